This is an optimization exercise on Yosys and OpenROAD, whose aim is a short achievable clock period and few clock cycles, not a production implementation. Function was checked by simulation only, so behaviour that the tests miss may differ from the original. Runs are listed by start time; runs that overlapped did not see each other's results, and the first one shown may already differ from the original design. Not every run is shown, and edits may drop behaviour that the tests do not exercise. Power and IR drop assume default switching activity.

[config.mk]
export PLATFORM = sky130hd
export DESIGN_NAME = rv_core
export DESIGN_NICKNAME = rv_core
export VERILOG_FILES = /design/flow/design.v
export SDC_FILE = /design/flow/constraint.sdc
export NUM_CORES = 4
export LEC_CHECK = 0
export CAP_MARGIN = 20
export CORE_MARGIN = 2
export CORE_UTILIZATION = 40
export SETUP_SLACK_MARGIN = 0.2
export SLEW_MARGIN = 20
[constraint.sdc]
create_clock -name core_clock -period 10.0 [get_ports {i_clk}]
set_input_delay 2.0000 -clock core_clock [delete_from_list [all_inputs] [get_ports {i_clk}]]
set_output_delay 2.0000 -clock core_clock [all_outputs]
set_load 0.01 [all_outputs]
[design.v]
`timescale 1ns/100ps
package rv_pkg;
	typedef struct packed {
		logic [6:0]	funct7;
		logic [4:0]	rs2;
		logic [4:0]	rs1;
		logic [2:0]	funct3;
		logic [4:0]	rd;
		logic [6:0]	opcode;
	} r_fmt_t;
	typedef struct packed {
		logic [11:0]	imm;
		logic [4:0]		rs1;
		logic [2:0]		funct3;
		logic [4:0]		rd;
		logic [6:0]		opcode;
	} i_fmt_t;
	typedef struct packed {
		logic [6:0]	imm_hi;
		logic [4:0]	rs2;
		logic [4:0]	rs1;
		logic [2:0]	funct3;
		logic [4:0]	imm_lo;
		logic [6:0]	opcode;
	} s_fmt_t;
	typedef struct packed {
		logic		imm12;
		logic [5:0]	imm10_5;
		logic [4:0]	rs2;
		logic [4:0]	rs1;
		logic [2:0]	funct3;
		logic [3:0]	imm4_1;
		logic		imm11;
		logic [6:0]	opcode;
	} b_fmt_t;
	typedef struct packed {
		logic [19:0]	imm;
		logic [4:0]		rd;
		logic [6:0]		opcode;
	} u_fmt_t;
	typedef struct packed {
		logic		imm20;
		logic [9:0]	imm10_1;
		logic		imm11;
		logic [7:0]	imm19_12;
		logic [4:0]	rd;
		logic [6:0]	opcode;
	} j_fmt_t;
	typedef union packed {
		r_fmt_t	r_fmt;
		i_fmt_t	i_fmt;
		s_fmt_t	s_fmt;
		b_fmt_t	b_fmt;
		u_fmt_t	u_fmt;
		j_fmt_t	j_fmt;
	} instr_u;
	typedef enum logic [3:0] {
		ALU_ADD, ALU_SUB, ALU_AND, ALU_OR, ALU_XOR,
		ALU_SLL, ALU_SRL, ALU_SRA, ALU_SLT, ALU_SLTU
	} alu_op_e;
	typedef struct packed {
		alu_op_e	alu_op;
		logic		src_a_pc;
		logic		src_b_imm;
		logic		reg_we;
		logic		mem_we;
		logic		mem_re;
		logic		is_branch;
		logic		is_jal;
		logic		is_jalr;
		logic		wb_link;
		logic [2:0]	funct3;
	} ex_ctrl_t;
	typedef struct packed {
		logic				valid;
		logic [32-1:0]	pc;
		logic [32-1:0]	rs1_data;
		logic [32-1:0]	rs2_data;
		logic [32-1:0]	imm;
		logic [4:0]			rs1;
		logic [4:0]			rs2;
		logic [4:0]			rd;
		ex_ctrl_t			ctrl;
	} de_stage_t;
	typedef struct packed {
		logic				valid;
		logic [32-1:0]	pc;
		logic [4:0]			rd;
		logic				reg_we;
		logic				is_load;
		logic [32-1:0]	value;
	} ew_stage_t;
	typedef struct packed {
		logic				re;
		logic				we;
		logic [32-1:0]	addr;
		logic [32-1:0]	wdata;
	} dmem_req_t;
	typedef struct packed {
		logic				valid;
		logic [32-1:0]	pc;
		logic [4:0]			rd;
		logic				we;
		logic [32-1:0]	value;
	} retire_t;
	typedef struct packed {
		logic				we;
		logic [4:0]			rd;
		logic [32-1:0]	value;
	} wb_fwd_t;
endpackage
`timescale 1ns/100ps
module rv_regfile (
	input  logic				i_clk,
	input  logic				i_rstn,
	input  logic [4:0]			i_rs1,
	input  logic [4:0]			i_rs2,
	input  rv_pkg::wb_fwd_t		i_wb,
	output logic [32-1:0]	o_rs1_data,
	output logic [32-1:0]	o_rs2_data
);
	logic [32-1:0]	regs [1:31];
	always_ff @(posedge i_clk) begin
		if (i_wb.we && i_wb.rd != 5'd0) begin
			regs[i_wb.rd] <= i_wb.value;
		end
	end
	assign o_rs1_data = (i_rs1 == 5'd0) ? '0 :
		(i_wb.we && i_wb.rd == i_rs1) ? i_wb.value : regs[i_rs1];
	assign o_rs2_data = (i_rs2 == 5'd0) ? '0 :
		(i_wb.we && i_wb.rd == i_rs2) ? i_wb.value : regs[i_rs2];
endmodule
`timescale 1ns/100ps
module rv_decode (
	input  logic				i_clk,
	input  logic				i_rstn,
	output logic [32-1:0]	o_imem_addr,
	input  logic [32-1:0]	i_imem_data,
	input  logic				i_redirect_valid,
	input  logic [32-1:0]	i_redirect_pc,
	input  rv_pkg::wb_fwd_t		i_wb,
	output rv_pkg::de_stage_t	o_de
);
	logic [32-1:0]	pc;
	logic				fd_valid;
	logic [32-1:0]	fd_pc;
	rv_pkg::instr_u		fd_instr;
	rv_pkg::ex_ctrl_t	ctrl;
	logic [32-1:0]	imm;
	logic [4:0]			rs1;
	logic [32-1:0]	rs1_data;
	logic [32-1:0]	rs2_data;
	function automatic rv_pkg::alu_op_e alu_sel(input logic [2:0] f3, input logic alt);
		case (f3)
			3'b000:	alu_sel = alt ? rv_pkg::ALU_SUB : rv_pkg::ALU_ADD;
			3'b001:	alu_sel = rv_pkg::ALU_SLL;
			3'b010:	alu_sel = rv_pkg::ALU_SLT;
			3'b011:	alu_sel = rv_pkg::ALU_SLTU;
			3'b100:	alu_sel = rv_pkg::ALU_XOR;
			3'b101:		alu_sel = alt ? rv_pkg::ALU_SRA : rv_pkg::ALU_SRL;
			3'b110:		alu_sel = rv_pkg::ALU_OR;
			default:	alu_sel = rv_pkg::ALU_AND;
		endcase
	endfunction
	assign o_imem_addr = pc;
	always_ff @(posedge i_clk) begin
		if (!i_rstn) begin
			pc			<= 32'h0000_0000;
			fd_valid	<= 1'b0;
		end else begin
			pc			<= i_redirect_valid ? i_redirect_pc : pc + 32'd4;
			fd_valid	<= !i_redirect_valid;
		end
	end
	always_ff @(posedge i_clk) begin
		fd_pc		<= pc;
		fd_instr	<= i_imem_data;
	end
	always_comb begin
		ctrl		= '0;
		ctrl.funct3	= fd_instr.r_fmt.funct3;
		imm			= {{20{fd_instr.i_fmt.imm[11]}}, fd_instr.i_fmt.imm};
		rs1			= fd_instr.r_fmt.rs1;
		case (fd_instr.r_fmt.opcode)
			7'b0110011: begin
				ctrl.alu_op	= alu_sel(fd_instr.r_fmt.funct3, fd_instr.r_fmt.funct7[5]);
				ctrl.reg_we	= 1'b1;
			end
			7'b0010011: begin
				ctrl.alu_op		= alu_sel(fd_instr.r_fmt.funct3,
					fd_instr.r_fmt.funct3 == 3'b101 && fd_instr.r_fmt.funct7[5]);
				ctrl.src_b_imm	= 1'b1;
				ctrl.reg_we		= 1'b1;
			end
			7'b0110111: begin
				ctrl.src_b_imm	= 1'b1;
				ctrl.reg_we		= 1'b1;
				imm				= {fd_instr.u_fmt.imm, 12'b0};
				rs1				= 5'd0;
			end
			7'b0010111: begin
				ctrl.src_a_pc	= 1'b1;
				ctrl.src_b_imm	= 1'b1;
				ctrl.reg_we		= 1'b1;
				imm				= {fd_instr.u_fmt.imm, 12'b0};
			end
			7'b0000011: begin
				ctrl.src_b_imm	= fd_instr.i_fmt.funct3 == 3'b010;
				ctrl.reg_we		= fd_instr.i_fmt.funct3 == 3'b010;
				ctrl.mem_re		= fd_instr.i_fmt.funct3 == 3'b010;
			end
			7'b0100011: begin
				ctrl.src_b_imm	= fd_instr.s_fmt.funct3 == 3'b010;
				ctrl.mem_we		= fd_instr.s_fmt.funct3 == 3'b010;
				imm = {{20{fd_instr.s_fmt.imm_hi[6]}}, fd_instr.s_fmt.imm_hi,
					fd_instr.s_fmt.imm_lo};
			end
			7'b1100011: begin
				ctrl.is_branch	= 1'b1;
				imm = {{20{fd_instr.b_fmt.imm12}}, fd_instr.b_fmt.imm11,
					fd_instr.b_fmt.imm10_5, fd_instr.b_fmt.imm4_1, 1'b0};
			end
			7'b1101111: begin
				ctrl.is_jal		= 1'b1;
				ctrl.reg_we		= 1'b1;
				ctrl.wb_link	= 1'b1;
				imm = {{12{fd_instr.j_fmt.imm20}}, fd_instr.j_fmt.imm19_12,
					fd_instr.j_fmt.imm11, fd_instr.j_fmt.imm10_1, 1'b0};
			end
			7'b1100111: begin
				ctrl.is_jalr	= 1'b1;
				ctrl.reg_we		= 1'b1;
				ctrl.wb_link	= 1'b1;
			end
			default: begin
			end
		endcase
	end
	rv_regfile u_regfile (
		.i_clk			(i_clk						),
		.i_rstn			(i_rstn						),
		.i_rs1			(rs1						),
		.i_rs2			(fd_instr.r_fmt.rs2			),
		.i_wb			(i_wb						),
		.o_rs1_data		(rs1_data					),
		.o_rs2_data		(rs2_data					)
	);
	always_ff @(posedge i_clk) begin
		if (!i_rstn) begin
			o_de.valid	<= 1'b0;
		end else begin
			o_de.valid	<= fd_valid && !i_redirect_valid;
		end
		o_de.pc			<= fd_pc;
		o_de.rs1_data	<= rs1_data;
		o_de.rs2_data	<= rs2_data;
		o_de.imm		<= imm;
		o_de.rs1		<= rs1;
		o_de.rs2		<= fd_instr.r_fmt.rs2;
		o_de.rd			<= fd_instr.r_fmt.rd;
		o_de.ctrl		<= ctrl;
	end
endmodule
`timescale 1ns/100ps
module rv_execute (
	input  logic				i_clk,
	input  logic				i_rstn,
	input  rv_pkg::de_stage_t	i_de,
	input  rv_pkg::wb_fwd_t		i_wb,
	output logic				o_redirect_valid,
	output logic [32-1:0]	o_redirect_pc,
	output rv_pkg::dmem_req_t	o_dmem,
	output rv_pkg::ew_stage_t	o_ew
);
	logic [32-1:0]	rs1_val;
	logic [32-1:0]	rs2_val;
	logic [32-1:0]	op_a;
	logic [32-1:0]	op_b;
	logic [32-1:0]	alu_res;
	logic [32-1:0]	pc_plus4;
	logic [32-1:0]	jalr_sum;
	logic				taken;
	function automatic logic [32-1:0] fwd(input logic [4:0] idx,
		input logic [32-1:0] data, input rv_pkg::wb_fwd_t wb);
		fwd = (wb.we && wb.rd != 5'd0 && wb.rd == idx) ? wb.value : data;
	endfunction
	assign rs1_val	= fwd(i_de.rs1, i_de.rs1_data, i_wb);
	assign rs2_val	= fwd(i_de.rs2, i_de.rs2_data, i_wb);
	assign op_a		= i_de.ctrl.src_a_pc ? i_de.pc : rs1_val;
	assign op_b		= i_de.ctrl.src_b_imm ? i_de.imm : rs2_val;
	always_comb begin
		case (i_de.ctrl.alu_op)
			rv_pkg::ALU_SUB:	alu_res = op_a - op_b;
			rv_pkg::ALU_AND:	alu_res = op_a & op_b;
			rv_pkg::ALU_OR:		alu_res = op_a | op_b;
			rv_pkg::ALU_XOR:	alu_res = op_a ^ op_b;
			rv_pkg::ALU_SLL:	alu_res = op_a << op_b[4:0];
			rv_pkg::ALU_SRL:	alu_res = op_a >> op_b[4:0];
			rv_pkg::ALU_SRA:	alu_res = $signed(op_a) >>> op_b[4:0];
			rv_pkg::ALU_SLT:	alu_res = 32'($signed(op_a) < $signed(op_b));
			rv_pkg::ALU_SLTU:	alu_res = 32'(op_a < op_b);
			default:			alu_res = op_a + op_b;
		endcase
	end
	always_comb begin
		case (i_de.ctrl.funct3)
			3'b000:	taken = rs1_val == rs2_val;
			3'b001:	taken = rs1_val != rs2_val;
			3'b100:	taken = $signed(rs1_val) < $signed(rs2_val);
			3'b101:	taken = $signed(rs1_val) >= $signed(rs2_val);
			3'b110:	taken = rs1_val < rs2_val;
			3'b111:	taken = rs1_val >= rs2_val;
			default:	taken = 1'b0;
		endcase
	end
	assign pc_plus4	= i_de.pc + 32'd4;
	assign jalr_sum	= rs1_val + i_de.imm;
	assign o_redirect_valid = i_de.valid && (i_de.ctrl.is_jal || i_de.ctrl.is_jalr ||
		(i_de.ctrl.is_branch && taken));
	assign o_redirect_pc = i_de.ctrl.is_jalr ? {jalr_sum[32-1:1], 1'b0} :
		i_de.pc + i_de.imm;
	assign o_dmem.re	= i_de.valid && i_de.ctrl.mem_re;
	assign o_dmem.we	= i_de.valid && i_de.ctrl.mem_we;
	assign o_dmem.addr	= alu_res;
	assign o_dmem.wdata	= rs2_val;
	always_ff @(posedge i_clk) begin
		if (!i_rstn) begin
			o_ew.valid		<= 1'b0;
			o_ew.reg_we		<= 1'b0;
			o_ew.is_load	<= 1'b0;
		end else begin
			o_ew.valid		<= i_de.valid;
			o_ew.reg_we		<= i_de.valid && i_de.ctrl.reg_we;
			o_ew.is_load	<= i_de.valid && i_de.ctrl.mem_re;
		end
		o_ew.pc		<= i_de.pc;
		o_ew.rd		<= i_de.rd;
		o_ew.value	<= i_de.ctrl.wb_link ? pc_plus4 : alu_res;
	end
endmodule
`timescale 1ns/100ps
module rv_result (
	input  logic				i_clk,
	input  logic				i_rstn,
	input  rv_pkg::ew_stage_t	i_ew,
	input  logic [32-1:0]	i_dmem_rdata,
	output rv_pkg::wb_fwd_t		o_wb,
	output rv_pkg::retire_t		o_retire
);
	logic				wb_we;
	logic [32-1:0]	wb_value;
	assign wb_value	= i_ew.is_load ? i_dmem_rdata : i_ew.value;
	assign wb_we	= i_ew.valid && i_ew.reg_we && i_ew.rd != 5'd0;
	assign o_wb.we		= wb_we;
	assign o_wb.rd		= i_ew.rd;
	assign o_wb.value	= wb_value;
	assign o_retire.valid	= i_ew.valid;
	assign o_retire.pc		= i_ew.pc;
	assign o_retire.rd		= i_ew.rd;
	assign o_retire.we		= wb_we;
	assign o_retire.value	= wb_we ? wb_value : '0;
endmodule
`timescale 1ns/100ps
module rv_core (
	input  logic				i_clk,
	input  logic				i_rstn,
	output logic [32-1:0]	o_imem_addr,
	input  logic [32-1:0]	i_imem_data,
	output logic				o_dmem_re,
	output logic				o_dmem_we,
	output logic [32-1:0]	o_dmem_addr,
	output logic [32-1:0]	o_dmem_wdata,
	input  logic [32-1:0]	i_dmem_rdata,
	output logic				o_retire_valid,
	output logic [32-1:0]	o_retire_pc,
	output logic [4:0]			o_retire_rd,
	output logic				o_retire_we,
	output logic [32-1:0]	o_retire_value
);
	rv_pkg::dmem_req_t	dmem;
	rv_pkg::retire_t	retire;
	rv_pkg::de_stage_t	de;
	rv_pkg::ew_stage_t	ew;
	rv_pkg::wb_fwd_t	wb;
	logic				redirect_valid;
	logic [32-1:0]	redirect_pc;
	rv_decode u_decode (
		.i_clk				(i_clk				),
		.i_rstn				(i_rstn				),
		.o_imem_addr		(o_imem_addr		),
		.i_imem_data		(i_imem_data		),
		.i_redirect_valid	(redirect_valid		),
		.i_redirect_pc		(redirect_pc		),
		.i_wb				(wb					),
		.o_de				(de					)
	);
	rv_execute u_execute (
		.i_clk				(i_clk				),
		.i_rstn				(i_rstn				),
		.i_de				(de					),
		.i_wb				(wb					),
		.o_redirect_valid	(redirect_valid		),
		.o_redirect_pc		(redirect_pc		),
		.o_dmem				(dmem				),
		.o_ew				(ew					)
	);
	rv_result u_result (
		.i_clk				(i_clk				),
		.i_rstn				(i_rstn				),
		.i_ew				(ew					),
		.i_dmem_rdata		(i_dmem_rdata		),
		.o_wb				(wb					),
		.o_retire			(retire			)
	);
	assign o_dmem_re		= dmem.re;
	assign o_dmem_we		= dmem.we;
	assign o_dmem_addr		= dmem.addr;
	assign o_dmem_wdata		= dmem.wdata;
	assign o_retire_valid	= retire.valid;
	assign o_retire_pc		= retire.pc;
	assign o_retire_rd		= retire.rd;
	assign o_retire_we		= retire.we;
	assign o_retire_value	= retire.value;
endmodule
[run.sh]
#!/bin/bash
# synth_recipe.tcl (not shown) runs the flow's synth.tcl, then flattens the netlist and writes it again
# the make line also repeats each setting of config.mk as NAME=value (left out here)
make -C /OpenROAD-flow-scripts/flow DESIGN_CONFIG=/design/flow/config.mk WORK_HOME=/design/flow/orfs CLKGATE_MAP_FILE= SYNTH_SCRIPT=/design/flow/synth_recipe.tcl finish
==> run summary, run 1 <==
On the final layout, the worst clock skew is 0.0433 ns. The overall routing resource usage is 34.0%. The final max-slew violation count came out at 0.

The tightest min-delay check is of the reg -> reg type. The clock passes through at most 3 buffers. The leakage power figure came out at 28.8 nW. The number of hold violations in the final report came out at 0. The mean post-synth cell area is 11.2 sq um. The area growth from synthesis to layout is 15.2%. The number of antenna-violating nets in the routed design is 0. CTS placed an instance of clkbuf_16 at the clock tree root. TritonCTS built the clock tree. The worst-case hold slack came out at 0.322 ns. The top cell types in the final layout, fill and taps aside, are edfxtp_1, nand2_1, nor2_1, dfxtp_1, buf_4. The net count after synthesis came out at 6597. Counting stages on the worst path, the most repeated cell is o21ai_0. STA classifies the critical path startpoint as a primary input. At the pin with the least slew margin, the transition time is 1.28 ns. For this run, asynchronously set or reset flops after synthesis account for 0%. On the worst path, the slowest cell contributes a delay of 0.72 ns. The cell area power density is 199 nW/um^2. The worst setup path is of the in -> out kind. The count of input and output buffers is 234. Clock-pin slew was measured on the worst setup and hold paths at 0.06 ns. The data required time of the critical path came out at 8.00 ns. The reported max-cap violation count is 0. The share of the clock period used by the worst path after layout came out at 97.6%. The core region is 176000 sq um. The count of routing violations after the opening detailed-route iteration came out at 8182. For this run, the register share of the synthesized area comes to 51.1%. The number of levels in the clock H-tree came out at 4. The cell at the slowest stage of the critical path is o21ai_0.

After clock tree synthesis, the flow added hold-fix buffers numbering 0. The kind of cell with the highest combined delay along the critical path is compound AO/OA/AOI/OAI gates. The global-route congestion overflow total came out at 0.

The internal power component came out at 0.0109 W. The count of unresolved DRC violations after routing is 0. The final-report setup violation count is 0. The number of global-route vias before repair is 56.2k. After detailed routing, the number of vias per cell comes to 6.53. In this run the power spent charging and discharging nets is 0.00544 W.

The initial utilization of the core area, before any placement, comes to 40.4%. The post-synthesis sequential element count is 1321. The first-pass iteration count of the detailed router is 8.

The minimum clock period came out at 9.76 ns. The count of warnings emitted by yosys came out at 3. The total clock buffers created by CTS came out at 146. The normalized max-slew margin is 13.6%. The most used flip-flop cell after synthesis is edfxtp_1. The floorplan step set the die height to 426 um.

The number of nets in the layout came out at 6794. The mapped netlist covers 71300 sq um. The sum of net half-perimeters after detailed placement is 209000 um. The maximum fanout along the worst path is 12. In this run, the combinational gates consume 26.2% of the power. Across all layers, the routed design uses 58.7k vias. The library cell used most frequently in the layout, excluding fill and tap cells, is edfxtp_1. The initial antenna violation count is 13. Counting flops with a built-in enable in the synthesized netlist gives 992. Synthesis handed over a netlist of 6335 instances. IR analysis of the VDD net gives a maximum drop of 131 uV.

The data arrival time of the critical path came out at 7.76 ns. In this run the core area contains 154 standard-cell rows. The total length of routed wires came out at 315000 um.

The routability congestion estimate from global placement is 1.05. The maximum number of pins on one net before global-route repair came out at 134. The number of clock sinks seen by CTS is 1321.

For this run, the top clock speed supported by timing is 102 MHz. The signal on the critical path passes through clkdlybuf4s50_1 > mux2i_1 > buf_4 > nand2_1 > o21ai_0 > o21ai_0 > ha_1 > buf_4 > or4_1 > nor4_1 > o21a_1 > o21ai_0 > o21a_1 > and2_1 > o32a_1 > or3_1 > clkdlybuf4s50_1. The global-route wire length before repair is 436000 um. The count of unique library cells instantiated by Yosys came out at 90. Of the cells placed in the final design, the portion with a size suffix greater than 1 is 15.1%.

The fraction of power spent switching nets came out at 33.3%. The worst setup path is captured at an output port. The buffer and inverter count on the worst path is 4. The share of the core filled with cells in the final layout is 46.5%.

Setup repair after global routing left no endpoint under its margin. The design draws 0.0163 W. The average detailed-routed wire length per instance is 35.1 um. The clock network accounts for 33.0% of the total power.

The area of the die is 182000 sq um. 235 I/O pins were placed. The source-to-sink clock delay at the later pin of the worst-skew pair came out at 0.85 ns. Registers are responsible for 40.9% of the overall power. The die width is 426 um. The flow ran to the end and the layout has no timing, DRC or antenna violations.
[synthesized netlist by cell type, types with 17 or more instances]
| cell | number | area share, % |
|---|---|---|
| a221oi_1 | 22 | 0.27 |
| nor2_1 | 403 | 2.1 |
| mux4_2 | 290 | 9.2 |
| and2_1 | 22 | 0.19 |
| o221ai_1 | 228 | 2.8 |
| o21bai_1 | 21 | 0.22 |
| o31ai_1 | 42 | 0.44 |
| o21ai_0 | 243 | 1.7 |
| o22ai_1 | 36 | 0.32 |
| nor4_1 | 43 | 0.38 |
| ha_1 | 192 | 3.4 |
| inv_1 | 197 | 1.0 |
| nor3_1 | 62 | 0.44 |
| nor2b_1 | 22 | 0.19 |
| nand4_1 | 36 | 0.32 |
| and3_1 | 47 | 0.41 |
| dfxtp_1 | 329 | 9.2 |
| buf_2 | 34 | 0.24 |
| xnor2_1 | 87 | 1.1 |
| o2111ai_1 | 23 | 0.28 |
| a211oi_1 | 114 | 1.2 |
| a21oi_1 | 306 | 2.1 |
| a31oi_1 | 179 | 1.6 |
| nand2_1 | 777 | 4.1 |
| mux2_2 | 73 | 1.2 |
| o211ai_1 | 51 | 0.54 |
| edfxtp_1 | 992 | 42 |
| or3_1 | 17 | 0.15 |
| nand2b_1 | 52 | 0.46 |
| nand3_1 | 299 | 2.1 |
| buf_4 | 44 | 0.46 |
| xor2_1 | 52 | 0.64 |
| buf_1 | 67 | 0.35 |
| mux2i_1 | 212 | 3.0 |
| a2111oi_0 | 25 | 0.31 |
| clkbuf_1 | 364 | 1.9 |
| o21a_1 | 23 | 0.24 |
| a21o_1 | 81 | 0.85 |
[stage by stage]
step	instances	worst slack (ns)	TNS (ns)	area, sq um
floorplan	6335	2.04	0	71300
finish	8988	0.242	0	82100
detailed placement	8722	-0.209	-0.250	77300
CTS	8983	0.219	0	82100
global placement	8722	-0.0990	-0.0990	77300
global route	8985	0.211	0	82100
[cells by family after synthesis]
family | after synthesis | share of synthesized area (%)
adders and majority gates | 196 | 3.48
xor gates and xnor gates | 139 | 1.71
AOI/OAI and AO/OA | 1556 | 15.0
muxes | 575 | 13.3
buffers and inverters | 718 | 4.08
DFF | 1321 | 51.1
and+or+nand+nor | 1830 | 11.4
[flip-flops by register name (all words and copies together) (netlist names)]
name	count
u_decode.fd_pc	32
u_decode.pc	32
u_execute.o_ew	72
u_decode.u_regfile.regs	992
u_decode.fd_valid	1
u_decode.o_de	160
u_decode.fd_instr	32
[power by group through the flow]
stage	logic (W)	registers, W	clock network (W)
6_report	0.00427	0.00667	0.00538
5_1_grt	0.00444	0.00667	0.00566
4_1_cts	0.00413	0.00666	0.00544
3_5_place_dp	0.00411	0.00678	0
3_3_place_gp	0.00410	0.00678	0
2_1_floorplan	0.00219	0.00671	0
[worst paths after layout]
check,end,slack (ns),cells after the start,startpoint
min reg2reg,u_decode.o_de[152]$_DFF_P_,0.32,0,u_decode.fd_pc[25]$_DFF_P_
max,o_dmem_addr[27],0.24,17,i_dmem_rdata[18]
max reg2reg,u_execute.o_ew[27]$_DFF_P_,3.07,18,u_execute.o_ew[36]$_DFF_P_
min,u_decode.o_de[152]$_DFF_P_,0.32,0,u_decode.fd_pc[25]$_DFF_P_
[per-layer routing]
metal  global-route usage, %  share of wire (%)
met2                    53.2                 45
met5                       0              0.023
met1                    41.5                 36
met4                    25.6                9.0
met3                    7.14                9.3
[repair_timing]
item                                    4_1_cts  5_1_grt
endpoints found under the setup margin        5        3
setup buffers                                 0        2
resized for setup                             4        2
[layout make-up]
class                   instances  area, sq um
diodes                          3         7.51
clock buffers                 182         3820
clock inverters                79          903
fillers                     16181        94400
inverters                     209          810
multi-input cells            4296        32400
flip-flops and latches       1321        36400
well taps                    2340         2930
repair buffers                558         4860
Testbench counts, summed over its fixed seeds: cycles 235,427.
==> run 2: changes to the inputs <==
==> design.v (replaced) <==
`timescale 1ns/100ps
package rv_pkg;
	localparam int BTB_IDX_W = 5;
endpackage
`timescale 1ns/100ps
module rv_core (
	input  logic				i_clk,
	input  logic				i_rstn,
	output logic [32-1:0]	o_imem_addr,
	input  logic [32-1:0]	i_imem_data,
	output logic				o_dmem_re,
	output logic				o_dmem_we,
	output logic [32-1:0]	o_dmem_addr,
	output logic [32-1:0]	o_dmem_wdata,
	input  logic [32-1:0]	i_dmem_rdata,
	output logic				o_retire_valid,
	output logic [32-1:0]	o_retire_pc,
	output logic [4:0]			o_retire_rd,
	output logic				o_retire_we,
	output logic [32-1:0]	o_retire_value
);
	localparam int BI = rv_pkg::BTB_IDX_W;
	localparam int NB = 1 << BI;
	localparam int TW = 8;
	function automatic logic sum_eq(input logic [31:0] a, input logic [31:0] b,
		input logic [31:0] c);
		logic [31:0] cin;
		cin[0] = 1'b0;
		for (int i = 1; i < 32; i++)
			cin[i] = (a[i-1] ^ b[i-1]) ? ~c[i-1] : a[i-1];
		sum_eq = ((a ^ b ^ c) == cin);
	endfunction
	function automatic logic jalr_eq(input logic [31:0] a, input logic [31:0] b,
		input logic [31:0] c);
		logic [31:0] cc;
		cc = {c[31:1], a[0] ^ b[0]};
		jalr_eq = sum_eq(a, b, cc) && !c[0];
	endfunction
	logic [31:0]	pc;
	logic			btb_v	[NB];
	logic [TW-1:0]	btb_tag	[NB];
	logic [31:0]	btb_tgt	[NB];
	logic [1:0]		btb_ctr	[NB];
	logic			btb_ret	[NB];
	logic [31:0]	ras;
	logic			d_valid;
	logic [31:0]	d_ir;
	logic [31:0]	d_pc;
	logic [31:0]	d_pnpc;
	logic			d_bhit;
	logic [1:0]		d_bctr;
	logic			e_valid;
	logic [31:0]	e_pc;
	logic [31:0]	e_pc4;
	logic [31:0]	e_tgt;
	logic [31:0]	e_pnpc;
	logic [31:0]	e_a;
	logic [31:0]	e_b;
	logic [31:0]	e_s;
	logic			e_fa_m, e_fa_w, e_fb_m, e_fb_w, e_fs_m, e_fs_w;
	logic			e_sub;
	logic			e_sel_add, e_sel_and, e_sel_or, e_sel_xor, e_sel_sll, e_sel_sr;
	logic			e_sel_slt, e_sel_sltu, e_sel_link;
	logic			e_sra;
	logic			e_is_br, e_is_jal, e_is_jalr;
	logic [2:0]		e_f3;
	logic			e_we;
	logic [4:0]		e_rd;
	logic			e_load, e_store;
	logic			e_tgt_eq, e_pc4_eq;
	logic			e_ret, e_call;
	logic			e_bhit;
	logic [1:0]		e_bctr;
	logic			m_valid;
	logic [31:0]	m_pc;
	logic [4:0]		m_rd;
	logic			m_we;
	logic			m_load;
	logic [31:0]	m_value;
	logic			m_re, m_wr;
	logic [31:0]	m_addr, m_wdata;
	logic			m_ctrl, m_br, m_taken, m_ret, m_call, m_bhit;
	logic [1:0]		m_bctr;
	logic [31:0]	m_target;
	logic			w_valid;
	logic [31:0]	w_pc;
	logic [4:0]		w_rd;
	logic			w_we;
	logic			w_load;
	logic [31:0]	w_value;
	logic			r_valid;
	logic [31:0]	r_pc;
	logic [4:0]		r_rd;
	logic			r_we;
	logic [31:0]	r_value;
	logic [31:0]	rf [1:31];
	logic [BI-1:0]	f_idx;
	logic			f_hit;
	logic			f_taken;
	logic [31:0]	f_next;
	assign o_imem_addr	= pc;
	assign f_idx		= pc[BI+1:2];
	assign f_hit		= btb_v[f_idx] && btb_tag[f_idx] == pc[BI+2+TW-1:BI+2];
	assign f_taken		= f_hit && (btb_ret[f_idx] || btb_ctr[f_idx][1]);
	assign f_next		= !f_taken ? pc + 32'd4 : btb_ret[f_idx] ? ras : btb_tgt[f_idx];
	logic [6:0]		d_opc;
	logic [2:0]		d_f3;
	logic [4:0]		d_rs1, d_rs2, d_rd;
	logic			d_op, d_opimm, d_lui, d_auipc, d_ld, d_st, d_br, d_jal, d_jalr;
	logic			d_lw, d_sw;
	logic [31:0]	d_imm_i, d_imm_s, d_imm_u, d_imm_bj, d_imm;
	logic [31:0]	d_tgt, d_pc4;
	logic			d_tgt_eq, d_pc4_eq, d_imm4;
	logic			d_to_tgt, d_to_pc4;
	logic			d_redirect;
	logic [31:0]	d_rtarget;
	logic			d_use1, d_use2;
	logic			d_stall;
	logic			d_wreg;
	logic [31:0]	d_rv1, d_rv2;
	logic [31:0]	wb_value;
	assign d_opc	= d_ir[6:0];
	assign d_f3		= d_ir[14:12];
	assign d_rs1	= d_ir[19:15];
	assign d_rs2	= d_ir[24:20];
	assign d_rd		= d_ir[11:7];
	assign d_op		= d_opc == 7'b0110011;
	assign d_opimm	= d_opc == 7'b0010011;
	assign d_lui	= d_opc == 7'b0110111;
	assign d_auipc	= d_opc == 7'b0010111;
	assign d_ld		= d_opc == 7'b0000011;
	assign d_st		= d_opc == 7'b0100011;
	assign d_br		= d_opc == 7'b1100011;
	assign d_jal	= d_opc == 7'b1101111;
	assign d_jalr	= d_opc == 7'b1100111;
	assign d_lw		= d_ld && d_f3 == 3'b010;
	assign d_sw		= d_st && d_f3 == 3'b010;
	assign d_imm_i	= {{20{d_ir[31]}}, d_ir[31:20]};
	assign d_imm_s	= {{20{d_ir[31]}}, d_ir[31:25], d_ir[11:7]};
	assign d_imm_u	= {d_ir[31:12], 12'b0};
	assign d_imm_bj	= d_ir[3] ?
		{{12{d_ir[31]}}, d_ir[19:12], d_ir[20], d_ir[30:21], 1'b0} :
		{{20{d_ir[31]}}, d_ir[7], d_ir[30:25], d_ir[11:8], 1'b0};
	assign d_imm	= (d_lui || d_auipc) ? d_imm_u : d_st ? d_imm_s : d_imm_i;
	assign d_tgt	= d_pc + d_imm_bj;
	assign d_pc4	= d_pc + 32'd4;
	assign d_tgt_eq	= sum_eq(d_pc, d_imm_bj, d_pnpc);
	assign d_pc4_eq	= sum_eq(d_pc, 32'd4, d_pnpc);
	assign d_imm4	= d_imm_bj == 32'd4;
	always_comb begin
		d_to_tgt = 1'b0;
		d_to_pc4 = 1'b0;
		if (d_jal) begin
			d_to_tgt = !d_tgt_eq;
		end else if (d_br) begin
			d_to_tgt = !d_tgt_eq && d_ir[31];
			d_to_pc4 = !d_tgt_eq && !d_pc4_eq && !d_ir[31];
		end else if (!d_jalr) begin
			d_to_pc4 = !d_pc4_eq;
		end
	end
	assign d_use1	= d_op || d_opimm || d_ld || d_st || d_br || d_jalr;
	assign d_use2	= d_op || d_st || d_br;
	assign d_stall	= d_valid && (
		(e_valid && e_load && e_we &&
			((d_use1 && e_rd == d_rs1) || (d_use2 && e_rd == d_rs2))) ||
		(m_load && m_we &&
			((d_use1 && m_rd == d_rs1) || (d_use2 && m_rd == d_rs2))));
	assign d_wreg	= (d_op || d_opimm || d_lui || d_auipc || d_lw || d_jal || d_jalr) &&
		d_rd != 5'd0;
	assign wb_value	= w_load ? i_dmem_rdata : w_value;
	assign d_rv1	= (d_rs1 == 5'd0) ? 32'd0 :
		(w_we && w_rd == d_rs1) ? wb_value : rf[d_rs1];
	assign d_rv2	= (d_rs2 == 5'd0) ? 32'd0 :
		(w_we && w_rd == d_rs2) ? wb_value : rf[d_rs2];
	logic [31:0]	x_a, x_b, x_s, x_bi;
	logic [32:0]	x_sum;
	logic			x_lt, x_ltu, x_eq, x_cond, x_taken, x_mis;
	logic [31:0]	x_sr, x_sl, x_res;
	logic [31:0]	x_target;
	logic			e_redirect;
	assign x_a	= e_fa_m ? m_value : e_fa_w ? w_value : e_a;
	assign x_b	= e_fb_m ? m_value : e_fb_w ? w_value : e_b;
	assign x_s	= e_fs_m ? m_value : e_fs_w ? w_value : e_s;
	assign x_bi		= x_b ^ {32{e_sub}};
	assign x_sum	= {1'b0, x_a} + {1'b0, x_bi} + {32'd0, e_sub};
	assign x_ltu	= !x_sum[32];
	assign x_lt		= (x_a[31] != x_b[31]) ? x_a[31] : x_sum[31];
	assign x_eq		= x_a == x_b;
	assign x_sl		= x_a << x_b[4:0];
	assign x_sr		= 32'($signed({e_sra && x_a[31], x_a}) >>> x_b[4:0]);
	assign x_res =
		({32{e_sel_add}}	& x_sum[31:0])	|
		({32{e_sel_and}}	& (x_a & x_b))	|
		({32{e_sel_or}}		& (x_a | x_b))	|
		({32{e_sel_xor}}	& (x_a ^ x_b))	|
		({32{e_sel_sll}}	& x_sl)			|
		({32{e_sel_sr}}		& x_sr)			|
		{31'd0, (e_sel_slt && x_lt) || (e_sel_sltu && x_ltu)} |
		({32{e_sel_link}}	& e_pc4);
	always_comb begin
		case (e_f3)
			3'b000:	x_cond = x_eq;
			3'b001:	x_cond = !x_eq;
			3'b100:	x_cond = x_lt;
			3'b101:	x_cond = !x_lt;
			3'b110:	x_cond = x_ltu;
			3'b111:	x_cond = !x_ltu;
			default:	x_cond = 1'b0;
		endcase
	end
	always_comb begin
		if (e_is_br) begin
			x_taken		= x_cond;
			x_mis		= x_cond ? !e_tgt_eq : !e_pc4_eq;
			x_target	= x_cond ? e_tgt : e_pc4;
		end else if (e_is_jal) begin
			x_taken		= 1'b1;
			x_mis		= !e_tgt_eq;
			x_target	= e_tgt;
		end else if (e_is_jalr) begin
			x_taken		= 1'b1;
			x_mis		= !jalr_eq(x_a, x_b, e_pnpc);
			x_target	= {x_sum[31:1], 1'b0};
		end else begin
			x_taken		= 1'b0;
			x_mis		= !e_pc4_eq;
			x_target	= e_pc4;
		end
	end
	assign e_redirect = e_valid && x_mis;
	assign d_redirect = d_valid && !d_stall && (d_to_tgt || d_to_pc4);
	assign d_rtarget  = d_to_tgt ? d_tgt : d_pc4;
	always_ff @(posedge i_clk) begin
		if (!i_rstn) begin
			pc		<= 32'h0000_0000;
			d_valid	<= 1'b0;
		end else if (e_redirect) begin
			pc		<= x_target;
			d_valid	<= 1'b0;
		end else if (d_redirect) begin
			pc		<= d_rtarget;
			d_valid	<= 1'b0;
		end else if (!d_stall) begin
			pc		<= f_next;
			d_valid	<= 1'b1;
		end
	end
	always_ff @(posedge i_clk) begin
		if (!d_stall) begin
			d_ir	<= i_imem_data;
			d_pc	<= pc;
			d_pnpc	<= f_next;
			d_bhit	<= f_hit;
			d_bctr	<= btb_ctr[f_idx];
		end
	end
	always_ff @(posedge i_clk) begin
		if (!i_rstn)
			e_valid <= 1'b0;
		else
			e_valid <= d_valid && !d_stall && !e_redirect;
	end
	always_ff @(posedge i_clk) begin
		e_pc		<= d_pc;
		e_pc4		<= d_pc4;
		e_tgt		<= d_tgt;
		e_pnpc		<= d_pnpc;
		e_a			<= d_auipc ? d_pc : d_lui ? 32'd0 : d_rv1;
		e_b			<= (d_op || d_br) ? d_rv2 : d_imm;
		e_s			<= d_rv2;
		e_fa_m		<= !d_auipc && !d_lui && e_valid && e_we && e_rd == d_rs1;
		e_fa_w		<= !d_auipc && !d_lui && m_we && m_rd == d_rs1;
		e_fb_m		<= (d_op || d_br) && e_valid && e_we && e_rd == d_rs2;
		e_fb_w		<= (d_op || d_br) && m_we && m_rd == d_rs2;
		e_fs_m		<= e_valid && e_we && e_rd == d_rs2;
		e_fs_w		<= m_we && m_rd == d_rs2;
		e_sub		<= d_br || (d_op && d_ir[30] && d_f3 == 3'b000) ||
			((d_op || d_opimm) && (d_f3 == 3'b010 || d_f3 == 3'b011));
		e_sel_add	<= ((d_op || d_opimm) && d_f3 == 3'b000) || d_lui || d_auipc ||
			d_ld || d_st;
		e_sel_and	<= (d_op || d_opimm) && d_f3 == 3'b111;
		e_sel_or	<= (d_op || d_opimm) && d_f3 == 3'b110;
		e_sel_xor	<= (d_op || d_opimm) && d_f3 == 3'b100;
		e_sel_sll	<= (d_op || d_opimm) && d_f3 == 3'b001;
		e_sel_sr	<= (d_op || d_opimm) && d_f3 == 3'b101;
		e_sel_slt	<= (d_op || d_opimm) && d_f3 == 3'b010;
		e_sel_sltu	<= (d_op || d_opimm) && d_f3 == 3'b011;
		e_sel_link	<= d_jal || d_jalr;
		e_sra		<= d_ir[30];
		e_is_br		<= d_br;
		e_is_jal	<= d_jal;
		e_is_jalr	<= d_jalr;
		e_f3		<= d_f3;
		e_we		<= d_wreg;
		e_rd		<= d_rd;
		e_load		<= d_lw;
		e_store		<= d_sw;
		e_tgt_eq	<= d_to_tgt || (d_to_pc4 ? d_imm4 : d_tgt_eq);
		e_pc4_eq	<= d_to_pc4 || (d_to_tgt ? d_imm4 : d_pc4_eq);
		e_ret		<= d_jalr && d_rs1 == 5'd1 && d_rd == 5'd0;
		e_call		<= (d_jal || d_jalr) && d_rd == 5'd1;
		e_bhit		<= d_bhit;
		e_bctr		<= d_bctr;
	end
	always_ff @(posedge i_clk) begin
		if (!i_rstn) begin
			m_valid	<= 1'b0;
			m_re	<= 1'b0;
			m_wr	<= 1'b0;
			m_ctrl	<= 1'b0;
			m_we	<= 1'b0;
			m_load	<= 1'b0;
		end else begin
			m_valid	<= e_valid;
			m_re	<= e_valid && e_load;
			m_wr	<= e_valid && e_store;
			m_ctrl	<= e_valid && (e_is_br || e_is_jal || e_is_jalr);
			m_we	<= e_valid && e_we;
			m_load	<= e_valid && e_load;
		end
		m_pc		<= e_pc;
		m_rd		<= e_rd;
		m_value		<= x_res;
		m_addr		<= x_sum[31:0];
		m_wdata		<= x_s;
		m_br		<= e_is_br;
		m_taken		<= x_taken;
		m_target	<= x_target;
		m_ret		<= e_ret;
		m_call		<= e_call;
		m_bhit		<= e_bhit;
		m_bctr		<= e_bctr;
	end
	assign o_dmem_re	= m_re;
	assign o_dmem_we	= m_wr;
	assign o_dmem_addr	= m_addr;
	assign o_dmem_wdata	= m_wdata;
	logic [BI-1:0]	m_idx;
	assign m_idx = m_pc[BI+1:2];
	always_ff @(posedge i_clk) begin
		if (!i_rstn) begin
			for (int i = 0; i < NB; i++)
				btb_v[i] <= 1'b0;
		end else if (m_ctrl && m_taken) begin
			btb_v[m_idx] <= 1'b1;
		end
	end
	always_ff @(posedge i_clk) begin
		if (m_ctrl) begin
			if (m_taken) begin
				btb_tag[m_idx]	<= m_pc[BI+2+TW-1:BI+2];
				btb_tgt[m_idx]	<= m_target;
				btb_ret[m_idx]	<= m_ret;
				btb_ctr[m_idx]	<= !m_br ? 2'd3 : !m_bhit ? 2'd2 :
					(m_bctr == 2'd3 ? 2'd3 : m_bctr + 2'd1);
			end else if (m_bhit) begin
				btb_ctr[m_idx]	<= m_bctr == 2'd0 ? 2'd0 : m_bctr - 2'd1;
			end
		end
	end
	always_ff @(posedge i_clk) begin
		if (!i_rstn)
			ras <= 32'd0;
		else if (m_ctrl && m_call)
			ras <= m_value;
	end
	always_ff @(posedge i_clk) begin
		if (!i_rstn) begin
			w_valid	<= 1'b0;
			w_we	<= 1'b0;
			w_load	<= 1'b0;
		end else begin
			w_valid	<= m_valid;
			w_we	<= m_we;
			w_load	<= m_load;
		end
		w_pc	<= m_pc;
		w_rd	<= m_rd;
		w_value	<= m_value;
	end
	always_ff @(posedge i_clk) begin
		if (w_we)
			rf[w_rd] <= wb_value;
	end
	always_ff @(posedge i_clk) begin
		if (!i_rstn)
			r_valid	<= 1'b0;
		else
			r_valid	<= w_valid;
		r_pc	<= w_pc;
		r_rd	<= w_rd;
		r_we	<= w_we;
		r_value	<= w_we ? wb_value : 32'd0;
	end
	assign o_retire_valid	= r_valid;
	assign o_retire_pc		= r_pc;
	assign o_retire_rd		= r_rd;
	assign o_retire_we		= r_we;
	assign o_retire_value	= r_value;
endmodule
--- a/config.mk
+++ b/config.mk
@@ -5,8 +5,9 @@
 export SDC_FILE = /design/flow/constraint.sdc
 export NUM_CORES = 4
 export LEC_CHECK = 0
+export ABC_CLOCK_PERIOD_IN_PS = 3000
 export CAP_MARGIN = 20
 export CORE_MARGIN = 2
 export CORE_UTILIZATION = 40
-export SETUP_SLACK_MARGIN = 0.2
+export SETUP_SLACK_MARGIN = 5
 export SLEW_MARGIN = 20
==> run 2 against run 1 <==
Non-clock buffer count fell by 46. Largest cell class unchanged. Synthesized cell count rose by 36%. Total power rose by 95%. Clock power rose by 130%. Utilization fell by 0.30 points. Worst hold slack got worse by 0.061 ns. Still clean on timing, DRC and antenna. Design area rose by 93%. Area after synthesis rose by 93%. Critical path type is now reg -> reg. Die area rose by 92%. Via count rose by 45%.
==> run summary, run 2 <==
Run status: finished clean (unchanged). The cell area power density came to 201 nW/um^2 (was 199 nW/um^2). The number of instances in the synthesized netlist is 8596 (was 6335). The overall routing resource usage is 27.6% (was 34.0%). The net count after synthesis came out at 8824 (was 6597). The biggest area consumer among synthesized cells is edfxtp_1 (unchanged).

The number of nets in the layout is 9116 (was 6794). The mean post-synth cell area came out at 16.0 sq um (was 11.2 sq um). The hold-critical path endpoint was m_bctr[0]$_DFF_P_ (was u_decode.o_de[152]$_DFF_P_). The data required time of the critical path is 10.69 ns (was 8.00 ns). The most common cell after layout, fill and taps aside is edfxtp_1 (unchanged). The combinational fraction of design power is 13.4% (was 26.2%). The startpoint of the worst hold path is e_bctr[0]$_DFF_P_ (was u_decode.fd_pc[25]$_DFF_P_). The worst clock skew on the final layout came out at 0.119 ns (was 0.0433 ns).

Unrepaired setup endpoints after global routing: yes (was no). The final worst setup slack was 5.06 ns (was 0.242 ns). The leakage power figure came out at 53.4 nW (was 28.8 nW).

The area of the die came out at 349000 sq um (was 182000 sq um). The minimum clock period came out at 4.94 ns (was 9.76 ns). The part of the total power dissipated in sequential elements is 46.9% (was 40.9%). The worst IR drop on VDD came to 146 uV (was 131 uV). The nature of the critical path endpoint was a flip-flop (was output port).

The hold path depth came out at 0 (unchanged). The leading cell type by number of instances after synthesis is edfxtp_1 (unchanged). The area growth from synthesis to layout came out at 15.0% (was 15.2%). The transition time at the pin with the least slew margin is 1.19 ns (was 1.28 ns). Regs by FF count: btb_tgt x1024, rf x992, btb_tag x256 (was u_decode.u_regfile.regs x992, u_decode.o_de x160, u_execute.o_ew x72). The overall die height came out at 591 um (was 426 um). The share of the synthesized area in the top cell type is 53.7% (was 41.8%). The source-to-sink clock delay at the later pin of the worst-skew pair was 0.96 ns (was 0.85 ns). Leading post-synthesis cells by instance count: edfxtp_1, mux4_2, dfxtp_1, nand2_1, nor2_1 (was edfxtp_1, nand2_1, nor2_1, clkbuf_1, dfxtp_1).

The final cell count without fillers came to 13.8k (was 8988). The global-route wire length before repair is 674000 um (was 436000 um). The number of levels in the clock H-tree was 5 (was 4).

The data arrival time of the critical path came out at 5.63 ns (was 7.76 ns). The share of async-settable or async-resettable flops after synthesis came out at 0% (unchanged). The maximum fanout along the worst path came out at 18 (was 12). The count of warnings emitted by yosys is 1 (was 3). The count of unresolved DRC violations after routing came out at 0 (unchanged). The number of flip-flops under the largest register name came out at 1024 (was 992). The post-synthesis sequential element count came to 3159 (was 1321). The fraction of power spent switching nets was 26.5% (was 33.3%). The global-route congestion overflow total is 0 (unchanged).

The share of the clock period used by the worst path after layout came out at 49.4% (was 97.6%). The number of antenna-violating nets in the routed design came to 0 (unchanged). The count of unique library cells instantiated by Yosys came out at 97 (was 90). The total clock buffers created by CTS came out at 339 (was 146). Top library cells by usage in the layout, fill and taps aside: edfxtp_1, mux4_2, dfxtp_1, nand2_1, nor2_1 (was edfxtp_1, nand2_1, nor2_1, dfxtp_1, buf_4). The number of clock sinks seen by CTS is 3159 (was 1321). The sequential area share after synthesis came out at 63.8% (was 51.1%). The sum of net half-perimeters after detailed placement is 316000 um (was 209000 um). The buffer levels on the longest clock path came out at 4 (was 3). The core footprint is 343000 sq um (was 176000 sq um). The kind of launch point of the worst setup path is a flip-flop (was primary input). The internal power component is 0.0234 W (was 0.0109 W). The row count is 215 (was 154).

The initial antenna violation count is 38 (was 13). The average via count per standard cell is 6.21 (was 6.53). The summed negative setup slack over all endpoints came out at 0 ns (unchanged). The power dissipated by switching net loads came out at 0.00843 W (was 0.00544 W). The reported max-cap violation count came out at 0 (unchanged). The first-pass iteration count of the detailed router is 6 (was 8). The final max-slew violation count came to 0 (unchanged). The fraction of final layout cells with drive strength greater than 1 came out at 22.8% (was 15.1%).

The die width came out at 591 um (was 426 um). The average detailed-routed wire length per instance was 35.8 um (was 35.1 um). The clock input transition at the sequential cells of the worst setup and hold paths is 0.06 ns (about the same). The clock power share is 39.7% (was 33.0%). The hold buffer count at CTS came out at 0 (unchanged). The number of cell instances on the worst register-to-register path is 13 (was 18). The count of input and output buffers is 234 (unchanged). The detailed-route via count was 85.4k (was 58.7k). The worst reg2reg path startpoint is e_fb_w$_DFF_P_ (was u_execute.o_ew[36]$_DFF_P_). The worst-case hold slack is 0.261 ns (was 0.322 ns). The cell at the root of the clock tree was clkbuf_16 (unchanged).

The starting utilization of the core area is 40.2% (was 40.4%). The netlist area before placement came out at 138000 sq um (was 71300 sq um). The number of ports placed on the die boundary came out at 235 (unchanged). The peak clock frequency supported by timing is 203 MHz (was 102 MHz). The overall power was 0.0318 W (was 0.0163 W). The final-report setup violation count came out at 0 (unchanged). The worst flop-to-flop path endpoint is m_value[10]$_DFF_P_ (was u_execute.o_ew[27]$_DFF_P_). The register containing the most flip-flops in the final layout was btb_tgt (was u_decode.u_regfile.regs). The maximum number of pins on one net before global-route repair came out at 112 (was 134). The total length of routed wires came out at 492000 um (was 315000 um). The number of hold violations in the final report came out at 0 (unchanged). The type of the worst setup path is reg -> reg (was in -> out). The CTS tree is built (unchanged). The number of placed instances with taps included was 13.1k (was 8722). The number of synthesized flops with an enable pin was 2467 (was 992). Cell types with the largest area share after synthesis: edfxtp_1, mux4_2, dfxtp_1 (was edfxtp_1, dfxtp_1, mux4_2). The routability congestion estimate from global placement is 0.983 (was 1.05). The slack of the worst reg-to-reg path came out at 5.06 ns (was 3.07 ns).

The leading register cell type out of synthesis is edfxtp_1 (unchanged). The class of the most critical hold timing path is reg -> reg (unchanged). The number of global-route vias before repair came to 83.3k (was 56.2k). The count of routing violations after the opening detailed-route iteration is 11.2k (was 8182). The normalized max-slew margin came out at 20.2% (was 13.6%). The worst setup slack after placement came out at 3.40 ns (was -0.209 ns).
-- run 2: changes by cell type in the layout (fill, tap and decap cells not counted), moves of 62 or more --
cell,change
dfxtp_1,+324
edfxtp_1,+1475
xnor2_1,+106
clkbuf_16,+202
a31oi_1,-161
mux4_2,+694
o221ai_1,-218
nand2_1,-239
nor2_1,+87
nand3_1,-206
mux2i_1,+230
inv_1,-62
buf_4,-81
-- run 2: cell families (layout without fill, tap and decap cells) --
logic type	count (synthesis)	in the layout	synth area share [%]
compound gates	1159	1159	5.46
xor+xnor	292	292	1.86
fa+ha+maj	162	162	1.48
buf+inv	708	1282	2.09
flops	3159	3159	63.8
mux	1509	1510	20.0
other cells	0	23	0
simple gates	1607	1607	5.33
-- run 2: what timing repair did --
action | 4_1_cts | 5_1_grt
endpoints found under the setup margin | 86 | 52
pin swaps | 4 | 7
gates cloned | 6 | 3
resized for setup | 63 | 67
setup buffers | 24 | 9
hold endpoints to repair | 0 | 0
-- run 2: worst max-delay path by stage --
stage / cells past startpoint / end / startpoint / slack (ns)
after global placement: 19 / flip-flop / e_fb_w$_DFF_P_ / 3.43
after floorplan: 22 / flip-flop / e_fb_w$_DFF_P_ / 5.02
final: 13 / m_value[10]$_DFF_P_ / e_fb_w$_DFF_P_ / 5.06
after detailed placement: 19 / flip-flop / e_fb_w$_DFF_P_ / 3.40
after CTS: 19 / pc[15]$_SDFFE_PN0P_ / e_fb_w$_DFF_P_ / 5.00
after global routing: 18 / pc[15]$_SDFFE_PN0P_ / e_fb_w$_DFF_P_ / 4.95
-- run 2: per-layer routing --
| layer | up-vias | global-route usage [%] | routed length (um) |
|---|---|---|---|
| met2 | 4637 | 42.6 | 224000 |
| met4 | 18 | 12.8 | 26000 |
| met1 | 45173 | 38.3 | 198000 |
| met3 | 911 | 4.59 | 43000 |
| met5 | - | 0 | 119 |
| li1 | 34658 | - | - |
-- run 2: final cells by class --
cell class,instances,area [sq um]
fillers,29367,184000
repair buffers,512,4950
diodes,23,57.6
multi-input cells,4730,48100
clock inverters,181,1890
clock buffers,443,9230
flip-flops and latches,3159,88000
well taps,4557,5700
inverters,146,558
-- run 2: stage by stage --
step	utilization, %	instance area, sq um
after global placement	42.6	146000
after CTS	46.1	158000
final	46.2	158000
after floorplan	-	138000
after global routing	46.2	158000
after detailed placement	42.6	146000
-- run 2: power groups by stage --
stage,Combinational [W],Sequential [W],Clock (W)
3_5_place_dp,0.00408,0.0152,0
5_1_grt,0.00442,0.0150,0.0133
4_1_cts,0.00416,0.0149,0.0128
3_3_place_gp,0.00407,0.0152,0
2_1_floorplan,0.00246,0.0149,0
6_report,0.00425,0.0149,0.0126
-- run 2: worst max-delay path, cell delays in order, from the launching register on --
cell and delay, ns:
dfxtp_4 0.42, buf_12 0.14, mux2_4 0.29, mux2_2 0.29, buf_12 0.17, clkinv_1 0.30
buf_4 0.42, mux2i_1 0.78, mux2_2 0.32, nand2_1 0.06, o21ai_0 0.14, nor2_1 0.06
o311ai_0 0.80, o211ai_1 0.45
Testbench counts for the RTL of run 2, summed over its fixed seeds: cycles 186,810.
==> run 3: changes to the inputs <==
--- a/design.v
+++ b/design.v
@@ -60,7 +60,7 @@
 	logic			e_fa_m, e_fa_w, e_fb_m, e_fb_w, e_fs_m, e_fs_w;
 	logic			e_sub;
 	logic			e_sel_add, e_sel_and, e_sel_or, e_sel_xor, e_sel_sll, e_sel_sr;
-	logic			e_sel_slt, e_sel_sltu, e_sel_link;
+	logic			e_sel_slt, e_sel_link;
 	logic			e_sra;
 	logic			e_is_br, e_is_jal, e_is_jalr;
 	logic [2:0]		e_f3;
@@ -68,6 +68,7 @@
 	logic [4:0]		e_rd;
 	logic			e_load, e_store;
 	logic			e_tgt_eq, e_pc4_eq;
+	logic			e_br_eq, e_br_lt, e_br_inv, e_cmp_s;
 	logic			e_ret, e_call;
 	logic			e_bhit;
 	logic [1:0]		e_bctr;
@@ -175,7 +176,7 @@
 		(w_we && w_rd == d_rs2) ? wb_value : rf[d_rs2];
 	logic [31:0]	x_a, x_b, x_s, x_bi;
 	logic [32:0]	x_sum;
-	logic			x_lt, x_ltu, x_eq, x_cond, x_taken, x_mis;
+	logic			x_lt, x_eq, x_cond, x_taken, x_mis;
 	logic [31:0]	x_sr, x_sl, x_res;
 	logic [31:0]	x_target;
 	logic			e_redirect;
@@ -184,8 +185,7 @@
 	assign x_s	= e_fs_m ? m_value : e_fs_w ? w_value : e_s;
 	assign x_bi		= x_b ^ {32{e_sub}};
 	assign x_sum	= {1'b0, x_a} + {1'b0, x_bi} + {32'd0, e_sub};
-	assign x_ltu	= !x_sum[32];
-	assign x_lt		= (x_a[31] != x_b[31]) ? x_a[31] : x_sum[31];
+	assign x_lt		= {x_a[31] ^ e_cmp_s, x_a[30:0]} < {x_b[31] ^ e_cmp_s, x_b[30:0]};
 	assign x_eq		= x_a == x_b;
 	assign x_sl		= x_a << x_b[4:0];
 	assign x_sr		= 32'($signed({e_sra && x_a[31], x_a}) >>> x_b[4:0]);
@@ -196,19 +196,9 @@
 		({32{e_sel_xor}}	& (x_a ^ x_b))	|
 		({32{e_sel_sll}}	& x_sl)			|
 		({32{e_sel_sr}}		& x_sr)			|
-		{31'd0, (e_sel_slt && x_lt) || (e_sel_sltu && x_ltu)} |
+		{31'd0, e_sel_slt && x_lt} |
 		({32{e_sel_link}}	& e_pc4);
-	always_comb begin
-		case (e_f3)
-			3'b000:	x_cond = x_eq;
-			3'b001:	x_cond = !x_eq;
-			3'b100:	x_cond = x_lt;
-			3'b101:	x_cond = !x_lt;
-			3'b110:	x_cond = x_ltu;
-			3'b111:	x_cond = !x_ltu;
-			default:	x_cond = 1'b0;
-		endcase
-	end
+	assign x_cond = ((e_br_eq && x_eq) || (e_br_lt && x_lt)) ^ e_br_inv;
 	always_comb begin
 		if (e_is_br) begin
 			x_taken		= x_cond;
@@ -275,8 +265,11 @@
 		e_fb_w		<= (d_op || d_br) && m_we && m_rd == d_rs2;
 		e_fs_m		<= e_valid && e_we && e_rd == d_rs2;
 		e_fs_w		<= m_we && m_rd == d_rs2;
-		e_sub		<= d_br || (d_op && d_ir[30] && d_f3 == 3'b000) ||
-			((d_op || d_opimm) && (d_f3 == 3'b010 || d_f3 == 3'b011));
+		e_sub		<= d_op && d_ir[30] && d_f3 == 3'b000;
+		e_br_eq		<= d_f3[2:1] == 2'b00;
+		e_br_lt		<= d_f3[2];
+		e_br_inv	<= d_f3[0] && (d_f3[2] || !d_f3[1]);
+		e_cmp_s		<= d_br ? !d_f3[1] : !d_f3[0];
 		e_sel_add	<= ((d_op || d_opimm) && d_f3 == 3'b000) || d_lui || d_auipc ||
 			d_ld || d_st;
 		e_sel_and	<= (d_op || d_opimm) && d_f3 == 3'b111;
@@ -284,8 +277,7 @@
 		e_sel_xor	<= (d_op || d_opimm) && d_f3 == 3'b100;
 		e_sel_sll	<= (d_op || d_opimm) && d_f3 == 3'b001;
 		e_sel_sr	<= (d_op || d_opimm) && d_f3 == 3'b101;
-		e_sel_slt	<= (d_op || d_opimm) && d_f3 == 3'b010;
-		e_sel_sltu	<= (d_op || d_opimm) && d_f3 == 3'b011;
+		e_sel_slt	<= (d_op || d_opimm) && d_f3[2:1] == 2'b01;
 		e_sel_link	<= d_jal || d_jalr;
 		e_sra		<= d_ir[30];
 		e_is_br		<= d_br;
==> flow/run.sh (new file) <==
#!/bin/bash
# Standard layout, with timing repair aimed well below the clock period
# (the constraints are the design's; only the repair margin is larger).
set -euo pipefail
cd "$(dirname "$0")/.."
bash standard.sh SETUP_SLACK_MARGIN=6.5 finish > make_flow.log 2>&1
==> standard.sh (new file) <==
#!/bin/bash
# synth_recipe.tcl (not shown) runs the flow's synth.tcl, then flattens the netlist and writes it again
# the make line also repeats each setting of config.mk as NAME=value (left out here)
make -C /OpenROAD-flow-scripts/flow DESIGN_CONFIG=/design/flow/config.mk WORK_HOME=/design/flow/orfs CLKGATE_MAP_FILE= SYNTH_SCRIPT=/design/flow/synth_recipe.tcl "${@:-finish}"
--- a/config.mk
+++ b/config.mk
@@ -9,5 +9,4 @@
 export CAP_MARGIN = 20
 export CORE_MARGIN = 2
 export CORE_UTILIZATION = 40
-export SETUP_SLACK_MARGIN = 5
 export SLEW_MARGIN = 20
removed: run.sh
==> run 3 against run 2 <==
Design area increased by 5.5%. Combinational power increased by 4%. Die area increased by 0.56%. Via count increased by 5.3%. Sequential power about the same. Area after synthesis increased by 0.56%. Non-clock buffer count increased by 407. Utilization increased by 2.2 points. Fmax increased by 4.5%. Synthesized cell count increased by 1.3%. Critical path type unchanged.
==> run summary, run 3 <==
The buffer and inverter count on the worst path was 6 (was 4). The number of levels in the clock H-tree came out at 5 (unchanged). The worst clock skew on the final layout is 0.110 ns (was 0.119 ns). The clock input transition at the sequential cells of the worst setup and hold paths came out at 0.07 ns (was 0.06 ns). The total clock buffers created by CTS came to 340 (was 339).

Cell types with the largest area share after synthesis: edfxtp_1, mux4_2, dfxtp_1 (unchanged). The number of flip-flops under the largest register name is 1024 (unchanged). The post-synthesis sequential element count is 3159 (unchanged). The overall routing resource usage was 29.4% (was 27.6%). The data arrival time of the critical path is 5.56 ns (was 5.63 ns). The hold buffer count at CTS is 0 (unchanged). The detailed-route via count came out at 89.9k (was 85.4k). The most common cell after layout, fill and taps aside was edfxtp_1 (unchanged).

The area growth from synthesis to layout came out at 20.6% (was 15.0%). The area of the die came out at 351000 sq um (was 349000 sq um). The kind of launch point of the worst setup path is a flip-flop (unchanged).

The register containing the most flip-flops in the final layout was btb_tgt (unchanged). The global-route wire length before repair is 715000 um (was 674000 um). The number of clock sinks seen by CTS was 3159 (unchanged). The reported max-cap violation count came out at 0 (unchanged).

The core footprint came out at 346000 sq um (was 343000 sq um). The number of ports placed on the die boundary came to 235 (unchanged). The delay of the slowest critical-path stage is 0.57 ns (was 0.80 ns).

The number of synthesized flops with an enable pin came out at 2467 (unchanged). The row count is 216 (was 215). The buffer levels on the longest clock path came out at 4 (unchanged).

The slack of the worst reg-to-reg path came out at 5.28 ns (was 5.06 ns). The number of placed instances with taps included is 13.2k (was 13.1k). Cells traversed along the worst timing path: buf_12 > buf_12 > mux2_4 > mux2i_4 > ha_4 > buf_4 > nor2_2 > a211oi_2 > xnor2_1 > or4_4 > nor4_4 > or4b_4 > o21ai_4 > o311ai_4 > buf_12 > buf_8 > buf_6 > or3_1 > and4_1 (was buf_12 > mux2_4 > mux2_2 > buf_12 > clkinv_1 > buf_4 > mux2i_1 > mux2_2 > nand2_1 > o21ai_0 > nor2_1 > o311ai_0 > o211ai_1). The CTS tree was built (unchanged). The initial antenna violation count is 36 (was 38).

The share of async-settable or async-resettable flops after synthesis came out at 0% (unchanged). The maximum fanout along the worst path is 8 (was 18). The number of hold violations in the final report came out at 0 (unchanged).

The average detailed-routed wire length per instance is 36.8 um (was 35.8 um). The overall die height is 593 um (was 591 um). Leading post-synthesis cells by instance count: edfxtp_1, mux4_2, dfxtp_1, nand2_1, nor2_1 (unchanged). The number of cell instances on the worst register-to-register path came out at 19 (was 13). The netlist area before placement is 139000 sq um (was 138000 sq um). The footprint of the flip-flops and latches came to 88200 sq um (was 88000 sq um). The first-pass iteration count of the detailed router was 6 (unchanged). The leakage power figure is 57.2 nW (was 53.4 nW).

The total length of routed wires is 527000 um (was 492000 um). The average via count per standard cell is 6.29 (was 6.21). The class of the most critical hold timing path is reg -> reg (unchanged). The sequential area share after synthesis came out at 63.4% (was 63.8%).

The die width is 593 um (was 591 um). The count of unique library cells instantiated by Yosys is 90 (was 97). The sum of net half-perimeters after detailed placement came out at 327000 um (was 316000 um).

The area occupied by multi-input gates is 51900 sq um (was 48100 sq um). The routability congestion estimate from global placement came out at 1.02 (was 0.983). The peak clock frequency supported by timing was 212 MHz (was 203 MHz). The maximum number of pins on one net before global-route repair came out at 84 (was 112). The number of nets in the layout came out at 9679 (was 9116). The final max-slew violation count is 0 (unchanged).

The layout filler cell count came to 28.9k (was 29.4k). The leading register cell type out of synthesis is edfxtp_1 (unchanged). The start point of the critical path was e_fa_w$_DFF_P_ (was e_fb_w$_DFF_P_). The final-report setup violation count came out at 0 (unchanged).

The worst reg2reg path startpoint was e_fa_w$_DFF_P_ (was e_fb_w$_DFF_P_). The transition time at the pin with the least slew margin is 1.17 ns (was 1.19 ns). The type of the worst setup path is reg -> reg (unchanged). The count of input and output buffers came out at 234 (unchanged).

The count of warnings emitted by yosys came out at 1 (unchanged). The net count after synthesis came out at 8963 (was 8824). Unrepaired setup endpoints after global routing: yes (unchanged).

The final cell count without fillers came out at 14.3k (was 13.8k). The cell at the slowest stage of the critical path is or4_4 (was o311ai_0). The fraction of final layout cells with drive strength greater than 1 is 31.4% (was 22.8%). The summed negative setup slack over all endpoints is 0 ns (unchanged). The number of instances in the synthesized netlist is 8704 (was 8596). The worst IR drop on VDD came out at 138 uV (was 146 uV). The number of cells on the critical path came out at 19 (was 13). The mean post-synth cell area came out at 15.9 sq um (was 16.0 sq um). The biggest area consumer among synthesized cells is edfxtp_1 (unchanged). The cell repeated most along the worst path is buf_12. The count of routing violations after the opening detailed-route iteration is 13.0k (was 11.2k). The leading cell type by number of instances after synthesis is edfxtp_1 (unchanged).

The largest delay contributor family on the critical path is simple AND/OR/NAND/NOR gates (was multiplexers). Top library cells by usage in the layout, fill and taps aside: edfxtp_1, mux4_2, dfxtp_1, nand2_1, buf_4 (was edfxtp_1, mux4_2, dfxtp_1, nand2_1, nor2_1). The share of the clock period used by the worst path after layout is 47.2% (was 49.4%).

The data required time of the critical path was 10.84 ns (was 10.69 ns). The cell area power density is 190 nW/um^2 (was 201 nW/um^2). The number of global-route vias before repair is 86.7k (was 83.3k). The normalized max-slew margin is 22.1% (was 20.2%). The minimum clock period came out at 4.72 ns (was 4.94 ns). The startpoint of the worst hold path is e_pc[4]$_DFF_P_ (was e_bctr[0]$_DFF_P_).

The number of antenna-violating nets in the routed design is 0 (unchanged). The source-to-sink clock delay at the later pin of the worst-skew pair was 0.96 ns (about the same). Run status: finished clean (unchanged).

The overall power came out at 0.0317 W (was 0.0318 W). The nature of the critical path endpoint is a flip-flop (unchanged). The global-route congestion overflow total came out at 0 (unchanged).

The cell at the root of the clock tree is clkbuf_16 (unchanged). The share of the core filled with cells in the final layout is 48.4% (was 46.2%). The share of the synthesized area in the top cell type is 53.4% (was 53.7%). The count of unresolved DRC violations after routing was 0 (unchanged). Regs by FF count: btb_tgt x1024, rf x992, btb_tag x256 (unchanged).

The starting utilization of the core area came out at 40.1% (was 40.2%).
[run 3: cell count changes in the layout (fill, tap and decap cells not counted), sizes merged, moves of 18 or more]
cell,before,now
buf,270,766
clkdlybuf4s15,0,54
nand3,95,113
a21o,20,44
clkbuf,447,466
clkdlybuf4s50,233,65
xor2,89,119
xnor2,203,177
nand2b,22,47
ha,160,191
mux2i,447,415
nand2,536,555
[run 3: timing repair]
action / CTS / global route
pin swaps: 134 / 97
setup endpoints to repair: 1052 / 342
setup buffers: 314 / 93
gates cloned: 39 / 5
resized for setup: 1361 / 191
[run 3: routing by layer]
metal  track usage (%)  part of all wire (%)
met5                 0                 0.015
met4              14.3                   5.9
met3              6.22                    11
met2              44.4                    44
met1              40.6                    39
[run 3: cell families (layout without fill, tap and decap cells)]
family	Yosys count	after routing	share of synthesized area [%]
flops	3159	3159	63.4
compound gates	1163	1167	5.45
xor+xnor	297	297	1.89
other cells	0	23	0
fa+ha+maj	193	193	1.75
buf+inv	720	1704	2.07
simple gates	1694	1700	5.73
mux	1478	1478	19.7
[run 3: report_power, final]
| group | switching [W] | leakage [nW] | total (W) | internal, W |
|---|---|---|---|---|
| combinational | 0.00258 | 22.8 | 0.00444 | 0.00186 |
| sequential | 0.000308 | 28.9 | 0.0146 | 0.0143 |
| clock | 0.00533 | 5.44 | 0.0126 | 0.00727 |
[run 3: worst min path at each step]
| stage | end | depth (start not counted) |
|---|---|---|
| finish | m_pc[4]$_DFF_P_ | 0 |
| global placement | m_pc[22]$_DFF_P_ | 0 |
| detailed placement | m_bctr[1]$_DFF_P_ | 0 |
| CTS | w_pc[27]$_DFF_P_ | 0 |
| global route | r_pc[25]$_DFF_P_ | 0 |
| floorplan | m_bctr[0]$_DFF_P_ | 0 |
[run 3: layout make-up]
type | instances | share of cell area (%)
diodes | 23 | 0.0344
clock buffers | 454 | 5.75
clock inverters | 166 | 0.890
inverters | 164 | 0.374
multi-input cells | 4835 | 31.0
flip-flops and latches | 3159 | 52.7
well taps | 4578 | 3.43
repair buffers | 919 | 5.76
repair inverters | 1 | 0.00299
[run 3: per-stage QoR]
step / area (sq um) / hold WS [ns] / setup WS, ns
finish: 167000 / 0.324 / 5.28
global route: 167000 / 0.328 / 5.16
CTS: 165000 / 0.322 / 5.43
detailed placement: 148000 / 0.312 / 3.12
global placement: 147000 / 0.310 / 3.23
floorplan: 139000 / 0.310 / 5.83
Testbench counts for the RTL of run 3, summed over its fixed seeds: cycles 186,810.
==> run 4: changes to the inputs <==
--- a/design.v
+++ b/design.v
@@ -30,6 +30,28 @@
 			cin[i] = (a[i-1] ^ b[i-1]) ? ~c[i-1] : a[i-1];
 		sum_eq = ((a ^ b ^ c) == cin);
 	endfunction
+	function automatic logic [31:0] ks_add(input logic [31:0] a, input logic [31:0] b,
+		input logic cin);
+		logic [31:0] g, p, gn, pn, p0;
+		p0	= a ^ b;
+		g	= a & b;
+		p	= p0;
+		g[0] = g[0] | (p[0] & cin);
+		for (int d = 1; d < 32; d = d * 2) begin
+			for (int i = 0; i < 32; i++) begin
+				if (i >= d) begin
+					gn[i] = g[i] | (p[i] & g[i-d]);
+					pn[i] = p[i] & p[i-d];
+				end else begin
+					gn[i] = g[i];
+					pn[i] = p[i];
+				end
+			end
+			g = gn;
+			p = pn;
+		end
+		ks_add = p0 ^ {g[30:0], cin};
+	endfunction
 	function automatic logic jalr_eq(input logic [31:0] a, input logic [31:0] b,
 		input logic [31:0] c);
 		logic [31:0] cc;
@@ -48,6 +70,9 @@
 	logic [31:0]	d_pc;
 	logic [31:0]	d_pnpc;
 	logic			d_bhit;
+	logic			d_bret;
+	logic [31:0]	d_imm_bj;
+	logic			d_pc4_eq, d_imm4;
 	logic [1:0]		d_bctr;
 	logic			e_valid;
 	logic [31:0]	e_pc;
@@ -57,7 +82,7 @@
 	logic [31:0]	e_a;
 	logic [31:0]	e_b;
 	logic [31:0]	e_s;
-	logic			e_fa_m, e_fa_w, e_fb_m, e_fb_w, e_fs_m, e_fs_w;
+	logic			e_fa_m, e_fb_m, e_fs_m;
 	logic			e_sub;
 	logic			e_sel_add, e_sel_and, e_sel_or, e_sel_xor, e_sel_sll, e_sel_sr;
 	logic			e_sel_slt, e_sel_link;
@@ -71,6 +96,7 @@
 	logic			e_br_eq, e_br_lt, e_br_inv, e_cmp_s;
 	logic			e_ret, e_call;
 	logic			e_bhit;
+	logic			e_fixmis;
 	logic [1:0]		e_bctr;
 	logic			m_valid;
 	logic [31:0]	m_pc;
@@ -101,18 +127,33 @@
 	logic [31:0]	f_next;
 	assign o_imem_addr	= pc;
 	assign f_idx		= pc[BI+1:2];
-	assign f_hit		= btb_v[f_idx] && btb_tag[f_idx] == pc[BI+2+TW-1:BI+2];
-	assign f_taken		= f_hit && (btb_ret[f_idx] || btb_ctr[f_idx][1]);
+	logic [NB-1:0]	f_hitv, f_takev;
+	always_comb begin
+		for (int i = 0; i < NB; i++) begin
+			f_hitv[i]	= btb_v[i] && btb_tag[i] == pc[BI+2+TW-1:BI+2];
+			f_takev[i]	= f_hitv[i] && (btb_ret[i] || btb_ctr[i][1]);
+		end
+	end
+	assign f_hit		= f_hitv[f_idx];
+	assign f_taken		= f_takev[f_idx];
 	assign f_next		= !f_taken ? pc + 32'd4 : btb_ret[f_idx] ? ras : btb_tgt[f_idx];
+	logic [31:0]	f_imm_bj;
+	logic			f_imm4;
+	assign f_imm_bj	= i_imem_data[3] ?
+		{{12{i_imem_data[31]}}, i_imem_data[19:12], i_imem_data[20],
+			i_imem_data[30:21], 1'b0} :
+		{{20{i_imem_data[31]}}, i_imem_data[7], i_imem_data[30:25],
+			i_imem_data[11:8], 1'b0};
+	assign f_imm4	= f_imm_bj == 32'd4;
 	logic [6:0]		d_opc;
 	logic [2:0]		d_f3;
 	logic [4:0]		d_rs1, d_rs2, d_rd;
 	logic			d_op, d_opimm, d_lui, d_auipc, d_ld, d_st, d_br, d_jal, d_jalr;
 	logic			d_lw, d_sw;
-	logic [31:0]	d_imm_i, d_imm_s, d_imm_u, d_imm_bj, d_imm;
+	logic [31:0]	d_imm_i, d_imm_s, d_imm_u, d_imm;
 	logic [31:0]	d_tgt, d_pc4;
-	logic			d_tgt_eq, d_pc4_eq, d_imm4;
-	logic			d_to_tgt, d_to_pc4;
+	logic			d_to_tgt, d_to_pc4, d_to_ras;
+	logic			d_tgt_eq;
 	logic			d_redirect;
 	logic [31:0]	d_rtarget;
 	logic			d_use1, d_use2;
@@ -139,24 +180,21 @@
 	assign d_imm_i	= {{20{d_ir[31]}}, d_ir[31:20]};
 	assign d_imm_s	= {{20{d_ir[31]}}, d_ir[31:25], d_ir[11:7]};
 	assign d_imm_u	= {d_ir[31:12], 12'b0};
-	assign d_imm_bj	= d_ir[3] ?
-		{{12{d_ir[31]}}, d_ir[19:12], d_ir[20], d_ir[30:21], 1'b0} :
-		{{20{d_ir[31]}}, d_ir[7], d_ir[30:25], d_ir[11:8], 1'b0};
 	assign d_imm	= (d_lui || d_auipc) ? d_imm_u : d_st ? d_imm_s : d_imm_i;
 	assign d_tgt	= d_pc + d_imm_bj;
 	assign d_pc4	= d_pc + 32'd4;
 	assign d_tgt_eq	= sum_eq(d_pc, d_imm_bj, d_pnpc);
-	assign d_pc4_eq	= sum_eq(d_pc, 32'd4, d_pnpc);
-	assign d_imm4	= d_imm_bj == 32'd4;
 	always_comb begin
 		d_to_tgt = 1'b0;
 		d_to_pc4 = 1'b0;
+		d_to_ras = 1'b0;
 		if (d_jal) begin
-			d_to_tgt = !d_tgt_eq;
+			d_to_tgt = d_pc4_eq;
 		end else if (d_br) begin
-			d_to_tgt = !d_tgt_eq && d_ir[31];
-			d_to_pc4 = !d_tgt_eq && !d_pc4_eq && !d_ir[31];
-		end else if (!d_jalr) begin
+			d_to_tgt = d_pc4_eq && d_ir[31];
+		end else if (d_jalr) begin
+			d_to_ras = d_rs1 == 5'd1 && d_rd == 5'd0 && !(d_bhit && d_bret);
+		end else begin
 			d_to_pc4 = !d_pc4_eq;
 		end
 	end
@@ -171,26 +209,29 @@
 		d_rd != 5'd0;
 	assign wb_value	= w_load ? i_dmem_rdata : w_value;
 	assign d_rv1	= (d_rs1 == 5'd0) ? 32'd0 :
+		(m_we && m_rd == d_rs1) ? m_value :
 		(w_we && w_rd == d_rs1) ? wb_value : rf[d_rs1];
 	assign d_rv2	= (d_rs2 == 5'd0) ? 32'd0 :
+		(m_we && m_rd == d_rs2) ? m_value :
 		(w_we && w_rd == d_rs2) ? wb_value : rf[d_rs2];
 	logic [31:0]	x_a, x_b, x_s, x_bi;
-	logic [32:0]	x_sum;
+	logic [31:0]	x_sum;
 	logic			x_lt, x_eq, x_cond, x_taken, x_mis;
 	logic [31:0]	x_sr, x_sl, x_res;
-	logic [31:0]	x_target;
 	logic			e_redirect;
-	assign x_a	= e_fa_m ? m_value : e_fa_w ? w_value : e_a;
-	assign x_b	= e_fb_m ? m_value : e_fb_w ? w_value : e_b;
-	assign x_s	= e_fs_m ? m_value : e_fs_w ? w_value : e_s;
+	logic			m_redirect;
+	assign x_a	= e_fa_m ? m_value : e_a;
+	assign x_b	= e_fb_m ? m_value : e_b;
+	assign x_s	= e_fs_m ? m_value : e_s;
 	assign x_bi		= x_b ^ {32{e_sub}};
-	assign x_sum	= {1'b0, x_a} + {1'b0, x_bi} + {32'd0, e_sub};
+	assign x_sum	= ks_add(x_a, x_bi, e_sub);
 	assign x_lt		= {x_a[31] ^ e_cmp_s, x_a[30:0]} < {x_b[31] ^ e_cmp_s, x_b[30:0]};
 	assign x_eq		= x_a == x_b;
 	assign x_sl		= x_a << x_b[4:0];
 	assign x_sr		= 32'($signed({e_sra && x_a[31], x_a}) >>> x_b[4:0]);
-	assign x_res =
-		({32{e_sel_add}}	& x_sum[31:0])	|
+	logic [31:0]	x_oth;
+	assign x_res = e_sel_add ? x_sum[31:0] : x_oth;
+	assign x_oth =
 		({32{e_sel_and}}	& (x_a & x_b))	|
 		({32{e_sel_or}}		& (x_a | x_b))	|
 		({32{e_sel_xor}}	& (x_a ^ x_b))	|
@@ -199,41 +240,26 @@
 		{31'd0, e_sel_slt && x_lt} |
 		({32{e_sel_link}}	& e_pc4);
 	assign x_cond = ((e_br_eq && x_eq) || (e_br_lt && x_lt)) ^ e_br_inv;
-	always_comb begin
-		if (e_is_br) begin
-			x_taken		= x_cond;
-			x_mis		= x_cond ? !e_tgt_eq : !e_pc4_eq;
-			x_target	= x_cond ? e_tgt : e_pc4;
-		end else if (e_is_jal) begin
-			x_taken		= 1'b1;
-			x_mis		= !e_tgt_eq;
-			x_target	= e_tgt;
-		end else if (e_is_jalr) begin
-			x_taken		= 1'b1;
-			x_mis		= !jalr_eq(x_a, x_b, e_pnpc);
-			x_target	= {x_sum[31:1], 1'b0};
-		end else begin
-			x_taken		= 1'b0;
-			x_mis		= !e_pc4_eq;
-			x_target	= e_pc4;
-		end
-	end
-	assign e_redirect = e_valid && x_mis;
-	assign d_redirect = d_valid && !d_stall && (d_to_tgt || d_to_pc4);
-	assign d_rtarget  = d_to_tgt ? d_tgt : d_pc4;
+	logic			x_jmis;
+	logic [31:0]	x_dtarget;
+	assign x_taken		= e_is_br ? x_cond : (e_is_jal || e_is_jalr);
+	assign x_mis		= e_is_br ? (x_cond ? !e_tgt_eq : !e_pc4_eq) : e_fixmis;
+	assign x_dtarget	= (e_is_br ? x_cond : e_is_jal) ? e_tgt : e_pc4;
+	assign x_jmis		= e_is_jalr && !jalr_eq(x_a, x_b, e_pnpc);
+	assign e_redirect = e_valid && !m_redirect && x_mis;
+	assign d_redirect = d_valid && !d_stall && (d_to_tgt || d_to_pc4 || d_to_ras);
+	assign d_rtarget  = d_to_tgt ? d_tgt : d_to_ras ? ras : d_pc4;
+	logic			any_redirect;
+	logic [31:0]	redirect_pc;
+	assign any_redirect	= m_redirect || e_redirect || d_redirect;
+	assign redirect_pc	= m_redirect ? m_target : e_redirect ? x_dtarget : d_rtarget;
 	always_ff @(posedge i_clk) begin
 		if (!i_rstn) begin
 			pc		<= 32'h0000_0000;
 			d_valid	<= 1'b0;
-		end else if (e_redirect) begin
-			pc		<= x_target;
-			d_valid	<= 1'b0;
-		end else if (d_redirect) begin
-			pc		<= d_rtarget;
-			d_valid	<= 1'b0;
-		end else if (!d_stall) begin
-			pc		<= f_next;
-			d_valid	<= 1'b1;
+		end else if (any_redirect || !d_stall) begin
+			pc		<= any_redirect ? redirect_pc : f_next;
+			d_valid	<= !any_redirect;
 		end
 	end
 	always_ff @(posedge i_clk) begin
@@ -242,29 +268,30 @@
 			d_pc	<= pc;
 			d_pnpc	<= f_next;
 			d_bhit	<= f_hit;
+			d_bret	<= btb_ret[f_idx];
 			d_bctr	<= btb_ctr[f_idx];
+			d_imm_bj	<= f_imm_bj;
+			d_imm4		<= f_imm4;
+			d_pc4_eq	<= !f_taken;
 		end
 	end
 	always_ff @(posedge i_clk) begin
 		if (!i_rstn)
 			e_valid <= 1'b0;
 		else
-			e_valid <= d_valid && !d_stall && !e_redirect;
+			e_valid <= d_valid && !d_stall && !e_redirect && !m_redirect;
 	end
 	always_ff @(posedge i_clk) begin
 		e_pc		<= d_pc;
 		e_pc4		<= d_pc4;
 		e_tgt		<= d_tgt;
-		e_pnpc		<= d_pnpc;
+		e_pnpc		<= d_to_ras ? ras : d_pnpc;
 		e_a			<= d_auipc ? d_pc : d_lui ? 32'd0 : d_rv1;
 		e_b			<= (d_op || d_br) ? d_rv2 : d_imm;
 		e_s			<= d_rv2;
 		e_fa_m		<= !d_auipc && !d_lui && e_valid && e_we && e_rd == d_rs1;
-		e_fa_w		<= !d_auipc && !d_lui && m_we && m_rd == d_rs1;
 		e_fb_m		<= (d_op || d_br) && e_valid && e_we && e_rd == d_rs2;
-		e_fb_w		<= (d_op || d_br) && m_we && m_rd == d_rs2;
 		e_fs_m		<= e_valid && e_we && e_rd == d_rs2;
-		e_fs_w		<= m_we && m_rd == d_rs2;
 		e_sub		<= d_op && d_ir[30] && d_f3 == 3'b000;
 		e_br_eq		<= d_f3[2:1] == 2'b00;
 		e_br_lt		<= d_f3[2];
@@ -289,6 +316,8 @@
 		e_load		<= d_lw;
 		e_store		<= d_sw;
 		e_tgt_eq	<= d_to_tgt || (d_to_pc4 ? d_imm4 : d_tgt_eq);
+		e_fixmis	<= d_jal ? !(d_to_tgt || d_tgt_eq) :
+			!d_jalr && !d_br && !(d_to_pc4 || d_pc4_eq);
 		e_pc4_eq	<= d_to_pc4 || (d_to_tgt ? d_imm4 : d_pc4_eq);
 		e_ret		<= d_jalr && d_rs1 == 5'd1 && d_rd == 5'd0;
 		e_call		<= (d_jal || d_jalr) && d_rd == 5'd1;
@@ -298,18 +327,20 @@
 	always_ff @(posedge i_clk) begin
 		if (!i_rstn) begin
 			m_valid	<= 1'b0;
+			m_redirect	<= 1'b0;
 			m_re	<= 1'b0;
 			m_wr	<= 1'b0;
 			m_ctrl	<= 1'b0;
 			m_we	<= 1'b0;
 			m_load	<= 1'b0;
 		end else begin
-			m_valid	<= e_valid;
-			m_re	<= e_valid && e_load;
-			m_wr	<= e_valid && e_store;
-			m_ctrl	<= e_valid && (e_is_br || e_is_jal || e_is_jalr);
-			m_we	<= e_valid && e_we;
-			m_load	<= e_valid && e_load;
+			m_valid	<= e_valid && !m_redirect;
+			m_redirect	<= e_valid && !m_redirect && x_jmis;
+			m_re	<= e_valid && !m_redirect && e_load;
+			m_wr	<= e_valid && !m_redirect && e_store;
+			m_ctrl	<= e_valid && !m_redirect && (e_is_br || e_is_jal || e_is_jalr);
+			m_we	<= e_valid && !m_redirect && e_we;
+			m_load	<= e_valid && !m_redirect && e_load;
 		end
 		m_pc		<= e_pc;
 		m_rd		<= e_rd;
@@ -318,7 +349,7 @@
 		m_wdata		<= x_s;
 		m_br		<= e_is_br;
 		m_taken		<= x_taken;
-		m_target	<= x_target;
+		m_target	<= e_is_jalr ? {x_sum[31:1], 1'b0} : e_tgt;
 		m_ret		<= e_ret;
 		m_call		<= e_call;
 		m_bhit		<= e_bhit;
--- a/config.mk
+++ b/config.mk
@@ -8,5 +8,5 @@
 export ABC_CLOCK_PERIOD_IN_PS = 3000
 export CAP_MARGIN = 20
 export CORE_MARGIN = 2
-export CORE_UTILIZATION = 40
+export CORE_UTILIZATION = 60
 export SLEW_MARGIN = 20
==> run 4 against run 3 <==
Largest power group unchanged. Sequential share of layout area grew 1.4 points. Critical path type unchanged. Still clean on timing, DRC and antenna. Clock power fell by 3%. Sequential cell count rose by 15.
==> run summary, run 4 <==
Run status: finished clean (unchanged). Unrepaired setup endpoints after global routing: yes (unchanged). The critical path ends at pc[5]$_SDFFE_PN0P_. The number of nets in the layout is 10.0k (was 9679). Regs by FF count: btb_tgt x1024, rf x992, btb_tag x256 (unchanged).

The mean post-synth cell area came out at 15.1 sq um (was 15.9 sq um). The worst-case hold slack came to 0.312 ns (was 0.324 ns). The peak clock frequency supported by timing came to 240 MHz (was 212 MHz). The average via count per standard cell came out at 7.06 (was 6.29). The cell at the slowest stage of the critical path was dfxtp_1 (was or4_4). The worst IR drop on VDD came out at 255 uV (was 138 uV).

The number of synthesized flops with an enable pin is 2483 (was 2467). The nature of the critical path endpoint is a flip-flop (unchanged). The number of placed instances with taps included is 12.1k (was 13.2k). The final worst setup slack is 5.83 ns (was 5.28 ns). The kind of launch point of the worst setup path was a flip-flop (unchanged). The number of antenna-violating nets in the routed design came out at 0 (unchanged). The register containing the most flip-flops in the final layout was btb_tgt (unchanged). The total clock buffers created by CTS is 334 (was 340). The post-synthesis sequential element count came to 3174 (was 3159).

The leading cell type by number of instances after synthesis is edfxtp_1 (unchanged). The area growth from synthesis to layout is 17.7% (was 20.6%). The type of the worst setup path was reg -> reg (unchanged). The sequential area share after synthesis is 63.6% (was 63.4%).

The total length of routed wires is 500000 um (was 527000 um). The count of unresolved DRC violations after routing came out at 0 (unchanged). The largest delay contributor family on the critical path is compound AO/OA/AOI/OAI gates (was simple AND/OR/NAND/NOR gates). The worst setup slack after placement came out at 4.02 ns (was 3.12 ns). The worst clock skew on the final layout came out at 0.0880 ns (was 0.110 ns). The global-route wire length before repair came out at 685000 um (was 715000 um). The number of ports placed on the die boundary came to 235 (unchanged). The data arrival time of the critical path came to 4.99 ns (was 5.56 ns). The worst register-to-register path ends at pc[5]$_SDFFE_PN0P_.

The layout filler cell count is 14.7k (was 28.9k). The die width came out at 485 um (was 593 um). The share of the clock period used by the worst path after layout is 41.7% (was 47.2%). The class of the most critical hold timing path was reg -> reg (unchanged). The average detailed-routed wire length per instance came to 38.2 um (was 36.8 um). The count of unique library cells instantiated by Yosys came to 100 (was 90). The most common cell after layout, fill and taps aside is edfxtp_1 (unchanged). The biggest area consumer among synthesized cells is edfxtp_1 (unchanged). The delay of the slowest critical-path stage came out at 0.76 ns (was 0.57 ns). The source-to-sink clock delay at the later pin of the worst-skew pair is 0.98 ns (was 0.96 ns). The global-route congestion overflow total is 0 (unchanged). The detailed-route via count is 92.6k (was 89.9k).

The cell repeated most along the worst path is buf_4 (was buf_12). The maximum fanout along the worst path came out at 9 (was 8). The hold buffer count at CTS came to 0 (unchanged). The cell at the root of the clock tree was clkbuf_16 (unchanged). The net count after synthesis came to 9453 (was 8963).

The fraction of final layout cells with drive strength greater than 1 came out at 27.6% (was 31.4%). The buffer levels on the longest clock path came out at 4 (unchanged). The leading register cell type out of synthesis is edfxtp_1 (unchanged). The area of the die was 236000 sq um (was 351000 sq um).

The share of async-settable or async-resettable flops after synthesis came to 0% (unchanged). The clock power share came out at 31.4% (was 39.8%). The row count came out at 176 (was 216). The instance area after placement is 146000 sq um (was 148000 sq um).

The routability congestion estimate from global placement came out at 1.04 (was 1.02). Leading post-synthesis cells by instance count: edfxtp_1, mux4_2, dfxtp_1, nand2_1, nor2_1 (unchanged). The CTS tree was built (unchanged).

The share of the synthesized area in the top cell type came to 53.6% (was 53.4%). The combinational fraction of design power is 25.7% (was 14.0%). The buffer and inverter count on the worst path is 4 (was 6). The fraction of power spent switching nets was 31.8% (was 25.9%). Top library cells by usage in the layout, fill and taps aside: edfxtp_1, mux4_2, nand2_1, dfxtp_1, nor2_1 (was edfxtp_1, mux4_2, dfxtp_1, nand2_1, buf_4).

The summed negative setup slack over all endpoints is 0 ns (unchanged). The leakage power figure is 57.3 nW (was 57.2 nW). The start point of the critical path is m_value[16]$_DFF_P_ (was e_fa_w$_DFF_P_).

The number of cells on the critical path came out at 15 (was 19). The number of hold violations in the final report was 0 (unchanged). The normalized max-slew margin came out at 15.4% (was 22.1%). The worst reg2reg path startpoint was m_value[16]$_DFF_P_ (was e_fa_w$_DFF_P_). The final max-slew violation count is 0 (unchanged). The overall routing resource usage is 41.8% (was 29.4%). Cells traversed along the worst timing path: mux2_2 > inv_1 > ha_1 > nor4_2 > nand4_1 > buf_4 > nor3_4 > a31oi_4 > buf_12 > mux2i_4 > o31a_4 > o211ai_1 > buf_4 > a211o_1 > nand3_1 (was buf_12 > buf_12 > mux2_4 > mux2i_4 > ha_4 > buf_4 > nor2_2 > a211oi_2 > xnor2_1 > or4_4 > nor4_4 > or4b_4 > o21ai_4 > o311ai_4 > buf_12 > buf_8 > buf_6 > or3_1 > and4_1). The part of the total power dissipated in sequential elements is 42.9% (was 46.2%). The clock input transition at the sequential cells of the worst setup and hold paths is 0.06 ns (was 0.07 ns). The minimum clock period came to 4.17 ns (was 4.72 ns).

The overall die height was 485 um (was 593 um). The number of levels in the clock H-tree is 5 (unchanged). The number of cell instances on the worst register-to-register path came out at 15 (was 19). The count of input and output buffers came out at 234 (unchanged). The final design instance area without fill is 164000 sq um (was 167000 sq um). The number of clock sinks seen by CTS is 3174 (was 3159).

The first-pass iteration count of the detailed router came out at 8 (was 6). The count of warnings emitted by yosys is 1 (unchanged). The power dissipated by switching net loads was 0.0123 W (was 0.00822 W). Cell types with the largest area share after synthesis: edfxtp_1, mux4_2, dfxtp_1 (unchanged). The netlist area before placement came out at 139000 sq um (about the same).

The final-report setup violation count was 0 (unchanged). The cell area power density is 236 nW/um^2 (was 190 nW/um^2). The slack of the worst reg-to-reg path is 5.83 ns (was 5.28 ns). The sum of net half-perimeters after detailed placement came out at 292000 um (was 327000 um). The initial antenna violation count is 43 (was 36).

The starting utilization of the core area is 60.4% (was 40.1%). The reported max-cap violation count came out at 0 (unchanged). The number of global-route vias before repair came out at 88.0k (was 86.7k).

The data required time of the critical path came out at 10.82 ns (was 10.84 ns). The final cell count without fillers is 13.1k (was 14.3k). The transition time at the pin with the least slew margin is 1.27 ns (was 1.17 ns). The count of routing violations after the opening detailed-route iteration is 15.0k (was 13.0k).

The number of flip-flops under the largest register name came to 1024 (unchanged). The maximum number of pins on one net before global-route repair came out at 118 (was 84). The core footprint is 230000 sq um (was 346000 sq um). The number of instances in the synthesized netlist was 9224 (was 8704). The internal power component came out at 0.0264 W (was 0.0235 W).
[run 4: cell types whose count changed in the layout (fill, tap and decap cells not counted), moves of 36 or more]
cell / previous run / this run
buf_4: 458 / 405
mux2i_1: 339 / 394
xnor2_1: 145 / 209
mux4_2: 989 / 760
xor2_1: 111 / 288
buf_2: 64 / 114
nor2_1: 454 / 509
a21oi_1: 239 / 369
nor3_1: 57 / 93
o21ai_0: 261 / 307
nand2_1: 533 / 623
a221oi_1: 13 / 99
mux2_2: 64 / 103
[run 4: cells by family after synthesis]
kind of cell	synth area share, %
muxes	17.0
and+or+nand+nor	5.98
buffers and inverters	2.27
AOI/OAI and AO/OA	6.45
adders and majority gates	1.48
xor gates and xnor gates	3.32
DFF	63.6
[run 4: metrics by stage]
stage / power (W) / utilization (%)
2_1_floorplan: 0.0214 / -
3_3_place_gp: 0.0250 / 63.3
3_5_place_dp: 0.0251 / 63.3
4_1_cts: 0.0380 / 70.3
5_1_grt: 0.0396 / 71.1
6_report: 0.0387 / 71.1
[run 4: layout make-up]
type	count	area, sq um	area share [%]
diodes	16	40.0	0.0245
inverters	154	593	0.362
flip-flops and latches	3174	88600	54.1
repair buffers	837	8630	5.27
clock inverters	160	1460	0.893
clock buffers	429	9090	5.55
well taps	3026	3790	2.31
multi-input cells	5315	51500	31.5
[run 4: routing by layer]
metal | GRT usage [%] | vias to the layer above | routed length (um)
met1 | 57.8 | 46681 | 178000
li1 | - | 37000 | -
met3 | 12.2 | 1535 | 70600
met2 | 59.8 | 7383 | 216000
met5 | 0 | - | 196
met4 | 23.8 | 28 | 35600
[run 4: worst reg2reg max path: cells and delay by family, from the launching register on]
kind                     cells  cell delay [ns]
AND/OR/NAND/NOR              4             0.68
flip-flops                   1             0.76
AO/OA/AOI/OAI                4             0.90
buffers and inverters        4             0.72
adder cells (fa/ha/maj)      1             0.37
multiplexers                 2             0.63
[run 4: worst min-delay path by stage]
stage,end,slack [ns],cells after the start,from
after floorplan,m_bctr[0]$_DFF_P_,0.31,0,e_bctr[0]$_DFF_P_
after global placement,r_pc[8]$_DFF_P_,0.31,0,w_pc[8]$_DFF_P_
after detailed placement,m_pc[23]$_DFF_P_,0.31,0,e_pc[23]$_DFF_P_
after CTS,m_pc[27]$_DFF_P_,0.31,0,e_pc[27]$_DFF_P_
after global routing,w_pc[24]$_DFF_P_,0.31,0,m_pc[24]$_DFF_P_
final,m_pc[27]$_DFF_P_,0.31,0,e_pc[27]$_DFF_P_
[run 4: timing repair]
action | in CTS | in global routing
setup buffers | 241 | 77
endpoints found under the setup margin | 481 | 231
resized for setup | 1290 | 252
gates cloned | 39 | 9
pin swaps | 110 | 68
[run 4: power by group through the flow]
stage / registers, W / logic, W / clock network (W)
2_1_floorplan: 0.0166 / 0.00485 / 0
3_3_place_gp: 0.0169 / 0.00804 / 0
3_5_place_dp: 0.0169 / 0.00815 / 0
4_1_cts: 0.0165 / 0.00931 / 0.0122
5_1_grt: 0.0166 / 0.0103 / 0.0127
6_report: 0.0166 / 0.00996 / 0.0122
Testbench counts for the RTL of run 4, summed over its fixed seeds: cycles 186,142.
==> run 5: changes to the inputs <==
--- a/design.v
+++ b/design.v
@@ -82,7 +82,6 @@
 	logic [31:0]	e_a;
 	logic [31:0]	e_b;
 	logic [31:0]	e_s;
-	logic			e_fa_m, e_fb_m, e_fs_m;
 	logic			e_sub;
 	logic			e_sel_add, e_sel_and, e_sel_or, e_sel_xor, e_sel_sll, e_sel_sr;
 	logic			e_sel_slt, e_sel_link;
@@ -205,6 +204,10 @@
 			((d_use1 && e_rd == d_rs1) || (d_use2 && e_rd == d_rs2))) ||
 		(m_load && m_we &&
 			((d_use1 && m_rd == d_rs1) || (d_use2 && m_rd == d_rs2))));
+	logic			d_fa, d_fb, d_fs;
+	assign d_fs		= e_valid && e_we && e_rd == d_rs2;
+	assign d_fa		= !d_auipc && !d_lui && e_valid && e_we && e_rd == d_rs1;
+	assign d_fb		= (d_op || d_br) && d_fs;
 	assign d_wreg	= (d_op || d_opimm || d_lui || d_auipc || d_lw || d_jal || d_jalr) &&
 		d_rd != 5'd0;
 	assign wb_value	= w_load ? i_dmem_rdata : w_value;
@@ -220,9 +223,9 @@
 	logic [31:0]	x_sr, x_sl, x_res;
 	logic			e_redirect;
 	logic			m_redirect;
-	assign x_a	= e_fa_m ? m_value : e_a;
-	assign x_b	= e_fb_m ? m_value : e_b;
-	assign x_s	= e_fs_m ? m_value : e_s;
+	assign x_a	= e_a;
+	assign x_b	= e_b;
+	assign x_s	= e_s;
 	assign x_bi		= x_b ^ {32{e_sub}};
 	assign x_sum	= ks_add(x_a, x_bi, e_sub);
 	assign x_lt		= {x_a[31] ^ e_cmp_s, x_a[30:0]} < {x_b[31] ^ e_cmp_s, x_b[30:0]};
@@ -286,12 +289,9 @@
 		e_pc4		<= d_pc4;
 		e_tgt		<= d_tgt;
 		e_pnpc		<= d_to_ras ? ras : d_pnpc;
-		e_a			<= d_auipc ? d_pc : d_lui ? 32'd0 : d_rv1;
-		e_b			<= (d_op || d_br) ? d_rv2 : d_imm;
-		e_s			<= d_rv2;
-		e_fa_m		<= !d_auipc && !d_lui && e_valid && e_we && e_rd == d_rs1;
-		e_fb_m		<= (d_op || d_br) && e_valid && e_we && e_rd == d_rs2;
-		e_fs_m		<= e_valid && e_we && e_rd == d_rs2;
+		e_a			<= d_fa ? x_res : d_auipc ? d_pc : d_lui ? 32'd0 : d_rv1;
+		e_b			<= d_fb ? x_res : (d_op || d_br) ? d_rv2 : d_imm;
+		e_s			<= d_fs ? x_res : d_rv2;
 		e_sub		<= d_op && d_ir[30] && d_f3 == 3'b000;
 		e_br_eq		<= d_f3[2:1] == 2'b00;
 		e_br_lt		<= d_f3[2];
==> run 5 against run 4 <==
Still clean. Synthesized cell count down 2.1%. Non-clock buffer count up 33. Clock power about the same. Combinational power down 3.9%. Worst hold slack better by 0.0040 ns. Utilization up 0.31 points. Global-route usage up 0.69 points. Clock skew up 0.0079 ns. Fmax up 11%. Count of clock-buffer cells in the layout down 4. Critical endpoint is now o_imem_addr[12].
==> run summary, run 5 <==
The most common cell after layout, fill and taps aside is edfxtp_1 (unchanged). The CTS tree is built (unchanged). The layout filler cell count is 14.8k (was 14.7k).

The sequential area share after synthesis was 63.2% (was 63.6%). The summed negative setup slack over all endpoints is 0 ns (unchanged). The number of nets in the layout came to 9899 (was 10.0k). The netlist area before placement came to 140000 sq um (was 139000 sq um). The average detailed-routed wire length per instance is 39.8 um (was 38.2 um). The number of ports placed on the die boundary came out at 235 (unchanged). The post-synthesis sequential element count is 3171 (was 3174). The first-pass iteration count of the detailed router came to 7 (was 8). The share of async-settable or async-resettable flops after synthesis is 0% (unchanged). The worst-case hold slack came out at 0.316 ns (was 0.312 ns).

The minimum clock period was 3.74 ns (was 4.17 ns). The footprint of the flip-flops and latches came out at 88800 sq um (was 88600 sq um). The data arrival time of the critical path came out at 1.74 ns (was 4.99 ns). The reported max-cap violation count is 0 (unchanged). The leading cell type by number of instances after synthesis is edfxtp_1 (unchanged). The global-route wire length before repair came out at 694000 um (was 685000 um). The count of unique library cells instantiated by Yosys came out at 100 (unchanged).

The transition time at the pin with the least slew margin came out at 1.26 ns (was 1.27 ns). Leading post-synthesis cells by instance count: edfxtp_1, mux4_2, dfxtp_1, nor2_1, nand2_1 (was edfxtp_1, mux4_2, dfxtp_1, nand2_1, nor2_1). The number of global-route vias before repair is 88.5k (was 88.0k). The number of levels in the clock H-tree came to 5 (unchanged). The routability congestion estimate from global placement came out at 1.05 (was 1.04). Top library cells by usage in the layout, fill and taps aside: edfxtp_1, mux4_2, nor2_1, nand2_1, dfxtp_1 (was edfxtp_1, mux4_2, nand2_1, dfxtp_1, nor2_1). The leakage power figure is 57.1 nW (was 57.3 nW). The final max-slew violation count came out at 0 (unchanged).

Cell types with the largest area share after synthesis: edfxtp_1, mux4_2, dfxtp_1 (unchanged). The normalized max-slew margin is 15.3% (was 15.4%). The total clock buffers created by CTS is 335 (was 334). The area occupied by multi-input gates is 52600 sq um (was 51500 sq um). The global-route congestion overflow total is 0 (unchanged). The cell area power density came out at 238 nW/um^2 (was 236 nW/um^2).

The number of hold violations in the final report came out at 0 (unchanged). The count of routing violations after the opening detailed-route iteration is 15.3k (was 15.0k). The number of instances in the synthesized netlist came out at 9026 (was 9224).

The register containing the most flip-flops in the final layout was btb_tgt (unchanged). The detailed-route via count was 93.4k (was 92.6k). The number of clock sinks seen by CTS was 3171 (was 3174).

The mean post-synth cell area came to 15.5 sq um (was 15.1 sq um). The starting utilization of the core area came to 60.2% (was 60.4%). The core footprint came out at 232000 sq um (was 230000 sq um). Regs by FF count: btb_tgt x1024, rf x992, btb_tag x256 (unchanged). The number of synthesized flops with an enable pin was 2483 (unchanged). The fraction of final layout cells with drive strength greater than 1 was 30.8% (was 27.6%). The peak clock frequency supported by timing is 267 MHz (was 240 MHz). The average via count per standard cell is 7.20 (was 7.06). The kind of launch point of the worst setup path is a flip-flop (unchanged). The net count after synthesis is 9254 (was 9453).

The die width came out at 487 um (was 485 um). The clock input transition at the sequential cells of the worst setup and hold paths was 0.06 ns (about the same). The worst IR drop on VDD was 230 uV (was 255 uV). The maximum number of pins on one net before global-route repair came out at 117 (was 118).

The share of the clock period used by the worst path after layout came out at 37.4% (was 41.7%). The final-report setup violation count came out at 0 (unchanged). Run status: finished clean (unchanged). The buffer levels on the longest clock path came out at 4 (unchanged).

The data required time of the critical path came out at 8.00 ns (was 10.82 ns). The share of the synthesized area in the top cell type came to 53.4% (was 53.6%). The area of the die is 237000 sq um (was 236000 sq um).

The biggest area consumer among synthesized cells was edfxtp_1 (unchanged). Unrepaired setup endpoints after global routing: yes (unchanged). The cell at the root of the clock tree is clkbuf_16 (unchanged). The leading register cell type out of synthesis is edfxtp_1 (unchanged). The overall power is 0.0394 W (was 0.0387 W). The total length of routed wires is 517000 um (was 500000 um). The count of unresolved DRC violations after routing is 0 (unchanged). The hold buffer count at CTS came out at 0 (unchanged). The number of antenna-violating nets in the routed design came to 0 (unchanged).

The initial antenna violation count was 36 (was 43). The worst clock skew on the final layout came out at 0.0958 ns (was 0.0880 ns). The source-to-sink clock delay at the later pin of the worst-skew pair came out at 0.99 ns (was 0.98 ns).

The count of warnings emitted by yosys came out at 1 (unchanged). The type of the worst setup path is reg -> out (was reg -> reg). The area growth from synthesis to layout is 18.6% (was 17.7%). The sum of net half-perimeters after detailed placement was 300000 um (was 292000 um). The class of the most critical hold timing path is reg -> reg (unchanged).

The maximum fanout along the worst path came out at 3 (was 9). The number of flip-flops under the largest register name came out at 1024 (unchanged). The row count came out at 177 (was 176).

The overall die height came to 487 um (was 485 um). The overall routing resource usage came out at 42.5% (was 41.8%). The count of input and output buffers came to 234 (unchanged). The nature of the critical path endpoint is an output port (was flip-flop).
run 5: power breakdown:
part           switching, W  internal (W)  total [W]  leakage [nW]
clock               0.00521       0.00734     0.0125          5.31
sequential          0.00158        0.0157     0.0173          28.8
combinational       0.00550       0.00407    0.00957          22.9
total                0.0123        0.0271     0.0394          57.1
run 5: area by class of cell:
cell class                 instances  share of cell area (%)
multi-input combinational       5149                    31.7
clock inverter                   168                    1.06
sequential                      3171                    53.6
inverter                         144                   0.342
tap                             3043                    2.30
antenna                           13                  0.0196
clock buffer                     425                    5.52
timing repair buffer             870                    5.45
run 5: final timing paths:
kind,startpoint,endpoint,slack (ns),cells after the start
worst min-delay path,m_pc[24]$_DFF_P_,w_pc[24]$_DFF_P_,0.32,0
worst max-delay path,pc[12]$_SDFFE_PN0P_,o_imem_addr[12],6.26,3
worst max register to register,e_sel_sll$_DFF_P_,e_b[0]$_DFF_P_,6.30,9
worst min register to register,m_pc[24]$_DFF_P_,w_pc[24]$_DFF_P_,0.32,0
run 5: timing repair:
item | 4_1_cts | 5_1_grt
setup buffers | 223 | 151
resized for setup | 1297 | 442
setup endpoints to repair | 681 | 357
pin swaps | 66 | 163
cloned | 37 | 23
hold endpoints to repair | 0 | 0
run 5: per-stage QoR:
step | instance area [sq um] | std cells | setup slack (ns) | util, %
after CTS | 162000 | 12796 | 6.23 | 69.7
after global routing | 166000 | 12972 | 6.25 | 71.4
after detailed placement | 146000 | 11943 | 4.21 | 62.8
final | 166000 | 12983 | 6.26 | 71.4
after global placement | 146000 | 11943 | 4.38 | 62.8
after floorplan | 140000 | 9026 | 6.25 | -
run 5: critical path, stage by stage, from the launching register on:
cell,delay (ns)
dfxtp_4,0.38
buf_12,0.17
buf_16,0.14
buf_6,0.11
run 5: layer usage:
layer  wire, um  GRT usage [%]
met5        222              0
met3      74000           12.3
met2     226000           61.5
met1     181000           58.4
met4      36500           24.0
run 5: kinds of logic (layout without fill, tap and decap cells):
logic type | count (synthesis) | count (layout) | share of synthesized area [%]
DFF | 3171 | 3171 | 63.2
and+or+nand+nor | 1869 | 1881 | 6.10
muxes | 1340 | 1341 | 18.2
AOI/OAI and AO/OA | 1231 | 1234 | 5.52
buffers and inverters | 722 | 1607 | 2.21
xor gates and xnor gates | 531 | 531 | 3.33
adders and majority gates | 162 | 162 | 1.46
other | 0 | 13 | 0
Testbench counts for the RTL of run 5, summed over its fixed seeds: cycles 186,142.
==> run 6: changes to the inputs <==
--- a/design.v
+++ b/design.v
@@ -289,9 +289,11 @@
 		e_pc4		<= d_pc4;
 		e_tgt		<= d_tgt;
 		e_pnpc		<= d_to_ras ? ras : d_pnpc;
-		e_a			<= d_fa ? x_res : d_auipc ? d_pc : d_lui ? 32'd0 : d_rv1;
-		e_b			<= d_fb ? x_res : (d_op || d_br) ? d_rv2 : d_imm;
-		e_s			<= d_fs ? x_res : d_rv2;
+		e_a			<= (d_fa && e_sel_add) ? x_sum : d_fa ? x_oth :
+			d_auipc ? d_pc : d_lui ? 32'd0 : d_rv1;
+		e_b			<= (d_fb && e_sel_add) ? x_sum : d_fb ? x_oth :
+			(d_op || d_br) ? d_rv2 : d_imm;
+		e_s			<= (d_fs && e_sel_add) ? x_sum : d_fs ? x_oth : d_rv2;
 		e_sub		<= d_op && d_ir[30] && d_f3 == 3'b000;
 		e_br_eq		<= d_f3[2:1] == 2'b00;
 		e_br_lt		<= d_f3[2];
==> run 6 against run 5 <==
Sequential cell count unchanged. Still clean. Combinational power decreased by 2.8%. Clock power about the same. Clock skew decreased by 0.017 ns. Worst setup slack improved by 0.085 ns.
==> run summary, run 6 <==
The worst IR drop on VDD came out at 206 uV (was 230 uV). The kind of launch point of the worst setup path is a flip-flop (unchanged). The mean post-synth cell area is 15.8 sq um (was 15.5 sq um). The CTS tree is built (unchanged). The number of flip-flops under the largest register name is 1024 (unchanged). The average via count per standard cell came out at 7.09 (was 7.20). The total clock buffers created by CTS was 337 (was 335). The startpoint of the worst hold path is e_pc[22]$_DFF_P_ (was m_pc[24]$_DFF_P_). The combinational fraction of design power is 24.2% (was 24.3%).

Cell types with the largest area share after synthesis: edfxtp_1, mux4_2, dfxtp_1 (unchanged). The leading register cell type out of synthesis is edfxtp_1 (unchanged). The count of routing violations after the opening detailed-route iteration is 14.3k (was 15.3k).

The routability congestion estimate from global placement is 1.05 (about the same). The number of ports placed on the die boundary is 235 (unchanged). The number of antenna-violating nets in the routed design came out at 0 (unchanged).

The layout filler cell count came to 14.7k (was 14.8k). The buffer levels on the longest clock path came out at 4 (unchanged). The number of instances in the synthesized netlist was 8754 (was 9026).

The overall routing resource usage came out at 40.4% (was 42.5%). The netlist area before placement came to 139000 sq um (was 140000 sq um). The worst clock skew on the final layout is 0.0786 ns (was 0.0958 ns).

The count of unresolved DRC violations after routing is 0 (unchanged). The clock input transition at the sequential cells of the worst setup and hold paths is 0.07 ns (was 0.06 ns). The start point of the critical path is e_b[31]$_DFF_P_ (was pc[12]$_SDFFE_PN0P_). The post-synthesis sequential element count came to 3171 (unchanged).

The summed negative setup slack over all endpoints is 0 ns (unchanged). The source-to-sink clock delay at the later pin of the worst-skew pair was 1.01 ns (was 0.99 ns). The internal power component came to 0.0268 W (was 0.0271 W).

The reported max-cap violation count is 0 (unchanged). The nature of the critical path endpoint is a flip-flop (was output port). The detailed-route via count was 89.6k (was 93.4k). The share of the synthesized area in the top cell type is 53.8% (was 53.4%). Unrepaired setup endpoints after global routing: yes (unchanged). The power dissipated by switching net loads came out at 0.0117 W (was 0.0123 W). The data required time of the critical path was 10.87 ns (was 8.00 ns). The maximum fanout along the worst path is 7 (was 3).

The starting utilization of the core area is 60.3% (was 60.2%). The fraction of power spent switching nets came out at 30.5% (was 31.2%). The number of synthesized flops with an enable pin was 2483 (unchanged).

The share of async-settable or async-resettable flops after synthesis came out at 0% (unchanged). The register containing the most flip-flops in the final layout is btb_tgt (unchanged). The sum of net half-perimeters after detailed placement came out at 281000 um (was 300000 um). The number of clock sinks seen by CTS is 3171 (unchanged). The first-pass iteration count of the detailed router came out at 8 (was 7). Regs by FF count: btb_tgt x1024, rf x992, btb_tag x256 (unchanged).

The most common cell after layout, fill and taps aside is edfxtp_1 (unchanged). The transition time at the pin with the least slew margin came out at 1.27 ns (was 1.26 ns). The core footprint came out at 230000 sq um (was 232000 sq um). The area of the die came to 235000 sq um (was 237000 sq um). The count of warnings emitted by yosys came to 1 (unchanged). The final-report setup violation count is 0 (unchanged). Run status: finished clean (unchanged). The global-route wire length before repair was 662000 um (was 694000 um). The type of the worst setup path is reg -> reg (was reg -> out). The number of levels in the clock H-tree is 5 (unchanged). The data arrival time of the critical path is 4.53 ns (was 1.74 ns). The cell at the root of the clock tree is clkbuf_16 (unchanged).

Top library cells by usage in the layout, fill and taps aside: edfxtp_1, mux4_2, nand2_1, dfxtp_1, nor2_1 (was edfxtp_1, mux4_2, nor2_1, nand2_1, dfxtp_1). The part of the total power dissipated in sequential elements came out at 43.8% (about the same). The number of global-route vias before repair came out at 86.2k (was 88.5k). The number of nets in the layout came out at 9560 (was 9899). The cell area power density came out at 236 nW/um^2 (was 238 nW/um^2). The area growth from synthesis to layout was 17.6% (was 18.6%).

The share of the core filled with cells in the final layout is 71.0% (was 71.4%). The biggest area consumer among synthesized cells is edfxtp_1 (unchanged). The global-route congestion overflow total came out at 0 (unchanged).

The number of hold violations in the final report came out at 0 (unchanged). The final max-slew violation count came to 0 (unchanged). The class of the most critical hold timing path is reg -> reg (unchanged). The row count came out at 176 (was 177). The maximum number of pins on one net before global-route repair is 137 (was 117). The footprint of the flip-flops and latches came out at 88700 sq um (was 88800 sq um). The normalized max-slew margin is 15.5% (was 15.3%). The leakage power figure is 56.9 nW (was 57.1 nW).

The sequential area share after synthesis came out at 63.7% (was 63.2%). Leading post-synthesis cells by instance count: edfxtp_1, mux4_2, dfxtp_1, nand2_1, nor2_1 (was edfxtp_1, mux4_2, dfxtp_1, nor2_1, nand2_1). The fraction of final layout cells with drive strength greater than 1 came to 29.9% (was 30.8%).

The leading cell type by number of instances after synthesis is edfxtp_1 (unchanged). The initial antenna violation count came out at 43 (was 36). The worst reg2reg path startpoint was e_b[31]$_DFF_P_ (was e_sel_sll$_DFF_P_). The share of the clock period used by the worst path after layout is 36.6% (was 37.4%).

The average detailed-routed wire length per instance is 38.1 um (was 39.8 um). The overall die height came out at 485 um (was 487 um). The peak clock frequency supported by timing is 273 MHz (was 267 MHz).

The total length of routed wires came out at 482000 um (was 517000 um). The area occupied by multi-input gates came to 50800 sq um (was 52600 sq um). The count of unique library cells instantiated by Yosys came out at 103 (was 100). The minimum clock period came out at 3.66 ns (was 3.74 ns). The die width is 485 um (was 487 um). The clock power share came out at 32.0% (was 31.9%). The net count after synthesis came out at 8982 (was 9254). The count of input and output buffers is 234 (unchanged).
[run 6: changes by cell type after synthesis, moves of 22 or more]
cell      previous run  this run
nand2_1            568       605
a211oi_1           100        43
nor2_1             661       531
a22oi_1             35        12
xnor2_1            264       200
a221oi_1            31        64
nand3_1            131        92
xor2_1             267       324
a21oi_1            387       321
mux4_2             945       978
o21ai_0            316       344
buf_2               98       120
[run 6: cell families (layout without fill, tap and decap cells)]
logic type                 after synthesis  count (layout)  synth area share, %
AOI/OAI and AO/OA                     1127            1127                 5.10
and+or+nand+nor                       1692            1693                 5.56
adders and majority gates              162             162                 1.47
other                                    0              23                    0
xor gates and xnor gates               524             524                 3.31
buffers and inverters                  724            1553                 2.14
DFF                                   3171            3171                 63.7
muxes                                 1354            1355                 18.7
[run 6: layer usage]
metal  wire, um  vias to the layer above  GRT usage [%]
li1           -                    35437              -
met1     172000                    45873           55.9
met2     213000                     6813           59.5
met3      63900                     1434           10.3
met4      31900                       20           22.0
met5        145                        -              0
[run 6: layout make-up]
type	count	area share, %
sequential	3171	54.4
multi-input combinational	4861	31.1
tap	3026	2.32
clock buffer	451	5.70
antenna	23	0.0353
inverter	172	0.435
timing repair buffer	789	5.10
clock inverter	141	0.884
[run 6: repair_timing]
item | 4_1_cts | 5_1_grt
setup buffers | 243 | 73
pin swaps | 70 | 91
endpoints found under the setup margin | 804 | 344
gates resized for setup | 1255 | 273
hold buffers | 0 | 0
cloned | 35 | 10
[run 6: path summary, 6_finish.rpt]
| kind | endpoint | slack [ns] | cells after the start |
|---|---|---|---|
| setup reg to reg | flip-flop | 6.34 | 13 |
| setup / recovery | flip-flop | 6.34 | 13 |
| hold reg to reg | m_pc[22]$_DFF_P_ | 0.31 | 0 |
| hold / removal | m_pc[22]$_DFF_P_ | 0.31 | 0 |
[run 6: power by group through the flow]
stage,clock [W],combinational [W],sequential (W)
2_1_floorplan,0,0.00497,0.0164
5_1_grt,0.0129,0.00960,0.0169
3_3_place_gp,0,0.00731,0.0172
3_5_place_dp,0,0.00737,0.0172
6_report,0.0123,0.00930,0.0168
4_1_cts,0.0124,0.00869,0.0168
[run 6: stage by stage]
stage                     total power [W]  std cells  hold slack (ns)  setup WS, ns  instance area, sq um
final                              0.0385      12634            0.305          6.34                163000
after global placement             0.0245      11657            0.310          4.65                145000
after detailed placement           0.0246      11657            0.312          4.58                145000
after floorplan                    0.0214       8754            0.310          6.51                139000
after CTS                          0.0379      12527            0.304          6.36                161000
after global routing               0.0394      12614            0.319          6.32                163000
[run 6: worst max-delay path, cell delays in order, from the launching register on]
cell,delay [ns]
dfxtp_4,0.45
inv_4,0.05
ha_4,0.27
nor4_4,0.43
nand2_2,0.18
a21oi_4,0.23
nor4_4,0.05
buf_6,0.17
a41o_4,0.26
o311a_4,0.38
or3_4,0.47
a311oi_4,0.29
a221oi_4,0.07
o22ai_1,0.21
Testbench counts for the RTL of run 6, summed over its fixed seeds: cycles 186,142.
==> run 7: changes to the inputs <==
==> flow/run.sh (replaced) <==
#!/bin/bash
# Standard layout, with timing repair aimed well below the clock period
# (the constraints are the design's; only the repair margin is larger).
set -euo pipefail
cd "$(dirname "$0")/.."
bash standard.sh SETUP_SLACK_MARGIN=7.5 finish > make_flow.log 2>&1
==> run 7 against run 6 <==
Still clean on timing, DRC and antenna. Wire length is 9.0% higher. Critical path depth is 6 higher. Global-route usage is 3.1 points higher. Clock power hardly changed. Largest cell class unchanged. Highest routed layer unchanged.
==> run summary, run 7 <==
The area growth from synthesis to layout is 24.9% (was 17.6%). The largest family of logic cells by synthesized area is multiplexers (unchanged). The nature of the critical path endpoint is a flip-flop (unchanged).

The CTS tree is built (unchanged). The maximum number of pins on one net before global-route repair is 76 (was 137). The instance area after placement came to 146000 sq um (was 145000 sq um). The cell at the root of the clock tree is clkbuf_16 (unchanged). Unrepaired setup endpoints after global routing: yes (unchanged). The number of instances in the synthesized netlist is 8754 (unchanged). The normalized max-slew margin is 20.5% (was 15.5%). The footprint of the flip-flops and latches came out at 88800 sq um (was 88700 sq um).

The total length of routed wires came to 525000 um (was 482000 um). The average via count per standard cell is 7.22 (was 7.09). The number of ports placed on the die boundary is 235 (unchanged).

The count of input and output buffers is 234 (unchanged). The number of nets in the layout is 10.0k (was 9560). The leakage power figure is 60.9 nW (was 56.9 nW). The first-pass iteration count of the detailed router is 9 (was 8). Regs by FF count: btb_tgt x1024, rf x992, btb_tag x256 (unchanged).

The area occupied by multi-input gates is 54200 sq um (was 50800 sq um). The overall routing resource usage was 43.6% (was 40.4%). The overall die height came out at 485 um (unchanged). The type of the worst setup path is reg -> reg (unchanged).

The count of routing violations after the opening detailed-route iteration came out at 15.9k (was 14.3k). The count of unique library cells instantiated by Yosys is 103 (unchanged). The clock input transition at the sequential cells of the worst setup and hold paths came out at 0.07 ns (about the same). The biggest area consumer among synthesized cells is edfxtp_1 (unchanged). The register containing the most flip-flops in the final layout is btb_tgt (unchanged). The sequential area share after synthesis was 63.7% (unchanged).

The fraction of final layout cells with drive strength greater than 1 came out at 38.7% (was 29.9%). The number of hold violations in the final report was 0 (unchanged). The slack of the worst reg-to-reg path is 6.27 ns (was 6.34 ns).

The worst IR drop on VDD came out at 218 uV (was 206 uV). Leading post-synthesis cells by instance count: edfxtp_1, mux4_2, dfxtp_1, nand2_1, nor2_1 (unchanged). The number of antenna-violating nets in the routed design came out at 0 (unchanged).

The final max-slew violation count came out at 0 (unchanged). The routability congestion estimate from global placement came out at 1.05 (about the same). The transition time at the pin with the least slew margin is 1.18 ns (was 1.27 ns).

The start point of the critical path was pc[8]$_SDFFE_PN0P_ (was e_b[31]$_DFF_P_). The most critical setup path has its endpoint at pc[11]$_SDFFE_PN0P_. Run status: finished clean (unchanged).

The number of clock sinks seen by CTS came out at 3171 (unchanged). The number of cell instances on the worst register-to-register path came to 19 (was 13). The final cell count without fillers is 13.1k (was 12.6k).

The source-to-sink clock delay at the later pin of the worst-skew pair is 0.98 ns (was 1.01 ns). The worst clock skew on the final layout came out at 0.0698 ns (was 0.0786 ns). The basic-gate share of the synthesized area counting and, or, nand and nor cells came to 5.56% (unchanged). The die width is 485 um (unchanged). The share of the synthesized area in compound gates (AO/OA/AOI/OAI) came to 5.10% (unchanged).

The worst reg2reg path startpoint was pc[8]$_SDFFE_PN0P_ (was e_b[31]$_DFF_P_). The count of warnings emitted by yosys came out at 1 (unchanged). The average detailed-routed wire length per instance came out at 40.1 um (was 38.1 um). The count of unresolved DRC violations after routing is 0 (unchanged). The core footprint is 230000 sq um (unchanged). The worst setup slack after placement came out at 5.27 ns (was 4.58 ns). The area of the die came out at 235000 sq um (unchanged). The worst-case hold slack is 0.300 ns (was 0.305 ns).

The post-synthesis sequential element count is 3171 (unchanged). The data arrival time of the critical path was 4.59 ns (was 4.53 ns). The number of levels in the clock H-tree came out at 5 (unchanged). The detailed-route via count came out at 94.5k (was 89.6k).

The final design instance area without fill is 173000 sq um (was 163000 sq um). The peak clock frequency supported by timing came out at 268 MHz (was 273 MHz). The leading cell type by number of instances after synthesis is edfxtp_1 (unchanged). The net count after synthesis came out at 8982 (unchanged). The row count came to 176 (unchanged). The share of the clock period used by the worst path after layout came to 37.3% (was 36.6%). The post-synthesis share of cell area spent on full adders, half adders and majority gates was 1.47% (unchanged).

The layout filler cell count came out at 13.5k (was 14.7k). The cell area power density came out at 235 nW/um^2 (was 236 nW/um^2). The initial antenna violation count is 36 (was 43). The number of synthesized flops with an enable pin was 2483 (unchanged). The number of placed instances with taps included was 11.7k (about the same). Top library cells by usage in the layout, fill and taps aside: edfxtp_1, mux4_2, nand2_1, buf_4, dfxtp_1 (was edfxtp_1, mux4_2, nand2_1, dfxtp_1, nor2_1).

The kind of launch point of the worst setup path is a flip-flop (unchanged). The final worst setup slack came out at 6.27 ns (was 6.34 ns). The class of the most critical hold timing path is reg -> reg (unchanged). The sum of net half-perimeters after detailed placement came to 288000 um (was 281000 um).

The synthesized-area fraction occupied by xor and xnor cells is 3.31% (unchanged). The mean post-synth cell area is 15.8 sq um (unchanged). The share of async-settable or async-resettable flops after synthesis is 0% (unchanged). The reported max-cap violation count came out at 0 (unchanged). The most common cell after layout, fill and taps aside is edfxtp_1 (unchanged). The number of flip-flops under the largest register name came out at 1024 (unchanged). The global-route wire length before repair came out at 708000 um (was 662000 um). Cell types with the largest area share after synthesis: edfxtp_1, mux4_2, dfxtp_1 (unchanged). The data required time of the critical path came out at 10.86 ns (was 10.87 ns). The summed negative setup slack over all endpoints is 0 ns (unchanged). The maximum fanout along the worst path is 6 (was 7). In this run the critical register-to-register path is captured at pc[11]$_SDFFE_PN0P_. The global-route congestion overflow total is 0 (unchanged).

The starting utilization of the core area came to 60.3% (unchanged). The netlist area before placement is 139000 sq um (unchanged). The portion of netlist area occupied by mux cells came out at 18.7% (unchanged). The final-report setup violation count is 0 (unchanged). The total clock buffers created by CTS is 335 (was 337). The leading register cell type out of synthesis was edfxtp_1 (unchanged). The buffer levels on the longest clock path was 4 (unchanged).

The share of the synthesized area in the top cell type was 53.8% (unchanged). The minimum clock period came out at 3.73 ns (was 3.66 ns). The number of global-route vias before repair came out at 90.5k (was 86.2k).
-- run 7: cell counts after synthesis --
No cell type changed its count.
-- run 7: cells by family after synthesis --
kind of cell | count (synthesis)
adder cells (fa/ha/maj) | 162
AO/OA/AOI/OAI | 1127
multiplexers | 1354
flip-flops | 3171
XOR/XNOR | 524
AND/OR/NAND/NOR | 1692
buffers and inverters | 724
-- run 7: power by group --
part | internal, W | total (W) | switching, W | leakage (nW)
combinational | 0.00526 | 0.0114 | 0.00616 | 27.0
clock | 0.00710 | 0.0123 | 0.00520 | 5.22
sequential | 0.0155 | 0.0169 | 0.00138 | 28.7
total | 0.0279 | 0.0406 | 0.0128 | 60.9
-- run 7: cell type report --
type | instances | share of cell area, %
timing repair buffer | 1228 | 8.60
antenna | 21 | 0.0303
inverter | 172 | 0.427
sequential | 3171 | 51.3
multi-input combinational | 4878 | 31.3
clock inverter | 161 | 0.897
clock buffer | 432 | 5.27
tap | 3026 | 2.19
timing repair inverter | 4 | 0.0390
-- run 7: per-layer routing --
| layer | vias to the layer above | share of wire, % | wire (um) | track usage (%) |
|---|---|---|---|---|
| li1 | 36430 | - | - | - |
| met1 | 48033 | 34 | 181000 | 59.9 |
| met2 | 8124 | 43 | 224000 | 62.0 |
| met3 | 1859 | 15 | 79800 | 13.4 |
| met4 | 20 | 7.6 | 39800 | 25.3 |
| met5 | - | 0.023 | 119 | 0 |
-- run 7: what timing repair did --
item                        CTS  global route
hold buffers                  0             0
setup endpoints to repair  2821           996
gates cloned                 91            22
resized for setup          2242           532
setup buffers               501           182
pin swaps                   256           227
-- run 7: critical path: stages, from the launching register on --
cell	delay (ns)
dfxtp_4	0.35
buf_12	0.14
buf_16	0.13
buf_8	0.13
buf_12	0.13
xor2_1	0.15
nor3_1	0.22
or4bb_1	0.56
a22oi_2	0.25
o311ai_4	0.15
o21ai_4	0.09
buf_12	0.15
and2_4	0.21
buf_16	0.12
buf_12	0.11
buf_12	0.12
inv_16	0.05
mux2i_4	0.17
o221ai_2	0.11
a211oi_2	0.25
-- run 7: worst min-delay path by stage --
stage                      startpoint                end  depth (start not counted)
global route         e_pc[30]$_DFF_P_   m_pc[30]$_DFF_P_                          0
global placement     e_pc[23]$_DFF_P_   m_pc[23]$_DFF_P_                          0
detailed placement    e_pc[8]$_DFF_P_    m_pc[8]$_DFF_P_                          0
finish               e_pc[30]$_DFF_P_   m_pc[30]$_DFF_P_                          0
floorplan           e_bctr[0]$_DFF_P_  m_bctr[0]$_DFF_P_                          0
CTS                  e_pc[30]$_DFF_P_   m_pc[30]$_DFF_P_                          0
-- run 7: metrics by stage --
stage | utilization, % | total power [W]
floorplan | - | 0.0216
finish | 75.3 | 0.0406
CTS | 73.4 | 0.0393
global placement | 63.3 | 0.0247
global route | 75.3 | 0.0414
detailed placement | 63.3 | 0.0248
==> run 8: changes to the inputs <==
==> flow/run.sh (replaced) <==
#!/bin/bash
# Standard layout, with timing repair aimed well below the clock period
# (the constraints are the design's; only the repair margin is larger).
set -euo pipefail
cd "$(dirname "$0")/.."
bash standard.sh SETUP_SLACK_MARGIN=6.5 finish > make_flow.log 2>&1
--- a/config.mk
+++ b/config.mk
@@ -5,7 +5,7 @@
 export SDC_FILE = /design/flow/constraint.sdc
 export NUM_CORES = 4
 export LEC_CHECK = 0
-export ABC_CLOCK_PERIOD_IN_PS = 3000
+export ABC_CLOCK_PERIOD_IN_PS = 2500
 export CAP_MARGIN = 20
 export CORE_MARGIN = 2
 export CORE_UTILIZATION = 60
==> run 8 against run 7 <==
Still clean on timing, DRC and antenna. Global-route usage decreased by 3.1 points. Area after synthesis stayed put. Fmax grew 1.9%. Worst hold slack better by 0.0051 ns. Sequential cell count stayed put. Via count is 5.2% lower. Total power decreased by 5.3%. Final cell count is 3.5% lower. Design area shrank 5.8%.
==> run summary, run 8 <==
The mean post-synth cell area came out at 15.8 sq um (unchanged). The final max-slew violation count is 0 (unchanged). The final-report setup violation count came to 0 (unchanged).

The number of antenna-violating nets in the routed design is 0 (unchanged). The overall die height is 485 um (unchanged). The cell at the root of the clock tree was clkbuf_16 (unchanged).

The area growth from synthesis to layout is 17.6% (was 24.9%). The area of the die came to 235000 sq um (unchanged). The net count after synthesis came out at 8982 (unchanged).

The cell repeated most along the worst path is nor4_4 (was buf_12). The leading register cell type out of synthesis is edfxtp_1 (unchanged). The nature of the critical path endpoint is a flip-flop (unchanged). The count of unresolved DRC violations after routing came to 0 (unchanged). The CTS tree was built (unchanged). The number of instances in the synthesized netlist came out at 8754 (unchanged).

The layout filler cell count is 14.7k (was 13.5k). The number of global-route vias before repair came out at 86.2k (was 90.5k). The data arrival time of the critical path came out at 4.53 ns (was 4.59 ns). The detailed-route via count came out at 89.6k (was 94.5k). The number of hold violations in the final report came out at 0 (unchanged). The initial antenna violation count came to 43 (was 36). The delay of the slowest critical-path stage is 0.47 ns (was 0.56 ns). The final worst setup slack is 6.34 ns (was 6.27 ns).

Cells traversed along the worst timing path: inv_4 > ha_4 > nor4_4 > nand2_2 > a21oi_4 > nor4_4 > buf_6 > a41o_4 > o311a_4 > or3_4 > a311oi_4 > a221oi_4 > o22ai_1 (was buf_12 > buf_16 > buf_8 > buf_12 > xor2_1 > nor3_1 > or4bb_1 > a22oi_2 > o311ai_4 > o21ai_4 > buf_12 > and2_4 > buf_16 > buf_12 > buf_12 > inv_16 > mux2i_4 > o221ai_2 > a211oi_2). The number of ports placed on the die boundary is 235 (unchanged). The total clock buffers created by CTS came out at 337 (was 335).

The netlist area before placement was 139000 sq um (unchanged). The core footprint is 230000 sq um (unchanged). Run status: finished clean (unchanged). The register containing the most flip-flops in the final layout is btb_tgt (unchanged). Cell types with the largest area share after synthesis: edfxtp_1, mux4_2, dfxtp_1 (unchanged).

The number of flip-flops under the largest register name is 1024 (unchanged). The most common cell after layout, fill and taps aside was edfxtp_1 (unchanged). The average via count per standard cell came out at 7.09 (was 7.22). The die width is 485 um (unchanged).

The buffer and inverter count on the worst path is 2 (was 9). The maximum fanout along the worst path is 7 (was 6). The number of synthesized flops with an enable pin came out at 2483 (unchanged).

The starting utilization of the core area came out at 60.3% (unchanged). The sum of net half-perimeters after detailed placement is 281000 um (was 288000 um). Regs by FF count: btb_tgt x1024, rf x992, btb_tag x256 (unchanged).

The summed negative setup slack over all endpoints came out at 0 ns (unchanged). The count of warnings emitted by yosys is 1 (unchanged). The routability congestion estimate from global placement is 1.05 (about the same).

Unrepaired setup endpoints after global routing: yes (unchanged). The total length of routed wires is 482000 um (was 525000 um). Leading post-synthesis cells by instance count: edfxtp_1, mux4_2, dfxtp_1, nand2_1, nor2_1 (unchanged). The share of the clock period used by the worst path after layout is 36.6% (was 37.3%). The count of routing violations after the opening detailed-route iteration is 14.3k (was 15.9k). The number of nets in the layout is 9560 (was 10.0k).

The minimum clock period came out at 3.66 ns (was 3.73 ns). The row count came to 176 (unchanged). The maximum number of pins on one net before global-route repair was 137 (was 76). The cell at the slowest stage of the critical path was or3_4 (was or4bb_1). The peak clock frequency supported by timing was 273 MHz (was 268 MHz). The fraction of final layout cells with drive strength greater than 1 came out at 29.9% (was 38.7%). The biggest area consumer among synthesized cells is edfxtp_1 (unchanged). The leakage power figure came out at 56.9 nW (was 60.9 nW). The overall routing resource usage is 40.4% (was 43.6%). The share of the synthesized area in the top cell type came out at 53.8% (unchanged).

The source-to-sink clock delay at the later pin of the worst-skew pair is 1.01 ns (was 0.98 ns). The count of unique library cells instantiated by Yosys is 103 (unchanged). The clock input transition at the sequential cells of the worst setup and hold paths is 0.07 ns (about the same). The worst setup slack after placement is 4.58 ns (was 5.27 ns).

The count of input and output buffers came out at 234 (unchanged). The share of async-settable or async-resettable flops after synthesis is 0% (unchanged). The leading cell type by number of instances after synthesis was edfxtp_1 (unchanged). The type of the worst setup path was reg -> reg (unchanged). The worst-case hold slack came out at 0.305 ns (was 0.300 ns). The cell area power density came out at 236 nW/um^2 (was 235 nW/um^2).

The largest delay contributor family on the critical path is compound AO/OA/AOI/OAI gates (was buffers and inverters). The global-route wire length before repair came out at 662000 um (was 708000 um). The buffer levels on the longest clock path came out at 4 (unchanged). The reported max-cap violation count was 0 (unchanged).

The normalized max-slew margin is 15.5% (was 20.5%). The number of clock sinks seen by CTS came out at 3171 (unchanged). The global-route congestion overflow total is 0 (unchanged).

The class of the most critical hold timing path was reg -> reg (unchanged). The number of levels in the clock H-tree came out at 5 (unchanged). The worst IR drop on VDD is 206 uV (was 218 uV).

The kind of launch point of the worst setup path is a flip-flop (unchanged). The transition time at the pin with the least slew margin came out at 1.27 ns (was 1.18 ns). The first-pass iteration count of the detailed router came out at 8 (was 9). Top library cells by usage in the layout, fill and taps aside: edfxtp_1, mux4_2, nand2_1, dfxtp_1, nor2_1 (was edfxtp_1, mux4_2, nand2_1, buf_4, dfxtp_1). The worst clock skew on the final layout came out at 0.0786 ns (was 0.0698 ns). The average detailed-routed wire length per instance was 38.1 um (was 40.1 um).

The post-synthesis sequential element count is 3171 (unchanged). The sequential area share after synthesis was 63.7% (unchanged). The data required time of the critical path is 10.87 ns (was 10.86 ns).
==> run 8: cell counts after synthesis <==
Identical to the previous run, type by type.
==> run 8: where the power goes <==
part / switching (W) / leakage (nW) / internal (W)
Sequential: 0.00134 / 28.7 / 0.0155
Clock: 0.00513 / 5.26 / 0.00719
Combinational: 0.00525 / 22.9 / 0.00405
==> run 8: metal layers <==
| metal | track usage (%) | part of all wire (%) | vias to the layer above |
|---|---|---|---|
| met2 | 59.5 | 44 | 6813 |
| met4 | 22.0 | 6.6 | 20 |
| met5 | 0 | 0.030 | - |
| met1 | 55.9 | 36 | 45873 |
| li1 | - | - | 35437 |
| met3 | 10.3 | 13 | 1434 |
==> run 8: cell families after synthesis <==
kind of cell    Yosys count  synth area share [%]
flops                  3171                  63.7
simple gates           1692                  5.56
mux                    1354                  18.7
compound gates         1127                  5.10
buf+inv                 724                  2.14
xor+xnor                524                  3.31
fa+ha+maj               162                  1.47
==> run 8: worst paths after layout <==
kind / start / endpoint / slack [ns] / depth (start not counted)
worst min-delay path: e_pc[22]$_DFF_P_ / m_pc[22]$_DFF_P_ / 0.31 / 0
worst max register to register: e_b[31]$_DFF_P_ / flip-flop / 6.34 / 13
worst min register to register: e_pc[22]$_DFF_P_ / m_pc[22]$_DFF_P_ / 0.31 / 0
worst max-delay path: e_b[31]$_DFF_P_ / flip-flop / 6.34 / 13
==> run 8: through the flow <==
step	util [%]	total power [W]	instance area, sq um	instances
2_1_floorplan	-	0.0214	139000	8754
3_3_place_gp	63.0	0.0245	145000	11657
3_5_place_dp	63.0	0.0246	145000	11657
4_1_cts	70.0	0.0379	161000	12527
5_1_grt	70.9	0.0394	163000	12614
6_report	71.0	0.0385	163000	12634
==> run 8: layout make-up <==
class	count	area (sq um)	area share [%]
repair buffers	789	8320	5.10
multi-input cells	4861	50800	31.1
flip-flops and latches	3171	88700	54.4
clock buffers	451	9300	5.70
clock inverters	141	1440	0.884
well taps	3026	3790	2.32
diodes	23	57.6	0.0353
inverters	172	709	0.435
==> run 8: what timing repair did <==
action                      CTS  global route
gates resized for setup    1255           273
hold buffers                  0             0
pin swaps                    70            91
setup buffers               243            73
setup endpoints to repair   804           344
cloned                       35            10
==> run 9: changes to the inputs <==
--- a/config.mk
+++ b/config.mk
@@ -5,8 +5,8 @@
 export SDC_FILE = /design/flow/constraint.sdc
 export NUM_CORES = 4
 export LEC_CHECK = 0
-export ABC_CLOCK_PERIOD_IN_PS = 2500
+export ABC_CLOCK_PERIOD_IN_PS = 3000
 export CAP_MARGIN = 20
 export CORE_MARGIN = 2
-export CORE_UTILIZATION = 60
+export CORE_UTILIZATION = 55
 export SLEW_MARGIN = 20
==> run 9 against run 8 <==
Area after synthesis unchanged. Die area increased by 9.0%. Synthesized cell count unchanged. Count of clock-buffer cells in the layout increased by 6. Worst hold slack improved by 0.015 ns. Via count increased by 0.60%.
==> run summary, run 9 <==
Run status: finished clean (unchanged). The number of ports placed on the die boundary is 235 (unchanged). The count of warnings emitted by yosys is 1 (unchanged). The type of the worst setup path is reg -> reg (unchanged). The average detailed-routed wire length per instance came to 38.6 um (was 38.1 um). The largest delay contributor family on the critical path is compound AO/OA/AOI/OAI gates (unchanged).

The combinational fraction of design power was 25.3% (was 24.2%). The internal power component is 0.0275 W (was 0.0268 W). The worst-case hold slack is 0.320 ns (was 0.305 ns). The number of nets in the layout was 9680 (was 9560).

The hold-critical path endpoint is r_pc[9]$_DFF_P_ (was m_pc[22]$_DFF_P_). The source-to-sink clock delay at the later pin of the worst-skew pair is 1.00 ns (was 1.01 ns). The row count came out at 184 (was 176). The final max-slew violation count was 0 (unchanged). The maximum number of pins on one net before global-route repair came out at 69 (was 137). The buffer levels on the longest clock path is 4 (unchanged).

The clock power share was 32.2% (was 32.0%). The fraction of power spent switching nets was 30.7% (was 30.5%). The count of input and output buffers came to 234 (unchanged). The number of hold violations in the final report came out at 0 (unchanged). The cell at the slowest stage of the critical path was fa_2 (was or3_4). The global-route congestion overflow total came to 0 (unchanged). The count of unresolved DRC violations after routing is 0 (unchanged).

The met1 wire length is 191000 um (was 172000 um). The layout filler cell count is 17.3k (was 14.7k). The count of unique library cells instantiated by Yosys is 103 (unchanged).

The starting utilization of the core area is 55.2% (was 60.3%). The post-synthesis sequential element count is 3171 (unchanged). The number of antenna-violating nets in the routed design is 0 (unchanged). The cell area power density is 239 nW/um^2 (was 236 nW/um^2). The minimum clock period came out at 3.73 ns (was 3.66 ns). The leading cell type by number of instances after synthesis is edfxtp_1 (unchanged). The global-route wire length before repair is 687000 um (was 662000 um). The clock input transition at the sequential cells of the worst setup and hold paths came to 0.06 ns (was 0.07 ns). The startpoint of the worst hold path was w_pc[9]$_DFF_P_ (was e_pc[22]$_DFF_P_). The fraction of final layout cells with drive strength greater than 1 came out at 32.1% (was 29.9%).

The most common cell after layout, fill and taps aside is edfxtp_1 (unchanged). The number of flip-flops under the largest register name came out at 1024 (unchanged). The mean post-synth cell area came out at 15.8 sq um (unchanged). The first-pass iteration count of the detailed router came out at 6 (was 8). The kind of launch point of the worst setup path is a flip-flop (unchanged). The initial antenna violation count was 34 (was 43). The total length of routed wires is 506000 um (was 482000 um).

The leading register cell type out of synthesis is edfxtp_1 (unchanged). The slack of the worst reg-to-reg path is 6.27 ns (was 6.34 ns). The overall die height came out at 506 um (was 485 um). The number of placed instances with taps included came out at 12.0k (was 11.7k). The sum of met2 wire segment lengths after detailed routing is 226000 um (was 213000 um). The routability congestion estimate from global placement was 0.989 (was 1.05). The cell repeated most along the worst path was o21ai_4 (was nor4_4).

The number of levels in the clock H-tree came out at 5 (unchanged). Unrepaired setup endpoints after global routing: yes (unchanged). The biggest area consumer among synthesized cells is edfxtp_1 (unchanged).

The CTS tree was built (unchanged). The data arrival time of the critical path is 4.53 ns (about the same). The final-report setup violation count came out at 0 (unchanged). The number of cells on the critical path came out at 14 (was 13). The number of instances in the synthesized netlist is 8754 (unchanged). The highest routed metal layer is met5 (unchanged).

The part of the total power dissipated in sequential elements came out at 42.5% (was 43.8%). The leakage power figure came to 57.9 nW (was 56.9 nW). The die width came out at 506 um (was 485 um). The reported max-cap violation count came out at 0 (unchanged). Cells traversed along the worst timing path: buf_12 > mux2_4 > fa_2 > a211oi_4 > o211ai_1 > a41o_2 > a311o_1 > o21ai_4 > o21ai_4 > nor4_4 > a311oi_2 > buf_6 > o22ai_4 > mux2i_2 (was inv_4 > ha_4 > nor4_4 > nand2_2 > a21oi_4 > nor4_4 > buf_6 > a41o_4 > o311a_4 > or3_4 > a311oi_4 > a221oi_4 > o22ai_1). The number of synthesized flops with an enable pin was 2483 (unchanged). The peak clock frequency supported by timing came out at 268 MHz (was 273 MHz). The count of routing violations after the opening detailed-route iteration was 13.6k (was 14.3k). The number of global-route vias before repair is 85.2k (was 86.2k). The nature of the critical path endpoint was a flip-flop (unchanged). The share of the clock period used by the worst path after layout came out at 37.3% (was 36.6%). The share of async-settable or async-resettable flops after synthesis came out at 0% (unchanged). The area growth from synthesis to layout came out at 19.6% (was 17.6%). The delay of the slowest critical-path stage was 0.40 ns (was 0.47 ns). The normalized max-slew margin is 14.7% (was 15.5%). The data required time of the critical path is 10.81 ns (was 10.87 ns). The maximum fanout along the worst path came out at 4 (was 7). The share of the synthesized area in the top cell type is 53.8% (unchanged). The worst clock skew on the final layout is 0.0996 ns (was 0.0786 ns). The buffer and inverter count on the worst path came to 2 (unchanged). The number of clock sinks seen by CTS came out at 3171 (unchanged). The cell at the root of the clock tree is clkbuf_16 (unchanged). The final cell count without fillers came to 13.1k (was 12.6k). The average via count per standard cell is 6.89 (was 7.09). The final design instance area without fill came out at 166000 sq um (was 163000 sq um).

The total clock buffers created by CTS was 341 (was 337). The sum of net half-perimeters after detailed placement came out at 296000 um (was 281000 um). The core footprint came out at 251000 sq um (was 230000 sq um). The worst reg2reg path startpoint is e_sub$_DFF_P_ (was e_b[31]$_DFF_P_). Leading post-synthesis cells by instance count: edfxtp_1, mux4_2, dfxtp_1, nand2_1, nor2_1 (unchanged). Top library cells by usage in the layout, fill and taps aside: edfxtp_1, mux4_2, nand2_1, dfxtp_1, buf_4 (was edfxtp_1, mux4_2, nand2_1, dfxtp_1, nor2_1). Regs by FF count: btb_tgt x1024, rf x992, btb_tag x256 (unchanged). The sequential area share after synthesis is 63.7% (unchanged).

The share of the core filled with cells in the final layout came out at 66.0% (was 71.0%). The area of the die came out at 256000 sq um (was 235000 sq um). The class of the most critical hold timing path is reg -> reg (unchanged). The number of cell instances on the worst register-to-register path came out at 14 (was 13).

Cell types with the largest area share after synthesis: edfxtp_1, mux4_2, dfxtp_1 (unchanged). The power dissipated by switching net loads is 0.0122 W (was 0.0117 W). The register containing the most flip-flops in the final layout was btb_tgt (unchanged). The detailed-route via count came out at 90.1k (was 89.6k). The instance area after placement came to 145000 sq um (about the same). The met3 routed wirelength came out at 57000 um (was 63900 um). The summed negative setup slack over all endpoints came out at 0 ns (unchanged). The footprint of the flip-flops and latches came out at 88700 sq um (about the same). The netlist area before placement is 139000 sq um (unchanged). The worst flop-to-flop path endpoint is e_s[28]$_DFF_P_. The overall routing resource usage is 38.7% (was 40.4%). The hold path depth is 0 (unchanged). The transition time at the pin with the least slew margin came out at 1.28 ns (was 1.27 ns). The net count after synthesis came to 8982 (unchanged). The area occupied by multi-input gates came out at 51300 sq um (was 50800 sq um). The worst IR drop on VDD came out at 195 uV (was 206 uV).
[run 9: cell counts after synthesis]
No cell type changed its count.
[run 9: through the flow]
stage,worst slack [ns],power (W)
floorplan,6.51,0.0214
global placement,4.83,0.0247
detailed placement,4.88,0.0248
CTS,6.25,0.0390
global route,6.22,0.0406
finish,6.27,0.0397
[run 9: power by group through the flow]
stage	Clock, W	Combinational (W)	Sequential (W)
floorplan	0	0.00497	0.0164
CTS	0.0129	0.00925	0.0168
global route	0.0134	0.0104	0.0169
global placement	0	0.00752	0.0172
detailed placement	0	0.00758	0.0172
finish	0.0128	0.0100	0.0169
[run 9: how the worst max path moves through the flow]
stage	endpoint	startpoint	slack (ns)
after detailed placement	pc[3]$_SDFFE_PN0P_	e_a[30]$_DFF_P_	4.88
after floorplan	e_s[28]$_DFF_P_	e_b[1]$_DFF_P_	6.51
after CTS	e_s[28]$_DFF_P_	e_sub$_DFF_P_	6.25
after global placement	e_s[28]$_DFF_P_	e_sub$_DFF_P_	4.83
final	e_s[28]$_DFF_P_	e_sub$_DFF_P_	6.27
after global routing	e_s[28]$_DFF_P_	e_sub$_DFF_P_	6.22
[run 9: kinds of logic after synthesis]
| family | count (synthesis) | synth area share [%] |
|---|---|---|
| flops | 3171 | 63.7 |
| buf+inv | 724 | 2.14 |
| compound gates | 1127 | 5.10 |
| mux | 1354 | 18.7 |
| fa+ha+maj | 162 | 1.47 |
| simple gates | 1692 | 5.56 |
| xor+xnor | 524 | 3.31 |
[run 9: repair_timing]
action | 4_1_cts | 5_1_grt
hold buffers | 0 | 0
pin swaps | 95 | 112
gates resized for setup | 1408 | 344
setup buffers | 301 | 99
gates cloned | 43 | 12
setup endpoints to repair | 1031 | 230
[run 9: routing by layer]
| layer | global-route usage (%) | up-vias |
|---|---|---|
| met4 | 19.5 | 28 |
| li1 | - | 35728 |
| met2 | 57.5 | 6179 |
| met1 | 54.7 | 46952 |
| met5 | 0 | - |
| met3 | 8.18 | 1229 |
[run 9: final cells by class]
| cell class | instances | share of cell area [%] |
|---|---|---|
| Inverter | 172 | 0.435 |
| Sequential cell | 3171 | 53.5 |
| Multi-Input combinational cell | 4862 | 30.9 |
| Clock buffer | 457 | 5.71 |
| Antenna cell | 20 | 0.0302 |
| Timing Repair Buffer | 903 | 5.79 |
| Clock inverter | 153 | 1.05 |
| Tap cell | 3348 | 2.53 |
| Timing Repair inverter | 1 | 0.0121 |

[separate check: timing with driven ports]
Ports are ideal in the flow. The routed layouts listed here were re-timed in OpenROAD. Step 1, drivers: a clkbuf_16 drives i_clk and a buf_2 each remaining input, both assumed. Step 2 also shifts input and output timing later by t, the mid clock arrival at the registers, as if the neighbouring blocks saw the same clock. a / b / c = ideal ports / drivers / drivers and shift; a / b = the first two.
| run | shift t [ns] | setup slack, ns | clock arrival spread, ns | worst data-port slew with drivers (ns) | pins driven straight from the clock port |
|---|---|---|---|---|---|
| run 1 | 0.918 | 0.242 / 0.210 / 0.210 | 0.044 / 0.045 | 0.06 | 1 |
| run 2 | 1.004 | 5.065 / 5.065 / 5.033 | 0.122 / 0.122 | 0.23 | 1 |
| run 3 | 1.004 | 5.277 / 5.277 / 5.277 | 0.113 / 0.113 | 0.13 | 1 |
| run 4 | 1.040 | 5.831 / 5.831 / 5.523 | 0.097 / 0.097 | 0.07 | 1 |
| run 5 | 1.052 | 6.256 / 6.142 / 5.467 | 0.107 / 0.107 | 0.06 | 1 |
| run 6 | 1.046 | 6.341 / 6.279 / 5.420 | 0.088 / 0.088 | 0.06 | 1 |
| run 7 | 1.047 | 6.271 / 6.190 / 5.646 | 0.085 / 0.085 | 0.07 | 1 |
| run 8 | 1.046 | 6.341 / 6.279 / 5.420 | 0.088 / 0.088 | 0.06 | 1 |
| run 9 | 1.054 | 6.275 / 6.194 / 5.367 | 0.107 / 0.107 | 0.06 | 1 |
After both steps every run listed still meets setup and hold.
